From an optimization exercise on the open Yosys and OpenROAD flow, aimed at small area; shortcuts taken in it are not production practice. RTL that was checked went through simulation tests only; none was proved equivalent to the original. Order is by start time. A run may have started before the one above it ended, and the first run may already hold edits. Not every run is shown, and edits may drop behaviour that the tests do not exercise. Function not checked in runs 3 to 5, 12 to 14, 16, 18, 19 and 21 to 25: the RTL went through the layout flow alone.

## design/flow/design.v

```verilog
`timescale 1ns / 1ps
package sdaq_pkg;
   localparam int QUEUE_DEPTH_DEF = 16;
   localparam int TIME_WIDTH_DEF  = 32;
   localparam int ID_W      = 8;
   localparam int DUR_W     = 16;
   localparam int NOW_W     = 32;
   localparam int TPU_W     = 10;
   localparam int PROD_W    = DUR_W + TPU_W;
   localparam int CNT_OUT_W = 5;
   localparam logic [TPU_W-1:0] TPU_RESET = TPU_W'(100);
   localparam int CSR_ADDR_W = 3;
   localparam int CSR_DATA_W = 32;
   localparam logic [0:0] REG_TICKS_PER_UNIT = 1'b0;
   localparam logic OP_SLEEP = 1'b0;
   localparam logic OP_CHECK = 1'b1;
   localparam logic STATUS_OK   = 1'b0;
   localparam logic STATUS_FULL = 1'b1;
   typedef struct packed {
      logic             operation;
      logic [ID_W-1:0]  waiter_id;
      logic [DUR_W-1:0] duration;
      logic [NOW_W-1:0] now;
   } req_type;
   typedef struct packed {
      logic                 woke;
      logic [ID_W-1:0]      woken_id;
      logic                 last;
      logic                 status;
      logic [CNT_OUT_W-1:0] waiting_count;
   } rsp_type;
   typedef enum logic [3:0] {
      S_IDLE,
      S_MUL,
      S_ADD,
      S_SCAN_RD,
      S_SCAN_CMP,
      S_SHIFT_RD,
      S_SHIFT_WR,
      S_INSERT,
      S_CHK_RD,
      S_CHK_CMP,
      S_REPLY
   } state_type;
endpackage
`timescale 1ns / 1ps
module sdaq_ram #(
   parameter int WIDTH = 8,
   parameter int DEPTH = 16
) (
   input  logic                     clock,
   input  logic                     we,
   input  logic [$clog2(DEPTH)-1:0] waddr,
   input  logic [WIDTH-1:0]         wdata,
   input  logic [$clog2(DEPTH)-1:0] raddr,
   output logic [WIDTH-1:0]         rdata
);
   logic [WIDTH-1:0] mem [DEPTH];
   logic [WIDTH-1:0] rdata_ff;
   always_ff @(posedge clock) begin
      if (we) begin
         mem[waddr] <= wdata;
      end
      rdata_ff <= mem[raddr];
   end
   assign rdata = rdata_ff;
endmodule
`timescale 1ns / 1ps
import sdaq_pkg::*;
module sorted_deadline_alarm_queue #(
   parameter int QUEUE_DEPTH = QUEUE_DEPTH_DEF,
   parameter int TIME_WIDTH  = TIME_WIDTH_DEF
) (
   input  logic                  clock,
   input  logic                  reset,
   input  logic                  req_valid,
   output logic                  req_stall,
   input  sdaq_pkg::req_type     req_data,
   output logic                  rsp_valid,
   input  logic                  rsp_stall,
   output sdaq_pkg::rsp_type     rsp_data,
   input  logic                  psel,
   input  logic                  penable,
   input  logic                  pwrite,
   input  logic [CSR_ADDR_W-1:0] paddr,
   input  logic [CSR_DATA_W-1:0] pwdata,
   output logic [CSR_DATA_W-1:0] prdata,
   output logic                  pready
);
   localparam int PTR_W = $clog2(QUEUE_DEPTH);
   localparam int CNT_W = $clog2(QUEUE_DEPTH + 1);
   localparam int ENT_W = TIME_WIDTH + ID_W;
   logic [TPU_W-1:0] tpu_ff;
   logic             csr_wr;
   logic             csr_hit;
   assign pready  = 1'b1;
   assign csr_hit = (paddr[CSR_ADDR_W-1:2] == REG_TICKS_PER_UNIT);
   assign csr_wr  = psel && penable && pwrite && pready;
   assign prdata  = csr_hit ? CSR_DATA_W'(tpu_ff) : '0;
   always_ff @(posedge clock) begin
      if (reset) begin
         tpu_ff <= TPU_RESET;
      end else if (csr_wr && csr_hit) begin
         tpu_ff <= pwdata[TPU_W-1:0];
      end
   end
   sdaq_pkg::state_type  state_ff, state_in;
   logic [PTR_W-1:0]     head_ff, head_in;
   logic [CNT_W-1:0]     count_ff, count_in;
   logic [CNT_W-1:0]     idx_ff, idx_in;       
   logic [CNT_W-1:0]     pos_ff, pos_in;       
   logic                 have_pend_ff, have_pend_in;
   logic                 reply_status_ff, reply_status_in;
   logic                 rsp_valid_ff, rsp_valid_in;
   logic                  op_ff, op_in;
   logic [ID_W-1:0]       id_ff, id_in;
   logic [DUR_W-1:0]      dur_ff, dur_in;
   logic [TIME_WIDTH-1:0] now_ff, now_in;
   logic [PROD_W-1:0]     prod_ff, prod_in;
   logic [TIME_WIDTH-1:0] dl_ff, dl_in;
   logic [ID_W-1:0]       pend_id_ff, pend_id_in;
   logic [CNT_W-1:0]      pend_cnt_ff, pend_cnt_in;
   sdaq_pkg::rsp_type     rsp_ff, rsp_in;
   logic                  ram_we;
   logic [PTR_W-1:0]      ram_waddr, ram_raddr;
   logic [ENT_W-1:0]      ram_wdata, ram_rdata;
   logic [TIME_WIDTH-1:0] rd_dl;
   logic [ID_W-1:0]       rd_id;
   logic out_free;
   logic head_due;
   assign rd_dl = ram_rdata[ENT_W-1:ID_W];
   assign rd_id = ram_rdata[ID_W-1:0];
   function automatic logic [PTR_W-1:0] slot(input logic [PTR_W-1:0] hd,
                                             input logic [CNT_W-1:0] ofs);
      logic [PTR_W:0] sum;
      sum = {1'b0, hd} + (PTR_W+1)'(ofs);
      if (sum >= (PTR_W+1)'(QUEUE_DEPTH)) begin
         sum = sum - (PTR_W+1)'(QUEUE_DEPTH);
      end
      slot = sum[PTR_W-1:0];
   endfunction
   function automatic logic time_after(input logic [TIME_WIDTH-1:0] a,
                                       input logic [TIME_WIDTH-1:0] b);
      logic [TIME_WIDTH-1:0] d;
      d = a - b;
      time_after = (d != '0) && !d[TIME_WIDTH-1];
   endfunction
   sdaq_ram #(
      .WIDTH(ENT_W),
      .DEPTH(QUEUE_DEPTH)
   ) u_store (
      .clock (clock),
      .we    (ram_we),
      .waddr (ram_waddr),
      .wdata (ram_wdata),
      .raddr (ram_raddr),
      .rdata (ram_rdata)
   );
   assign out_free  = !rsp_valid_ff || !rsp_stall;
   assign req_stall = (state_ff != S_IDLE);
   assign rsp_valid = rsp_valid_ff;
   assign rsp_data  = rsp_ff;
   assign head_due  = !time_after(rd_dl, now_ff);
   always_comb begin
      state_in        = state_ff;
      head_in         = head_ff;
      count_in        = count_ff;
      idx_in          = idx_ff;
      pos_in          = pos_ff;
      have_pend_in    = have_pend_ff;
      reply_status_in = reply_status_ff;
      op_in           = op_ff;
      id_in           = id_ff;
      dur_in          = dur_ff;
      now_in          = now_ff;
      prod_in         = prod_ff;
      dl_in           = dl_ff;
      pend_id_in      = pend_id_ff;
      pend_cnt_in     = pend_cnt_ff;
      rsp_in          = rsp_ff;
      rsp_valid_in    = rsp_valid_ff && rsp_stall;
      ram_we          = 1'b0;
      ram_waddr       = slot(head_ff, idx_ff);
      ram_wdata       = ram_rdata;
      ram_raddr       = slot(head_ff, idx_ff);
      case (state_ff)
         S_IDLE: begin
            if (req_valid) begin
               op_in           = req_data.operation;
               id_in           = req_data.waiter_id;
               dur_in          = req_data.duration;
               now_in          = TIME_WIDTH'(req_data.now);
               have_pend_in    = 1'b0;
               reply_status_in = STATUS_OK;
               idx_in          = '0;
               if (req_data.operation == OP_SLEEP) begin
                  if (count_ff == CNT_W'(QUEUE_DEPTH)) begin
                     reply_status_in = STATUS_FULL;
                     state_in        = S_REPLY;
                  end else begin
                     state_in = S_MUL;
                  end
               end else begin
                  state_in = S_CHK_RD;
               end
            end
         end
         S_MUL: begin
            prod_in  = PROD_W'(dur_ff) * PROD_W'(tpu_ff);
            state_in = S_ADD;
         end
         S_ADD: begin
            dl_in    = now_ff + TIME_WIDTH'(prod_ff);
            state_in = S_SCAN_RD;
         end
         S_SCAN_RD: begin
            if (idx_ff == count_ff) begin
               pos_in   = count_ff;    
               idx_in   = count_ff;
               state_in = S_SHIFT_RD;
            end else begin
               state_in = S_SCAN_CMP;
            end
         end
         S_SCAN_CMP: begin
            if (time_after(rd_dl, dl_ff)) begin
               pos_in   = idx_ff;
               idx_in   = count_ff;
               state_in = S_SHIFT_RD;
            end else begin
               idx_in   = idx_ff + 1'b1;
               state_in = S_SCAN_RD;
            end
         end
         S_SHIFT_RD: begin
            ram_raddr = slot(head_ff, idx_ff - 1'b1);
            if (idx_ff == pos_ff) begin
               state_in = S_INSERT;
            end else begin
               state_in = S_SHIFT_WR;
            end
         end
         S_SHIFT_WR: begin
            ram_we   = 1'b1;
            ram_wdata = ram_rdata;
            idx_in   = idx_ff - 1'b1;
            state_in = S_SHIFT_RD;
         end
         S_INSERT: begin
            ram_we    = 1'b1;
            ram_waddr = slot(head_ff, pos_ff);
            ram_wdata = {dl_ff, id_ff};
            count_in  = count_ff + 1'b1;
            state_in  = S_REPLY;
         end
         S_CHK_RD: begin
            ram_raddr = head_ff;
            if (count_ff == '0) begin
               state_in = S_REPLY;
            end else begin
               state_in = S_CHK_CMP;
            end
         end
         S_CHK_CMP: begin
            ram_raddr = head_ff;    
            if (!head_due) begin
               state_in = S_REPLY;
            end else if (!have_pend_ff || out_free) begin
               if (have_pend_ff) begin
                  rsp_in.woke = 1'b1;
                  rsp_in.woken_id = pend_id_ff;
                  rsp_in.last = 1'b0;
                  rsp_in.status = STATUS_OK;
                  rsp_in.waiting_count = CNT_OUT_W'(pend_cnt_ff);
                  rsp_valid_in = 1'b1;
               end
               have_pend_in = 1'b1;
               pend_id_in   = rd_id;
               pend_cnt_in  = count_ff - 1'b1;
               count_in     = count_ff - 1'b1;
               head_in      = (head_ff == PTR_W'(QUEUE_DEPTH - 1)) ? '0
                                                                  : head_ff + 1'b1;
               state_in     = S_CHK_RD;
            end
         end
         S_REPLY: begin
            if (out_free) begin
               if (have_pend_ff) begin
                  rsp_in.woke = 1'b1;
                  rsp_in.woken_id = pend_id_ff;
                  rsp_in.last = 1'b1;
                  rsp_in.status = STATUS_OK;
                  rsp_in.waiting_count = CNT_OUT_W'(pend_cnt_ff);
               end else begin
                  rsp_in.woke = 1'b0;
                  rsp_in.woken_id = '0;
                  rsp_in.last = 1'b1;
                  rsp_in.status = reply_status_ff;
                  rsp_in.waiting_count = CNT_OUT_W'(count_ff);
               end
               rsp_valid_in = 1'b1;
               have_pend_in = 1'b0;
               state_in     = S_IDLE;
            end
         end
         default: begin
            state_in = S_IDLE;
         end
      endcase
   end
   always_ff @(posedge clock) begin
      if (reset) begin
         state_ff        <= S_IDLE;
         head_ff         <= '0;
         count_ff        <= '0;
         idx_ff          <= '0;
         pos_ff          <= '0;
         have_pend_ff    <= 1'b0;
         reply_status_ff <= STATUS_OK;
         rsp_valid_ff    <= 1'b0;
      end else begin
         state_ff        <= state_in;
         head_ff         <= head_in;
         count_ff        <= count_in;
         idx_ff          <= idx_in;
         pos_ff          <= pos_in;
         have_pend_ff    <= have_pend_in;
         reply_status_ff <= reply_status_in;
         rsp_valid_ff    <= rsp_valid_in;
      end
   end
   always_ff @(posedge clock) begin
      op_ff       <= op_in;
      id_ff       <= id_in;
      dur_ff      <= dur_in;
      now_ff      <= now_in;
      prod_ff     <= prod_in;
      dl_ff       <= dl_in;
      pend_id_ff  <= pend_id_in;
      pend_cnt_ff <= pend_cnt_in;
      rsp_ff      <= rsp_in;
   end
endmodule
```

## design/flow/run.sh

```bash
#!/bin/bash
# synth_recipe.tcl (not shown) runs the flow's synth.tcl, then flattens the netlist and writes it again
# the make line also repeats each setting of config.mk as NAME=value (left out here)
make -C /OpenROAD-flow-scripts/flow DESIGN_CONFIG=/design/flow/config.mk WORK_HOME=/design/flow/orfs CLKGATE_MAP_FILE= SYNTH_SCRIPT=/design/flow/synth_recipe.tcl finish
```

## design/flow/config.mk

```make
export PLATFORM = sky130hd
export DESIGN_NAME = sorted_deadline_alarm_queue
export DESIGN_NICKNAME = sorted_deadline_alarm_queue
export VERILOG_FILES = /design/flow/design.v
export SDC_FILE = /design/flow/constraint.sdc
export NUM_CORES = 4
export LEC_CHECK = 0
export CAP_MARGIN = 20
export CORE_MARGIN = 2
export CORE_UTILIZATION = 40
export SLEW_MARGIN = 20
```

## design/flow/constraint.sdc

```tcl
create_clock -name core_clock -period 10.0 [get_ports {clock}]
set_input_delay 2.0000 -clock core_clock [delete_from_list [all_inputs] [get_ports {clock}]]
set_output_delay 2.0000 -clock core_clock [all_outputs]
set_load 0.01 [all_outputs]
```

==> flow_summary.json, run 1 <==
{
  "yosysWarnings": 2,
  "initial_utilization_pct": 40.3,
  "min-delay-path-class": "reg2reg",
  "wire_per_inst_um": 21.6,
  "synth_edf_count": 783,
  "synthCells": 3929,
  "chipWidth_um": 338,
  "pin_count": 150,
  "setup_viol": 0,
  "postCtsHoldBufs": 0,
  "yosys_register_bits": 859,
  "fin_skew_ns": 0.0341,
  "clkTransAtPathRegs_ns": 0.06,
  "ant_nets": 0,
  "place.gp.congestion": 0.921,
  "avgSynthCellArea_um2": 11.4,
  "grt_setup_unrepaired": "no",
  "yosysSeqAreaShare_pct": 56.1,
  "portBuffers": 102,
  "hp-start": "u_store.rdata_ff[1]",
  "min_period_over_period_pct": 61.5,
  "htree_num_levels": 3,
  "grt_use_total_pct": 20.7,
  "path_cells": "nand2_1, fa_1, inv_1, fa_1, inv_1, fa_1, fa_1, fa_1, inv_1, ha_1, and3_1, a21oi_1, o21ai_0, o41a_1, a41oi_1, nor3_1, o31a_1, nor2_1, xnor2_1",
  "min_path_cells": 0,
  "die_area_um2": 114000,
  "syn-cell-area_um2": 44600,
  "cts_setup_buffers": 0,
  "drive_gt1_share_pct": 6.31,
  "cts_sinks": 859,
  "cts_buffer_depth": 3,
  "cts_root_buf": "clkbuf_16",
  "design.core.area_um2": 111000,
  "fin_ws_ns": 3.85,
  "cp_slowest_cell": "dfxtp_1",
  "final_nets": 4343,
  "yosysTopAreaCell": "edfxtp_1",
  "rows": 122,
  "grt_overflow": 0,
  "dp_slack_ns": 3.87,
  "worst_pin_slew_ns": 1.18,
  "grt_max_degree": 193,
  "via_per_inst": 5.53,
  "firstDrtPassIters": 5,
  "antenna_found_initial": 0,
  "r2r-start": "tpu_ff[1]",
  "min_to": "pend_id_ff[1]",
  "area_growth_pct": 12.8,
  "crit_arrival_ns": 6.58,
  "place_hpwl_um": 71700,
  "cts_tree": "done",
  "drc_errors": 0,
  "critPathMaxStageDelay_ns": 0.77,
  "timing.hold.ws_ns": 0.448,
  "max-cap-violations": 0,
  "cp_num_cells": 19,
  "crit_type": "reg2reg",
  "clk_latency_ns": 0.69,
  "crit_family": "adder cells",
  "finalSetupTns_ns": 0,
  "synth_ff_type": "edfxtp_1",
  "route.vias.total": 30600,
  "reg2reg_depth": 19,
  "die_y_um": 338,
  "path_common_cell": "fa_1",
  "cp-end-kind": "flop",
  "grt_pass1_wl_um": 179000,
  "synth_top_area_share_pct": 52.7,
  "finalWorstPathRequiredPeriod_ns": 6.15,
  "critPathMaxFanout": 18,
  "cts_buffers": 94,
  "fmax_ghz": 0.163,
  "hold_violations": 0,
  "drt_wl_total_um": 120000,
  "synthTopCellsByArea": "edfxtp_1, fa_1, nand2_1",
  "critPathBufInv": 3,
  "r2r_end": "prod_ff[24]",
  "drv_slew": 0,
  "grt_pass1_vias": 29500,
  "cts_resized": 0,
  "status": "finished clean",
  "critical_path_required_ns": 10.43,
  "synth_cell_types": 83,
  "initialDrtViolationCount": 2642,
  "critPathLaunchType": "flop",
  "fill_cells": 10000,
  "reg2reg_slack_ns": 3.85,
  "async_reset_ff_share_pct": 0,
  "maxSlewHeadroom_pct": 21.5
}
[registers in the layout (all words and copies together), names as in the netlist, 5 cells and up]
name	count
u_store.mem	640
u_store.rdata_ff	40
dl_ff	32
now_ff	32
prod_ff	26
dur_ff	16
rsp_ff	16
tpu_ff	10
id_ff	8
pend_id_ff	8
count_ff	5
idx_ff	5
pend_cnt_ff	5
pos_ff	5
[worst max-delay path by stage]
stage | from | end | slack (ns)
after floorplan | tpu_ff[1] | prod_ff[24] | 4.34
after global placement | tpu_ff[1] | prod_ff[24] | 3.90
after detailed placement | tpu_ff[1] | prod_ff[24] | 3.87
after CTS | tpu_ff[1] | prod_ff[24] | 3.86
after global routing | tpu_ff[1] | prod_ff[24] | 3.55
final | tpu_ff[1] | prod_ff[24] | 3.85
[kinds of logic (layout without fill, tap and decap cells)]
logic type | Yosys count | in the layout | synth area share [%]
compound gates | 938 | 938 | 14.3
xor+xnor | 94 | 94 | 1.84
fa+ha+maj | 280 | 280 | 9.80
buf+inv | 489 | 583 | 4.31
flops | 859 | 859 | 56.1
mux | 12 | 12 | 0.286
other cells | 2 | 24 | 0.0168
simple gates | 1255 | 1255 | 13.4
[cell type report]
cell class                      count  area (um^2)  share of cell area [%]
Timing Repair Buffer              172         1580                    3.15
Clock buffer                      131         2590                    5.15
Multi-Input combinational cell   2602        18000                    35.7
Tap cell                         1488         1860                    3.70
Clock inverter                     45          430                   0.855
Antenna cell                        1         2.50                 0.00497
Inverter                          235          882                    1.75
Sequential cell                   859        25000                    49.7
[per-stage QoR]
step                      cells  area, um^2  utilization, %
final                      5533       50300            45.5
after detailed placement   5356       47300            42.8
after CTS                  5532       50300            45.5
after floorplan            3950       44700               -
after global routing       5532       50300            45.5
after global placement     5356       47300            42.8
[Yosys cell counts (64+ instances only)]
cell and instances:
dfxtp_1 76, inv_1 235, fa_1 116, a311oi_1 87, a31oi_1 97, and2_1 244, o21ai_0 106, a211oi_1 221
a21oi_1 216, nand2_1 612, edfxtp_1 783, xnor2_1 64, ha_1 164, clkbuf_1 225, nor2_1 127
[routing by layer]
| layer | up-vias | wire length, um | track usage (%) |
|---|---|---|---|
| met5 | - | 0 | 0 |
| met4 | 0 | 3670 | 6.60 |
| met3 | 184 | 5970 | 2.75 |
| met2 | 899 | 55900 | 33.6 |
| met1 | 15200 | 53900 | 28.8 |
| li1 | 14400 | - | - |
[cell usage in the layout, fill, tap and decap left out, types with 11 or more instances in the layout]
cell and instances:
o211ai_1 15, xnor2_1 64, nor4_1 18, nor2_1 111
a311oi_1 87, o21a_1 28, dfxtp_1 76, o21bai_1 15
clkinv_2 17, clkbuf_1 27, and2_1 244, fa_1 116
a211oi_1 221, buf_4 67, nor2b_1 32, o31ai_1 13
a21oi_1 216, a21o_1 35, nor3_1 49, nor2_4 16
or3_1 18, nand2_1 611, nor3b_1 11, nand2b_1 23
clkdlybuf4s50_1 102, clkbuf_16 94, conb_1 23, xor2_1 30
and3_1 19, o21ai_0 106, inv_1 234, ha_1 164
nand3_1 47, edfxtp_1 783, nand4_1 19, a31oi_1 97
Power of run 1 is not shown: the default activity estimate is doubtful for this run.
==> run 2: changes to the inputs <==
==> design/flow/design.v (replaced) <==
`timescale 1ns / 1ps
package sdaq_pkg;
   localparam int QUEUE_DEPTH_DEF = 16;
   localparam int TIME_WIDTH_DEF  = 32;
   localparam int ID_W      = 8;
   localparam int DUR_W     = 16;
   localparam int NOW_W     = 32;
   localparam int TPU_W     = 10;
   localparam int PROD_W    = DUR_W + TPU_W;
   localparam int CNT_OUT_W = 5;
   localparam logic [TPU_W-1:0] TPU_RESET = TPU_W'(100);
   localparam int CSR_ADDR_W = 3;
   localparam int CSR_DATA_W = 32;
   localparam logic [0:0] REG_TICKS_PER_UNIT = 1'b0;
   localparam logic OP_SLEEP = 1'b0;
   localparam logic OP_CHECK = 1'b1;
   localparam logic STATUS_OK   = 1'b0;
   localparam logic STATUS_FULL = 1'b1;
   typedef struct packed {
      logic             operation;
      logic [ID_W-1:0]  waiter_id;
      logic [DUR_W-1:0] duration;
      logic [NOW_W-1:0] now;
   } req_type;
   typedef struct packed {
      logic                 woke;
      logic [ID_W-1:0]      woken_id;
      logic                 last;
      logic                 status;
      logic [CNT_OUT_W-1:0] waiting_count;
   } rsp_type;
   typedef enum logic [3:0] {
      S_IDLE,
      S_MUL,
      S_ADD,
      S_SCAN_RD,
      S_SCAN_CMP,
      S_SHIFT_RD,
      S_SHIFT_WR,
      S_INSERT,
      S_CHK_RD,
      S_CHK_CMP,
      S_REPLY
   } state_type;
endpackage
`timescale 1ns / 1ps
module sdaq_ram #(
   parameter int WIDTH = 8,
   parameter int DEPTH = 16
) (
   input  logic                     clock,
   input  logic                     we,
   input  logic [$clog2(DEPTH)-1:0] waddr,
   input  logic [WIDTH-1:0]         wdata,
   input  logic [$clog2(DEPTH)-1:0] raddr,
   output logic [WIDTH-1:0]         rdata
);
   logic [WIDTH-1:0] mem [DEPTH];
   logic [WIDTH-1:0] rdata_ff;
   always_ff @(posedge clock) begin
      if (we) begin
         mem[waddr] <= wdata;
      end
      rdata_ff <= mem[raddr];
   end
   assign rdata = rdata_ff;
endmodule
`timescale 1ns / 1ps
import sdaq_pkg::*;
module sorted_deadline_alarm_queue #(
   parameter int QUEUE_DEPTH = QUEUE_DEPTH_DEF,
   parameter int TIME_WIDTH  = TIME_WIDTH_DEF
) (
   input  logic                  clock,
   input  logic                  reset,
   input  logic                  req_valid,
   output logic                  req_stall,
   input  sdaq_pkg::req_type     req_data,
   output logic                  rsp_valid,
   input  logic                  rsp_stall,
   output sdaq_pkg::rsp_type     rsp_data,
   input  logic                  psel,
   input  logic                  penable,
   input  logic                  pwrite,
   input  logic [CSR_ADDR_W-1:0] paddr,
   input  logic [CSR_DATA_W-1:0] pwdata,
   output logic [CSR_DATA_W-1:0] prdata,
   output logic                  pready
);
   localparam int ENT_W = TIME_WIDTH + ID_W;    
   localparam int W     = 4;                    
   localparam int L     = ENT_W / W;            
   localparam int DLC   = TIME_WIDTH / W;       
   localparam int CW    = $clog2(L);
   localparam int NS    = 16;                   
   localparam logic [2:0] S_IDLE = 3'd0;
   localparam logic [2:0] S_CALC = 3'd1;
   localparam logic [2:0] S_SCAN = 3'd2;
   localparam logic [2:0] S_INS  = 3'd3;
   localparam logic [2:0] S_POP  = 3'd4;
   logic [TPU_W-1:0] tpu_ff;
   logic             csr_wr;
   logic             csr_hit;
   assign pready  = 1'b1;
   assign csr_hit = (paddr[CSR_ADDR_W-1:2] == REG_TICKS_PER_UNIT);
   assign csr_wr  = psel && penable && pwrite;
   assign prdata  = csr_hit ? CSR_DATA_W'(tpu_ff) : '0;
   always_ff @(posedge clock) begin
      if (reset) begin
         tpu_ff <= TPU_RESET;
      end else if (csr_wr && csr_hit) begin
         tpu_ff <= pwdata[TPU_W-1:0];
      end
   end
   logic [CW-1:0] c_ff;      
   logic [3:0]    k_ff;      
   logic          c_last;
   assign c_last = (c_ff == CW'(L - 1));
   always_ff @(posedge clock) begin
      if (reset) begin
         c_ff <= '0;
         k_ff <= '0;
      end else begin
         c_ff <= c_last ? '0 : c_ff + 1'b1;
         if (c_last) begin
            k_ff <= k_ff + 1'b1;
         end
      end
   end
   logic [W*NS*L-1:0] ring_ff;
   logic [W*L-1:0]    s_ff;
   logic [W-1:0]      x, tap, s_out, y, s_in;
   assign x     = ring_ff[W-1:0];
   assign tap   = ring_ff[W*L +: W];
   assign s_out = s_ff[W-1:0];
   always_ff @(posedge clock) begin
      ring_ff <= {y, ring_ff[W*NS*L-1:W]};
      s_ff    <= {s_in, s_ff[W*L-1:W]};
   end
   logic [2:0] state_ff;
   logic [4:0] n_ff;         
   logic [3:0] h_ff;         
   logic [4:0] i_ff;         
   logic [4:0] j_ff;         
   logic       rsp_valid_ff;
   logic       woke_ff, last_ff, status_ff;
   logic [ID_W-1:0] id_ff;
   logic       op;
   assign op = req_data.operation;
   logic [W*L-1:0] rate_v, new_v;
   logic [W-1:0]   a, b, sum;
   logic           dbl_ff, cy_ff;
   logic           cy_in, cy_out;
   logic           pass_now, first, dbit;
   assign rate_v   = (W*L)'(tpu_ff);
   assign new_v    = {req_data.waiter_id, req_data.now};
   assign pass_now = j_ff[4];
   assign first    = (j_ff == 5'd0) || op;
   assign dbit     = req_data.duration[~j_ff[3:0]];
   always_comb begin
      if (first) begin
         a = '0;
      end else if (pass_now) begin
         a = s_out;
      end else begin
         a = {s_out[W-2:0], (c_ff == '0) ? 1'b0 : dbl_ff};
      end
      if (pass_now) begin
         b = new_v[W*c_ff +: W];
      end else begin
         b = dbit ? rate_v[W*c_ff +: W] : '0;
      end
      cy_in = (c_ff == '0) ? 1'b0 : cy_ff;
      {cy_out, sum} = {1'b0, a} + {1'b0, b} + (W+1)'(cy_in);
      if (pass_now && (c_ff >= CW'(DLC))) begin
         sum = b;
      end
   end
   always_ff @(posedge clock) begin
      dbl_ff <= s_out[W-1];
      cy_ff  <= cy_out;
   end
   logic [W-1:0] diff;
   logic         bw_in, bw_out, bw_ff, nz, nz_ff, later_ff;
   always_comb begin
      bw_in = (c_ff == '0) ? 1'b0 : bw_ff;
      {bw_out, diff} = {1'b0, tap} - {1'b0, s_out} - (W+1)'(bw_in);
      nz = ((c_ff == '0) ? 1'b0 : nz_ff) | (|diff);
   end
   always_ff @(posedge clock) begin
      bw_ff <= bw_out;
      nz_ff <= nz;
      if (c_ff == CW'(DLC - 1)) begin
         later_ff <= nz && !diff[W-1];
      end
   end
   assign y    = (state_ff == S_INS) ? s_out : x;
   assign s_in = (state_ff == S_CALC) ? sum :
                 (state_ff == S_INS)  ? x   : s_out;
   logic [3:0] jt, jx;
   logic       pop_go, pop_ok_ff, accept;
   assign jt     = k_ff + 4'd1 - h_ff;    
   assign jx     = k_ff - h_ff;           
   assign pop_go = (state_ff == S_POP) && (k_ff == h_ff) && !rsp_valid_ff;
   always_comb begin
      accept = 1'b0;
      case (state_ff)
         S_IDLE: accept = !rsp_valid_ff && !op && (n_ff == 5'd16);
         S_SCAN: accept = op && c_last && (jt == i_ff[3:0]) &&
                          ((i_ff == n_ff) || later_ff);
         S_INS:  accept = c_last && (jx == n_ff[3:0]);
         default: accept = 1'b0;
      endcase
   end
   assign req_stall = !accept;
   always_ff @(posedge clock) begin
      if (c_ff == CW'(DLC)) begin
         pop_ok_ff <= pop_go;
      end
      if (pop_go && (c_ff >= CW'(DLC))) begin
         id_ff[W*(c_ff - CW'(DLC)) +: W] <= x;
      end
   end
   always_ff @(posedge clock) begin
      if (reset) begin
         state_ff     <= S_IDLE;
         n_ff         <= '0;
         h_ff         <= '0;
         rsp_valid_ff <= 1'b0;
      end else begin
         if (rsp_valid_ff && !rsp_stall) begin
            rsp_valid_ff <= 1'b0;
         end
         case (state_ff)
            S_IDLE: begin
               if (req_valid && !rsp_valid_ff) begin
                  if (accept) begin
                     rsp_valid_ff <= 1'b1;
                     woke_ff      <= 1'b0;
                     last_ff      <= 1'b1;
                     status_ff    <= STATUS_FULL;
                  end else if (c_last) begin
                     state_ff <= S_CALC;
                     j_ff     <= op ? 5'd16 : 5'd0;
                  end
               end
            end
            S_CALC: begin
               if (c_last) begin
                  if (pass_now) begin
                     state_ff <= S_SCAN;
                     i_ff     <= '0;
                  end else begin
                     j_ff <= j_ff + 1'b1;
                  end
               end
            end
            S_SCAN: begin
               if (c_last && (jt == i_ff[3:0])) begin
                  if ((i_ff == n_ff) || later_ff) begin
                     if (!op) begin
                        state_ff <= S_INS;
                     end else if (i_ff == '0) begin
                        state_ff     <= S_IDLE;
                        rsp_valid_ff <= 1'b1;
                        woke_ff      <= 1'b0;
                        last_ff      <= 1'b1;
                        status_ff    <= STATUS_OK;
                     end else begin
                        state_ff <= S_POP;
                     end
                  end else begin
                     i_ff <= i_ff + 1'b1;
                  end
               end
            end
            S_INS: begin
               if (accept) begin
                  state_ff     <= S_IDLE;
                  n_ff         <= n_ff + 1'b1;
                  rsp_valid_ff <= 1'b1;
                  woke_ff      <= 1'b0;
                  last_ff      <= 1'b1;
                  status_ff    <= STATUS_OK;
               end
            end
            S_POP: begin
               if (pop_go && c_last && ((DLC == L - 1) || pop_ok_ff)) begin
                  rsp_valid_ff <= 1'b1;
                  woke_ff      <= 1'b1;
                  last_ff      <= (i_ff == 5'd1);
                  status_ff    <= STATUS_OK;
                  n_ff         <= n_ff - 1'b1;
                  h_ff         <= h_ff + 1'b1;
                  i_ff         <= i_ff - 1'b1;
                  if (i_ff == 5'd1) begin
                     state_ff <= S_IDLE;
                  end
               end
            end
            default: begin
               state_ff <= S_IDLE;
            end
         endcase
      end
   end
   assign rsp_valid              = rsp_valid_ff;
   assign rsp_data.woke          = woke_ff;
   assign rsp_data.woken_id      = woke_ff ? id_ff : '0;
   assign rsp_data.last          = last_ff;
   assign rsp_data.status        = status_ff;
   assign rsp_data.waiting_count = n_ff;
endmodule
==> run 2 against run 1 <==
Maximum frequency fell by 3.0%. Final cell count fell by 63%. Synthesized cell count is 68% lower. Via count decreased by 72%. Sequential cell count shrank 121. Global-route usage decreased by 8.6 points. Utilization rose by 3.4 points. Critical endpoint is now req_stall. Clock skew decreased by 0.0085 ns. Still clean.
==> flow_summary.json, run 2 <==
{
  "status": "finished clean",
  "yosysSeqAreaShare_pct": 80.7,
  "synth_edf_count": 23,
  "netlist_top_cells_count": "dfxtp_1, nand2_1, inv_1",
  "initial_utilization_pct": 40.7,
  "cts_resized": 0,
  "rows": 78,
  "pin_count": 150,
  "synthCells": 1247,
  "layout_common_cells": "dfxtp_1, clkdlybuf4s50_1, nand2_1",
  "htree_num_levels": 3,
  "finalSetupTns_ns": 0,
  "area_growth_pct": 20.2,
  "critical_path_required_ns": 8.00,
  "ant_nets": 0,
  "avgSynthCellArea_um2": 14.9,
  "largest_registers": "ring_ff (640), s_ff (40), tpu_ff (10)",
  "antenna_found_initial": 0,
  "route.vias.total": 8679,
  "syn-cell-area_um2": 18600,
  "drv_slew": 0,
  "cts_buffers": 66,
  "drive_gt1_share_pct": 9.74,
  "via_per_inst": 4.26,
  "synth_top_area_share_pct": 77.0,
  "cts_root_buf": "clkbuf_16",
  "postCtsHoldBufs": 0,
  "finish.utilization_pct": 48.9,
  "grt_use_total_pct": 12.1,
  "finalWorstPathRequiredPeriod_ns": 6.34,
  "portBuffers": 102,
  "grt_setup_unrepaired": "no",
  "cp-end-kind": "primary output",
  "min-delay-path-class": "reg2reg",
  "regMostFlops": "ring_ff",
  "drc_errors": 0,
  "grt_max_degree": 36,
  "final_nets": 1526,
  "fin_skew_ns": 0.0256,
  "clkTransAtPathRegs_ns": 0.06,
  "grt_overflow": 0,
  "fmax_ghz": 0.158,
  "die_area_um2": 48200,
  "setup_viol": 0,
  "crit_type": "in2out",
  "yosysTopAreaCell": "dfxtp_1",
  "cts_tree": "done",
  "largest_reg_flops": 640,
  "final_common_cell": "dfxtp_1",
  "async_reset_ff_share_pct": 0,
  "n_antenna_cell": 0,
  "wire_per_inst_um": 13.8,
  "critPathLaunchType": "primary input",
  "initialDrtViolationCount": 408,
  "yosys_register_bits": 738,
  "cts_buffer_depth": 3,
  "critPathMaxFanout": 6,
  "min_period_over_period_pct": 63.4,
  "max-cap-violations": 0,
  "cts_setup_buffers": 0,
  "drt_wl_total_um": 28000,
  "cts_sinks": 738,
  "synth.most_common_cell": "dfxtp_1",
  "hold_violations": 0,
  "yosysWarnings": 1,
  "die_y_um": 220,
  "clk_latency_ns": 0.58,
  "synth_ff_type": "dfxtp_1",
  "place.gp.congestion": 0.786,
  "worst_pin_slew_ns": 0.808,
  "synthTopCellsByArea": "dfxtp_1, edfxtp_1, ha_1",
  "firstDrtPassIters": 5,
  "place_hpwl_um": 17300,
  "grt_pass1_wl_um": 45800,
  "synth_cell_types": 66,
  "maxSlewHeadroom_pct": 45.6,
  "grt_pass1_vias": 8706,
  "crit_arrival_ns": 4.34,
  "chipWidth_um": 220,
  "design.core.area_um2": 45700
}
==> run 2: per-stage QoR <==
step	std cells	cell area, um^2	hold WS [ns]	setup slack (ns)
floorplan	1268	18700	0.310	5.13
global placement	1918	20100	0.310	3.75
detailed placement	1918	20100	0.312	3.73
CTS	2037	22300	0.314	3.72
global route	2037	22300	0.319	3.57
finish	2037	22300	0.315	3.66
==> run 2: metal layers <==
layer  routed length [um]  vias to the layer above  share of wire, %  GRT usage, %
met1                14600                     4088                52          17.9
met3                 1720                       61               6.1          3.38
li1                     -                     4304                 -             -
met2                11000                      226                39          16.3
met4                  770                        0               2.7          5.23
met5                    0                        -                 0             0
==> run 2: cells by family (layout without fill, tap and decap cells) <==
group           count (synthesis)  in the layout  share of synthesized area (%)
flops                         738            738                           80.7
simple gates                  199            199                           5.49
compound gates                 97             97                           3.22
buf+inv                        95            264                           2.71
fa+ha+maj                      41             41                           3.04
xor+xnor                       38             38                           1.86
mux                            37             37                           2.93
other cells                     2             23                         0.0404
==> run 2: worst max-delay path, cell delays in order <==
cell	delay, ns
clkdlybuf4s50_1	0.57
nor4b_1	0.33
nand2_1	0.09
nor4_1	0.63
nor3_1	0.16
clkdlybuf4s50_1	0.56
==> run 2: cell type report <==
class | instances | area, um^2
clock buffers | 98 | 1990
fillers | 3977 | 23300
flip-flops and latches | 738 | 15000
multi-input cells | 435 | 3170
repair buffers | 107 | 1060
clock inverters | 21 | 238
inverters | 38 | 143
well taps | 600 | 751
==> run 2: final timing paths <==
kind / from / endpoint / slack [ns] / cells past startpoint
worst min-delay path: ring_ff[386] / ring_ff[382] / 0.31 / 0
worst max-delay path: req_data[56] / req_stall / 3.66 / 6
worst min register to register: ring_ff[386] / ring_ff[382] / 0.31 / 0
worst max register to register: j_ff[0] / s_ff[39] / 6.44 / 11
Power of run 2 is not shown: the default activity estimate is doubtful for this run.
==> run 3: changes to the inputs <==
--- a/design/flow/design.v
+++ b/design/flow/design.v
@@ -92,11 +92,11 @@
    localparam int L     = ENT_W / W;            
    localparam int DLC   = TIME_WIDTH / W;       
    localparam int CW    = $clog2(L);
-   localparam int NS    = 16;                   
+   localparam int NR    = 15;                   
    localparam logic [2:0] S_IDLE = 3'd0;
-   localparam logic [2:0] S_CALC = 3'd1;
-   localparam logic [2:0] S_SCAN = 3'd2;
-   localparam logic [2:0] S_INS  = 3'd3;
+   localparam logic [2:0] S_DROP = 3'd1;
+   localparam logic [2:0] S_CALC = 3'd2;
+   localparam logic [2:0] S_SCAN = 3'd3;
    localparam logic [2:0] S_POP  = 3'd4;
    logic [TPU_W-1:0] tpu_ff;
    logic             csr_wr;
@@ -112,51 +112,39 @@
          tpu_ff <= pwdata[TPU_W-1:0];
       end
    end
-   logic [CW-1:0] c_ff;      
-   logic [3:0]    k_ff;      
-   logic          c_last;
+   logic [2:0]      state_ff;
+   logic [CW-1:0]   c_ff;         
+   logic [3:0]      q_ff;         
+   logic [4:0]      n_ff;         
+   logic [4:0]      i_ff;         
+   logic            rsp_valid_ff;
+   logic            woke_ff, last_ff, status_ff;
+   logic [ID_W-1:0] id_ff;
+   logic            c_last, op, inloop;
    assign c_last = (c_ff == CW'(L - 1));
-   always_ff @(posedge clock) begin
-      if (reset) begin
-         c_ff <= '0;
-         k_ff <= '0;
-      end else begin
-         c_ff <= c_last ? '0 : c_ff + 1'b1;
-         if (c_last) begin
-            k_ff <= k_ff + 1'b1;
-         end
-      end
-   end
-   logic [W*NS*L-1:0] ring_ff;
+   assign op     = req_data.operation;
+   assign inloop = !((state_ff == S_CALC) || ((state_ff == S_SCAN) && !op));
+   logic [W*NR*L-1:0] ring_ff;
    logic [W*L-1:0]    s_ff;
    logic [W-1:0]      x, tap, s_out, y, s_in;
    assign x     = ring_ff[W-1:0];
    assign tap   = ring_ff[W*L +: W];
    assign s_out = s_ff[W-1:0];
    always_ff @(posedge clock) begin
-      ring_ff <= {y, ring_ff[W*NS*L-1:W]};
+      ring_ff <= {y, ring_ff[W*NR*L-1:W]};
       s_ff    <= {s_in, s_ff[W*L-1:W]};
    end
-   logic [2:0] state_ff;
-   logic [4:0] n_ff;         
-   logic [3:0] h_ff;         
-   logic [4:0] i_ff;         
-   logic [4:0] j_ff;         
-   logic       rsp_valid_ff;
-   logic       woke_ff, last_ff, status_ff;
-   logic [ID_W-1:0] id_ff;
-   logic       op;
-   assign op = req_data.operation;
    logic [W*L-1:0] rate_v, new_v;
-   logic [W-1:0]   a, b, sum;
+   logic [W-1:0]   a, b, sum, new_lane;
    logic           dbl_ff, cy_ff;
    logic           cy_in, cy_out;
    logic           pass_now, first, dbit;
    assign rate_v   = (W*L)'(tpu_ff);
    assign new_v    = {req_data.waiter_id, req_data.now};
-   assign pass_now = j_ff[4];
-   assign first    = (j_ff == 5'd0) || op;
-   assign dbit     = req_data.duration[~j_ff[3:0]];
+   assign new_lane = new_v[W*c_ff +: W];
+   assign pass_now = i_ff[4];
+   assign first    = (i_ff == 5'd0);
+   assign dbit     = req_data.duration[~i_ff[3:0]];
    always_comb begin
       if (first) begin
          a = '0;
@@ -166,7 +154,7 @@
          a = {s_out[W-2:0], (c_ff == '0) ? 1'b0 : dbl_ff};
       end
       if (pass_now) begin
-         b = new_v[W*c_ff +: W];
+         b = new_lane;
       end else begin
          b = dbit ? rate_v[W*c_ff +: W] : '0;
       end
@@ -180,11 +168,12 @@
       dbl_ff <= s_out[W-1];
       cy_ff  <= cy_out;
    end
-   logic [W-1:0] diff;
+   logic [W-1:0] cmp_v, diff;
    logic         bw_in, bw_out, bw_ff, nz, nz_ff, later_ff;
+   assign cmp_v = op ? new_lane : s_out;
    always_comb begin
       bw_in = (c_ff == '0) ? 1'b0 : bw_ff;
-      {bw_out, diff} = {1'b0, tap} - {1'b0, s_out} - (W+1)'(bw_in);
+      {bw_out, diff} = {1'b0, tap} - {1'b0, cmp_v} - (W+1)'(bw_in);
       nz = ((c_ff == '0) ? 1'b0 : nz_ff) | (|diff);
    end
    always_ff @(posedge clock) begin
@@ -194,21 +183,18 @@
          later_ff <= nz && !diff[W-1];
       end
    end
-   assign y    = (state_ff == S_INS) ? s_out : x;
+   assign y    = inloop ? s_out : x;
    assign s_in = (state_ff == S_CALC) ? sum :
-                 (state_ff == S_INS)  ? x   : s_out;
-   logic [3:0] jt, jx;
-   logic       pop_go, pop_ok_ff, accept;
-   assign jt     = k_ff + 4'd1 - h_ff;    
-   assign jx     = k_ff - h_ff;           
-   assign pop_go = (state_ff == S_POP) && (k_ff == h_ff) && !rsp_valid_ff;
+                 inloop               ? x   : s_out;
+   logic pop_go, pop_ok_ff, scan_eval, scan_done, accept;
+   assign pop_go    = (state_ff == S_POP) && (q_ff == 4'd0) && !rsp_valid_ff;
+   assign scan_eval = (i_ff != '0) || (q_ff == (inloop ? 4'd15 : 4'd14));
+   assign scan_done = (i_ff == n_ff) || later_ff;
    always_comb begin
       accept = 1'b0;
       case (state_ff)
          S_IDLE: accept = !rsp_valid_ff && !op && (n_ff == 5'd16);
-         S_SCAN: accept = op && c_last && (jt == i_ff[3:0]) &&
-                          ((i_ff == n_ff) || later_ff);
-         S_INS:  accept = c_last && (jx == n_ff[3:0]);
+         S_SCAN: accept = c_last && scan_eval && scan_done;
          default: accept = 1'b0;
       endcase
    end
@@ -224,10 +210,19 @@
    always_ff @(posedge clock) begin
       if (reset) begin
          state_ff     <= S_IDLE;
+         c_ff         <= '0;
+         q_ff         <= '0;
          n_ff         <= '0;
-         h_ff         <= '0;
          rsp_valid_ff <= 1'b0;
       end else begin
+         c_ff <= c_last ? '0 : c_ff + 1'b1;
+         if (c_last) begin
+            if (!inloop) begin
+               q_ff <= (q_ff == 4'd14) ? 4'd0 : q_ff + 1'b1;
+            end else begin
+               q_ff <= q_ff + 1'b1;
+            end
+         end
          if (rsp_valid_ff && !rsp_stall) begin
             rsp_valid_ff <= 1'b0;
          end
@@ -240,26 +235,38 @@
                      last_ff      <= 1'b1;
                      status_ff    <= STATUS_FULL;
                   end else if (c_last) begin
-                     state_ff <= S_CALC;
-                     j_ff     <= op ? 5'd16 : 5'd0;
+                     state_ff <= op ? S_SCAN : S_DROP;
+                     i_ff     <= '0;
                   end
                end
             end
+            S_DROP: begin
+               if (c_last && (q_ff == n_ff[3:0])) begin
+                  state_ff <= S_CALC;
+                  q_ff     <= (q_ff == 4'd15) ? 4'd0 : q_ff;
+               end
+            end
             S_CALC: begin
                if (c_last) begin
                   if (pass_now) begin
                      state_ff <= S_SCAN;
                      i_ff     <= '0;
                   end else begin
-                     j_ff <= j_ff + 1'b1;
+                     i_ff <= i_ff + 1'b1;
                   end
                end
             end
             S_SCAN: begin
-               if (c_last && (jt == i_ff[3:0])) begin
-                  if ((i_ff == n_ff) || later_ff) begin
+               if (c_last && scan_eval) begin
+                  if (scan_done) begin
                      if (!op) begin
-                        state_ff <= S_INS;
+                        state_ff     <= S_IDLE;
+                        q_ff         <= i_ff[3:0] + 1'b1;
+                        n_ff         <= n_ff + 1'b1;
+                        rsp_valid_ff <= 1'b1;
+                        woke_ff      <= 1'b0;
+                        last_ff      <= 1'b1;
+                        status_ff    <= STATUS_OK;
                      end else if (i_ff == '0) begin
                         state_ff     <= S_IDLE;
                         rsp_valid_ff <= 1'b1;
@@ -274,16 +281,6 @@
                   end
                end
             end
-            S_INS: begin
-               if (accept) begin
-                  state_ff     <= S_IDLE;
-                  n_ff         <= n_ff + 1'b1;
-                  rsp_valid_ff <= 1'b1;
-                  woke_ff      <= 1'b0;
-                  last_ff      <= 1'b1;
-                  status_ff    <= STATUS_OK;
-               end
-            end
             S_POP: begin
                if (pop_go && c_last && ((DLC == L - 1) || pop_ok_ff)) begin
                   rsp_valid_ff <= 1'b1;
@@ -291,7 +288,7 @@
                   last_ff      <= (i_ff == 5'd1);
                   status_ff    <= STATUS_OK;
                   n_ff         <= n_ff - 1'b1;
-                  h_ff         <= h_ff + 1'b1;
+                  q_ff         <= q_ff;    
                   i_ff         <= i_ff - 1'b1;
                   if (i_ff == 5'd1) begin
                      state_ff <= S_IDLE;
--- a/design/flow/config.mk
+++ b/design/flow/config.mk
@@ -8,4 +8,5 @@
 export CAP_MARGIN = 20
 export CORE_MARGIN = 2
 export CORE_UTILIZATION = 40
+export CTS_BUF_LIST = sky130_fd_sc_hd__clkbuf_4
 export SLEW_MARGIN = 20
==> run 3 against run 2 <==
Highest routed layer unchanged. Via count increased by 3.2%. Critical path type unchanged. Hold slack got worse by 0.036 ns. Maximum frequency decreased by 0.52%. Synthesized area decreased by 5.6%. Sequential share of layout area decreased by 1.0 points. Setup slack got worse by 0.033 ns. Non-clock buffer count decreased by 1. Clock-buffer cell count increased by 144. Wire length decreased by 3.9%. Final area decreased by 5.4%. Sequential cell count decreased by 49.
==> flow_summary.json, run 3 <==
{
  "status": "finished clean",
  "critPathMaxFanout": 12,
  "cp-end-kind": "primary output",
  "clk_latency_ns": 0.80,
  "place.gp.congestion": 0.889,
  "portBuffers": 102,
  "yosysSeqAreaShare_pct": 79.6,
  "crit_type": "in2out",
  "route.vias.total": 8960,
  "initial_utilization_pct": 40.7,
  "synth.most_common_cell": "dfxtp_1",
  "async_reset_ff_share_pct": 0,
  "critical_path_required_ns": 8.00,
  "crit_family": "buffers and inverters",
  "synthTopCellsByArea": "dfxtp_1, edfxtp_1, ha_1",
  "synth_ff_type": "dfxtp_1",
  "r2r-start": "c_ff[0]",
  "drv_slew": 0,
  "grt_use_total_pct": 12.5,
  "largest_registers": "ring_ff (600), s_ff (40), tpu_ff (10)",
  "drt_wl_total_um": 26900,
  "regMostFlops": "ring_ff",
  "crit_arrival_ns": 4.37,
  "synthCells": 1194,
  "setup_viol": 0,
  "max-cap-violations": 0,
  "path_cells": "clkdlybuf4s50_1, nand2_1, nand4_1, nand3b_4, and4_1, nor2_1, clkdlybuf4s50_1",
  "critPathBufInv": 2,
  "critPathMaxStageDelay_ns": 0.83,
  "finalWorstPathRequiredPeriod_ns": 6.37,
  "final_common_cell": "dfxtp_1",
  "maxSlewHeadroom_pct": 41.8,
  "die_area_um2": 45600,
  "hp-start": "s_ff[8]",
  "cp_slowest_cell": "clkdlybuf4s50_1",
  "seqCellArea_um2": 14000,
  "min_period_over_period_pct": 63.7,
  "critPathLaunchType": "primary input",
  "cts_sinks": 689,
  "pin_count": 150,
  "grt_max_degree": 30,
  "multi_input_area_um2": 3190,
  "netlist_top_cells_count": "dfxtp_1, nand2_1, a21oi_1",
  "place_hpwl_um": 16000,
  "area_growth_pct": 20.4,
  "crit_start": "req_data[56]",
  "yosysTopAreaCell": "dfxtp_1",
  "synth_edf_count": 18,
  "final_nets": 1554,
  "chipWidth_um": 213,
  "via_per_inst": 4.21,
  "yosysWarnings": 1,
  "wire_per_inst_um": 12.7,
  "min-delay-path-class": "reg2reg",
  "grt_pass1_wl_um": 45100,
  "synth_cell_types": 85,
  "cts_buffer_depth": 3,
  "cts_buffers": 157,
  "grt_pass1_vias": 9357,
  "avgSynthCellArea_um2": 14.7,
  "cts_resized": 0,
  "fmax_ghz": 0.157,
  "rows": 76,
  "cts_tree": "done",
  "drc_errors": 0,
  "design.core.area_um2": 43200,
  "drive_gt1_share_pct": 20.1,
  "initialDrtViolationCount": 418,
  "postCtsHoldBufs": 0,
  "ant_nets": 0,
  "path_common_cell": "clkdlybuf4s50_1",
  "clkTransAtPathRegs_ns": 0.06,
  "antenna_found_initial": 1,
  "hold_violations": 0,
  "fin_skew_ns": 0.0463,
  "largest_reg_flops": 600,
  "synth_top_area_share_pct": 76.5,
  "syn-cell-area_um2": 17600,
  "grt_setup_unrepaired": "no",
  "grt_overflow": 0,
  "finalSetupTns_ns": 0,
  "worst_pin_slew_ns": 0.871,
  "cts_root_buf": "clkbuf_4",
  "die_y_um": 213,
  "yosys_register_bits": 689,
  "cts_setup_buffers": 0,
  "firstDrtPassIters": 4,
  "htree_num_levels": 4,
  "fill_cells": 3838,
  "layout_common_cells": "dfxtp_1, clkbuf_4, clkdlybuf4s50_1"
}
[run 3: cell count changes after synthesis, moves of 6 or more]
cell | before | now
xor2_1 | 22 | 13
a21oi_1 | 32 | 42
inv_1 | 37 | 23
ha_1 | 34 | 28
nand2_1 | 71 | 55
dfxtp_1 | 715 | 671
[run 3: layout make-up]
class                           count  area share [%]
Antenna cell                        1          0.0118
Clock buffer                      242            8.60
Clock inverter                     35            1.28
Inverter                           25           0.444
Multi-Input combinational cell    443            15.1
Sequential cell                   689            66.1
Tap cell                          585            3.46
Timing Repair Buffer              106            4.97
[run 3: worst paths after layout]
kind,end,slack (ns),cells after the start
max reg2reg,later_ff,6.27,10
max,req_stall,3.63,7
min,s_ff[4],0.28,0
min reg2reg,s_ff[4],0.28,0
[run 3: metal layers]
| metal | track usage [%] | up-vias | part of all wire [%] |
|---|---|---|---|
| li1 | - | 4500 | - |
| met1 | 16.1 | 4226 | 49 |
| met2 | 18.1 | 189 | 44 |
| met3 | 4.77 | 45 | 5.4 |
| met4 | 6.63 | 0 | 1.9 |
| met5 | 0 | - | 0 |
[run 3: per-stage QoR]
stage               worst slack (ns)  instance area [um^2]  util [%]  hold slack [ns]  std cells
floorplan                       5.22                 17600         -            0.310       1215
global placement                3.66                 19000      44.1            0.311       1848
detailed placement              3.64                 19000      44.1            0.312       1848
CTS                             3.64                 21100      48.9            0.285       2125
global route                    3.50                 21100      48.9            0.306       2126
finish                          3.63                 21100      48.9            0.278       2126
[run 3: cells by family after synthesis]
kind of cell	synth area share [%]
other	0.0428
adders and majority gates	2.57
and+or+nand+nor	6.19
muxes	3.15
AOI/OAI and AO/OA	4.64
xor gates and xnor gates	1.15
DFF	79.6
buffers and inverters	2.65
Power of run 3 is not shown: the default activity estimate is doubtful for this run.
==> run 4: changes to the inputs <==
--- a/design/flow/config.mk
+++ b/design/flow/config.mk
@@ -8,5 +8,7 @@
 export CAP_MARGIN = 20
 export CORE_MARGIN = 2
 export CORE_UTILIZATION = 40
-export CTS_BUF_LIST = sky130_fd_sc_hd__clkbuf_4
+export CTS_BUF_LIST = sky130_fd_sc_hd__clkbuf_8
+export CTS_CLUSTER_DIAMETER = 60
+export CTS_CLUSTER_SIZE = 20
 export SLEW_MARGIN = 20
==> run 4 against run 3 <==
Global-route usage fell by 1.2 points. Utilization is 3.3 points lower. Largest cell class unchanged. Non-clock buffer count unchanged.
==> flow_summary.json, run 4 <==
{
  "largest_reg_flops": 600,
  "final_nets": 1439,
  "critPathMaxStageDelay_ns": 0.83,
  "cp_slowest_cell": "clkdlybuf4s50_1",
  "antenna_found_initial": 0,
  "synth_edf_count": 18,
  "path_cells": "clkdlybuf4s50_1, nand2_1, nand4_1, nand3b_4, and4_1, nor2_1, clkdlybuf4s50_1",
  "avgSynthCellArea_um2": 14.7,
  "grt_pass1_vias": 8108,
  "area_growth_pct": 12.4,
  "min-delay-path-class": "reg2reg",
  "fill_cells": 3912,
  "critical_path_required_ns": 8.00,
  "grt_overflow": 0,
  "cts_buffers": 42,
  "layout_common_cells": "dfxtp_1, clkdlybuf4s50_1, nand2_1",
  "critPathLaunchType": "primary input",
  "drc_errors": 0,
  "status": "finished clean",
  "chipWidth_um": 213,
  "via_per_inst": 4.31,
  "cp-end-kind": "primary output",
  "largest_registers": "ring_ff (600), s_ff (40), tpu_ff (10)",
  "cts_sinks": 689,
  "hp-start": "s_ff[7]",
  "die_y_um": 213,
  "synthCells": 1194,
  "r2r-start": "c_ff[0]",
  "hold_violations": 0,
  "yosysTopAreaCell": "dfxtp_1",
  "syn-cell-area_um2": 17600,
  "grt_max_degree": 30,
  "critPathBufInv": 2,
  "yosysSeqAreaShare_pct": 79.6,
  "postCtsHoldBufs": 0,
  "grt_pass1_wl_um": 41400,
  "maxSlewHeadroom_pct": 41.8,
  "critPathMaxFanout": 12,
  "min_period_over_period_pct": 63.7,
  "wire_per_inst_um": 13.3,
  "drt_wl_total_um": 25300,
  "max-cap-violations": 0,
  "grt_use_total_pct": 11.3,
  "netlist_top_cells_count": "dfxtp_1, nand2_1, a21oi_1",
  "min_to": "s_ff[3]",
  "portBuffers": 102,
  "cts_root_buf": "clkbuf_8",
  "htree_num_levels": 2,
  "place_hpwl_um": 16000,
  "fmax_ghz": 0.157,
  "min_path_cells": 0,
  "seqCellArea_um2": 14000,
  "yosys_register_bits": 689,
  "place.gp.congestion": 0.889,
  "reg2reg_depth": 10,
  "cts_buffer_depth": 3,
  "firstDrtPassIters": 4,
  "yosysWarnings": 1,
  "synth_cell_types": 85,
  "setup_viol": 0,
  "rows": 76,
  "cts_resized": 0,
  "die_area_um2": 45600,
  "multi_input_area_um2": 3190,
  "initialDrtViolationCount": 413,
  "drive_gt1_share_pct": 7.82,
  "final_common_cell": "dfxtp_1",
  "cts_tree": "done",
  "crit_arrival_ns": 4.37,
  "crit_type": "in2out",
  "finalSetupTns_ns": 0,
  "synth_top_area_share_pct": 76.5,
  "n_antenna_cell": 0,
  "reg2reg_slack_ns": 6.26,
  "drv_slew": 0,
  "synthTopCellsByArea": "dfxtp_1, edfxtp_1, ha_1",
  "async_reset_ff_share_pct": 0,
  "ant_nets": 0,
  "worst_pin_slew_ns": 0.871,
  "finish.utilization_pct": 45.7,
  "regMostFlops": "ring_ff",
  "synth_ff_type": "dfxtp_1",
  "path_common_cell": "clkdlybuf4s50_1",
  "clk_latency_ns": 0.60,
  "synth.most_common_cell": "dfxtp_1",
  "pin_count": 150,
  "grt_setup_unrepaired": "no",
  "initial_utilization_pct": 40.7,
  "r2r_end": "later_ff",
  "crit_family": "buffers and inverters",
  "cts_setup_buffers": 0,
  "design.core.area_um2": 43200,
  "route.vias.total": 8193,
  "clkTransAtPathRegs_ns": 0.11,
  "fin_skew_ns": 0.0379,
  "finalWorstPathRequiredPeriod_ns": 6.37
}
-- run 4: cell counts after synthesis --
No cell type changed its count.
-- run 4: cell type report --
cell class	count	area share (%)
timing repair buffer	106	5.33
multi-input combinational	443	16.2
tap	585	3.71
sequential	689	70.8
inverter	25	0.476
clock inverter	12	0.527
clock buffer	42	2.93
-- run 4: how the worst max path moves through the flow --
stage | end | start | depth (start not counted)
final | req_stall | req_data[56] | 7
after global routing | req_stall | req_data[56] | 7
after CTS | req_stall | req_data[56] | 7
after detailed placement | req_stall | req_data[56] | 7
after global placement | req_stall | req_data[56] | 7
after floorplan | req_stall | req_data[56] | 5
-- run 4: metrics by stage --
stage / std cells / cell area [um^2] / setup slack (ns) / hold WS [ns]
after floorplan: 1215 / 17600 / 5.22 / 0.310
after global placement: 1848 / 19000 / 3.66 / 0.311
after detailed placement: 1848 / 19000 / 3.64 / 0.312
after CTS: 1902 / 19700 / 3.64 / 0.320
after global routing: 1902 / 19700 / 3.50 / 0.317
final: 1902 / 19700 / 3.63 / 0.308
-- run 4: cell families (layout without fill, tap and decap cells) --
kind of cell / count (synthesis) / count (layout) / share of synthesized area (%)
flip-flops: 689 / 689 / 79.6
AND/OR/NAND/NOR: 198 / 198 / 6.19
AO/OA/AOI/OAI: 125 / 125 / 4.64
buffers and inverters: 83 / 185 / 2.65
multiplexers: 41 / 41 / 3.15
adder cells (fa/ha/maj): 33 / 33 / 2.57
XOR/XNOR: 23 / 23 / 1.15
other: 2 / 23 / 0.0428
-- run 4: layer usage --
metal | track usage (%) | share of wire, % | vias to the layer above
met3 | 2.65 | 5.0 | 50
met5 | 0 | 0 | -
met2 | 16.9 | 42 | 144
met1 | 16.0 | 51 | 3888
met4 | 4.17 | 2.3 | 0
li1 | - | - | 4111
Power of run 4 is not shown: the default activity estimate is doubtful for this run.
==> run 5: changes to the inputs <==
--- a/design/flow/config.mk
+++ b/design/flow/config.mk
@@ -8,7 +8,7 @@
 export CAP_MARGIN = 20
 export CORE_MARGIN = 2
 export CORE_UTILIZATION = 40
-export CTS_BUF_LIST = sky130_fd_sc_hd__clkbuf_8
-export CTS_CLUSTER_DIAMETER = 60
-export CTS_CLUSTER_SIZE = 20
+export CTS_BUF_LIST = sky130_fd_sc_hd__clkbuf_16
+export CTS_CLUSTER_DIAMETER = 100
+export CTS_CLUSTER_SIZE = 36
 export SLEW_MARGIN = 20
==> run 5 against run 4 <==
Final cell count shrank 1.3%. Non-clock buffer count is the same. Sequential share of layout area shrank 0.058 points. Clock-buffer cell count shrank 18. Die area is the same. Via count shrank 1.3%. Critical path depth is the same. Synthesized cell count is the same.
==> flow_summary.json, run 5 <==
{
  "fin_skew_ns": 0.0132,
  "synth.most_common_cell": "dfxtp_1",
  "clkTransAtPathRegs_ns": 0.12,
  "layout_common_cells": "dfxtp_1, clkdlybuf4s50_1, nand2_1",
  "rows": 76,
  "grt_setup_unrepaired": "no",
  "via_per_inst": 4.31,
  "cts_root_buf": "clkbuf_16",
  "drc_errors": 0,
  "firstDrtPassIters": 4,
  "grt_pass1_wl_um": 41000,
  "final_common_cell": "dfxtp_1",
  "finish.utilization_pct": 45.7,
  "regMostFlops": "ring_ff",
  "n_antenna_cell": 0,
  "place_hpwl_um": 16000,
  "min_path_cells": 0,
  "largest_reg_flops": 600,
  "cts_buffers": 24,
  "antenna_found_initial": 0,
  "min-delay-path-class": "reg2reg",
  "area_growth_pct": 12.5,
  "place.gp.congestion": 0.889,
  "die_area_um2": 45600,
  "chipWidth_um": 213,
  "ant_nets": 0,
  "synth_ff_type": "dfxtp_1",
  "htree_num_levels": 1,
  "status": "finished clean",
  "placed_area_um2": 19000,
  "largest_registers": "ring_ff (600), s_ff (40), tpu_ff (10)",
  "grt_use_total_pct": 11.1,
  "drt_wl_total_um": 25000,
  "setup_viol": 0,
  "cts_tree": "done",
  "yosysTopAreaCell": "dfxtp_1",
  "cts_buffer_depth": 3,
  "reg2reg_depth": 10,
  "cts_sinks": 689,
  "grt_overflow": 0,
  "final_nets": 1421,
  "synthTopCellsByArea": "dfxtp_1, edfxtp_1, ha_1",
  "cp-end-kind": "primary output",
  "clk_latency_ns": 0.57,
  "crit_arrival_ns": 4.39,
  "hold_violations": 0,
  "finalWorstPathRequiredPeriod_ns": 6.39,
  "critPathMaxFanout": 12,
  "postCtsHoldBufs": 0,
  "synth_edf_count": 18,
  "portBuffers": 102,
  "route.vias.total": 8086,
  "drive_gt1_share_pct": 6.34,
  "maxSlewHeadroom_pct": 41.6,
  "yosys_register_bits": 689,
  "async_reset_ff_share_pct": 0,
  "initial_utilization_pct": 40.7,
  "wire_per_inst_um": 13.3,
  "syn-cell-area_um2": 17600,
  "critical_path_required_ns": 8.00,
  "synth_cell_types": 85,
  "cts_setup_buffers": 0,
  "initialDrtViolationCount": 435,
  "synth_top_area_share_pct": 76.5,
  "critPathLaunchType": "primary input",
  "synthCells": 1194,
  "max-cap-violations": 0,
  "grt_max_degree": 38,
  "worst_pin_slew_ns": 0.874,
  "yosysWarnings": 1,
  "crit_type": "in2out",
  "min_period_over_period_pct": 63.9,
  "reg2reg_slack_ns": 6.26,
  "pin_count": 150,
  "fmax_ghz": 0.157,
  "yosysSeqAreaShare_pct": 79.6,
  "finalSetupTns_ns": 0,
  "netlist_top_cells_count": "dfxtp_1, nand2_1, a21oi_1",
  "drv_slew": 0,
  "fin_area_um2": 19700,
  "cts_resized": 0,
  "design.core.area_um2": 43200,
  "grt_pass1_vias": 7924,
  "die_y_um": 213,
  "avgSynthCellArea_um2": 14.7
}
[run 5: cell counts after synthesis]
No cell type changed its count.
[run 5: per-layer routing]
metal	global-route usage, %	share of wire [%]	vias to the layer above
li1	-	-	4073
met1	16.1	51	3860
met2	17.0	42	111
met3	1.83	3.8	42
met4	3.45	2.4	0
met5	0	0	-
[run 5: through the flow]
step | hold slack (ns) | std cells | worst slack (ns)
2_1_floorplan | 0.310 | 1215 | 5.22
3_3_place_gp | 0.311 | 1848 | 3.66
3_5_place_dp | 0.312 | 1848 | 3.64
4_1_cts | 0.325 | 1878 | 3.64
5_1_grt | 0.331 | 1878 | 3.50
6_report | 0.322 | 1878 | 3.61
[run 5: cell type report]
cell class	count	area (um^2)
Sequential cell	689	14000
Multi-Input combinational cell	443	3190
Inverter	25	93.8
Clock buffer	24	601
Clock inverter	6	97.6
Timing Repair Buffer	106	1050
Fill cell	3889	23400
Tap cell	585	732
[run 5: cell families (layout without fill, tap and decap cells)]
group | count (synthesis) | in the layout | synth area share [%]
flip-flops | 689 | 689 | 79.6
AND/OR/NAND/NOR | 198 | 198 | 6.19
AO/OA/AOI/OAI | 125 | 125 | 4.64
buffers and inverters | 83 | 161 | 2.65
multiplexers | 41 | 41 | 3.15
adder cells (fa/ha/maj) | 33 | 33 | 2.57
XOR/XNOR | 23 | 23 | 1.15
other | 2 | 23 | 0.0428
[run 5: final timing paths]
path,start,to
worst min register to register,ring_ff[216],ring_ff[212]
worst max register to register,c_ff[0],later_ff
worst min-delay path,ring_ff[216],ring_ff[212]
worst max-delay path,req_data[56],req_stall
[run 5: critical path: stages]
cell and delay, ns:
clkdlybuf4s50_1 0.84, nand2_1 0.29, nand4_1 0.21, nand3b_4 0.14, and4_1 0.24, nor2_1 0.12, clkdlybuf4s50_1 0.55
Power of run 5 is not shown: the default activity estimate is doubtful for this run.
==> run 6: changes to the inputs <==
--- a/design/flow/design.v
+++ b/design/flow/design.v
@@ -186,7 +186,7 @@
    assign y    = inloop ? s_out : x;
    assign s_in = (state_ff == S_CALC) ? sum :
                  inloop               ? x   : s_out;
-   logic pop_go, pop_ok_ff, scan_eval, scan_done, accept;
+   logic pop_go, scan_eval, scan_done, accept;
    assign pop_go    = (state_ff == S_POP) && (q_ff == 4'd0) && !rsp_valid_ff;
    assign scan_eval = (i_ff != '0) || (q_ff == (inloop ? 4'd15 : 4'd14));
    assign scan_done = (i_ff == n_ff) || later_ff;
@@ -200,11 +200,8 @@
    end
    assign req_stall = !accept;
    always_ff @(posedge clock) begin
-      if (c_ff == CW'(DLC)) begin
-         pop_ok_ff <= pop_go;
-      end
-      if (pop_go && (c_ff >= CW'(DLC))) begin
-         id_ff[W*(c_ff - CW'(DLC)) +: W] <= x;
+      if (pop_go && c_last) begin
+         id_ff <= {x, s_ff[W*L-1 -: W]};
       end
    end
    always_ff @(posedge clock) begin
@@ -282,7 +279,7 @@
                end
             end
             S_POP: begin
-               if (pop_go && c_last && ((DLC == L - 1) || pop_ok_ff)) begin
+               if (pop_go && c_last) begin
                   rsp_valid_ff <= 1'b1;
                   woke_ff      <= 1'b1;
                   last_ff      <= (i_ff == 5'd1);
==> design/flow/config.mk (replaced) <==
export PLATFORM = sky130hd
export DESIGN_NAME = sorted_deadline_alarm_queue
export DESIGN_NICKNAME = sorted_deadline_alarm_queue
export VERILOG_FILES = /design/flow/design.v
export SDC_FILE = /design/flow/constraint.sdc
export NUM_CORES = 4
export LEC_CHECK = 0
export ABC_AREA = 1
export CAP_MARGIN = 20
export CORE_MARGIN = 2
export CORE_UTILIZATION = 40
export CTS_BUF_LIST = sky130_fd_sc_hd__clkbuf_8
export CTS_CLUSTER_DIAMETER = 60
export CTS_CLUSTER_SIZE = 20
export SLEW_MARGIN = 20
==> run 6 against run 5 <==
Die area decreased by 1.4%. Via count increased by 3.9%. Highest routed layer is now met5. Final cell count increased by 7.6%.
==> flow_summary.json, run 6 <==
{
  "placed_area_um2": 18800,
  "place.gp.congestion": 0.832,
  "cts_tree": "done",
  "yosysWarnings": 1,
  "die_area_um2": 44900,
  "status": "finished clean",
  "cts_setup_buffers": 0,
  "crit_arrival_ns": 4.47,
  "hold_violations": 0,
  "path_common_cell": "nand2_1",
  "cts_root_buf": "clkbuf_8",
  "chipWidth_um": 212,
  "fmax_ghz": 0.154,
  "rows": 76,
  "grt_setup_unrepaired": "no",
  "grt_overflow": 0,
  "fill_cells": 3907,
  "wire_per_inst_um": 12.8,
  "yosysTopAreaCell": "dfxtp_1",
  "crit_type": "in2out",
  "grt_max_degree": 22,
  "setup_viol": 0,
  "cp_slowest_cell": "clkdlybuf4s50_1",
  "maxSlewHeadroom_pct": 44.7,
  "synth_cell_types": 51,
  "finalWorstPathRequiredPeriod_ns": 6.47,
  "area_growth_pct": 12.8,
  "cts_buffer_depth": 3,
  "firstDrtPassIters": 4,
  "postCtsHoldBufs": 0,
  "min-delay-path-class": "reg2reg",
  "final_nets": 1556,
  "antenna_found_initial": 1,
  "synthCells": 1311,
  "critPathBufInv": 4,
  "drive_gt1_share_pct": 6.13,
  "max-cap-violations": 0,
  "clk_latency_ns": 0.60,
  "initial_utilization_pct": 40.3,
  "clkTransAtPathRegs_ns": 0.10,
  "yosysSeqAreaShare_pct": 80.6,
  "synth_top_area_share_pct": 77.7,
  "synth_ff_type": "dfxtp_1",
  "initialDrtViolationCount": 512,
  "drc_errors": 0,
  "netlist_top_cells_count": "dfxtp_1, nand2_1, inv_1",
  "dp_slack_ns": 3.55,
  "reg2reg_slack_ns": 6.13,
  "regMostFlops": "ring_ff",
  "route.vias.total": 8400,
  "worst_pin_slew_ns": 0.823,
  "portBuffers": 102,
  "grt_use_total_pct": 11.7,
  "critPathMaxFanout": 12,
  "grt_pass1_wl_um": 42000,
  "cp-end-kind": "primary output",
  "crit_family": "buffers and inverters",
  "critical_path_required_ns": 8.00,
  "grt_pass1_vias": 8221,
  "via_per_inst": 4.16,
  "layout_common_cells": "dfxtp_1, nand2_1, clkdlybuf4s50_1",
  "fin_skew_ns": 0.0221,
  "fin_area_um2": 19500,
  "critPathMaxStageDelay_ns": 0.77,
  "synth.most_common_cell": "dfxtp_1",
  "syn-cell-area_um2": 17300,
  "synthTopCellsByArea": "dfxtp_1, nand2_1, edfxtp_1",
  "cts_sinks": 688,
  "cts_resized": 0,
  "finalSetupTns_ns": 0,
  "critPathLaunchType": "primary input",
  "async_reset_ff_share_pct": 0,
  "htree_num_levels": 2,
  "avgSynthCellArea_um2": 13.2,
  "drt_wl_total_um": 25800,
  "final_common_cell": "dfxtp_1",
  "n_antenna_cell": 0,
  "yosys_register_bits": 688,
  "largest_registers": "ring_ff (600), s_ff (40), tpu_ff (10)",
  "pin_count": 150,
  "drv_slew": 0,
  "design.core.area_um2": 42900,
  "largest_reg_flops": 600,
  "cts_buffers": 42,
  "die_y_um": 212,
  "path_cells": "clkdlybuf4s50_1, inv_1, nand2_2, nand2_2, nand2_1, nand2_1, nand2_1, nand2_2, nand3_1, nand2_1, inv_1, clkdlybuf4s50_1",
  "synth_edf_count": 17,
  "fin_ws_ns": 3.53,
  "place_hpwl_um": 16600,
  "min_period_over_period_pct": 64.7,
  "ant_nets": 0
}
run 6: final cells by class:
type                    instances  area (um^2)  area share [%]
multi-input cells             497         2740            14.1
inverters                      94          353            1.81
clock buffers                  42          578            2.96
repair buffers                106         1050            5.39
clock inverters                 9          105           0.539
flip-flops and latches        688        13900            71.5
well taps                     585          732            3.75
run 6: stage by stage:
step | hold slack [ns] | util, % | instances
after floorplan | 0.310 | - | 1332
after global placement | 0.310 | 43.9 | 1970
after detailed placement | 0.312 | 43.9 | 1970
after CTS | 0.317 | 45.5 | 2021
after global routing | 0.322 | 45.5 | 2021
final | 0.317 | 45.5 | 2021
run 6: final timing paths:
path / startpoint / end / cells past startpoint
max reg2reg: c_ff[0] / later_ff / 12
max: req_data[56] / req_stall / 12
min reg2reg: ring_ff[231] / ring_ff[227] / 0
min: ring_ff[231] / ring_ff[227] / 0
run 6: metal layers:
| layer | up-vias | global-route usage, % | routed length [um] |
|---|---|---|---|
| met1 | 3897 | 17.3 | 13700 |
| met4 | 2 | 4.40 | 675 |
| met3 | 53 | 2.80 | 1150 |
| li1 | 4301 | - | - |
| met5 | - | 0 | 11 |
| met2 | 147 | 16.5 | 10300 |
run 6: logic make-up (layout without fill, tap and decap cells):
group	after synthesis	after routing	share of synthesized area, %
AOI/OAI and AO/OA	134	134	4.59
xor gates and xnor gates	16	16	0.810
adders and majority gates	28	28	2.24
buffers and inverters	147	251	3.99
DFF	688	688	80.6
muxes	2	2	0.116
other	2	23	0.0434
and+or+nand+nor	294	294	7.59
Power of run 6 is not shown: the default activity estimate is doubtful for this run.
==> run 7: changes to the inputs <==
==> design/flow/flow/run.sh (new file) <==
#!/bin/bash
# The standard layout (standard.sh: ORFS from synthesis to the
# final layout), with the port buffers made of the smallest buffer cell.
set -e
export BUFFER_PORTS_ARGS="-buffer_cell sky130_fd_sc_hd__buf_1"
bash standard.sh > standard.log 2>&1
==> design/flow/standard.sh (new file) <==
#!/bin/bash
# synth_recipe.tcl (not shown) runs the flow's synth.tcl, then flattens the netlist and writes it again
# the make line also repeats each setting of config.mk as NAME=value (left out here)
make -C /OpenROAD-flow-scripts/flow DESIGN_CONFIG=/design/flow/config.mk WORK_HOME=/design/flow/orfs CLKGATE_MAP_FILE= SYNTH_SCRIPT=/design/flow/synth_recipe.tcl "${@:-finish}"
removed: design/flow/run.sh
==> run 7 against run 6 <==
Global-route usage shrank 0.35 points. Sequential cell count unchanged. First-iteration DRC count shrank 36%. Maximum frequency increased by 12%. Setup slack improved by 0.68 ns. Clock skew is essentially flat. Register-to-register slack worse by 0.11 ns. Critical endpoint unchanged.
==> flow_summary.json, run 7 <==
{
  "n_antenna_cell": 0,
  "largest_registers": "ring_ff (600), s_ff (40), tpu_ff (10)",
  "final_common_cell": "dfxtp_1",
  "r2r-start": "c_ff[1]",
  "setup_viol": 0,
  "initial_utilization_pct": 40.3,
  "maxSlewHeadroom_pct": 48.5,
  "critPathBufInv": 4,
  "hp-start": "s_ff[26]",
  "clkTransAtPathRegs_ns": 0.10,
  "r2r_end": "later_ff",
  "busiest_layer": "met1",
  "avgSynthCellArea_um2": 13.2,
  "grt_setup_unrepaired": "no",
  "reg2reg_slack_ns": 6.02,
  "async_reset_ff_share_pct": 0,
  "finalWorstPathRequiredPeriod_ns": 5.80,
  "netlist_top_cells_count": "dfxtp_1, nand2_1, inv_1",
  "critPathMaxFanout": 12,
  "firstDrtPassIters": 5,
  "postCtsHoldBufs": 0,
  "crit_arrival_ns": 3.80,
  "synth_ff_type": "dfxtp_1",
  "cp-end-kind": "primary output",
  "min_period_over_period_pct": 58.0,
  "drt_wl_total_um": 25200,
  "rows": 76,
  "synth_edf_count": 17,
  "path_cells": "buf_1, inv_1, nand2_2, nand2_2, nand2_1, nand2_1, nand2_1, nand2_2, nand3_1, nand2_1, inv_1, buf_1",
  "min_to": "s_ff[22]",
  "antenna_found_initial": 0,
  "met2_usage_pct": 15.7,
  "chipWidth_um": 212,
  "via_per_inst": 4.20,
  "fmax_ghz": 0.173,
  "yosysWarnings": 1,
  "crit_start": "req_data[56]",
  "crit_type": "in2out",
  "place.gp.congestion": 0.838,
  "largest_reg_flops": 600,
  "grt_pass1_wl_um": 40600,
  "grt_use_total_pct": 11.4,
  "wire_per_inst_um": 12.5,
  "drv_slew": 0,
  "cts_sinks": 688,
  "critPathMaxStageDelay_ns": 0.44,
  "max-cap-violations": 0,
  "cts_resized": 0,
  "critical_path_required_ns": 8.00,
  "critPathLaunchType": "primary input",
  "regMostFlops": "ring_ff",
  "drive_gt1_share_pct": 6.46,
  "pin_count": 150,
  "worst_pin_slew_ns": 0.766,
  "min_path_cells": 0,
  "min-delay-path-class": "reg2reg",
  "cts_buffer_depth": 3,
  "route.vias.total": 8504,
  "yosys_register_bits": 688,
  "die_area_um2": 44900,
  "cts_root_buf": "clkbuf_8",
  "crit_family": "buffers and inverters",
  "cp_slowest_cell": "buf_1",
  "yosysTopAreaCell": "dfxtp_1",
  "synthCells": 1311,
  "htree_num_levels": 2,
  "layout_common_cells": "dfxtp_1, nand2_1, buf_1",
  "area_growth_pct": 9.58,
  "cts_setup_buffers": 0,
  "finalSetupTns_ns": 0,
  "yosysSeqAreaShare_pct": 80.6,
  "path_common_cell": "nand2_1",
  "drc_errors": 0,
  "use_met1_pct": 16.9,
  "syn-cell-area_um2": 17300,
  "grt_pass1_vias": 8115,
  "synth_top_area_share_pct": 77.7,
  "fin_skew_ns": 0.0219,
  "initialDrtViolationCount": 329,
  "design.core.area_um2": 42900,
  "status": "finished clean",
  "grt_max_degree": 30,
  "place_hpwl_um": 16300,
  "synthTopCellsByArea": "dfxtp_1, nand2_1, edfxtp_1",
  "hold_violations": 0,
  "die_y_um": 212,
  "clk_latency_ns": 0.59,
  "cts_tree": "done",
  "ant_nets": 0,
  "cts_buffers": 43,
  "reg2reg_depth": 12,
  "grt_overflow": 0,
  "portBuffers": 102,
  "met3_usage_pct": 2.88,
  "final_nets": 1555,
  "synth_cell_types": 51,
  "synth.most_common_cell": "dfxtp_1"
}
run 7: cells by family after synthesis:
group	Yosys count	synth area share, %
other	2	0.0434
AOI/OAI and AO/OA	134	4.59
muxes	2	0.116
adders and majority gates	28	2.24
buffers and inverters	147	3.99
DFF	688	80.6
xor gates and xnor gates	16	0.810
and+or+nand+nor	294	7.59
run 7: how the worst max path moves through the flow:
| stage | endpoint | slack, ns | cells past startpoint |
|---|---|---|---|
| 2_1_floorplan | req_stall | 5.24 | 10 |
| 3_3_place_gp | req_stall | 4.25 | 12 |
| 6_report | req_stall | 4.20 | 12 |
| 5_1_grt | req_stall | 4.04 | 12 |
| 4_1_cts | req_stall | 4.22 | 12 |
| 3_5_place_dp | req_stall | 4.23 | 12 |
run 7: per-stage QoR:
| stage | hold slack [ns] | instances | area, um^2 | worst slack, ns | util (%) |
|---|---|---|---|---|---|
| 3_3_place_gp | 0.310 | 1968 | 18200 | 4.25 | 42.4 |
| 3_5_place_dp | 0.312 | 1968 | 18200 | 4.23 | 42.4 |
| 4_1_cts | 0.320 | 2024 | 19000 | 4.22 | 44.2 |
| 6_report | 0.321 | 2024 | 19000 | 4.20 | 44.2 |
| 2_1_floorplan | 0.310 | 1332 | 17400 | 5.24 | - |
| 5_1_grt | 0.336 | 2024 | 19000 | 4.04 | 44.2 |
run 7: worst register-to-register path: stages (launching register included):
cell,delay (ns)
dfxtp_1,0.82
inv_1,0.14
buf_4,0.25
o21ai_0,0.17
o21ai_0,0.16
a211oi_1,0.52
o21ai_0,0.20
fa_1,0.47
fa_1,0.44
nand2_1,0.10
nand3_1,0.08
a211oi_1,0.27
nor2_1,0.09
run 7: cell type report:
cell class / count / area, um^2
Fill cell: 3936 / 23900
Sequential cell: 688 / 13900
Multi-Input combinational cell: 497 / 2740
Tap cell: 585 / 732
Clock buffer: 45 / 619
Timing Repair Buffer: 104 / 398
Inverter: 94 / 353
Clock inverter: 11 / 166
run 7: per-layer routing:
layer	up-vias	share of wire [%]
met5	-	0
met4	0	2.5
met3	55	5.3
met2	179	40
met1	3973	52
li1	4297	-
Power of run 7 is not shown: the default activity estimate is doubtful for this run.
==> run 8: changes to the inputs <==
==> design/flow/flow/run.sh (replaced) <==
#!/bin/bash
# The standard layout (standard.sh: ORFS from synthesis to the
# final layout), with the port buffers made of the smallest buffer cell,
# clock tree synthesis without dummy loads, and the resizer's power recovery
# (downsizing off the critical paths) after global routing.
set -e
export BUFFER_PORTS_ARGS="-buffer_cell sky130_fd_sc_hd__buf_1"
export RECOVER_POWER=100
export CTS_ARGS="-sink_clustering_enable -repair_clock_nets -buf_list sky130_fd_sc_hd__clkbuf_8 -sink_clustering_size 20 -sink_clustering_max_diameter 60 -dont_use_dummy_load"
bash standard.sh > standard.log 2>&1
==> run 8 against run 7 <==
Still clean on timing, DRC and antenna. Clock-buffer cell count fell by 2. Wire length up 0.37%. Maximum frequency down 2.4%. Sequential share of layout area is 0.99 points higher. Highest routed layer unchanged.
==> flow_summary.json, run 8 <==
{
  "finish.utilization_pct": 43.6,
  "largest_reg_flops": 600,
  "status": "finished clean",
  "synth_top_area_share_pct": 77.7,
  "cts_resized": 0,
  "wire_per_inst_um": 12.6,
  "synth.most_common_cell": "dfxtp_1",
  "grt_use_total_pct": 11.3,
  "max-cap-violations": 0,
  "fmax_ghz": 0.168,
  "grt_pass1_vias": 8084,
  "ant_nets": 0,
  "critical_path_required_ns": 8.00,
  "reg2reg_depth": 12,
  "setup_viol": 0,
  "syn-cell-area_um2": 17300,
  "drv_slew": 0,
  "fin_skew_ns": 0.0583,
  "yosys.area_share.simple_pct": 7.59,
  "min-delay-path-class": "reg2reg",
  "critPathMaxFanout": 12,
  "cts_root_buf": "clkbuf_8",
  "drive_gt1_share_pct": 4.70,
  "synth_adder_area_share_pct": 2.24,
  "cts_sinks": 688,
  "portBuffers": 102,
  "pin_count": 150,
  "drt_wl_total_um": 25300,
  "crit_end": "req_stall",
  "netlist_top_cells_count": "dfxtp_1, nand2_1, inv_1",
  "rows": 76,
  "synthCells": 1311,
  "cts_setup_buffers": 0,
  "place.gp.congestion": 0.838,
  "firstDrtPassIters": 5,
  "route.vias.total": 8466,
  "place_inst": 1968,
  "final_common_cell": "dfxtp_1",
  "timing.hold.ws_ns": 0.306,
  "area_growth_pct": 8.12,
  "via_per_inst": 4.21,
  "synth_cell_types": 51,
  "clk_latency_ns": 0.57,
  "synth_xor_area_share_pct": 0.810,
  "grt_setup_unrepaired": "no",
  "synth_ff_type": "dfxtp_1",
  "clkTransAtPathRegs_ns": 0.11,
  "worst_pin_slew_ns": 1.20,
  "r2r-start": "c_ff[1]",
  "final_nets": 1555,
  "grt_pass1_wl_um": 40600,
  "cts_buffer_depth": 3,
  "design.core.area_um2": 42900,
  "synth_compound_area_share_pct": 4.59,
  "reg2reg_slack_ns": 6.02,
  "drc_errors": 0,
  "initialDrtViolationCount": 391,
  "antenna_found_initial": 0,
  "yosys_register_bits": 688,
  "regMostFlops": "ring_ff",
  "chipWidth_um": 212,
  "initial_utilization_pct": 40.3,
  "hold_violations": 0,
  "muxShareOfSynthArea_pct": 0.116,
  "finalWorstPathRequiredPeriod_ns": 5.94,
  "grt_max_degree": 30,
  "r2r_end": "later_ff",
  "synth_comb_area_leader": "simple AND/OR/NAND/NOR gates",
  "grt_overflow": 0,
  "finalSetupTns_ns": 0,
  "layoutNonFillerInstCount": 2011,
  "min_period_over_period_pct": 59.4,
  "critPathLaunchType": "primary input",
  "yosysSeqAreaShare_pct": 80.6,
  "synthTopCellsByArea": "dfxtp_1, nand2_1, edfxtp_1",
  "die_y_um": 212,
  "yosysWarnings": 1,
  "place_hpwl_um": 16300,
  "crit_arrival_ns": 3.94,
  "synth_edf_count": 17,
  "avgSynthCellArea_um2": 13.2,
  "htree_num_levels": 2,
  "die_area_um2": 44900,
  "async_reset_ff_share_pct": 0,
  "n_antenna_cell": 0,
  "cts_buffers": 43,
  "largest_registers": "ring_ff (600), s_ff (40), tpu_ff (10)",
  "cts_tree": "done",
  "crit_type": "in2out",
  "layout_common_cells": "dfxtp_1, nand2_1, buf_1",
  "cp-end-kind": "primary output",
  "postCtsHoldBufs": 0,
  "maxSlewHeadroom_pct": 19.2,
  "yosysTopAreaCell": "dfxtp_1",
  "crit_start": "req_data[56]"
}
run 8: cell count changes in the layout (fill, tap and decap cells not counted), sizes merged:
cell	delta
clkinv	-2
buf	-3
clkinvlp	-1
bufinv	-2
clkbuf	+1
inv	-6
run 8: area by class of cell:
cell class	instances	area, um^2
flip-flops and latches	688	13900
repair buffers	104	398
inverters	94	353
clock buffers	43	592
multi-input cells	497	2680
well taps	585	732
fillers	3962	24200
run 8: worst min-delay path by stage:
stage | slack, ns | start | endpoint | cells past startpoint
6_report | 0.31 | ring_ff[99] | ring_ff[95] | 0
5_1_grt | 0.31 | s_ff[31] | s_ff[27] | 0
4_1_cts | 0.30 | ring_ff[497] | ring_ff[493] | 0
3_5_place_dp | 0.31 | ring_ff[258] | ring_ff[254] | 0
3_3_place_gp | 0.31 | s_ff[25] | s_ff[21] | 0
2_1_floorplan | 0.31 | ring_ff[4] | ring_ff[0] | 0
run 8: routing by layer:
layer | part of all wire (%) | global-route usage [%] | up-vias
met2 | 40 | 15.7 | 175
met3 | 4.8 | 2.80 | 50
met5 | 0 | 0 | -
met1 | 53 | 17.0 | 3960
met4 | 2.5 | 4.18 | 0
li1 | - | - | 4281
run 8: worst max-delay path, cell delays in order:
cell      delay (ns)
clkbuf_1        0.43
inv_1           0.26
nand2_1         0.24
nand2_1         0.25
nand2_1         0.12
nand2_1         0.07
nand2_1         0.06
nand2_1         0.09
nand3_1         0.10
nand2_1         0.06
inv_1           0.09
buf_1           0.16
run 8: cells by family after synthesis:
kind of cell | after synthesis
compound gates | 134
xor+xnor | 16
fa+ha+maj | 28
buf+inv | 147
flops | 688
mux | 2
other cells | 2
simple gates | 294
run 8: through the flow:
step / setup WS, ns / cell area (um^2)
2_1_floorplan: 5.24 / 17400
3_3_place_gp: 4.25 / 18200
3_5_place_dp: 4.23 / 18200
4_1_cts: 4.22 / 18800
5_1_grt: 3.85 / 18700
6_report: 4.06 / 18700
Power of run 8 is not shown: the default activity estimate is doubtful for this run.
==> run 9: changes to the inputs <==
==> design/flow/flow/run.sh (replaced) <==
#!/bin/bash
# The standard layout (standard.sh: ORFS from synthesis to the
# final layout), with the port buffers made of the smallest buffer cell and
# the resizer's power recovery (downsizing off the critical paths) after
# global routing.
set -e
export BUFFER_PORTS_ARGS="-buffer_cell sky130_fd_sc_hd__buf_1"
export RECOVER_POWER=100
bash standard.sh > standard.log 2>&1
==> run 9 against run 8 <==
First-iteration DRC count grew 0.51%. Synthesized area did not move. Utilization rose by 0.46 points. Final area grew 1.1%. Still clean on timing, DRC and antenna. Wire length is essentially flat. Via count grew 0.53%. Hold slack better by 0.014 ns. Register-to-register slack barely moved. Synthesized cell count did not move. Sequential cell count unchanged. Maximum frequency increased by 0.38%. Die area stayed put.
==> flow_summary.json, run 9 <==
{
  "final_nets": 1555,
  "regMostFlops": "ring_ff",
  "yosys_register_bits": 688,
  "cts_sinks": 688,
  "grt_use_total_pct": 11.4,
  "synth_cell_types": 51,
  "yosysSeqAreaShare_pct": 80.6,
  "area_growth_pct": 9.25,
  "max-cap-violations": 0,
  "die_y_um": 212,
  "crit_type": "in2out",
  "finalWorstPathRequiredPeriod_ns": 5.92,
  "synthTopCellsByArea": "dfxtp_1, nand2_1, edfxtp_1",
  "cts_setup_buffers": 0,
  "grt_pass1_wl_um": 40600,
  "fill_cells": 3947,
  "synth_edf_count": 17,
  "place_hpwl_um": 16300,
  "wire_per_inst_um": 12.5,
  "critPathLaunchType": "primary input",
  "worst_pin_slew_ns": 1.19,
  "avgSynthCellArea_um2": 13.2,
  "place.gp.congestion": 0.838,
  "design.core.area_um2": 42900,
  "hold_violations": 0,
  "postCtsHoldBufs": 0,
  "cts_buffer_depth": 3,
  "yosysTopAreaCell": "dfxtp_1",
  "finalSetupTns_ns": 0,
  "syn-cell-area_um2": 17300,
  "pin_count": 150,
  "clkTransAtPathRegs_ns": 0.10,
  "layout_common_cells": "dfxtp_1, nand2_1, buf_1",
  "setup_viol": 0,
  "synthCells": 1311,
  "cts_resized": 0,
  "clk_latency_ns": 0.60,
  "largest_reg_flops": 600,
  "maxSlewHeadroom_pct": 20.0,
  "critPathMaxFanout": 12,
  "crit_arrival_ns": 3.92,
  "cts_tree": "done",
  "min_period_over_period_pct": 59.2,
  "portBuffers": 102,
  "async_reset_ff_share_pct": 0,
  "synth_top_area_share_pct": 77.7,
  "grt_pass1_vias": 8115,
  "grt_overflow": 0,
  "chipWidth_um": 212,
  "min-delay-path-class": "reg2reg",
  "drt_wl_total_um": 25300,
  "status": "finished clean",
  "route.vias.total": 8511,
  "cts_buffers": 43,
  "largest_registers": "ring_ff (600), s_ff (40), tpu_ff (10)",
  "final_common_cell": "dfxtp_1",
  "drv_slew": 0,
  "cp-end-kind": "primary output",
  "n_antenna_cell": 0,
  "synth.most_common_cell": "dfxtp_1",
  "initialDrtViolationCount": 393,
  "fmax_ghz": 0.169,
  "fin_skew_ns": 0.0220,
  "grt_setup_unrepaired": "no",
  "yosysWarnings": 1,
  "netlist_top_cells_count": "dfxtp_1, nand2_1, inv_1",
  "firstDrtPassIters": 6,
  "synth_ff_type": "dfxtp_1",
  "drc_errors": 0,
  "ant_nets": 0,
  "via_per_inst": 4.21,
  "grt_max_degree": 30,
  "drive_gt1_share_pct": 5.63,
  "htree_num_levels": 2,
  "rows": 76,
  "antenna_found_initial": 0,
  "die_area_um2": 44900,
  "reg2reg_slack_ns": 6.03,
  "cts_root_buf": "clkbuf_8",
  "critical_path_required_ns": 8.00,
  "initial_utilization_pct": 40.3
}
run 9: layout make-up:
class | count | area (um^2) | area share [%]
Inverter | 94 | 353 | 1.87
Timing Repair Buffer | 104 | 398 | 2.11
Clock buffer | 45 | 619 | 3.28
Multi-Input combinational cell | 497 | 2680 | 14.2
Clock inverter | 11 | 166 | 0.881
Sequential cell | 688 | 13900 | 73.8
Tap cell | 585 | 732 | 3.87
run 9: worst max-delay path, stage by stage:
cell and delay [ns]:
clkbuf_1 0.42, inv_1 0.26, nand2_1 0.23, nand2_1 0.26, nand2_1 0.12, nand2_1 0.07
nand2_1 0.06, nand2_1 0.09, nand3_1 0.10, nand2_1 0.07, inv_1 0.09, buf_1 0.16
run 9: metal layers:
layer / track usage (%) / wire [um] / vias to the layer above
met5: 0 / 0 / -
met4: 4.27 / 611 / 0
met3: 2.88 / 1390 / 51
met2: 15.7 / 10100 / 183
met1: 16.9 / 13200 / 3981
li1: - / - / 4296
run 9: path summary, 6_finish.rpt:
check	from	to	cells after the start
max	req_data[56]	req_stall	12
min	s_ff[26]	s_ff[22]	0
min reg2reg	s_ff[26]	s_ff[22]	0
max reg2reg	c_ff[1]	later_ff	12
run 9: kinds of logic after synthesis:
| kind of cell | count (synthesis) | synth area share (%) |
|---|---|---|
| muxes | 2 | 0.116 |
| adders and majority gates | 28 | 2.24 |
| xor gates and xnor gates | 16 | 0.810 |
| and+or+nand+nor | 294 | 7.59 |
| AOI/OAI and AO/OA | 134 | 4.59 |
| buffers and inverters | 147 | 3.99 |
| other | 2 | 0.0434 |
| DFF | 688 | 80.6 |
run 9: per-stage QoR:
| stage | cells | util (%) | hold slack, ns | area, um^2 | worst slack [ns] |
|---|---|---|---|---|---|
| global route | 2024 | 44.1 | 0.336 | 18900 | 3.86 |
| detailed placement | 1968 | 42.4 | 0.312 | 18200 | 4.23 |
| floorplan | 1332 | - | 0.310 | 17400 | 5.24 |
| global placement | 1968 | 42.4 | 0.310 | 18200 | 4.25 |
| CTS | 2024 | 44.2 | 0.320 | 19000 | 4.22 |
| finish | 2024 | 44.1 | 0.320 | 18900 | 4.08 |
Power of run 9 is not shown: the default activity estimate is doubtful for this run.
==> run 10: changes to the inputs <==
==> design/flow/flow/run.sh (replaced) <==
#!/bin/bash
# The standard layout (standard.sh: ORFS from synthesis to the
# final layout), with the port buffers made of the smallest buffer cell,
# clock tree synthesis without dummy loads, and the resizer's power recovery
# (downsizing off the critical paths) after global routing.
set -e
export BUFFER_PORTS_ARGS="-buffer_cell sky130_fd_sc_hd__buf_1"
export RECOVER_POWER=100
export SKIP_REPAIR_TIE_FANOUT=1
export CTS_ARGS="-sink_clustering_enable -repair_clock_nets -buf_list sky130_fd_sc_hd__clkbuf_8 -sink_clustering_size 20 -sink_clustering_max_diameter 60 -dont_use_dummy_load"
bash standard.sh > standard.log 2>&1
==> run 10 against run 9 <==
First-iteration DRC count decreased by 9.4%. Final cell count decreased by 1.7%. Sequential cell count unchanged. Final area decreased by 1.5%. Hold slack got worse by 0.027 ns. Via count decreased by 2.0%. Utilization decreased by 0.65 points. Register-to-register slack got worse by 0.33 ns. Maximum frequency decreased by 0.77%. Global-route usage about the same. Synthesized area unchanged. Setup slack got worse by 0.046 ns. Critical path type unchanged. Highest routed layer unchanged.
==> flow_summary.json, run 10 <==
{
  "syn-cell-area_um2": 17300,
  "synth_top_area_share_pct": 77.7,
  "r2r-start": "c_ff[1]",
  "path_common_cell": "nand2_1",
  "netlist_top_cells_count": "dfxtp_1, nand2_1, inv_1",
  "path_cells": "clkbuf_1, inv_1, nand2_1, nand2_1, nand2_1, nand2_1, nand2_1, nand2_1, nand3_1, nand2_1, inv_1, buf_1",
  "synth_compound_area_share_pct": 4.59,
  "setup_viol": 0,
  "grt_setup_unrepaired": "no",
  "die_y_um": 212,
  "yosys_register_bits": 688,
  "fin_skew_ns": 0.0622,
  "cts_tree": "done",
  "synth.most_common_cell": "dfxtp_1",
  "r2r_end": "later_ff",
  "yosys.area_share.simple_pct": 7.59,
  "fin_area_um2": 18600,
  "clk_latency_ns": 0.58,
  "synth_ff_type": "dfxtp_1",
  "grt_max_degree": 30,
  "crit_type": "in2out",
  "design.core.area_um2": 42900,
  "cts_buffer_depth": 3,
  "finalWorstPathRequiredPeriod_ns": 5.96,
  "synth_comb_area_leader": "simple AND/OR/NAND/NOR gates",
  "async_reset_ff_share_pct": 0,
  "placed_area_um2": 18100,
  "synthTopCellsByArea": "dfxtp_1, nand2_1, edfxtp_1",
  "route.vias.total": 8344,
  "initial_utilization_pct": 40.3,
  "synth_xor_area_share_pct": 0.810,
  "cts_buffers": 43,
  "fmax_ghz": 0.168,
  "synthCells": 1311,
  "hold_violations": 0,
  "min_period_over_period_pct": 59.6,
  "postCtsHoldBufs": 0,
  "maxSlewHeadroom_pct": 16.0,
  "worst_pin_slew_ns": 1.25,
  "firstDrtPassIters": 5,
  "cts_sinks": 688,
  "die_area_um2": 44900,
  "drc_errors": 0,
  "final_nets": 1533,
  "via_per_inst": 4.20,
  "hp-start": "ring_ff[121]",
  "pin_count": 150,
  "reg2reg_depth": 11,
  "fin_ws_ns": 4.04,
  "n_antenna_cell": 0,
  "drt_wl_total_um": 25300,
  "chipWidth_um": 212,
  "min-delay-path-class": "reg2reg",
  "reg2reg_slack_ns": 5.70,
  "layout_common_cells": "dfxtp_1, nand2_1, buf_1",
  "met2_usage_pct": 15.2,
  "cp-end-kind": "primary output",
  "critical_path_required_ns": 8.00,
  "drive_gt1_share_pct": 4.84,
  "status": "finished clean",
  "largest_registers": "ring_ff (600), s_ff (40), tpu_ff (10)",
  "area_growth_pct": 7.63,
  "met3_usage_pct": 2.20,
  "largest_reg_flops": 600,
  "yosysTopAreaCell": "dfxtp_1",
  "dp_slack_ns": 4.14,
  "place.gp.congestion": 0.836,
  "critPathMaxStageDelay_ns": 0.45,
  "use_met1_pct": 17.8,
  "drv_slew": 0,
  "wire_per_inst_um": 12.7,
  "timing.hold.ws_ns": 0.293,
  "antenna_found_initial": 0,
  "cp_slowest_cell": "clkbuf_1",
  "muxShareOfSynthArea_pct": 0.116,
  "htree_num_levels": 2,
  "ant_nets": 0,
  "busiest_layer": "met1",
  "portBuffers": 102,
  "synth_cell_types": 51,
  "min_to": "ring_ff[117]",
  "regMostFlops": "ring_ff",
  "crit_arrival_ns": 3.96,
  "cts_setup_buffers": 0,
  "initialDrtViolationCount": 356,
  "critPathLaunchType": "primary input",
  "yosysSeqAreaShare_pct": 80.6,
  "grt_pass1_vias": 7920,
  "critPathMaxFanout": 12,
  "avgSynthCellArea_um2": 13.2,
  "grt_pass1_wl_um": 40800,
  "max-cap-violations": 0,
  "finalSetupTns_ns": 0,
  "synth_edf_count": 17,
  "clkTransAtPathRegs_ns": 0.11,
  "yosysWarnings": 1,
  "min_path_cells": 0,
  "cts_resized": 0,
  "rows": 76,
  "final_common_cell": "dfxtp_1",
  "grt_overflow": 0,
  "place_hpwl_um": 16200,
  "synth_adder_area_share_pct": 2.24,
  "grt_use_total_pct": 11.4,
  "cts_root_buf": "clkbuf_8"
}
-- run 10: cell counts after synthesis --
No cell type changed its count.
-- run 10: worst max-delay path, delay by kind of cell --
kind	cells	cell delay [ns]
simple gates	8	1.03
buf+inv	4	0.96
-- run 10: layout make-up --
cell class / instances / area [um^2]
fillers: 3898 / 24300
inverters: 94 / 353
flip-flops and latches: 688 / 13900
well taps: 585 / 732
repair buffers: 103 / 390
clock buffers: 43 / 592
multi-input cells: 476 / 2610
-- run 10: worst max-delay path by stage --
stage                             from        end  slack [ns]  depth (start not counted)
after detailed placement  req_data[56]  req_stall        4.14                         12
after global placement    req_data[56]  req_stall        4.18                         12
after floorplan           req_data[56]  req_stall        5.24                         10
after CTS                 req_data[56]  req_stall        4.14                         12
final                     req_data[56]  req_stall        4.04                         12
after global routing      req_data[56]  req_stall        3.71                         12
-- run 10: cell families after synthesis --
family	count (synthesis)
compound gates	134
xor+xnor	16
flops	688
buf+inv	147
other cells	2
simple gates	294
mux	2
fa+ha+maj	28
-- run 10: per-layer routing --
layer  wire length [um]  up-vias
met2               9640      187
li1                   -     4268
met5                  0        -
met3               1140       50
met4                642        0
met1              13900     3839
-- run 10: through the flow --
step                      utilization [%]  std cells
after detailed placement             42.2       1946
after global placement               42.2       1946
after CTS                            43.5       1989
after global routing                 43.4       1989
final                                43.4       1989
after floorplan                         -       1311
Power of run 10 is not shown: the default activity estimate is doubtful for this run.
==> run 11: changes to the inputs <==
==> design/flow/flow/run.sh (replaced) <==
#!/bin/bash
# The standard layout (standard.sh: ORFS from synthesis to the
# final layout), with the port buffers made of the smallest buffer cell,
# clock tree synthesis without dummy loads, and the resizer's power recovery
# (downsizing off the critical paths) after global routing.
set -e
export BUFFER_PORTS_ARGS="-buffer_cell sky130_fd_sc_hd__buf_1"
export RECOVER_POWER=100
export CTS_ARGS="-sink_clustering_enable -repair_clock_nets -buf_list sky130_fd_sc_hd__clkbuf_8 -sink_clustering_size 24 -sink_clustering_max_diameter 50 -dont_use_dummy_load"
bash standard.sh > standard.log 2>&1
--- a/design/flow/config.mk
+++ b/design/flow/config.mk
@@ -8,8 +8,9 @@
 export ABC_AREA = 1
 export CAP_MARGIN = 20
 export CORE_MARGIN = 2
-export CORE_UTILIZATION = 40
+export CORE_UTILIZATION = 70
 export CTS_BUF_LIST = sky130_fd_sc_hd__clkbuf_8
 export CTS_CLUSTER_DIAMETER = 60
 export CTS_CLUSTER_SIZE = 20
+export PLACE_DENSITY = 0.8
 export SLEW_MARGIN = 20
==> run 11 against run 10 <==
Maximum frequency decreased by 0.52%. Clock-buffer cell count down 5. Register-to-register slack improved by 0.25 ns. Final area is 1.6% lower. Clock skew rose by 0.022 ns. Hold slack got worse by 0.017 ns. Wire length up 3.2%. Via count grew 2.0%. Critical path type unchanged. Critical endpoint unchanged. Largest cell class unchanged. Highest routed layer unchanged.
==> flow_summary.json, run 11 <==
{
  "status": "finished clean",
  "synth_edf_count": 17,
  "pin_count": 150,
  "grt_setup_unrepaired": "no",
  "cts_buffer_depth": 3,
  "crit_type": "in2out",
  "design.core.area_um2": 24300,
  "fmax_ghz": 0.167,
  "ant_nets": 0,
  "synth_top_area_share_pct": 77.7,
  "fin_skew_ns": 0.0841,
  "wire_per_inst_um": 14.9,
  "setup_viol": 0,
  "synthTopCellsByArea": "dfxtp_1, nand2_1, edfxtp_1",
  "drive_gt1_share_pct": 4.29,
  "max-cap-violations": 0,
  "critPathLaunchType": "primary input",
  "yosysSeqAreaShare_pct": 80.6,
  "finalWorstPathRequiredPeriod_ns": 5.99,
  "die_y_um": 161,
  "postCtsHoldBufs": 0,
  "drv_slew": 0,
  "reg2reg_slack_ns": 5.95,
  "cts_buffers": 38,
  "clkTransAtPathRegs_ns": 0.12,
  "synthCells": 1311,
  "yosysTopAreaCell": "dfxtp_1",
  "cts_resized": 0,
  "final_nets": 1552,
  "timing.hold.ws_ns": 0.276,
  "largest_registers": "ring_ff (600), s_ff (40), tpu_ff (10)",
  "cts_tree": "done",
  "hold_violations": 0,
  "critical_path_required_ns": 8.00,
  "cts_sinks": 688,
  "grt_pass1_wl_um": 42300,
  "async_reset_ff_share_pct": 0,
  "synth.most_common_cell": "dfxtp_1",
  "synth_ff_type": "dfxtp_1",
  "syn-cell-area_um2": 17300,
  "finalSetupTns_ns": 0,
  "path_common_cell": "nand2_1",
  "critPathBufInv": 5,
  "min_to": "ring_ff[560]",
  "place.gp.congestion": 0.871,
  "initial_utilization_pct": 71.1,
  "n_antenna_cell": 0,
  "rows": 57,
  "yosys_register_bits": 688,
  "yosysWarnings": 1,
  "hp-start": "ring_ff[564]",
  "layout_common_cells": "dfxtp_1, nand2_1, buf_1",
  "cts_root_buf": "clkbuf_8",
  "die_area_um2": 26000,
  "synth_cell_types": 51,
  "critPathMaxFanout": 12,
  "clk_latency_ns": 0.57,
  "firstDrtPassIters": 5,
  "route.vias.total": 8508,
  "worst_pin_slew_ns": 1.30,
  "drt_wl_total_um": 26100,
  "drc_errors": 0,
  "final_common_cell": "dfxtp_1",
  "largest_reg_flops": 600,
  "maxSlewHeadroom_pct": 13.0,
  "min_path_cells": 0,
  "htree_num_levels": 2,
  "crit_arrival_ns": 3.99,
  "crit_family": "buffers and inverters",
  "cp_slowest_cell": "clkbuf_1",
  "area_growth_pct": 5.88,
  "grt_overflow": 0,
  "place_hpwl_um": 17100,
  "reg2reg_depth": 12,
  "min-delay-path-class": "reg2reg",
  "avgSynthCellArea_um2": 13.2,
  "cts_setup_buffers": 0,
  "cp-end-kind": "primary output",
  "grt_max_degree": 29,
  "min_period_over_period_pct": 59.9,
  "antenna_found_initial": 1,
  "initialDrtViolationCount": 454,
  "portBuffers": 102,
  "regMostFlops": "ring_ff",
  "critPathMaxStageDelay_ns": 0.45,
  "path_cells": "buf_1, clkbuf_1, inv_1, nand2_1, nand2_1, nand2_1, nand2_1, nand2_1, nand2_1, nand3_1, nand2_1, inv_1, buf_1",
  "r2r-start": "c_ff[0]",
  "chipWidth_um": 161,
  "via_per_inst": 4.87,
  "netlist_top_cells_count": "dfxtp_1, nand2_1, inv_1",
  "fill_cells": 1530,
  "grt_pass1_vias": 8177,
  "grt_use_total_pct": 20.7,
  "r2r_end": "later_ff"
}
## run 11: changes by cell type in the layout (fill, tap and decap cells not counted)
cell and change:
nor2_1 +1, nand2_1 +1, clkbuf_8 -5, inv_1 +2, nor2_2 -1, buf_1 +1
inv_2 -2, conb_1 +21, buf_4 +2, nand2_2 -1
## run 11: layer usage
| metal | global-route usage [%] | routed length [um] | share of wire (%) |
|---|---|---|---|
| met5 | 0 | 0 | 0 |
| met4 | 4.87 | 468 | 1.8 |
| met3 | 3.95 | 1620 | 6.2 |
| met2 | 31.9 | 11400 | 43 |
| met1 | 31.1 | 12700 | 48 |
## run 11: metrics by stage
step / instances / instance area [um^2] / utilization (%) / setup slack [ns]
3_3_place_gp: 1709 / 17900 / 73.4 / 4.56
2_1_floorplan: 1332 / 17400 / - / 5.24
3_5_place_dp: 1709 / 17900 / 73.4 / 4.55
6_report: 1747 / 18300 / 75.3 / 4.01
5_1_grt: 1747 / 18300 / 75.3 / 3.81
4_1_cts: 1747 / 18400 / 75.6 / 4.54
## run 11: worst max path at each step
stage | start | end | slack, ns | depth (start not counted)
4_1_cts | req_data[56] | req_stall | 4.54 | 13
2_1_floorplan | req_data[56] | req_stall | 5.24 | 10
5_1_grt | req_data[56] | req_stall | 3.81 | 13
6_report | req_data[56] | req_stall | 4.01 | 13
3_5_place_dp | req_data[56] | req_stall | 4.55 | 13
3_3_place_gp | req_data[56] | req_stall | 4.56 | 13
## run 11: area by class of cell
| class | instances | area [um^2] | share of cell area [%] |
|---|---|---|---|
| flip-flops and latches | 688 | 13900 | 76.1 |
| multi-input cells | 497 | 2680 | 14.6 |
| well taps | 324 | 405 | 2.21 |
| repair buffers | 106 | 409 | 2.23 |
| clock buffers | 38 | 523 | 2.86 |
| inverters | 94 | 353 | 1.93 |
## run 11: cell families (layout without fill, tap and decap cells)
family / Yosys count / after routing / share of synthesized area (%)
flip-flops: 688 / 688 / 80.6
AND/OR/NAND/NOR: 294 / 294 / 7.59
buffers and inverters: 147 / 238 / 3.99
AO/OA/AOI/OAI: 134 / 134 / 4.59
adder cells (fa/ha/maj): 28 / 28 / 2.24
XOR/XNOR: 16 / 16 / 0.810
other: 2 / 23 / 0.0434
multiplexers: 2 / 2 / 0.116
Power of run 11 is not shown: the default activity estimate is doubtful for this run.
==> run 12: changes to the inputs <==
--- a/design/flow/design.v
+++ b/design/flow/design.v
@@ -134,17 +134,17 @@
       ring_ff <= {y, ring_ff[W*NR*L-1:W]};
       s_ff    <= {s_in, s_ff[W*L-1:W]};
    end
-   logic [W*L-1:0] rate_v, new_v;
+   logic [W*L-1:0] dur_v, new_v;
    logic [W-1:0]   a, b, sum, new_lane;
    logic           dbl_ff, cy_ff;
    logic           cy_in, cy_out;
-   logic           pass_now, first, dbit;
-   assign rate_v   = (W*L)'(tpu_ff);
+   logic           pass_now, first, rbit;
+   assign dur_v    = (W*L)'(req_data.duration);
    assign new_v    = {req_data.waiter_id, req_data.now};
    assign new_lane = new_v[W*c_ff +: W];
    assign pass_now = i_ff[4];
-   assign first    = (i_ff == 5'd0);
-   assign dbit     = req_data.duration[~i_ff[3:0]];
+   assign first    = (i_ff == 5'd6);
+   assign rbit     = tpu_ff[~i_ff[3:0]];
    always_comb begin
       if (first) begin
          a = '0;
@@ -156,7 +156,7 @@
       if (pass_now) begin
          b = new_lane;
       end else begin
-         b = dbit ? rate_v[W*c_ff +: W] : '0;
+         b = rbit ? dur_v[W*c_ff +: W] : '0;
       end
       cy_in = (c_ff == '0) ? 1'b0 : cy_ff;
       {cy_out, sum} = {1'b0, a} + {1'b0, b} + (W+1)'(cy_in);
@@ -240,6 +240,7 @@
             S_DROP: begin
                if (c_last && (q_ff == n_ff[3:0])) begin
                   state_ff <= S_CALC;
+                  i_ff     <= 5'd6;
                   q_ff     <= (q_ff == 4'd15) ? 4'd0 : q_ff;
                end
             end
--- a/design/flow/flow/run.sh
+++ b/design/flow/flow/run.sh
@@ -6,5 +6,6 @@
 set -e
 export BUFFER_PORTS_ARGS="-buffer_cell sky130_fd_sc_hd__buf_1"
 export RECOVER_POWER=100
-export CTS_ARGS="-sink_clustering_enable -repair_clock_nets -buf_list sky130_fd_sc_hd__clkbuf_8 -sink_clustering_size 24 -sink_clustering_max_diameter 50 -dont_use_dummy_load"
+export SKIP_REPAIR_TIE_FANOUT=1
+export CTS_ARGS="-sink_clustering_enable -repair_clock_nets -buf_list sky130_fd_sc_hd__clkbuf_8 -sink_clustering_size 20 -sink_clustering_max_diameter 60 -dont_use_dummy_load"
 bash standard.sh > standard.log 2>&1
--- a/design/flow/config.mk
+++ b/design/flow/config.mk
@@ -8,9 +8,8 @@
 export ABC_AREA = 1
 export CAP_MARGIN = 20
 export CORE_MARGIN = 2
-export CORE_UTILIZATION = 70
+export CORE_UTILIZATION = 40
 export CTS_BUF_LIST = sky130_fd_sc_hd__clkbuf_8
 export CTS_CLUSTER_DIAMETER = 60
 export CTS_CLUSTER_SIZE = 20
-export PLACE_DENSITY = 0.8
 export SLEW_MARGIN = 20
==> run 12 against run 11 <==
Die area increased by 73%. Setup slack got worse by 0.047 ns. Global-route usage down 9.2 points. First-iteration DRC count grew 13%. Register-to-register slack worse by 0.30 ns. Wire length fell by 3.6%. Final area increased by 1.1%. Synthesized area is 0.21% lower. Sequential share of layout area decreased by 0.80 points. Final cell count rose by 12%. Utilization shrank 32 points. Highest routed layer unchanged.
==> flow_summary.json, run 12 <==
{
  "yosysTopAreaCell": "dfxtp_1",
  "cts_buffers": 42,
  "initial_utilization_pct": 40.3,
  "async_reset_ff_share_pct": 0,
  "initialDrtViolationCount": 512,
  "final_common_cell": "dfxtp_1",
  "drc_errors": 0,
  "grt_max_degree": 33,
  "firstDrtPassIters": 5,
  "max-cap-violations": 0,
  "cts_resized": 0,
  "finalSetupTns_ns": 0,
  "layout_common_cells": "dfxtp_1, nand2_1, buf_1",
  "min-delay-path-class": "reg2reg",
  "place.gp.congestion": 0.855,
  "critPathMaxFanout": 12,
  "largest_reg_flops": 600,
  "avgSynthCellArea_um2": 13.1,
  "final_nets": 1541,
  "wire_per_inst_um": 12.9,
  "synth_ff_type": "dfxtp_1",
  "drv_slew": 0,
  "grt_use_total_pct": 11.6,
  "die_area_um2": 44800,
  "grt_setup_unrepaired": "no",
  "place_hpwl_um": 16000,
  "cts_tree": "done",
  "design.core.area_um2": 42800,
  "synth_edf_count": 17,
  "crit_family": "simple AND/OR/NAND/NOR gates",
  "regMostFlops": "ring_ff",
  "worst_pin_slew_ns": 1.22,
  "status": "finished clean",
  "cts_buffer_depth": 3,
  "grt_pass1_wl_um": 41700,
  "critical_path_required_ns": 8.00,
  "clk_latency_ns": 0.58,
  "drive_gt1_share_pct": 4.32,
  "n_antenna_cell": 0,
  "rows": 76,
  "critPathBufInv": 4,
  "ant_nets": 0,
  "netlist_top_cells_count": "dfxtp_1, nand2_1, inv_1",
  "antenna_found_initial": 0,
  "yosys_register_bits": 688,
  "via_per_inst": 4.29,
  "drt_wl_total_um": 25200,
  "fmax_ghz": 0.166,
  "largest_registers": "ring_ff (600), s_ff (40), tpu_ff (10)",
  "path_cells": "clkbuf_1, inv_1, nand2_1, nand2_1, nand2_2, nand2_1, nand2_1, nand2_2, nand2_1, o21ai_0, inv_1, buf_1",
  "hold_violations": 0,
  "grt_pass1_vias": 8286,
  "yosysSeqAreaShare_pct": 80.8,
  "pin_count": 150,
  "area_growth_pct": 7.23,
  "layoutNonFillerInstCount": 1957,
  "portBuffers": 102,
  "synthCells": 1318,
  "postCtsHoldBufs": 0,
  "chipWidth_um": 212,
  "min_period_over_period_pct": 60.4,
  "finalWorstPathRequiredPeriod_ns": 6.04,
  "synth.most_common_cell": "dfxtp_1",
  "critPathMaxStageDelay_ns": 0.46,
  "crit_type": "in2out",
  "path_common_cell": "nand2_1",
  "die_y_um": 212,
  "fin_skew_ns": 0.0570,
  "synthTopCellsByArea": "dfxtp_1, edfxtp_1, nand2_1",
  "yosysWarnings": 1,
  "grt_overflow": 0,
  "critPathLaunchType": "primary input",
  "clkTransAtPathRegs_ns": 0.10,
  "cts_setup_buffers": 0,
  "syn-cell-area_um2": 17300,
  "cp-end-kind": "primary output",
  "crit_arrival_ns": 4.04,
  "cts_root_buf": "clkbuf_8",
  "place_inst": 1915,
  "route.vias.total": 8390,
  "maxSlewHeadroom_pct": 18.0,
  "htree_num_levels": 2,
  "synth_cell_types": 47,
  "cts_sinks": 688,
  "setup_viol": 0,
  "cp_slowest_cell": "clkbuf_1",
  "synth_top_area_share_pct": 77.8
}
## run 12: cell count changes after synthesis, moves of 5 or more
cell	delta
nor2_1	+23
o21ai_0	+17
a21oi_1	-6
nand2_1	-19
nand3_1	+5
## run 12: layout make-up
| cell class | instances | area [um^2] |
|---|---|---|
| multi-input cells | 479 | 2540 |
| flip-flops and latches | 688 | 13900 |
| repair buffers | 102 | 383 |
| inverters | 100 | 377 |
| well taps | 546 | 683 |
| fillers | 3998 | 24300 |
| clock buffers | 42 | 578 |
## run 12: path summary, 6_finish.rpt
| check | startpoint | end | slack (ns) | depth (start not counted) |
|---|---|---|---|---|
| worst min register to register | ring_ff[572] | ring_ff[568] | 0.29 | 0 |
| worst min-delay path | ring_ff[572] | ring_ff[568] | 0.29 | 0 |
| worst max-delay path | req_data[56] | req_stall | 3.96 | 12 |
| worst max register to register | c_ff[0] | later_ff | 5.65 | 13 |
## run 12: stage by stage
stage	hold WS (ns)	setup WS [ns]	util, %	area, um^2
floorplan	0.310	5.04	-	17300
global placement	0.311	4.22	42.1	18000
detailed placement	0.312	4.22	42.1	18000
CTS	0.285	4.22	43.5	18600
global route	0.279	3.69	43.2	18500
finish	0.285	3.96	43.2	18500
## run 12: kinds of logic after synthesis
logic type / count (synthesis) / synth area share [%]
AOI/OAI and AO/OA: 141 / 4.61
buffers and inverters: 151 / 4.02
xor gates and xnor gates: 14 / 0.710
DFF: 688 / 80.8
adders and majority gates: 29 / 2.32
other: 2 / 0.0435
and+or+nand+nor: 293 / 7.50
## run 12: layer usage
layer / track usage, % / part of all wire, % / vias up
met4: 4.08 / 2.7 / 0
met1: 16.9 / 53 / 3844
met5: 0 / 0 / -
met3: 3.23 / 6.5 / 58
li1: - / - / 4280
met2: 16.3 / 38 / 208
Power of run 12 is not shown: the default activity estimate is doubtful for this run.
==> run 13: changes to the inputs <==
--- a/design/flow/design.v
+++ b/design/flow/design.v
@@ -134,9 +134,9 @@
       ring_ff <= {y, ring_ff[W*NR*L-1:W]};
       s_ff    <= {s_in, s_ff[W*L-1:W]};
    end
+   logic f1_ff, f2_ff;    
    logic [W*L-1:0] dur_v, new_v;
    logic [W-1:0]   a, b, sum, new_lane;
-   logic           dbl_ff, cy_ff;
    logic           cy_in, cy_out;
    logic           pass_now, first, rbit;
    assign dur_v    = (W*L)'(req_data.duration);
@@ -151,34 +151,30 @@
       end else if (pass_now) begin
          a = s_out;
       end else begin
-         a = {s_out[W-2:0], (c_ff == '0) ? 1'b0 : dbl_ff};
+         a = {s_out[W-2:0], (c_ff == '0) ? 1'b0 : f2_ff};
       end
       if (pass_now) begin
          b = new_lane;
       end else begin
          b = rbit ? dur_v[W*c_ff +: W] : '0;
       end
-      cy_in = (c_ff == '0) ? 1'b0 : cy_ff;
+      cy_in = (c_ff == '0) ? 1'b0 : f1_ff;
       {cy_out, sum} = {1'b0, a} + {1'b0, b} + (W+1)'(cy_in);
       if (pass_now && (c_ff >= CW'(DLC))) begin
          sum = b;
       end
    end
-   always_ff @(posedge clock) begin
-      dbl_ff <= s_out[W-1];
-      cy_ff  <= cy_out;
-   end
    logic [W-1:0] cmp_v, diff;
-   logic         bw_in, bw_out, bw_ff, nz, nz_ff, later_ff;
+   logic         bw_in, bw_out, nz, later_ff;
    assign cmp_v = op ? new_lane : s_out;
    always_comb begin
-      bw_in = (c_ff == '0) ? 1'b0 : bw_ff;
+      bw_in = (c_ff == '0) ? 1'b0 : f1_ff;
       {bw_out, diff} = {1'b0, tap} - {1'b0, cmp_v} - (W+1)'(bw_in);
-      nz = ((c_ff == '0) ? 1'b0 : nz_ff) | (|diff);
+      nz = ((c_ff == '0) ? 1'b0 : f2_ff) | (|diff);
    end
    always_ff @(posedge clock) begin
-      bw_ff <= bw_out;
-      nz_ff <= nz;
+      f1_ff <= (state_ff == S_CALC) ? cy_out : bw_out;
+      f2_ff <= (state_ff == S_CALC) ? s_out[W-1] : nz;
       if (c_ff == CW'(DLC - 1)) begin
          later_ff <= nz && !diff[W-1];
       end
@@ -231,7 +227,7 @@
                      woke_ff      <= 1'b0;
                      last_ff      <= 1'b1;
                      status_ff    <= STATUS_FULL;
-                  end else if (c_last) begin
+                  end else begin
                      state_ff <= op ? S_SCAN : S_DROP;
                      i_ff     <= '0;
                   end
==> run 13 against run 12 <==
The layout now fails its checks (capacitance limit, slew limit). Non-clock buffer count up 3. Utilization is 0.61 points higher. First-iteration DRC count fell by 6.3%. Clock skew increased by 0.0093 ns. Final cell count down 1.0%. Synthesized area fell by 0.99%. Synthesized cell count fell by 1.5%. Clock-buffer cell count is 1 higher. Die area is 0.97% lower. Critical endpoint unchanged.
==> flow_summary.json, run 13 <==
{
  "cts_resized": 0,
  "yosysTopAreaCell": "dfxtp_1",
  "fmax_ghz": 0.170,
  "place.gp.congestion": 0.841,
  "area_growth_pct": 7.90,
  "grt_pass1_vias": 7983,
  "crit_arrival_ns": 3.89,
  "status": "finished with violations",
  "die_area_um2": 44400,
  "layout_common_cells": "dfxtp_1, nand2_1, buf_1",
  "synth_top_area_share_pct": 78.4,
  "firstDrtPassIters": 5,
  "regMostFlops": "ring_ff",
  "cts_sinks": 686,
  "postCtsHoldBufs": 0,
  "grt_max_degree": 31,
  "antenna_found_initial": 1,
  "place_hpwl_um": 17200,
  "synth_xor_area_share_pct": 0.513,
  "grt_pass1_wl_um": 42200,
  "yosysWarnings": 1,
  "critPathLaunchType": "primary input",
  "grt_use_total_pct": 11.9,
  "cts_setup_buffers": 0,
  "ant_nets": 0,
  "critical_path_required_ns": 8.00,
  "max-cap-violations": 1,
  "grt_overflow": 0,
  "portBuffers": 102,
  "n_antenna_cell": 0,
  "finalSetupTns_ns": 0,
  "drc_errors": 0,
  "initial_utilization_pct": 40.6,
  "so_faults": "capacitance limit, slew limit",
  "clk_latency_ns": 0.58,
  "via_per_inst": 4.32,
  "htree_num_levels": 2,
  "die_y_um": 211,
  "largest_registers": "ring_ff (600), s_ff (40), tpu_ff (10)",
  "muxShareOfSynthArea_pct": 0.0586,
  "synthTopCellsByArea": "dfxtp_1, edfxtp_1, nand2_1",
  "grt_setup_unrepaired": "no",
  "wire_per_inst_um": 13.6,
  "initialDrtViolationCount": 480,
  "async_reset_ff_share_pct": 0,
  "cts_tree": "done",
  "pin_count": 150,
  "synthCells": 1298,
  "r2r-start": "c_ff[0]",
  "hp-start": "ring_ff[100]",
  "cp-end-kind": "primary output",
  "avgSynthCellArea_um2": 13.2,
  "cts_buffers": 43,
  "synth_adder_area_share_pct": 2.34,
  "crit_start": "req_data[56]",
  "drive_gt1_share_pct": 3.86,
  "finalWorstPathRequiredPeriod_ns": 5.89,
  "largest_reg_flops": 600,
  "synth_comb_area_leader": "simple AND/OR/NAND/NOR gates",
  "clkTransAtPathRegs_ns": 0.10,
  "syn-cell-area_um2": 17100,
  "synth.most_common_cell": "dfxtp_1",
  "final_common_cell": "dfxtp_1",
  "yosys_register_bits": 686,
  "netlist_top_cells_count": "dfxtp_1, nand2_1, inv_1",
  "hold_violations": 0,
  "crit_type": "in2out",
  "final_nets": 1528,
  "worst_pin_slew_ns": 1.66,
  "route.vias.total": 8368,
  "synth_ff_type": "dfxtp_1",
  "critPathMaxFanout": 12,
  "drt_wl_total_um": 26300,
  "fin_skew_ns": 0.0663,
  "synth_edf_count": 17,
  "synth_cell_types": 46,
  "synth_compound_area_share_pct": 5.10,
  "min_period_over_period_pct": 58.9,
  "min-delay-path-class": "reg2reg",
  "drv_slew": 31,
  "cts_root_buf": "clkbuf_8",
  "maxSlewHeadroom_pct": -10.9,
  "cts_buffer_depth": 3,
  "yosysSeqAreaShare_pct": 81.4,
  "setup_viol": 0,
  "yosys.area_share.simple_pct": 6.77,
  "design.core.area_um2": 42000,
  "chipWidth_um": 211,
  "rows": 75
}
==> run 13: layer usage <==
metal	vias up	global-route usage (%)	part of all wire, %
li1	4265	-	-
met4	0	4.42	2.9
met5	-	0	0
met3	54	2.27	4.5
met1	3877	18.0	53
met2	172	16.9	39
==> run 13: worst paths after layout <==
check	endpoint	slack, ns	depth (start not counted)
setup / recovery	req_stall	4.11	12
hold / removal	ring_ff[96]	0.29	0
setup reg to reg	later_ff	5.08	18
hold reg to reg	ring_ff[96]	0.29	0
==> run 13: worst max-delay path: stages <==
cell and delay, ns:
clkbuf_1 0.41, inv_1 0.21, nand2_1 0.26, nand2_1 0.27, nand2_1 0.12, nand2_1 0.05
nand2_1 0.05, nand2_1 0.04, nand2_1 0.09, o21ai_0 0.11, inv_2 0.06, buf_1 0.19
==> run 13: per-stage QoR <==
step / hold slack, ns / setup slack (ns) / instance area (um^2) / util, % / instances
floorplan: 0.310 / 5.23 / 17100 / - / 1298
global placement: 0.310 / 4.37 / 17900 / 42.6 / 1894
detailed placement: 0.312 / 4.37 / 17900 / 42.6 / 1894
CTS: 0.289 / 4.36 / 18500 / 44.0 / 1937
global route: 0.287 / 3.75 / 18400 / 43.9 / 1937
finish: 0.289 / 4.11 / 18400 / 43.9 / 1937
==> run 13: cells by family after synthesis <==
family                     count (synthesis)
buffers and inverters                    147
muxes                                      1
DFF                                      686
adders and majority gates                 29
and+or+nand+nor                          268
xor gates and xnor gates                  10
AOI/OAI and AO/OA                        155
other                                      2
==> run 13: area by class of cell <==
class / count / area (um^2)
fill: 3852 / 23600
timing repair buffer: 105 / 402
tap: 539 / 674
sequential: 686 / 13900
clock buffer: 43 / 592
multi-input combinational: 465 / 2500
inverter: 99 / 372
Power of run 13 is not shown: the default activity estimate is doubtful for this run.
==> run 14: changes to the inputs <==
--- a/design/flow/design.v
+++ b/design/flow/design.v
@@ -134,9 +134,9 @@
       ring_ff <= {y, ring_ff[W*NR*L-1:W]};
       s_ff    <= {s_in, s_ff[W*L-1:W]};
    end
-   logic f1_ff, f2_ff;    
    logic [W*L-1:0] dur_v, new_v;
    logic [W-1:0]   a, b, sum, new_lane;
+   logic           dbl_ff, cy_ff;
    logic           cy_in, cy_out;
    logic           pass_now, first, rbit;
    assign dur_v    = (W*L)'(req_data.duration);
@@ -151,30 +151,34 @@
       end else if (pass_now) begin
          a = s_out;
       end else begin
-         a = {s_out[W-2:0], (c_ff == '0) ? 1'b0 : f2_ff};
+         a = {s_out[W-2:0], (c_ff == '0) ? 1'b0 : dbl_ff};
       end
       if (pass_now) begin
          b = new_lane;
       end else begin
          b = rbit ? dur_v[W*c_ff +: W] : '0;
       end
-      cy_in = (c_ff == '0) ? 1'b0 : f1_ff;
+      cy_in = (c_ff == '0) ? 1'b0 : cy_ff;
       {cy_out, sum} = {1'b0, a} + {1'b0, b} + (W+1)'(cy_in);
       if (pass_now && (c_ff >= CW'(DLC))) begin
          sum = b;
       end
    end
+   always_ff @(posedge clock) begin
+      dbl_ff <= s_out[W-1];
+      cy_ff  <= cy_out;
+   end
    logic [W-1:0] cmp_v, diff;
-   logic         bw_in, bw_out, nz, later_ff;
+   logic         bw_in, bw_out, bw_ff, nz, nz_ff, later_ff;
    assign cmp_v = op ? new_lane : s_out;
    always_comb begin
-      bw_in = (c_ff == '0) ? 1'b0 : f1_ff;
+      bw_in = (c_ff == '0) ? 1'b0 : bw_ff;
       {bw_out, diff} = {1'b0, tap} - {1'b0, cmp_v} - (W+1)'(bw_in);
-      nz = ((c_ff == '0) ? 1'b0 : f2_ff) | (|diff);
+      nz = ((c_ff == '0) ? 1'b0 : nz_ff) | (|diff);
    end
    always_ff @(posedge clock) begin
-      f1_ff <= (state_ff == S_CALC) ? cy_out : bw_out;
-      f2_ff <= (state_ff == S_CALC) ? s_out[W-1] : nz;
+      bw_ff <= bw_out;
+      nz_ff <= nz;
       if (c_ff == CW'(DLC - 1)) begin
          later_ff <= nz && !diff[W-1];
       end
@@ -227,7 +231,7 @@
                      woke_ff      <= 1'b0;
                      last_ff      <= 1'b1;
                      status_ff    <= STATUS_FULL;
-                  end else begin
+                  end else if (c_last) begin
                      state_ff <= op ? S_SCAN : S_DROP;
                      i_ff     <= '0;
                   end
--- a/design/flow/flow/run.sh
+++ b/design/flow/flow/run.sh
@@ -7,5 +7,5 @@
 export BUFFER_PORTS_ARGS="-buffer_cell sky130_fd_sc_hd__buf_1"
 export RECOVER_POWER=100
 export SKIP_REPAIR_TIE_FANOUT=1
-export CTS_ARGS="-sink_clustering_enable -repair_clock_nets -buf_list sky130_fd_sc_hd__clkbuf_8 -sink_clustering_size 20 -sink_clustering_max_diameter 60 -dont_use_dummy_load"
+export CTS_ARGS="-sink_clustering_enable -repair_clock_nets -buf_list sky130_fd_sc_hd__clkbuf_16 -sink_clustering_size 32 -sink_clustering_max_diameter 60 -dont_use_dummy_load"
 bash standard.sh > standard.log 2>&1
==> run 14 against run 13 <==
The run now finishes clean. Final cell count increased by 0.62%. Global-route usage decreased by 0.43 points. Clock skew increased by 0.0023 ns. Sequential cell count increased by 2. Hold slack got worse by 0.027 ns. Critical path depth unchanged. Setup slack got worse by 0.16 ns. Register-to-register slack improved by 0.59 ns. Utilization about the same.
==> flow_summary.json, run 14 <==
{
  "critPathMaxFanout": 12,
  "grt_setup_unrepaired": "no",
  "place_hpwl_um": 16000,
  "largest_reg_flops": 600,
  "synth_edf_count": 17,
  "synthCells": 1318,
  "wire_per_inst_um": 12.9,
  "clkTransAtPathRegs_ns": 0.09,
  "finalSetupTns_ns": 0,
  "seqCellArea_um2": 13900,
  "avgSynthCellArea_um2": 13.1,
  "cts_setup_buffers": 0,
  "critPathMaxStageDelay_ns": 0.45,
  "drc_errors": 0,
  "drt_wl_total_um": 25200,
  "firstDrtPassIters": 5,
  "finish.utilization_pct": 43.9,
  "grt_use_total_pct": 11.5,
  "portBuffers": 102,
  "design.core.area_um2": 42800,
  "grt_pass1_vias": 8151,
  "worst_pin_slew_ns": 1.21,
  "cts_buffers": 34,
  "fin_area_um2": 18800,
  "rows": 76,
  "cp_num_cells": 12,
  "hold_violations": 0,
  "cp-end-kind": "primary output",
  "fin_skew_ns": 0.0686,
  "multi_input_area_um2": 2540,
  "final_nets": 1533,
  "path_common_cell": "nand2_1",
  "cts_resized": 0,
  "crit_family": "simple AND/OR/NAND/NOR gates",
  "status": "finished clean",
  "muxShareOfSynthArea_pct": 0,
  "min-delay-path-class": "reg2reg",
  "setup_viol": 0,
  "ant_nets": 0,
  "drive_gt1_share_pct": 3.78,
  "cts_tree": "done",
  "yosys_register_bits": 688,
  "min_path_cells": 0,
  "grt_pass1_wl_um": 41500,
  "synth_cell_types": 47,
  "final_common_cell": "dfxtp_1",
  "cts_buffer_depth": 3,
  "n_antenna_cell": 0,
  "yosysSeqAreaShare_pct": 80.8,
  "synth_adder_area_share_pct": 2.32,
  "synth.most_common_cell": "dfxtp_1",
  "finalWorstPathRequiredPeriod_ns": 6.05,
  "yosys.area_share.simple_pct": 7.50,
  "die_y_um": 212,
  "async_reset_ff_share_pct": 0,
  "postCtsHoldBufs": 0,
  "reg2reg_slack_ns": 5.67,
  "maxSlewHeadroom_pct": 18.8,
  "fmax_ghz": 0.165,
  "synth_top_area_share_pct": 77.8,
  "cts_sinks": 688,
  "syn-cell-area_um2": 17300,
  "cp_slowest_cell": "clkbuf_1",
  "critPathBufInv": 4,
  "initialDrtViolationCount": 489,
  "grt_max_degree": 33,
  "synth_comb_area_leader": "simple AND/OR/NAND/NOR gates",
  "reg2reg_depth": 13,
  "place.gp.congestion": 0.855,
  "netlist_top_cells_count": "dfxtp_1, nand2_1, inv_1",
  "max-cap-violations": 0,
  "crit_arrival_ns": 4.05,
  "layout_common_cells": "dfxtp_1, nand2_1, buf_1",
  "min_period_over_period_pct": 60.5,
  "clk_latency_ns": 0.54,
  "yosysWarnings": 1,
  "area_growth_pct": 8.81,
  "fill_cells": 3966,
  "synthTopCellsByArea": "dfxtp_1, edfxtp_1, nand2_1",
  "htree_num_levels": 2,
  "chipWidth_um": 212,
  "crit_type": "in2out",
  "antenna_found_initial": 0,
  "largest_registers": "ring_ff (600), s_ff (40), tpu_ff (10)",
  "critical_path_required_ns": 8.00,
  "placed_area_um2": 18000,
  "regMostFlops": "ring_ff",
  "yosysTopAreaCell": "dfxtp_1",
  "route.vias.total": 8376,
  "initial_utilization_pct": 40.3,
  "via_per_inst": 4.30,
  "drv_slew": 0,
  "path_cells": "clkbuf_1, inv_1, nand2_1, nand2_1, nand2_2, nand2_1, nand2_1, nand2_2, nand2_1, o21ai_0, inv_1, buf_1",
  "critPathLaunchType": "primary input",
  "die_area_um2": 44800,
  "grt_overflow": 0,
  "pin_count": 150,
  "synth_xor_area_share_pct": 0.710,
  "cts_root_buf": "clkbuf_16",
  "synth_compound_area_share_pct": 4.61,
  "synth_ff_type": "dfxtp_1"
}
run 14: cell types whose count changed after synthesis, moves of 4 or more:
cell / previous run / this run
nand2_1: 123 / 136
buf_2: 2 / 12
clkbuf_1: 18 / 9
a21oi_1: 41 / 36
o21ai_1: 7 / 2
xnor2_1: 3 / 8
nand4_1: 3 / 7
nor2_1: 78 / 82
nor3_1: 8 / 4
run 14: routing by layer:
layer	vias to the layer above	GRT usage [%]	share of wire [%]
met5	-	0	0
met4	0	3.74	2.5
met3	52	3.17	7.0
met2	218	16.3	38
met1	3837	16.9	52
li1	4269	-	-
run 14: final cells by class:
| class | instances | share of cell area [%] |
|---|---|---|
| Clock buffer | 34 | 4.53 |
| Inverter | 100 | 2.01 |
| Multi-Input combinational cell | 479 | 13.5 |
| Sequential cell | 688 | 74.2 |
| Tap cell | 546 | 3.64 |
| Timing Repair Buffer | 102 | 2.04 |
run 14: worst paths after layout:
| kind | start | endpoint |
|---|---|---|
| setup / recovery | req_data[56] | req_stall |
| hold reg to reg | ring_ff[582] | ring_ff[578] |
| hold / removal | ring_ff[582] | ring_ff[578] |
| setup reg to reg | c_ff[0] | later_ff |
run 14: per-stage QoR:
| stage | hold slack, ns | worst slack, ns | cells |
|---|---|---|---|
| 6_report | 0.262 | 3.95 | 1949 |
| 5_1_grt | 0.250 | 3.69 | 1949 |
| 4_1_cts | 0.256 | 4.22 | 1949 |
| 3_5_place_dp | 0.312 | 4.22 | 1915 |
| 3_3_place_gp | 0.311 | 4.22 | 1915 |
| 2_1_floorplan | 0.310 | 5.04 | 1318 |
run 14: logic make-up (layout without fill, tap and decap cells):
logic type | after synthesis | in the layout
AOI/OAI and AO/OA | 141 | 141
xor gates and xnor gates | 14 | 14
adders and majority gates | 29 | 29
buffers and inverters | 151 | 236
DFF | 688 | 688
other | 2 | 2
and+or+nand+nor | 293 | 293
Power of run 14 is not shown: the default activity estimate is doubtful for this run.
==> run 15: changes to the inputs <==
--- a/design/flow/design.v
+++ b/design/flow/design.v
@@ -98,6 +98,7 @@
    localparam logic [2:0] S_CALC = 3'd2;
    localparam logic [2:0] S_SCAN = 3'd3;
    localparam logic [2:0] S_POP  = 3'd4;
+   localparam logic [2:0] S_INS  = 3'd5;
    logic [TPU_W-1:0] tpu_ff;
    logic             csr_wr;
    logic             csr_hit;
@@ -118,12 +119,13 @@
    logic [4:0]      n_ff;         
    logic [4:0]      i_ff;         
    logic            rsp_valid_ff;
-   logic            woke_ff, last_ff, status_ff;
+   logic            woke_ff, flag_ff;    
    logic [ID_W-1:0] id_ff;
    logic            c_last, op, inloop;
    assign c_last = (c_ff == CW'(L - 1));
    assign op     = req_data.operation;
-   assign inloop = !((state_ff == S_CALC) || ((state_ff == S_SCAN) && !op));
+   assign inloop = !((state_ff == S_CALC) || (state_ff == S_INS) ||
+                     ((state_ff == S_SCAN) && !op));
    logic [W*NR*L-1:0] ring_ff;
    logic [W*L-1:0]    s_ff;
    logic [W-1:0]      x, tap, s_out, y, s_in;
@@ -134,9 +136,9 @@
       ring_ff <= {y, ring_ff[W*NR*L-1:W]};
       s_ff    <= {s_in, s_ff[W*L-1:W]};
    end
+   logic f1_ff, f2_ff;    
    logic [W*L-1:0] dur_v, new_v;
    logic [W-1:0]   a, b, sum, new_lane;
-   logic           dbl_ff, cy_ff;
    logic           cy_in, cy_out;
    logic           pass_now, first, rbit;
    assign dur_v    = (W*L)'(req_data.duration);
@@ -151,37 +153,32 @@
       end else if (pass_now) begin
          a = s_out;
       end else begin
-         a = {s_out[W-2:0], (c_ff == '0) ? 1'b0 : dbl_ff};
+         a = {s_out[W-2:0], (c_ff == '0) ? 1'b0 : f2_ff};
       end
       if (pass_now) begin
          b = new_lane;
       end else begin
          b = rbit ? dur_v[W*c_ff +: W] : '0;
       end
-      cy_in = (c_ff == '0) ? 1'b0 : cy_ff;
+      cy_in = (c_ff == '0) ? 1'b0 : f1_ff;
       {cy_out, sum} = {1'b0, a} + {1'b0, b} + (W+1)'(cy_in);
       if (pass_now && (c_ff >= CW'(DLC))) begin
          sum = b;
       end
    end
-   always_ff @(posedge clock) begin
-      dbl_ff <= s_out[W-1];
-      cy_ff  <= cy_out;
-   end
    logic [W-1:0] cmp_v, diff;
-   logic         bw_in, bw_out, bw_ff, nz, nz_ff, later_ff;
+   logic         bw_in, bw_out, nz, later, cmp_end;
    assign cmp_v = op ? new_lane : s_out;
+   assign cmp_end = (c_ff == CW'(DLC - 1));
+   assign later   = nz && !diff[W-1];
    always_comb begin
-      bw_in = (c_ff == '0) ? 1'b0 : bw_ff;
+      bw_in = (c_ff == '0) ? 1'b0 : f1_ff;
       {bw_out, diff} = {1'b0, tap} - {1'b0, cmp_v} - (W+1)'(bw_in);
-      nz = ((c_ff == '0) ? 1'b0 : nz_ff) | (|diff);
+      nz = ((c_ff == '0) ? 1'b0 : f2_ff) | (|diff);
    end
    always_ff @(posedge clock) begin
-      bw_ff <= bw_out;
-      nz_ff <= nz;
-      if (c_ff == CW'(DLC - 1)) begin
-         later_ff <= nz && !diff[W-1];
-      end
+      f1_ff <= (state_ff == S_CALC) ? cy_out : bw_out;
+      f2_ff <= (state_ff == S_CALC) ? s_out[W-1] : nz;
    end
    assign y    = inloop ? s_out : x;
    assign s_in = (state_ff == S_CALC) ? sum :
@@ -189,12 +186,13 @@
    logic pop_go, scan_eval, scan_done, accept;
    assign pop_go    = (state_ff == S_POP) && (q_ff == 4'd0) && !rsp_valid_ff;
    assign scan_eval = (i_ff != '0) || (q_ff == (inloop ? 4'd15 : 4'd14));
-   assign scan_done = (i_ff == n_ff) || later_ff;
+   assign scan_done = (i_ff == n_ff) || later;
    always_comb begin
       accept = 1'b0;
       case (state_ff)
          S_IDLE: accept = !rsp_valid_ff && !op && (n_ff == 5'd16);
-         S_SCAN: accept = c_last && scan_eval && scan_done;
+         S_SCAN: accept = op && cmp_end && scan_eval && scan_done;
+         S_INS:  accept = c_last;
          default: accept = 1'b0;
       endcase
    end
@@ -229,9 +227,8 @@
                   if (accept) begin
                      rsp_valid_ff <= 1'b1;
                      woke_ff      <= 1'b0;
-                     last_ff      <= 1'b1;
-                     status_ff    <= STATUS_FULL;
-                  end else if (c_last) begin
+                     flag_ff      <= 1'b1;
+                  end else begin
                      state_ff <= op ? S_SCAN : S_DROP;
                      i_ff     <= '0;
                   end
@@ -255,22 +252,15 @@
                end
             end
             S_SCAN: begin
-               if (c_last && scan_eval) begin
+               if (cmp_end && scan_eval) begin
                   if (scan_done) begin
                      if (!op) begin
-                        state_ff     <= S_IDLE;
-                        q_ff         <= i_ff[3:0] + 1'b1;
-                        n_ff         <= n_ff + 1'b1;
-                        rsp_valid_ff <= 1'b1;
-                        woke_ff      <= 1'b0;
-                        last_ff      <= 1'b1;
-                        status_ff    <= STATUS_OK;
+                        state_ff <= S_INS;
                      end else if (i_ff == '0) begin
                         state_ff     <= S_IDLE;
                         rsp_valid_ff <= 1'b1;
                         woke_ff      <= 1'b0;
-                        last_ff      <= 1'b1;
-                        status_ff    <= STATUS_OK;
+                        flag_ff      <= 1'b0;
                      end else begin
                         state_ff <= S_POP;
                      end
@@ -279,12 +269,21 @@
                   end
                end
             end
+            S_INS: begin
+               if (c_last) begin
+                  state_ff     <= S_IDLE;
+                  q_ff         <= i_ff[3:0] + 1'b1;
+                  n_ff         <= n_ff + 1'b1;
+                  rsp_valid_ff <= 1'b1;
+                  woke_ff      <= 1'b0;
+                  flag_ff      <= 1'b0;
+               end
+            end
             S_POP: begin
                if (pop_go && c_last) begin
                   rsp_valid_ff <= 1'b1;
                   woke_ff      <= 1'b1;
-                  last_ff      <= (i_ff == 5'd1);
-                  status_ff    <= STATUS_OK;
+                  flag_ff      <= (i_ff != 5'd1);
                   n_ff         <= n_ff - 1'b1;
                   q_ff         <= q_ff;    
                   i_ff         <= i_ff - 1'b1;
@@ -302,7 +301,7 @@
    assign rsp_valid              = rsp_valid_ff;
    assign rsp_data.woke          = woke_ff;
    assign rsp_data.woken_id      = woke_ff ? id_ff : '0;
-   assign rsp_data.last          = last_ff;
-   assign rsp_data.status        = status_ff;
+   assign rsp_data.last          = !(woke_ff && flag_ff);
+   assign rsp_data.status        = !woke_ff && flag_ff;
    assign rsp_data.waiting_count = n_ff;
 endmodule
==> design/flow/flow/run.sh (replaced) <==
#!/bin/bash
# The standard layout (standard.sh: ORFS from synthesis to the
# final layout) with three changes: the port buffers are made of the
# smallest buffer cell, clock tree synthesis inserts no dummy loads, and the
# constant outputs share the single tie cell synthesis made.
set -e
export BUFFER_PORTS_ARGS="-buffer_cell sky130_fd_sc_hd__buf_1"
export SKIP_REPAIR_TIE_FANOUT=1
export CTS_ARGS="-sink_clustering_enable -repair_clock_nets -buf_list sky130_fd_sc_hd__clkbuf_8 -sink_clustering_size 20 -sink_clustering_max_diameter 60 -dont_use_dummy_load"
bash standard.sh > standard.log 2>&1
--- a/design/flow/config.mk
+++ b/design/flow/config.mk
@@ -5,7 +5,6 @@
 export SDC_FILE = /design/flow/constraint.sdc
 export NUM_CORES = 4
 export LEC_CHECK = 0
-export ABC_AREA = 1
 export CAP_MARGIN = 20
 export CORE_MARGIN = 2
 export CORE_UTILIZATION = 40
==> run 15 against run 14 <==
Sequential cell count is 4 lower. Maximum frequency is 24% lower. Register-to-register slack worse by 0.92 ns. Synthesized area is 0.99% lower. Utilization hardly changed. Via count is 7.3% lower. Clock-buffer cell count is 9 higher. Setup slack worse by 2.0 ns. Non-clock buffer count is 2 higher. Critical endpoint unchanged. Highest routed layer unchanged.
==> flow_summary.json, run 15 <==
{
  "critPathMaxFanout": 4,
  "largest_registers": "ring_ff (600), s_ff (40), tpu_ff (10)",
  "clkTransAtPathRegs_ns": 0.11,
  "synth.most_common_cell": "dfxtp_1",
  "clk_latency_ns": 0.62,
  "synth_edf_count": 15,
  "drv_slew": 0,
  "place.gp.congestion": 0.877,
  "cts_buffer_depth": 3,
  "worst_pin_slew_ns": 0.733,
  "grt_pass1_wl_um": 39300,
  "drive_gt1_share_pct": 6.78,
  "htree_num_levels": 2,
  "rows": 75,
  "final_common_cell": "dfxtp_1",
  "cp-end-kind": "primary output",
  "wire_per_inst_um": 13.6,
  "initial_utilization_pct": 40.6,
  "via_per_inst": 4.36,
  "grt_pass1_vias": 7515,
  "drc_errors": 0,
  "area_growth_pct": 7.99,
  "synth_cell_types": 74,
  "chipWidth_um": 211,
  "synthTopCellsByArea": "dfxtp_1, edfxtp_1, ha_1",
  "pin_count": 150,
  "regMostFlops": "ring_ff",
  "status": "finished clean",
  "firstDrtPassIters": 5,
  "yosys_register_bits": 684,
  "hold_violations": 0,
  "syn-cell-area_um2": 17100,
  "cts_resized": 0,
  "crit_arrival_ns": 6.00,
  "final_nets": 1369,
  "ant_nets": 0,
  "timing.hold.ws_ns": 0.272,
  "drt_wl_total_um": 24200,
  "synth_top_area_share_pct": 78.4,
  "netlist_top_cells_count": "dfxtp_1, nand2_1, nor2_1",
  "grt_setup_unrepaired": "no",
  "yosysWarnings": 1,
  "grt_max_degree": 29,
  "cts_root_buf": "clkbuf_8",
  "met3_usage_pct": 2.80,
  "initialDrtViolationCount": 400,
  "finalSetupTns_ns": 0,
  "min-delay-path-class": "reg2reg",
  "cts_setup_buffers": 0,
  "place_hpwl_um": 15000,
  "cts_buffers": 43,
  "max-cap-violations": 0,
  "cts_sinks": 684,
  "layout_common_cells": "dfxtp_1, buf_1, nand2_1",
  "antenna_found_initial": 0,
  "crit_type": "in2out",
  "critical_path_required_ns": 8.00,
  "grt_overflow": 0,
  "cts_tree": "done",
  "die_y_um": 211,
  "avgSynthCellArea_um2": 15.0,
  "reg2reg_depth": 14,
  "die_area_um2": 44400,
  "fill_cells": 3813,
  "synth_ff_type": "dfxtp_1",
  "route.vias.total": 7762,
  "maxSlewHeadroom_pct": 51.1,
  "fin_skew_ns": 0.104,
  "met2_usage_pct": 15.0,
  "largest_reg_flops": 600,
  "yosysSeqAreaShare_pct": 81.0,
  "design.core.area_um2": 42000,
  "min_period_over_period_pct": 80.0,
  "busiest_layer": "met1",
  "setup_viol": 0,
  "yosysTopAreaCell": "dfxtp_1",
  "postCtsHoldBufs": 0,
  "finalWorstPathRequiredPeriod_ns": 8.00,
  "portBuffers": 102,
  "critPathLaunchType": "primary input",
  "fmax_ghz": 0.125,
  "synthCells": 1142,
  "async_reset_ff_share_pct": 0,
  "min_path_cells": 0,
  "use_met1_pct": 16.6,
  "grt_use_total_pct": 11.1
}
-- run 15: changes by cell type after synthesis, sizes merged, moves of 7 or more --
| cell | delta |
|---|---|
| nand2 | -96 |
| inv | -74 |
| nor2 | -49 |
| o21ai | -43 |
| nand3 | -25 |
| nor2b | +17 |
| mux2i | +13 |
| mux4 | +13 |
| nor3 | +12 |
| and2 | +11 |
| xor2 | +8 |
| mux2 | +7 |
-- run 15: worst max-delay path, stage by stage --
cell and delay, ns:
buf_1 0.07, mux4_2 0.44, mux2i_1 0.33, o22ai_1 0.16, mux2i_1 0.26, fa_1 0.50
ha_1 0.21, or2_2 0.28, fa_1 0.40, xor2_1 0.20, a2111oi_4 0.31, a21oi_2 0.13
a21o_1 0.21, a41oi_1 0.29, buf_1 0.19
-- run 15: kinds of logic after synthesis --
| logic type | share of synthesized area (%) |
|---|---|
| AOI/OAI and AO/OA | 4.44 |
| xor gates and xnor gates | 1.13 |
| adders and majority gates | 2.34 |
| buffers and inverters | 2.34 |
| DFF | 81.0 |
| muxes | 2.96 |
| other | 0.0439 |
| and+or+nand+nor | 5.74 |
-- run 15: per-layer routing --
metal | vias to the layer above | part of all wire [%]
li1 | 3895 | -
met1 | 3654 | 52
met2 | 158 | 40
met3 | 55 | 5.2
met4 | 0 | 3.1
met5 | - | 0
-- run 15: layout make-up --
cell class | instances | area [um^2] | share of cell area [%]
antenna | 1 | 2.50 | 0.0136
clock buffer | 43 | 592 | 3.21
tap | 539 | 674 | 3.65
sequential | 684 | 13800 | 75.0
multi-input combinational | 382 | 2850 | 15.4
inverter | 26 | 97.6 | 0.529
timing repair buffer | 104 | 398 | 2.16
-- run 15: worst paths after layout --
path                              startpoint     endpoint  slack (ns)
worst min register to register   ring_ff[29]  ring_ff[25]        0.27
worst min-delay path             ring_ff[29]  ring_ff[25]        0.27
worst max-delay path            req_data[28]    req_stall        2.00
worst max register to register       c_ff[0]      i_ff[3]        4.75
-- run 15: through the flow --
| step | area, um^2 | cells | util (%) | worst slack (ns) |
|---|---|---|---|---|
| 2_1_floorplan | 17100 | 1142 | - | 2.77 |
| 5_1_grt | 18500 | 1778 | 43.9 | 1.80 |
| 6_report | 18500 | 1779 | 43.9 | 2.00 |
| 3_5_place_dp | 17900 | 1735 | 42.5 | 1.95 |
| 4_1_cts | 18500 | 1778 | 43.9 | 1.93 |
| 3_3_place_gp | 17900 | 1735 | 42.5 | 1.99 |
Power of run 15 is not shown: the default activity estimate is doubtful for this run.
==> run 16: changes to the inputs <==
--- a/design/flow/design.v
+++ b/design/flow/design.v
@@ -98,7 +98,6 @@
    localparam logic [2:0] S_CALC = 3'd2;
    localparam logic [2:0] S_SCAN = 3'd3;
    localparam logic [2:0] S_POP  = 3'd4;
-   localparam logic [2:0] S_INS  = 3'd5;
    logic [TPU_W-1:0] tpu_ff;
    logic             csr_wr;
    logic             csr_hit;
@@ -124,8 +123,7 @@
    logic            c_last, op, inloop;
    assign c_last = (c_ff == CW'(L - 1));
    assign op     = req_data.operation;
-   assign inloop = !((state_ff == S_CALC) || (state_ff == S_INS) ||
-                     ((state_ff == S_SCAN) && !op));
+   assign inloop = !((state_ff == S_CALC) || ((state_ff == S_SCAN) && !op));
    logic [W*NR*L-1:0] ring_ff;
    logic [W*L-1:0]    s_ff;
    logic [W-1:0]      x, tap, s_out, y, s_in;
@@ -167,10 +165,8 @@
       end
    end
    logic [W-1:0] cmp_v, diff;
-   logic         bw_in, bw_out, nz, later, cmp_end;
+   logic         bw_in, bw_out, nz, later_ff;
    assign cmp_v = op ? new_lane : s_out;
-   assign cmp_end = (c_ff == CW'(DLC - 1));
-   assign later   = nz && !diff[W-1];
    always_comb begin
       bw_in = (c_ff == '0) ? 1'b0 : f1_ff;
       {bw_out, diff} = {1'b0, tap} - {1'b0, cmp_v} - (W+1)'(bw_in);
@@ -179,6 +175,9 @@
    always_ff @(posedge clock) begin
       f1_ff <= (state_ff == S_CALC) ? cy_out : bw_out;
       f2_ff <= (state_ff == S_CALC) ? s_out[W-1] : nz;
+      if (c_ff == CW'(DLC - 1)) begin
+         later_ff <= nz && !diff[W-1];
+      end
    end
    assign y    = inloop ? s_out : x;
    assign s_in = (state_ff == S_CALC) ? sum :
@@ -186,13 +185,12 @@
    logic pop_go, scan_eval, scan_done, accept;
    assign pop_go    = (state_ff == S_POP) && (q_ff == 4'd0) && !rsp_valid_ff;
    assign scan_eval = (i_ff != '0) || (q_ff == (inloop ? 4'd15 : 4'd14));
-   assign scan_done = (i_ff == n_ff) || later;
+   assign scan_done = (i_ff == n_ff) || later_ff;
    always_comb begin
       accept = 1'b0;
       case (state_ff)
          S_IDLE: accept = !rsp_valid_ff && !op && (n_ff == 5'd16);
-         S_SCAN: accept = op && cmp_end && scan_eval && scan_done;
-         S_INS:  accept = c_last;
+         S_SCAN: accept = c_last && scan_eval && scan_done;
          default: accept = 1'b0;
       endcase
    end
@@ -252,10 +250,15 @@
                end
             end
             S_SCAN: begin
-               if (cmp_end && scan_eval) begin
+               if (c_last && scan_eval) begin
                   if (scan_done) begin
                      if (!op) begin
-                        state_ff <= S_INS;
+                        state_ff     <= S_IDLE;
+                        q_ff         <= i_ff[3:0] + 1'b1;
+                        n_ff         <= n_ff + 1'b1;
+                        rsp_valid_ff <= 1'b1;
+                        woke_ff      <= 1'b0;
+                        flag_ff      <= 1'b0;
                      end else if (i_ff == '0) begin
                         state_ff     <= S_IDLE;
                         rsp_valid_ff <= 1'b1;
@@ -269,16 +272,6 @@
                   end
                end
             end
-            S_INS: begin
-               if (c_last) begin
-                  state_ff     <= S_IDLE;
-                  q_ff         <= i_ff[3:0] + 1'b1;
-                  n_ff         <= n_ff + 1'b1;
-                  rsp_valid_ff <= 1'b1;
-                  woke_ff      <= 1'b0;
-                  flag_ff      <= 1'b0;
-               end
-            end
             S_POP: begin
                if (pop_go && c_last) begin
                   rsp_valid_ff <= 1'b1;
--- a/design/flow/config.mk
+++ b/design/flow/config.mk
@@ -5,6 +5,7 @@
 export SDC_FILE = /design/flow/constraint.sdc
 export NUM_CORES = 4
 export LEC_CHECK = 0
+export ABC_AREA = 1
 export CAP_MARGIN = 20
 export CORE_MARGIN = 2
 export CORE_UTILIZATION = 40
==> run 16 against run 15 <==
Maximum frequency up 46%. Utilization barely moved. Final cell count is 8.6% higher. Hold slack gained 0.0023 ns. Wire length is 1.2% higher. Critical path type unchanged.
==> flow_summary.json, run 16 <==
{
  "fmax_ghz": 0.182,
  "synth_cell_types": 50,
  "synth_edf_count": 16,
  "grt_use_total_pct": 11.3,
  "cts_setup_buffers": 0,
  "pin_count": 150,
  "ant_nets": 0,
  "antenna_found_initial": 1,
  "drv_slew": 0,
  "crit_family": "buffers and inverters",
  "hold_violations": 0,
  "drt_wl_total_um": 24500,
  "drive_gt1_share_pct": 4.45,
  "yosysSeqAreaShare_pct": 81.1,
  "chipWidth_um": 211,
  "crit_type": "in2out",
  "critical_path_required_ns": 8.00,
  "cp-end-kind": "primary output",
  "min-delay-path-class": "reg2reg",
  "crit_arrival_ns": 3.49,
  "max-cap-violations": 0,
  "regMostFlops": "ring_ff",
  "async_reset_ff_share_pct": 0,
  "min_period_over_period_pct": 54.9,
  "synthCells": 1295,
  "initialDrtViolationCount": 520,
  "path_common_cell": "nand2_4",
  "yosys_register_bits": 685,
  "critPathBufInv": 5,
  "grt_pass1_wl_um": 40300,
  "final_nets": 1523,
  "portBuffers": 102,
  "worst_pin_slew_ns": 0.961,
  "setup_viol": 0,
  "wire_per_inst_um": 12.7,
  "cts_buffer_depth": 3,
  "cts_root_buf": "clkbuf_8",
  "initial_utilization_pct": 40.7,
  "postCtsHoldBufs": 0,
  "clkTransAtPathRegs_ns": 0.10,
  "n_antenna_cell": 0,
  "grt_setup_unrepaired": "no",
  "design.core.area_um2": 42000,
  "synth.most_common_cell": "dfxtp_1",
  "critPathLaunchType": "primary input",
  "synth_top_area_share_pct": 78.3,
  "place_hpwl_um": 15700,
  "final_common_cell": "dfxtp_1",
  "synth_ff_type": "dfxtp_1",
  "rows": 75,
  "finalSetupTns_ns": 0,
  "cts_resized": 0,
  "critPathMaxFanout": 12,
  "grt_overflow": 0,
  "clk_latency_ns": 0.57,
  "largest_registers": "ring_ff (600), s_ff (40), tpu_ff (10)",
  "syn-cell-area_um2": 17100,
  "avgSynthCellArea_um2": 13.2,
  "yosysWarnings": 1,
  "via_per_inst": 4.31,
  "area_growth_pct": 7.93,
  "cts_buffers": 41,
  "firstDrtPassIters": 5,
  "status": "finished clean",
  "cts_sinks": 685,
  "yosysTopAreaCell": "dfxtp_1",
  "finalWorstPathRequiredPeriod_ns": 5.49,
  "netlist_top_cells_count": "dfxtp_1, nand2_1, inv_1",
  "route.vias.total": 8323,
  "die_area_um2": 44400,
  "die_y_um": 211,
  "path_cells": "buf_1, buf_4, inv_1, nand2_4, nand2_4, nand2_2, nand2_1, nand2_1, nand2_2, nand2_4, o21ai_1, inv_1, buf_1",
  "layout_common_cells": "dfxtp_1, nand2_1, buf_1",
  "critPathMaxStageDelay_ns": 0.21,
  "htree_num_levels": 2,
  "grt_pass1_vias": 7907,
  "maxSlewHeadroom_pct": 35.8,
  "cts_tree": "done",
  "synthTopCellsByArea": "dfxtp_1, edfxtp_1, nand2_1",
  "largest_reg_flops": 600,
  "drc_errors": 0,
  "place.gp.congestion": 0.825,
  "grt_max_degree": 31,
  "fin_skew_ns": 0.0659,
  "cp_slowest_cell": "inv_1"
}
-- run 16: cell count changes after synthesis, sizes merged, moves of 12 or more --
cell	previous run	this run
inv	25	94
mux4	13	0
mux2i	13	1
nor2	38	90
nand3	13	25
nand2	52	130
o21ai	25	77
nor2b	17	0
-- run 16: per-stage QoR --
step                util (%)  setup slack [ns]  hold WS [ns]  cell area (um^2)  cells
floorplan                  -              5.03         0.310             17100   1295
global placement        42.5              4.45         0.310             17900   1891
detailed placement      42.5              4.48         0.312             17900   1891
CTS                     43.9              4.48         0.271             18500   1932
global route            43.9              4.33         0.266             18500   1932
finish                  43.9              4.51         0.274             18500   1932
-- run 16: final cells by class --
type	instances	area, um^2
sequential	685	13900
clock buffer	41	564
timing repair buffer	103	390
tap	539	674
multi-input combinational	467	2580
fill	3848	23600
inverter	97	364
-- run 16: per-layer routing --
metal | wire, um | GRT usage (%)
met1 | 12600 | 16.5
met2 | 9720 | 16.2
met3 | 1560 | 2.97
met4 | 564 | 3.69
met5 | 10 | 0
-- run 16: logic make-up after synthesis --
family	share of synthesized area, %
buffers and inverters	3.77
xor gates and xnor gates	0.564
muxes	0.0586
and+or+nand+nor	6.81
adders and majority gates	2.34
DFF	81.1
AOI/OAI and AO/OA	5.27
other	0.0439
-- run 16: final timing paths --
kind | start | slack (ns) | cells past startpoint | to
min reg2reg | s_ff[25] | 0.27 | 0 | s_ff[21]
min | s_ff[25] | 0.27 | 0 | s_ff[21]
max | req_data[56] | 4.51 | 13 | req_stall
max reg2reg | c_ff[0] | 4.77 | 17 | later_ff
Power of run 16 is not shown: the default activity estimate is doubtful for this run.
==> run 17: changes to the inputs <==
==> design/flow/design.v: back to that of run 15 <==
==> run 17 against run 16 <==
Setup slack worse by 2.1 ns. Final area fell by 0.49%. Final cell count decreased by 0.52%. Critical path depth increased by 7. Register-to-register slack got worse by 0.20 ns. Wire length is 0.30% lower. Critical endpoint unchanged.
==> flow_summary.json, run 17 <==
{
  "route.vias.total": 8205,
  "drive_gt1_share_pct": 4.48,
  "critPathMaxFanout": 32,
  "cts_root_buf": "clkbuf_8",
  "yosys_register_bits": 684,
  "r2r_end": "i_ff[2]",
  "largest_reg_flops": 600,
  "initialDrtViolationCount": 454,
  "netlist_top_cells_count": "dfxtp_1, nand2_1, inv_1",
  "grt_use_total_pct": 11.2,
  "synth_ff_type": "dfxtp_1",
  "crit_arrival_ns": 5.56,
  "drv_slew": 0,
  "seqCellArea_um2": 13800,
  "die_area_um2": 44300,
  "postCtsHoldBufs": 0,
  "drt_wl_total_um": 24400,
  "wl_met3_um": 1130,
  "portBuffers": 102,
  "reg2reg_slack_ns": 4.57,
  "grt_pass1_vias": 7805,
  "synthTopCellsByArea": "dfxtp_1, nand2_1, edfxtp_1",
  "min_to": "ring_ff[5]",
  "fmax_ghz": 0.132,
  "path_cells": "inv_1, o21ai_0, o22ai_1, nand2_1, nand3_1, o21ai_0, fa_1, ha_1, or2_2, fa_1, inv_1, nand2_1, nor2_1, nand3_1, nand2_1, nand2_1, nand3_1, nor2_1, nor2_2, buf_1",
  "critPathLaunchType": "flop",
  "design.core.area_um2": 42000,
  "hp-start": "ring_ff[9]",
  "n_antenna_cell": 0,
  "cts_buffers": 41,
  "highest_layer": "met4",
  "dp_slack_ns": 2.68,
  "regMostFlops": "ring_ff",
  "synthCells": 1290,
  "synth_top_area_share_pct": 78.5,
  "hold_violations": 0,
  "clkTransAtPathRegs_ns": 0.11,
  "grt_setup_unrepaired": "no",
  "via_per_inst": 4.27,
  "cp-end-kind": "primary output",
  "finish.utilization_pct": 43.7,
  "firstDrtPassIters": 9,
  "cp_slowest_cell": "dfxtp_1",
  "synth.most_common_cell": "dfxtp_1",
  "clk_latency_ns": 0.57,
  "crit_type": "reg2out",
  "dr_wl_met2_um": 9680,
  "reg2reg_depth": 19,
  "ant_nets": 0,
  "rows": 75,
  "fin_skew_ns": 0.0416,
  "chipWidth_um": 211,
  "place_hpwl_um": 15500,
  "pin_count": 150,
  "layout_common_cells": "dfxtp_1, nand2_1, buf_1",
  "timing.hold.ws_ns": 0.298,
  "cts_resized": 0,
  "yosysWarnings": 1,
  "cts_tree": "done",
  "setup_viol": 0,
  "final_common_cell": "dfxtp_1",
  "grt_max_degree": 33,
  "async_reset_ff_share_pct": 0,
  "min_period_over_period_pct": 75.6,
  "place.gp.congestion": 0.826,
  "drc_errors": 0,
  "fin_ws_ns": 2.44,
  "finalWorstPathRequiredPeriod_ns": 7.56,
  "largest_registers": "ring_ff (600), s_ff (40), tpu_ff (10)",
  "crit_family": "simple AND/OR/NAND/NOR gates",
  "worst_pin_slew_ns": 0.956,
  "synth_cell_types": 46,
  "cts_sinks": 684,
  "grt_pass1_wl_um": 39900,
  "min-delay-path-class": "reg2reg",
  "wl_met1_um": 12900,
  "initial_utilization_pct": 40.6,
  "critPathBufInv": 3,
  "maxSlewHeadroom_pct": 36.2,
  "htree_num_levels": 2,
  "path_common_cell": "nand2_1",
  "synth_edf_count": 15,
  "wire_per_inst_um": 12.7,
  "r2r-start": "c_ff[0]",
  "max-cap-violations": 0,
  "status": "finished clean",
  "yosysTopAreaCell": "dfxtp_1",
  "die_y_um": 211,
  "antenna_found_initial": 2,
  "multi_input_area_um2": 2560,
  "cts_buffer_depth": 3,
  "grt_overflow": 0,
  "cts_setup_buffers": 0,
  "finalSetupTns_ns": 0,
  "area_growth_pct": 7.61,
  "final_nets": 1513,
  "avgSynthCellArea_um2": 13.2,
  "critPathMaxStageDelay_ns": 0.96,
  "yosysSeqAreaShare_pct": 81.1,
  "min_path_cells": 0,
  "syn-cell-area_um2": 17100,
  "fill_cells": 3802,
  "critical_path_required_ns": 8.00
}
## run 17: changes by cell type in the layout (fill, tap and decap cells not counted), sizes merged, moves of 3 or more
cell,before,now
nor2,90,81
a21oi,46,35
inv,94,87
nand2,130,141
o22ai,10,14
nand4,2,5
nand3b,4,0
xor2,8,11
nand3,25,30
## run 17: routing by layer
metal	GRT usage, %	vias up
li1	-	4203
met3	2.41	46
met4	4.42	0
met2	16.0	186
met1	16.4	3770
met5	0	-
## run 17: how the worst max path moves through the flow
| stage | start | endpoint | cells after the start |
|---|---|---|---|
| final | c_ff[0] | req_stall | 20 |
| after global routing | c_ff[0] | req_stall | 20 |
| after CTS | c_ff[0] | req_stall | 20 |
| after detailed placement | req_data[56] | req_stall | 17 |
| after global placement | req_data[56] | req_stall | 17 |
| after floorplan | req_data[4] | req_stall | 18 |
## run 17: cell type report
type	instances	area share, %
repair buffers	102	2.09
well taps	539	3.67
multi-input cells	467	13.9
inverters	89	1.82
flip-flops and latches	684	75.4
clock buffers	41	3.07
## run 17: logic make-up after synthesis
family / count (synthesis) / synth area share, %
AND/OR/NAND/NOR: 270 / 6.85
other: 2 / 0.0440
buffers and inverters: 139 / 3.85
flip-flops: 684 / 81.1
adder cells (fa/ha/maj): 29 / 2.35
XOR/XNOR: 16 / 0.821
AO/OA/AOI/OAI: 150 / 4.95
## run 17: per-stage QoR
step	instance area, um^2	instances
floorplan	17100	1290
detailed placement	17800	1881
global placement	17800	1881
global route	18400	1922
finish	18400	1922
CTS	18400	1922
Power of run 17 is not shown: the default activity estimate is doubtful for this run.
==> run 18: changes to the inputs <==
--- a/design/flow/design.v
+++ b/design/flow/design.v
@@ -187,6 +187,13 @@
    assign pop_go    = (state_ff == S_POP) && (q_ff == 4'd0) && !rsp_valid_ff;
    assign scan_eval = (i_ff != '0) || (q_ff == (inloop ? 4'd15 : 4'd14));
    assign scan_done = (i_ff == n_ff) || later;
+   logic [3:0] q_inc;
+   logic [4:0] i_step, n_step;
+   logic       down;
+   assign down   = (state_ff == S_POP);
+   assign q_inc  = ((state_ff == S_INS) ? i_ff[3:0] : q_ff) + 1'b1;
+   assign i_step = i_ff + {{4{down}}, 1'b1};
+   assign n_step = n_ff + {{4{down}}, 1'b1};
    always_comb begin
       accept = 1'b0;
       case (state_ff)
@@ -213,9 +220,9 @@
          c_ff <= c_last ? '0 : c_ff + 1'b1;
          if (c_last) begin
             if (!inloop) begin
-               q_ff <= (q_ff == 4'd14) ? 4'd0 : q_ff + 1'b1;
+               q_ff <= (q_ff == 4'd14) ? 4'd0 : q_inc;
             end else begin
-               q_ff <= q_ff + 1'b1;
+               q_ff <= q_inc;
             end
          end
          if (rsp_valid_ff && !rsp_stall) begin
@@ -247,7 +254,7 @@
                      state_ff <= S_SCAN;
                      i_ff     <= '0;
                   end else begin
-                     i_ff <= i_ff + 1'b1;
+                     i_ff <= i_step;
                   end
                end
             end
@@ -265,15 +272,15 @@
                         state_ff <= S_POP;
                      end
                   end else begin
-                     i_ff <= i_ff + 1'b1;
+                     i_ff <= i_step;
                   end
                end
             end
             S_INS: begin
                if (c_last) begin
                   state_ff     <= S_IDLE;
-                  q_ff         <= i_ff[3:0] + 1'b1;
-                  n_ff         <= n_ff + 1'b1;
+                  q_ff         <= q_inc;
+                  n_ff         <= n_step;
                   rsp_valid_ff <= 1'b1;
                   woke_ff      <= 1'b0;
                   flag_ff      <= 1'b0;
@@ -284,9 +291,9 @@
                   rsp_valid_ff <= 1'b1;
                   woke_ff      <= 1'b1;
                   flag_ff      <= (i_ff != 5'd1);
-                  n_ff         <= n_ff - 1'b1;
+                  n_ff         <= n_step;
                   q_ff         <= q_ff;    
-                  i_ff         <= i_ff - 1'b1;
+                  i_ff         <= i_step;
                   if (i_ff == 5'd1) begin
                      state_ff <= S_IDLE;
                   end
==> run 18 against run 17 <==
Highest routed layer unchanged. Die area shrank 0.36%. Critical endpoint unchanged. Maximum frequency is 2.2% higher. Non-clock buffer count grew 1. Final area about the same. Clock skew is 0.021 ns higher. Wire length is 1.2% lower. Register-to-register slack gained 0.44 ns. Hold slack lost 0.0038 ns.
==> flow_summary.json, run 18 <==
{
  "layout_common_cells": "dfxtp_1, nand2_1, buf_1",
  "yosysTopAreaCell": "dfxtp_1",
  "crit_arrival_ns": 5.39,
  "grt_overflow": 0,
  "synth.most_common_cell": "dfxtp_1",
  "place_hpwl_um": 15300,
  "yosys_register_bits": 684,
  "portBuffers": 102,
  "setup_viol": 0,
  "largest_reg_flops": 600,
  "critPathMaxStageDelay_ns": 0.58,
  "area_growth_pct": 7.91,
  "synth_cell_types": 46,
  "grt_setup_unrepaired": "no",
  "synthTopCellsByArea": "dfxtp_1, nand2_1, edfxtp_1",
  "min-delay-path-class": "reg2reg",
  "postCtsHoldBufs": 0,
  "place.gp.congestion": 0.862,
  "syn-cell-area_um2": 17000,
  "grt_pass1_vias": 7742,
  "cts_tree": "done",
  "regMostFlops": "ring_ff",
  "crit_family": "simple AND/OR/NAND/NOR gates",
  "clk_latency_ns": 0.57,
  "netlist_top_cells_count": "dfxtp_1, nand2_1, nor2_1",
  "rows": 75,
  "synthCells": 1292,
  "cts_buffer_depth": 3,
  "r2r_end": "i_ff[0]",
  "design.core.area_um2": 41900,
  "status": "finished clean",
  "cp-end-kind": "primary output",
  "fin_ws_ns": 2.61,
  "drv_slew": 0,
  "finalSetupTns_ns": 0,
  "synth_edf_count": 15,
  "async_reset_ff_share_pct": 0,
  "crit_start": "req_data[8]",
  "critPathBufInv": 5,
  "final_nets": 1515,
  "wire_per_inst_um": 12.5,
  "grt_use_total_pct": 11.2,
  "drc_errors": 0,
  "firstDrtPassIters": 6,
  "critPathMaxFanout": 3,
  "dp_slack_ns": 2.59,
  "multi_input_area_um2": 2550,
  "synth_top_area_share_pct": 78.8,
  "fill_cells": 3837,
  "die_area_um2": 44200,
  "cts_setup_buffers": 0,
  "hold_violations": 0,
  "maxSlewHeadroom_pct": 37.3,
  "finish.utilization_pct": 43.7,
  "cts_buffers": 41,
  "clkTransAtPathRegs_ns": 0.11,
  "cp_num_cells": 22,
  "critical_path_required_ns": 8.00,
  "largest_registers": "ring_ff (600), s_ff (40), tpu_ff (10)",
  "yosysSeqAreaShare_pct": 81.4,
  "ant_nets": 0,
  "via_per_inst": 4.24,
  "crit_type": "in2out",
  "finalWorstPathRequiredPeriod_ns": 7.39,
  "reg2reg_slack_ns": 5.01,
  "cts_sinks": 684,
  "yosys.area_share.simple_pct": 7.65,
  "avgSynthCellArea_um2": 13.2,
  "synth_xor_area_share_pct": 0.927,
  "grt_max_degree": 33,
  "antenna_found_initial": 0,
  "grt_pass1_wl_um": 39800,
  "final_common_cell": "dfxtp_1",
  "initial_utilization_pct": 40.5,
  "worst_pin_slew_ns": 0.937,
  "drt_wl_total_um": 24100,
  "crit_end": "req_stall",
  "timing.hold.ws_ns": 0.294,
  "path_cells": "buf_1, o21ai_0, o22ai_1, nand2_1, and3_1, nand2_1, o21ai_0, fa_1, inv_1, ha_1, or2_2, fa_1, inv_1, nand2_1, nor2_1, nand3_1, nand2_1, nand2_1, nand4_1, nand2_1, inv_1, buf_1",
  "htree_num_levels": 2,
  "max-cap-violations": 0,
  "synth_adder_area_share_pct": 2.11,
  "reg2reg_depth": 21,
  "initialDrtViolationCount": 465,
  "route.vias.total": 8175,
  "synth_compound_area_share_pct": 4.23,
  "chipWidth_um": 210,
  "synth_ff_type": "dfxtp_1",
  "cts_resized": 0,
  "die_y_um": 210,
  "muxShareOfSynthArea_pct": 0.0589,
  "path_common_cell": "nand2_1",
  "drive_gt1_share_pct": 4.82,
  "cp_slowest_cell": "fa_1",
  "critPathLaunchType": "primary input",
  "min_period_over_period_pct": 73.9,
  "fin_skew_ns": 0.0629,
  "pin_count": 150,
  "yosysWarnings": 1,
  "r2r-start": "c_ff[0]",
  "fmax_ghz": 0.135,
  "seqCellArea_um2": 13800,
  "n_antenna_cell": 0,
  "synth_comb_area_leader": "simple AND/OR/NAND/NOR gates",
  "cts_root_buf": "clkbuf_8"
}
-- run 18: cell count changes after synthesis, moves of 4 or more --
cell,change
nor2_1,+17
inv_1,-6
a21oi_1,-5
ha_1,-5
clkbuf_1,+4
nand4_1,+4
o211ai_1,-4
o21ai_0,-4
o21ai_1,+4
o22ai_1,-4
-- run 18: how the worst min path moves through the flow --
stage	startpoint	endpoint	slack (ns)	cells past startpoint
after floorplan	ring_ff[4]	ring_ff[0]	0.31	0
after global placement	s_ff[21]	s_ff[17]	0.31	0
after detailed placement	ring_ff[130]	ring_ff[126]	0.31	0
after CTS	ring_ff[137]	ring_ff[133]	0.29	0
after global routing	ring_ff[137]	ring_ff[133]	0.29	0
final	ring_ff[137]	ring_ff[133]	0.29	0
-- run 18: per-stage QoR --
stage | instances | area, um^2
global route | 1928 | 18300
finish | 1928 | 18300
CTS | 1928 | 18300
global placement | 1887 | 17800
floorplan | 1292 | 17000
detailed placement | 1887 | 17800
-- run 18: cell type report --
type	count	share of cell area, %
Timing Repair Buffer	103	2.13
Multi-Input combinational cell	476	13.9
Clock buffer	41	3.08
Tap cell	539	3.68
Sequential cell	684	75.5
Inverter	85	1.74
-- run 18: cells by family after synthesis --
group	after synthesis
multiplexers	1
flip-flops	684
AO/OA/AOI/OAI	132
adder cells (fa/ha/maj)	25
AND/OR/NAND/NOR	298
XOR/XNOR	18
buffers and inverters	132
other	2
-- run 18: per-layer routing --
metal  up-vias  track usage (%)  routed length, um
met4         0             4.21                623
li1       4214                -                  -
met5         -                0                  0
met1      3733             16.8              13000
met3        52             2.52               1170
met2       176             15.7               9330
-- run 18: worst reg2reg max path, delay by kind of cell, from the launching register on --
family / cells / cell delay [ns]
AND/OR/NAND/NOR: 12 / 1.58
adder cells (fa/ha/maj): 3 / 1.13
buffers and inverters: 3 / 0.97
AO/OA/AOI/OAI: 3 / 0.66
flip-flops: 1 / 0.32
Power of run 18 is not shown: the default activity estimate is doubtful for this run.
==> run 19: changes to the inputs <==
--- a/design/flow/design.v
+++ b/design/flow/design.v
@@ -122,7 +122,7 @@
    logic            woke_ff, flag_ff;    
    logic [ID_W-1:0] id_ff;
    logic            c_last, op, inloop;
-   assign c_last = (c_ff == CW'(L - 1));
+   assign c_last = c_ff[3] && c_ff[0];
    assign op     = req_data.operation;
    assign inloop = !((state_ff == S_CALC) || (state_ff == S_INS) ||
                      ((state_ff == S_SCAN) && !op));
@@ -143,7 +143,8 @@
    logic           pass_now, first, rbit;
    assign dur_v    = (W*L)'(req_data.duration);
    assign new_v    = {req_data.waiter_id, req_data.now};
-   assign new_lane = new_v[W*c_ff +: W];
+   assign new_lane = c_ff[3] ? (c_ff[0] ? new_v[39:36] : new_v[35:32])
+                             : new_v[W*c_ff[2:0] +: W];
    assign pass_now = i_ff[4];
    assign first    = (i_ff == 5'd6);
    assign rbit     = tpu_ff[~i_ff[3:0]];
@@ -158,18 +159,18 @@
       if (pass_now) begin
          b = new_lane;
       end else begin
-         b = rbit ? dur_v[W*c_ff +: W] : '0;
+         b = (rbit && !c_ff[3] && !c_ff[2]) ? dur_v[W*c_ff[1:0] +: W] : '0;
       end
       cy_in = (c_ff == '0) ? 1'b0 : f1_ff;
       {cy_out, sum} = {1'b0, a} + {1'b0, b} + (W+1)'(cy_in);
-      if (pass_now && (c_ff >= CW'(DLC))) begin
+      if (pass_now && c_ff[3]) begin    
          sum = b;
       end
    end
    logic [W-1:0] cmp_v, diff;
    logic         bw_in, bw_out, nz, later, cmp_end;
    assign cmp_v = op ? new_lane : s_out;
-   assign cmp_end = (c_ff == CW'(DLC - 1));
+   assign cmp_end = (c_ff[2:0] == 3'd7);
    assign later   = nz && !diff[W-1];
    always_comb begin
       bw_in = (c_ff == '0) ? 1'b0 : f1_ff;
==> run 19 against run 18 <==
Global-route usage up 0.72 points. Final cell count down 0.26%. First-iteration DRC count down 12%. Synthesized area down 0.35%. Final area down 0.30%. Die area down 0.34%. Critical path type unchanged. Critical endpoint unchanged.
==> flow_summary.json, run 19 <==
{
  "crit_arrival_ns": 5.56,
  "grt_pass1_wl_um": 41100,
  "regMostFlops": "ring_ff",
  "cts_sinks": 684,
  "synth_cell_types": 44,
  "pin_count": 150,
  "cts_tree": "done",
  "fin_skew_ns": 0.0535,
  "initial_utilization_pct": 40.5,
  "synth_comb_area_leader": "simple AND/OR/NAND/NOR gates",
  "clkTransAtPathRegs_ns": 0.10,
  "ant_nets": 0,
  "die_y_um": 210,
  "critPathLaunchType": "primary input",
  "clk_latency_ns": 0.57,
  "maxSlewHeadroom_pct": 44.9,
  "cts_buffer_depth": 3,
  "portBuffers": 102,
  "drc_errors": 0,
  "cp_slowest_cell": "fa_1",
  "largest_registers": "ring_ff (600), s_ff (40), tpu_ff (10)",
  "cp-end-kind": "primary output",
  "cts_buffers": 42,
  "design.core.area_um2": 41900,
  "yosys_register_bits": 684,
  "syn-cell-area_um2": 16900,
  "n_antenna_cell": 0,
  "wire_per_inst_um": 13.3,
  "synth_top_area_share_pct": 79.1,
  "synth_adder_area_share_pct": 2.11,
  "initialDrtViolationCount": 407,
  "critPathMaxFanout": 3,
  "drive_gt1_share_pct": 4.55,
  "synthCells": 1285,
  "firstDrtPassIters": 7,
  "async_reset_ff_share_pct": 0,
  "synth_compound_area_share_pct": 4.58,
  "r2r-start": "c_ff[1]",
  "worst_pin_slew_ns": 0.825,
  "final_common_cell": "dfxtp_1",
  "largest_reg_flops": 600,
  "postCtsHoldBufs": 0,
  "final_nets": 1510,
  "rows": 75,
  "route.vias.total": 8225,
  "cts_resized": 0,
  "drv_slew": 0,
  "cts_root_buf": "clkbuf_8",
  "netlist_top_cells_count": "dfxtp_1, nand2_1, nor2_1",
  "place.gp.congestion": 0.835,
  "avgSynthCellArea_um2": 13.2,
  "place_hpwl_um": 16800,
  "cts_setup_buffers": 0,
  "grt_overflow": 0,
  "crit_type": "in2out",
  "synth_edf_count": 15,
  "grt_pass1_vias": 7853,
  "grt_max_degree": 31,
  "yosysWarnings": 1,
  "yosys.area_share.simple_pct": 7.16,
  "drt_wl_total_um": 25500,
  "hp-start": "ring_ff[59]",
  "grt_setup_unrepaired": "no",
  "path_common_cell": "nand2_1",
  "finalWorstPathRequiredPeriod_ns": 7.56,
  "max-cap-violations": 0,
  "critical_path_required_ns": 8.00,
  "yosysSeqAreaShare_pct": 81.7,
  "area_growth_pct": 7.96,
  "synth.most_common_cell": "dfxtp_1",
  "fmax_ghz": 0.132,
  "setup_viol": 0,
  "antenna_found_initial": 1,
  "crit_start": "req_data[8]",
  "chipWidth_um": 210,
  "layout_common_cells": "dfxtp_1, nand2_1, buf_1",
  "status": "finished clean",
  "synth_ff_type": "dfxtp_1",
  "reg2reg_slack_ns": 4.61,
  "min-delay-path-class": "reg2reg",
  "yosysTopAreaCell": "dfxtp_1",
  "finalSetupTns_ns": 0,
  "via_per_inst": 4.28,
  "hold_violations": 0,
  "htree_num_levels": 2,
  "path_cells": "buf_1, o21ai_0, o22ai_1, nand2_1, o211ai_1, o21ai_0, fa_1, inv_1, ha_1, or2_2, fa_1, inv_1, nand2_1, nor2_1, nand3_1, nand2_1, a21oi_1, nand2_1, nand2_1, inv_1, buf_1",
  "critPathMaxStageDelay_ns": 0.57,
  "fill_cells": 3888,
  "grt_use_total_pct": 11.9,
  "die_area_um2": 44000,
  "synthTopCellsByArea": "dfxtp_1, nand2_1, edfxtp_1",
  "min_period_over_period_pct": 75.6,
  "synth_xor_area_share_pct": 0.620,
  "muxShareOfSynthArea_pct": 0
}
run 19: cell count changes in the layout (fill, tap and decap cells not counted), sizes merged, moves of 3 or more:
cell,before,now
xnor2,7,4
nor2,97,94
nor3,11,14
xor2,11,8
nand4,8,1
o211ai,6,12
o21ai,74,67
inv,84,88
a21oi,29,41
nand3,33,29
run 19: per-stage QoR:
step                util [%]  hold WS [ns]  setup slack (ns)  cell area (um^2)  instances
detailed placement      42.3         0.312              2.43             17700       1881
global placement        42.3         0.310              2.45             17700       1881
global route            43.7         0.265              2.06             18300       1923
CTS                     43.7         0.273              2.42             18300       1923
finish                  43.7         0.269              2.44             18300       1923
floorplan                  -         0.310              3.35             16900       1285
run 19: worst max-delay path: cells and delay by family:
| family | cells | cell delay (ns) |
|---|---|---|
| buffers and inverters | 5 | 0.38 |
| AND/OR/NAND/NOR | 8 | 0.82 |
| adder cells (fa/ha/maj) | 3 | 1.22 |
| AO/OA/AOI/OAI | 5 | 1.10 |
run 19: final cells by class:
type / count / area, um^2 / share of cell area (%)
inverters: 91 / 343 / 1.87
flip-flops and latches: 684 / 13800 / 75.7
repair buffers: 103 / 390 / 2.13
well taps: 539 / 674 / 3.69
clock buffers: 42 / 578 / 3.16
multi-input cells: 464 / 2460 / 13.5
run 19: logic make-up (layout without fill, tap and decap cells):
logic type                 count (synthesis)  count (layout)
adders and majority gates                 25              25
DFF                                      684             684
buffers and inverters                    137             236
xor gates and xnor gates                  12              12
and+or+nand+nor                          285             285
other                                      2               2
AOI/OAI and AO/OA                        140             140
run 19: routing by layer:
layer	vias to the layer above	wire length (um)	share of wire [%]	global-route usage (%)
met5	-	13	0.051	0
met4	2	603	2.4	4.04
met3	51	1450	5.7	2.87
met2	182	10100	40	17.1
met1	3798	13300	52	17.6
li1	4192	-	-	-
run 19: path summary, 6_finish.rpt:
kind | to | cells past startpoint
max | req_stall | 21
min | ring_ff[55] | 0
max reg2reg | i_ff[1] | 17
min reg2reg | ring_ff[55] | 0
Power of run 19 is not shown: the default activity estimate is doubtful for this run.
==> run 20: changes to the inputs <==
==> design/flow/design.v: back to that of run 15 <==
--- a/design/flow/flow/run.sh
+++ b/design/flow/flow/run.sh
@@ -6,5 +6,5 @@
 set -e
 export BUFFER_PORTS_ARGS="-buffer_cell sky130_fd_sc_hd__buf_1"
 export SKIP_REPAIR_TIE_FANOUT=1
-export CTS_ARGS="-sink_clustering_enable -repair_clock_nets -buf_list sky130_fd_sc_hd__clkbuf_8 -sink_clustering_size 20 -sink_clustering_max_diameter 60 -dont_use_dummy_load"
+export CTS_ARGS="-sink_clustering_enable -repair_clock_nets -buf_list sky130_fd_sc_hd__clkbuf_8 -sink_clustering_size 22 -sink_clustering_max_diameter 55 -dont_use_dummy_load"
 bash standard.sh > standard.log 2>&1
--- a/design/flow/config.mk
+++ b/design/flow/config.mk
@@ -8,8 +8,6 @@
 export ABC_AREA = 1
 export CAP_MARGIN = 20
 export CORE_MARGIN = 2
-export CORE_UTILIZATION = 40
-export CTS_BUF_LIST = sky130_fd_sc_hd__clkbuf_8
-export CTS_CLUSTER_DIAMETER = 60
-export CTS_CLUSTER_SIZE = 20
+export CORE_UTILIZATION = 60
+export PLACE_DENSITY = 0.7
 export SLEW_MARGIN = 20
==> run 20 against run 19 <==
Critical path depth shrank 1. Final area is 0.77% lower. Maximum frequency increased by 2.6%. Critical path type is now reg2out.
==> flow_summary.json, run 20 <==
{
  "status": "finished clean",
  "syn-cell-area_um2": 17100,
  "synthTopCellsByArea": "dfxtp_1, nand2_1, edfxtp_1",
  "grt_pass1_wl_um": 38600,
  "via_per_inst": 4.65,
  "fin_skew_ns": 0.0785,
  "place_hpwl_um": 14800,
  "cp_slowest_cell": "dfxtp_1",
  "wire_per_inst_um": 13.3,
  "postCtsHoldBufs": 0,
  "chipWidth_um": 173,
  "crit_type": "reg2out",
  "die_y_um": 173,
  "timing.hold.ws_ns": 0.281,
  "initial_utilization_pct": 61.2,
  "fmax_ghz": 0.136,
  "initialDrtViolationCount": 641,
  "firstDrtPassIters": 5,
  "cts_root_buf": "clkbuf_8",
  "portBuffers": 102,
  "final_nets": 1512,
  "maxSlewHeadroom_pct": 35.2,
  "final_common_cell": "dfxtp_1",
  "synthCells": 1290,
  "synth_edf_count": 15,
  "route.vias.total": 8197,
  "critPathMaxStageDelay_ns": 0.95,
  "clkTransAtPathRegs_ns": 0.11,
  "place.gp.congestion": 0.857,
  "async_reset_ff_share_pct": 0,
  "cts_buffers": 40,
  "area_growth_pct": 6.37,
  "synth.most_common_cell": "dfxtp_1",
  "min_period_over_period_pct": 73.6,
  "avgSynthCellArea_um2": 13.2,
  "rows": 61,
  "layout_common_cells": "dfxtp_1, nand2_1, buf_1",
  "synth_ff_type": "dfxtp_1",
  "yosysSeqAreaShare_pct": 81.1,
  "yosys_register_bits": 684,
  "grt_use_total_pct": 15.7,
  "yosysWarnings": 1,
  "clk_latency_ns": 0.56,
  "drt_wl_total_um": 23500,
  "grt_max_degree": 33,
  "crit_arrival_ns": 5.36,
  "synth_top_area_share_pct": 78.5,
  "drv_slew": 0,
  "design.core.area_um2": 27900,
  "critPathMaxFanout": 32,
  "cts_buffer_depth": 3,
  "grt_pass1_vias": 7739,
  "die_area_um2": 29800,
  "grt_overflow": 0,
  "cts_tree": "done",
  "grt_setup_unrepaired": "no",
  "htree_num_levels": 2,
  "antenna_found_initial": 1,
  "max-cap-violations": 0,
  "drc_errors": 0,
  "min-delay-path-class": "reg2reg",
  "hold_violations": 0,
  "cp-end-kind": "primary output",
  "path_common_cell": "nand2_1",
  "pin_count": 150,
  "drive_gt1_share_pct": 4.41,
  "netlist_top_cells_count": "dfxtp_1, nand2_1, inv_1",
  "cts_resized": 0,
  "setup_viol": 0,
  "regMostFlops": "ring_ff",
  "yosysTopAreaCell": "dfxtp_1",
  "ant_nets": 0,
  "cts_setup_buffers": 0,
  "critPathLaunchType": "flop",
  "finalSetupTns_ns": 0,
  "path_cells": "inv_1, o21ai_0, o22ai_1, nand2_1, nand3_1, o21ai_0, fa_1, ha_1, or2_2, fa_1, inv_1, nand2_1, nor2_1, nand3_1, nand2_1, nand2_1, nand3_1, nor2_1, nor2_2, buf_1",
  "cts_sinks": 684,
  "largest_registers": "ring_ff (600), s_ff (40), tpu_ff (10)",
  "synth_cell_types": 46,
  "critical_path_required_ns": 8.00,
  "worst_pin_slew_ns": 0.971,
  "finalWorstPathRequiredPeriod_ns": 7.36,
  "largest_reg_flops": 600
}
==> run 20: cell types whose count changed after synthesis, sizes merged, moves of 3 or more <==
| cell | change |
|---|---|
| nor2 | -13 |
| o21ai | +8 |
| nor3 | -7 |
| a21oi | -6 |
| o22ai | +6 |
| ha | +5 |
| nand4 | +4 |
| buf | +3 |
| nand2 | +3 |
| o21bai | +3 |
| xor2 | +3 |
==> run 20: worst paths after layout <==
| kind | from | to | slack, ns | cells after the start |
|---|---|---|---|---|
| max | c_ff[0] | req_stall | 2.64 | 20 |
| min | s_ff[29] | s_ff[25] | 0.28 | 0 |
| max reg2reg | c_ff[0] | i_ff[3] | 4.76 | 19 |
| min reg2reg | s_ff[29] | s_ff[25] | 0.28 | 0 |
==> run 20: layer usage <==
| layer | track usage [%] | vias to the layer above | routed length, um | part of all wire (%) |
|---|---|---|---|---|
| met5 | 0 | - | 0 | 0 |
| met4 | 5.63 | 0 | 673 | 2.9 |
| met3 | 3.14 | 47 | 1170 | 5.0 |
| li1 | - | 4204 | - | - |
| met1 | 24.0 | 3736 | 12400 | 53 |
| met2 | 22.2 | 210 | 9210 | 39 |
==> run 20: per-stage QoR <==
stage | std cells | util, % | worst slack, ns | area, um^2
5_1_grt | 1760 | 65.1 | 2.22 | 18100
6_report | 1761 | 65.1 | 2.64 | 18100
2_1_floorplan | 1290 | - | 3.41 | 17100
3_3_place_gp | 1720 | 63.2 | 2.84 | 17600
4_1_cts | 1760 | 65.1 | 2.66 | 18100
3_5_place_dp | 1720 | 63.2 | 2.77 | 17600
==> run 20: critical path: cells and delay by family (launching register included) <==
kind	cells	cell delay, ns
buf+inv	3	0.93
flops	1	0.95
compound gates	3	0.69
simple gates	11	1.18
fa+ha+maj	3	1.11
==> run 20: cell families (layout without fill, tap and decap cells) <==
group | Yosys count | in the layout | share of synthesized area [%]
other | 2 | 3 | 0.0440
adders and majority gates | 29 | 29 | 2.35
buffers and inverters | 139 | 231 | 3.85
xor gates and xnor gates | 16 | 16 | 0.821
and+or+nand+nor | 270 | 270 | 6.85
AOI/OAI and AO/OA | 150 | 150 | 4.95
DFF | 684 | 684 | 81.1
==> run 20: final cells by class <==
type / count / area (um^2)
flip-flops and latches: 684 / 13800
fillers: 2050 / 9710
multi-input cells: 467 / 2560
clock buffers: 40 / 551
well taps: 378 / 473
repair buffers: 102 / 383
inverters: 89 / 334
diodes: 1 / 2.50
Power of run 20 is not shown: the default activity estimate is doubtful for this run.
==> run 21: changes to the inputs <==
--- a/design/flow/design.v
+++ b/design/flow/design.v
@@ -122,7 +122,7 @@
    logic            woke_ff, flag_ff;    
    logic [ID_W-1:0] id_ff;
    logic            c_last, op, inloop;
-   assign c_last = (c_ff == CW'(L - 1));
+   assign c_last = c_ff[3] && c_ff[0];
    assign op     = req_data.operation;
    assign inloop = !((state_ff == S_CALC) || (state_ff == S_INS) ||
                      ((state_ff == S_SCAN) && !op));
@@ -143,7 +143,8 @@
    logic           pass_now, first, rbit;
    assign dur_v    = (W*L)'(req_data.duration);
    assign new_v    = {req_data.waiter_id, req_data.now};
-   assign new_lane = new_v[W*c_ff +: W];
+   assign new_lane = c_ff[3] ? (c_ff[0] ? new_v[39:36] : new_v[35:32])
+                             : new_v[W*c_ff[2:0] +: W];
    assign pass_now = i_ff[4];
    assign first    = (i_ff == 5'd6);
    assign rbit     = tpu_ff[~i_ff[3:0]];
@@ -158,18 +159,18 @@
       if (pass_now) begin
          b = new_lane;
       end else begin
-         b = rbit ? dur_v[W*c_ff +: W] : '0;
+         b = (rbit && !c_ff[3] && !c_ff[2]) ? dur_v[W*c_ff[1:0] +: W] : '0;
       end
       cy_in = (c_ff == '0) ? 1'b0 : f1_ff;
       {cy_out, sum} = {1'b0, a} + {1'b0, b} + (W+1)'(cy_in);
-      if (pass_now && (c_ff >= CW'(DLC))) begin
+      if (pass_now && c_ff[3]) begin    
          sum = b;
       end
    end
    logic [W-1:0] cmp_v, diff;
    logic         bw_in, bw_out, nz, later, cmp_end;
    assign cmp_v = op ? new_lane : s_out;
-   assign cmp_end = (c_ff == CW'(DLC - 1));
+   assign cmp_end = (c_ff[2:0] == 3'd7);
    assign later   = nz && !diff[W-1];
    always_comb begin
       bw_in = (c_ff == '0) ? 1'b0 : f1_ff;
@@ -187,6 +188,13 @@
    assign pop_go    = (state_ff == S_POP) && (q_ff == 4'd0) && !rsp_valid_ff;
    assign scan_eval = (i_ff != '0) || (q_ff == (inloop ? 4'd15 : 4'd14));
    assign scan_done = (i_ff == n_ff) || later;
+   logic [3:0] q_inc;
+   logic [4:0] i_step, n_step;
+   logic       down;
+   assign down   = (state_ff == S_POP);
+   assign q_inc  = ((state_ff == S_INS) ? i_ff[3:0] : q_ff) + 1'b1;
+   assign i_step = i_ff + {{4{down}}, 1'b1};
+   assign n_step = n_ff + {{4{down}}, 1'b1};
    always_comb begin
       accept = 1'b0;
       case (state_ff)
@@ -202,6 +210,18 @@
          id_ff <= {x, s_ff[W*L-1 -: W]};
       end
    end
+   logic emit, scan_hit;
+   assign scan_hit = cmp_end && scan_eval && scan_done;
+   assign emit     = (req_valid && accept && (state_ff == S_IDLE)) ||
+                     ((state_ff == S_INS) && c_last) ||
+                     (scan_hit && op && (i_ff == '0)) ||
+                     (pop_go && c_last);
+   always_ff @(posedge clock) begin
+      if (emit) begin
+         woke_ff <= (state_ff == S_POP);
+         flag_ff <= (state_ff == S_POP) ? (i_ff != 5'd1) : (state_ff == S_IDLE);
+      end
+   end
    always_ff @(posedge clock) begin
       if (reset) begin
          state_ff     <= S_IDLE;
@@ -210,28 +230,20 @@
          n_ff         <= '0;
          rsp_valid_ff <= 1'b0;
       end else begin
-         c_ff <= c_last ? '0 : c_ff + 1'b1;
+         c_ff         <= c_last ? '0 : c_ff + 1'b1;
+         rsp_valid_ff <= emit || (rsp_valid_ff && rsp_stall);
          if (c_last) begin
             if (!inloop) begin
-               q_ff <= (q_ff == 4'd14) ? 4'd0 : q_ff + 1'b1;
+               q_ff <= (q_ff == 4'd14) ? 4'd0 : q_inc;
             end else begin
-               q_ff <= q_ff + 1'b1;
+               q_ff <= q_inc;
             end
          end
-         if (rsp_valid_ff && !rsp_stall) begin
-            rsp_valid_ff <= 1'b0;
-         end
          case (state_ff)
             S_IDLE: begin
-               if (req_valid && !rsp_valid_ff) begin
-                  if (accept) begin
-                     rsp_valid_ff <= 1'b1;
-                     woke_ff      <= 1'b0;
-                     flag_ff      <= 1'b1;
-                  end else begin
-                     state_ff <= op ? S_SCAN : S_DROP;
-                     i_ff     <= '0;
-                  end
+               if (req_valid && !rsp_valid_ff && !accept) begin
+                  state_ff <= op ? S_SCAN : S_DROP;
+                  i_ff     <= '0;
                end
             end
             S_DROP: begin
@@ -247,46 +259,29 @@
                      state_ff <= S_SCAN;
                      i_ff     <= '0;
                   end else begin
-                     i_ff <= i_ff + 1'b1;
+                     i_ff <= i_step;
                   end
                end
             end
             S_SCAN: begin
-               if (cmp_end && scan_eval) begin
-                  if (scan_done) begin
-                     if (!op) begin
-                        state_ff <= S_INS;
-                     end else if (i_ff == '0) begin
-                        state_ff     <= S_IDLE;
-                        rsp_valid_ff <= 1'b1;
-                        woke_ff      <= 1'b0;
-                        flag_ff      <= 1'b0;
-                     end else begin
-                        state_ff <= S_POP;
-                     end
-                  end else begin
-                     i_ff <= i_ff + 1'b1;
-                  end
+               if (scan_hit) begin
+                  state_ff <= !op ? S_INS : (i_ff == '0) ? S_IDLE : S_POP;
+               end else if (cmp_end && scan_eval) begin
+                  i_ff <= i_step;
                end
             end
             S_INS: begin
                if (c_last) begin
-                  state_ff     <= S_IDLE;
-                  q_ff         <= i_ff[3:0] + 1'b1;
-                  n_ff         <= n_ff + 1'b1;
-                  rsp_valid_ff <= 1'b1;
-                  woke_ff      <= 1'b0;
-                  flag_ff      <= 1'b0;
+                  state_ff <= S_IDLE;
+                  q_ff     <= q_inc;
+                  n_ff     <= n_step;
                end
             end
             S_POP: begin
                if (pop_go && c_last) begin
-                  rsp_valid_ff <= 1'b1;
-                  woke_ff      <= 1'b1;
-                  flag_ff      <= (i_ff != 5'd1);
-                  n_ff         <= n_ff - 1'b1;
-                  q_ff         <= q_ff;    
-                  i_ff         <= i_ff - 1'b1;
+                  n_ff <= n_step;
+                  q_ff <= q_ff;    
+                  i_ff <= i_step;
                   if (i_ff == 5'd1) begin
                      state_ff <= S_IDLE;
                   end
--- a/design/flow/flow/run.sh
+++ b/design/flow/flow/run.sh
@@ -6,5 +6,5 @@
 set -e
 export BUFFER_PORTS_ARGS="-buffer_cell sky130_fd_sc_hd__buf_1"
 export SKIP_REPAIR_TIE_FANOUT=1
-export CTS_ARGS="-sink_clustering_enable -repair_clock_nets -buf_list sky130_fd_sc_hd__clkbuf_8 -sink_clustering_size 22 -sink_clustering_max_diameter 55 -dont_use_dummy_load"
+export CTS_ARGS="-sink_clustering_enable -repair_clock_nets -buf_list sky130_fd_sc_hd__clkbuf_8 -sink_clustering_size 20 -sink_clustering_max_diameter 60 -dont_use_dummy_load"
 bash standard.sh > standard.log 2>&1
--- a/design/flow/config.mk
+++ b/design/flow/config.mk
@@ -8,6 +8,8 @@
 export ABC_AREA = 1
 export CAP_MARGIN = 20
 export CORE_MARGIN = 2
-export CORE_UTILIZATION = 60
-export PLACE_DENSITY = 0.7
+export CORE_UTILIZATION = 40
+export CTS_BUF_LIST = sky130_fd_sc_hd__clkbuf_8
+export CTS_CLUSTER_DIAMETER = 60
+export CTS_CLUSTER_SIZE = 20
 export SLEW_MARGIN = 20
==> run 21 against run 20 <==
Still clean on timing, DRC and antenna. Setup slack got worse by 0.42 ns. Clock skew is 0.015 ns lower. Clock-buffer cell count grew 3. Wire length up 3.7%. Register-to-register slack got worse by 0.59 ns. Synthesized area fell by 0.81%. Critical endpoint unchanged. Highest routed layer unchanged.
==> flow_summary.json, run 21 <==
{
  "status": "finished clean",
  "largest_registers": "ring_ff (600), s_ff (40), tpu_ff (10)",
  "min_period_over_period_pct": 77.8,
  "wire_per_inst_um": 12.8,
  "largest_reg_flops": 600,
  "maxSlewHeadroom_pct": 31.8,
  "crit_type": "reg2out",
  "cp_slowest_cell": "dfxtp_1",
  "crit_family": "adder cells",
  "drv_slew": 0,
  "yosysTopAreaCell": "dfxtp_1",
  "setup_viol": 0,
  "synth.most_common_cell": "dfxtp_1",
  "drt_wl_total_um": 24300,
  "antenna_found_initial": 0,
  "netlist_top_cells_count": "dfxtp_1, nand2_1, inv_1",
  "hold_violations": 0,
  "grt_max_degree": 32,
  "max-cap-violations": 0,
  "initialDrtViolationCount": 442,
  "fin_skew_ns": 0.0634,
  "critPathBufInv": 3,
  "cts_setup_buffers": 0,
  "cts_tree": "done",
  "finish.utilization_pct": 43.7,
  "drive_gt1_share_pct": 5.21,
  "postCtsHoldBufs": 0,
  "layout_common_cells": "dfxtp_1, nand2_1, buf_1",
  "cts_buffers": 43,
  "route.vias.total": 8071,
  "yosysSeqAreaShare_pct": 81.8,
  "drc_errors": 0,
  "place_hpwl_um": 15600,
  "yosysWarnings": 1,
  "final_common_cell": "dfxtp_1",
  "cts_sinks": 684,
  "cp-end-kind": "primary output",
  "critPathLaunchType": "flop",
  "synth_ff_type": "dfxtp_1",
  "fin_ws_ns": 2.22,
  "grt_pass1_vias": 7690,
  "synthTopCellsByArea": "dfxtp_1, nand2_1, edfxtp_1",
  "die_area_um2": 44000,
  "avgSynthCellArea_um2": 13.4,
  "async_reset_ff_share_pct": 0,
  "via_per_inst": 4.25,
  "path_cells": "clkinv_1, o21ai_0, o22ai_1, nand2_1, nand3_1, o21ai_0, fa_1, ha_1, or2_2, fa_1, inv_1, nand2_1, nor2_1, nand3_1, nand2_1, nand2_1, nand3_4, o21ai_0, nand2_1, buf_1",
  "ant_nets": 0,
  "cts_root_buf": "clkbuf_8",
  "min-delay-path-class": "reg2reg",
  "synth_top_area_share_pct": 79.1,
  "worst_pin_slew_ns": 1.02,
  "chipWidth_um": 210,
  "firstDrtPassIters": 5,
  "clkTransAtPathRegs_ns": 0.10,
  "fill_cells": 3848,
  "critPathMaxFanout": 31,
  "regMostFlops": "ring_ff",
  "critPathMaxStageDelay_ns": 1.00,
  "clk_latency_ns": 0.58,
  "finalSetupTns_ns": 0,
  "synth_cell_types": 47,
  "finalWorstPathRequiredPeriod_ns": 7.78,
  "cts_resized": 0,
  "rows": 75,
  "fmax_ghz": 0.128,
  "area_growth_pct": 8.12,
  "pin_count": 150,
  "yosys_register_bits": 684,
  "crit_arrival_ns": 5.78,
  "grt_use_total_pct": 11.1,
  "htree_num_levels": 2,
  "portBuffers": 102,
  "synthCells": 1262,
  "dp_slack_ns": 2.58,
  "initial_utilization_pct": 40.4,
  "critical_path_required_ns": 8.00,
  "place.gp.congestion": 0.809,
  "die_y_um": 210,
  "n_antenna_cell": 0,
  "design.core.area_um2": 41900,
  "syn-cell-area_um2": 16900,
  "path_common_cell": "nand2_1",
  "cts_buffer_depth": 3,
  "grt_overflow": 0,
  "synth_edf_count": 15,
  "grt_pass1_wl_um": 39300,
  "final_nets": 1488,
  "grt_setup_unrepaired": "no"
}
-- run 21: cells by family after synthesis --
| logic type | share of synthesized area (%) |
|---|---|
| AND/OR/NAND/NOR | 6.97 |
| flip-flops | 81.8 |
| buffers and inverters | 3.67 |
| adder cells (fa/ha/maj) | 2.11 |
| other | 0.0444 |
| XOR/XNOR | 0.673 |
| AO/OA/AOI/OAI | 4.73 |
-- run 21: layer usage --
layer / routed length (um) / GRT usage [%]
met1: 12100 / 15.7
met2: 10000 / 16.6
met3: 1530 / 2.87
met4: 676 / 3.64
met5: 0 / 0
-- run 21: final cells by class --
class                   instances  area, um^2  area share, %
clock buffers                  43         592           3.23
flip-flops and latches        684       13800           75.7
multi-input cells             441        2460           13.4
repair buffers                102         383           2.09
well taps                     539         674           3.69
inverters                      92         345           1.89
-- run 21: metrics by stage --
| stage | area (um^2) | cells | hold slack, ns |
|---|---|---|---|
| finish | 18300 | 1901 | 0.265 |
| global route | 18300 | 1901 | 0.243 |
| CTS | 18300 | 1901 | 0.249 |
| detailed placement | 17700 | 1858 | 0.312 |
| global placement | 17700 | 1858 | 0.310 |
| floorplan | 16900 | 1262 | 0.310 |
-- run 21: final timing paths --
path                     from           to  slack [ns]  cells after the start
setup reg to reg      c_ff[0]      i_ff[1]        4.17                     21
hold / removal    ring_ff[27]  ring_ff[23]        0.26                      0
hold reg to reg   ring_ff[27]  ring_ff[23]        0.26                      0
setup / recovery      c_ff[0]    req_stall        2.22                     20
Power of run 21 is not shown: the default activity estimate is doubtful for this run.
==> run 22: changes to the inputs <==
--- a/design/flow/design.v
+++ b/design/flow/design.v
@@ -247,10 +247,9 @@
                end
             end
             S_DROP: begin
-               if (c_last && (q_ff == n_ff[3:0])) begin
+               if (c_last && (q_ff == 4'd15)) begin
                   state_ff <= S_CALC;
                   i_ff     <= 5'd6;
-                  q_ff     <= (q_ff == 4'd15) ? 4'd0 : q_ff;
                end
             end
             S_CALC: begin
==> run 22 against run 21 <==
Still clean on timing, DRC and antenna. Final cell count down 1.8%. Clock-buffer cell count down 3. Final area down 1.2%. Utilization up 0.25 points. Die area down 1.1%. Critical path depth down 1.
==> flow_summary.json, run 22 <==
{
  "wire_per_inst_um": 12.6,
  "synth_top_area_share_pct": 80.0,
  "synth_ff_type": "dfxtp_1",
  "dr_wl_met2_um": 8810,
  "synthCells": 1237,
  "min_period_over_period_pct": 72.1,
  "route.vias.total": 7904,
  "initialDrtViolationCount": 481,
  "drive_gt1_share_pct": 4.49,
  "yosysTopAreaCell": "dfxtp_1",
  "yosysWarnings": 1,
  "wl_met3_um": 1510,
  "worst_pin_slew_ns": 0.916,
  "synthTopCellsByArea": "dfxtp_1, edfxtp_1, nand2_1",
  "portBuffers": 102,
  "postCtsHoldBufs": 0,
  "grt_pass1_vias": 7377,
  "grt_max_degree": 32,
  "final_nets": 1461,
  "design.core.area_um2": 41100,
  "clkTransAtPathRegs_ns": 0.11,
  "grt_overflow": 0,
  "cts_buffers": 40,
  "initial_utilization_pct": 40.7,
  "cts_sinks": 684,
  "status": "finished clean",
  "critPathMaxFanout": 10,
  "min-delay-path-class": "reg2reg",
  "max-cap-violations": 0,
  "area_growth_pct": 7.97,
  "critPathBufInv": 5,
  "path_cells": "buf_1, inv_1, o21ai_0, fa_1, ha_1, nor2_1, inv_1, fa_1, inv_1, nand2_1, nand2_1, nor2_1, nand3_1, nand2_1, nand2_1, nand3_2, o21ai_1, nand2_1, buf_1",
  "grt_pass1_wl_um": 38100,
  "fmax_ghz": 0.139,
  "drc_errors": 0,
  "cts_buffer_depth": 3,
  "critical_path_required_ns": 8.00,
  "wl_met1_um": 12700,
  "finalWorstPathRequiredPeriod_ns": 7.21,
  "syn-cell-area_um2": 16700,
  "crit_arrival_ns": 5.21,
  "via_per_inst": 4.23,
  "grt_use_total_pct": 10.8,
  "grt_setup_unrepaired": "no",
  "synth.most_common_cell": "dfxtp_1",
  "highest_layer": "met4",
  "finalSetupTns_ns": 0,
  "fill_cells": 3748,
  "n_antenna_cell": 0,
  "fin_skew_ns": 0.0524,
  "hold_violations": 0,
  "path_common_cell": "nand2_1",
  "cp_slowest_cell": "fa_1",
  "clk_latency_ns": 0.59,
  "critPathLaunchType": "primary input",
  "synth_cell_types": 43,
  "crit_type": "in2out",
  "cp-end-kind": "primary output",
  "final_common_cell": "dfxtp_1",
  "antenna_found_initial": 1,
  "chipWidth_um": 209,
  "drt_wl_total_um": 23500,
  "ant_nets": 0,
  "layout_common_cells": "dfxtp_1, nand2_1, buf_1",
  "yosysSeqAreaShare_pct": 82.7,
  "cts_setup_buffers": 0,
  "drv_slew": 0,
  "place.gp.congestion": 0.861,
  "crit_family": "adder cells",
  "largest_reg_flops": 600,
  "pin_count": 150,
  "critPathMaxStageDelay_ns": 0.49,
  "synth_edf_count": 15,
  "avgSynthCellArea_um2": 13.5,
  "async_reset_ff_share_pct": 0,
  "largest_registers": "ring_ff (600), s_ff (40), tpu_ff (10)",
  "setup_viol": 0,
  "htree_num_levels": 2,
  "maxSlewHeadroom_pct": 38.7,
  "die_area_um2": 43500,
  "regMostFlops": "ring_ff",
  "rows": 74,
  "firstDrtPassIters": 5,
  "die_y_um": 209,
  "netlist_top_cells_count": "dfxtp_1, nand2_1, inv_1",
  "cts_tree": "done",
  "cts_root_buf": "clkbuf_8",
  "yosys_register_bits": 684,
  "cts_resized": 0,
  "place_hpwl_um": 15000
}
[run 22: layout make-up]
type                       instances  area (um^2)  area share (%)
tap                              532          666            3.68
timing repair buffer             103          390            2.16
multi-input combinational        422         2300            12.7
inverter                          86          323            1.79
sequential                       684        13800            76.6
clock buffer                      40          551            3.05
[run 22: metrics by stage]
stage	util, %	instance area [um^2]	setup slack, ns	std cells	hold slack, ns
final	44.0	18100	2.79	1867	0.294
after global routing	44.0	18100	2.46	1867	0.304
after CTS	44.0	18100	2.85	1867	0.300
after detailed placement	42.6	17500	2.85	1827	0.312
after global placement	42.6	17500	2.88	1827	0.311
after floorplan	-	16700	3.52	1237	0.310
[run 22: metal layers]
layer,GRT usage (%),vias up
met1,17.0,3605
met3,2.30,34
met2,14.8,216
li1,-,4049
met4,3.28,0
met5,0,-
[run 22: worst paths after layout]
path | slack, ns | to | from | depth (start not counted)
min | 0.29 | ring_ff[318] | ring_ff[322] | 0
min reg2reg | 0.29 | ring_ff[318] | ring_ff[322] | 0
max reg2reg | 5.14 | i_ff[0] | c_ff[1] | 22
max | 2.79 | req_stall | req_data[56] | 19
[run 22: cell families after synthesis]
| logic type | Yosys count | share of synthesized area [%] |
|---|---|---|
| AOI/OAI and AO/OA | 133 | 4.60 |
| xor gates and xnor gates | 12 | 0.628 |
| adders and majority gates | 25 | 2.14 |
| buffers and inverters | 131 | 3.55 |
| DFF | 684 | 82.7 |
| other | 2 | 0.0449 |
| and+or+nand+nor | 250 | 6.35 |
Power of run 22 is not shown: the default activity estimate is doubtful for this run.
==> run 23: changes to the inputs <==
--- a/design/flow/design.v
+++ b/design/flow/design.v
@@ -219,7 +219,7 @@
    always_ff @(posedge clock) begin
       if (emit) begin
          woke_ff <= (state_ff == S_POP);
-         flag_ff <= (state_ff == S_POP) ? (i_ff != 5'd1) : (state_ff == S_IDLE);
+         flag_ff <= (state_ff == S_IDLE);    
       end
    end
    always_ff @(posedge clock) begin
@@ -233,11 +233,7 @@
          c_ff         <= c_last ? '0 : c_ff + 1'b1;
          rsp_valid_ff <= emit || (rsp_valid_ff && rsp_stall);
          if (c_last) begin
-            if (!inloop) begin
-               q_ff <= (q_ff == 4'd14) ? 4'd0 : q_inc;
-            end else begin
-               q_ff <= q_inc;
-            end
+            q_ff <= q_inc;
          end
          case (state_ff)
             S_IDLE: begin
@@ -295,7 +291,7 @@
    assign rsp_valid              = rsp_valid_ff;
    assign rsp_data.woke          = woke_ff;
    assign rsp_data.woken_id      = woke_ff ? id_ff : '0;
-   assign rsp_data.last          = !(woke_ff && flag_ff);
-   assign rsp_data.status        = !woke_ff && flag_ff;
+   assign rsp_data.last          = !(woke_ff && (state_ff == S_POP));
+   assign rsp_data.status        = flag_ff;
    assign rsp_data.waiting_count = n_ff;
 endmodule
==> run 23 against run 22 <==
Hold slack worse by 0.034 ns. Via count decreased by 0.28%. Still clean. Largest cell class unchanged. Critical endpoint unchanged. Maximum frequency rose by 0.81%. Utilization is 0.16 points higher. Setup slack gained 0.058 ns. Critical path type unchanged. Final cell count fell by 0.16%.
==> flow_summary.json, run 23 <==
{
  "timing.hold.ws_ns": 0.260,
  "yosysSeqAreaShare_pct": 82.6,
  "critPathMaxStageDelay_ns": 0.48,
  "htree_num_levels": 2,
  "grt_setup_unrepaired": "no",
  "cts_sinks": 684,
  "drv_slew": 0,
  "crit_start": "req_data[56]",
  "regMostFlops": "ring_ff",
  "cp_slowest_cell": "fa_1",
  "pin_count": 150,
  "max-cap-violations": 0,
  "n_antenna_cell": 0,
  "rows": 74,
  "status": "finished clean",
  "die_y_um": 209,
  "synthTopCellsByArea": "dfxtp_1, edfxtp_1, nand2_1",
  "reg2reg_slack_ns": 5.13,
  "wl_met1_um": 12200,
  "via_per_inst": 4.23,
  "crit_type": "in2out",
  "drc_errors": 0,
  "grt_pass1_vias": 7719,
  "netlist_top_cells_count": "dfxtp_1, nand2_1, nor2_1",
  "worst_pin_slew_ns": 0.793,
  "synth.most_common_cell": "dfxtp_1",
  "firstDrtPassIters": 4,
  "antenna_found_initial": 1,
  "synthCells": 1230,
  "area_growth_pct": 8.27,
  "synth_top_area_share_pct": 79.9,
  "design.core.area_um2": 41100,
  "drive_gt1_share_pct": 5.78,
  "final_nets": 1458,
  "yosys_register_bits": 684,
  "final_common_cell": "dfxtp_1",
  "grt_overflow": 0,
  "grt_pass1_wl_um": 39800,
  "cts_buffer_depth": 3,
  "finalSetupTns_ns": 0,
  "syn-cell-area_um2": 16800,
  "yosysTopAreaCell": "dfxtp_1",
  "largest_registers": "ring_ff (600), s_ff (40), tpu_ff (10)",
  "async_reset_ff_share_pct": 0,
  "place_hpwl_um": 15400,
  "r2r-start": "c_ff[1]",
  "wire_per_inst_um": 12.9,
  "drt_wl_total_um": 24000,
  "cts_buffers": 44,
  "die_area_um2": 43500,
  "cts_setup_buffers": 0,
  "dr_wl_met2_um": 9820,
  "hold_violations": 0,
  "maxSlewHeadroom_pct": 46.9,
  "critical_path_required_ns": 8.00,
  "yosysWarnings": 1,
  "crit_arrival_ns": 5.15,
  "fill_cells": 3825,
  "wl_met3_um": 1450,
  "ant_nets": 0,
  "postCtsHoldBufs": 0,
  "place.gp.congestion": 0.802,
  "highest_layer": "met5",
  "chipWidth_um": 209,
  "portBuffers": 102,
  "cts_root_buf": "clkbuf_8",
  "fmax_ghz": 0.140,
  "cts_resized": 0,
  "initial_utilization_pct": 40.8,
  "cts_tree": "done",
  "path_cells": "buf_1, inv_1, o21ai_0, fa_1, ha_1, nor2_1, inv_1, fa_1, inv_1, nand2_1, nand2_1, nor2_1, nand3_1, nand2_1, a21oi_1, nand2_2, nand2_1, inv_1, buf_1",
  "critPathLaunchType": "primary input",
  "fin_skew_ns": 0.0543,
  "grt_use_total_pct": 11.4,
  "synth_edf_count": 15,
  "critPathMaxFanout": 12,
  "avgSynthCellArea_um2": 13.6,
  "largest_reg_flops": 600,
  "clk_latency_ns": 0.59,
  "grt_max_degree": 32,
  "min-delay-path-class": "reg2reg",
  "clkTransAtPathRegs_ns": 0.11,
  "finalWorstPathRequiredPeriod_ns": 7.15,
  "hp-start": "ring_ff[356]",
  "synth_ff_type": "dfxtp_1",
  "synth_cell_types": 47,
  "layout_common_cells": "dfxtp_1, nand2_1, buf_1",
  "cp-end-kind": "primary output",
  "route.vias.total": 7882,
  "initialDrtViolationCount": 466,
  "min_period_over_period_pct": 71.5,
  "setup_viol": 0
}
run 23: changes by cell type after synthesis, moves of 3 or more:
cell / change
nand4_1: -3
inv_2: +5
clkbuf_1: -3
nand2_1: -12
o21ai_0: +3
nor2_1: +3
inv_1: -7
buf_2: +4
run 23: metal layers:
metal	vias up	GRT usage (%)
li1	4039	-
met1	3652	16.3
met2	148	16.7
met3	41	3.17
met4	2	3.52
met5	-	0
run 23: logic make-up after synthesis:
family	after synthesis	share of synthesized area, %
simple gates	242	6.33
flops	684	82.6
xor+xnor	12	0.627
compound gates	135	4.67
buf+inv	130	3.58
other cells	2	0.0448
fa+ha+maj	25	2.14
run 23: worst max-delay path: cells and delay by family:
kind	cells	cell delay [ns]
buffers and inverters	6	0.94
AOI/OAI and AO/OA	2	0.47
and+or+nand+nor	8	0.72
adders and majority gates	3	1.02
run 23: final cells by class:
| class | instances | area [um^2] | area share (%) |
|---|---|---|---|
| sequential | 684 | 13800 | 76.3 |
| multi-input combinational | 416 | 2310 | 12.8 |
| tap | 532 | 666 | 3.67 |
| clock buffer | 44 | 606 | 3.34 |
| timing repair buffer | 104 | 398 | 2.19 |
| inverter | 84 | 315 | 1.74 |
run 23: final timing paths:
kind | to | cells after the start
max | req_stall | 19
min | ring_ff[352] | 0
max reg2reg | i_ff[0] | 22
min reg2reg | ring_ff[352] | 0
run 23: stage by stage:
stage,utilization (%),area (um^2),instances,setup WS [ns]
6_report,44.1,18100,1864,2.85
5_1_grt,44.1,18100,1864,2.48
4_1_cts,44.1,18100,1864,2.86
3_5_place_dp,42.7,17500,1820,2.87
3_3_place_gp,42.7,17500,1820,2.86
2_1_floorplan,-,16800,1230,3.60
Power of run 23 is not shown: the default activity estimate is doubtful for this run.
==> run 24: changes to the inputs <==
--- a/design/flow/flow/run.sh
+++ b/design/flow/flow/run.sh
@@ -6,5 +6,5 @@
 set -e
 export BUFFER_PORTS_ARGS="-buffer_cell sky130_fd_sc_hd__buf_1"
 export SKIP_REPAIR_TIE_FANOUT=1
-export CTS_ARGS="-sink_clustering_enable -repair_clock_nets -buf_list sky130_fd_sc_hd__clkbuf_8 -sink_clustering_size 20 -sink_clustering_max_diameter 60 -dont_use_dummy_load"
+export CTS_ARGS="-sink_clustering_enable -repair_clock_nets -buf_list {sky130_fd_sc_hd__clkbuf_4 sky130_fd_sc_hd__clkbuf_8} -sink_clustering_buffer sky130_fd_sc_hd__clkbuf_8 -sink_clustering_size 20 -sink_clustering_max_diameter 60 -dont_use_dummy_load"
 bash standard.sh > standard.log 2>&1
==> run 24 against run 23 <==
Still clean on timing, DRC and antenna. First-iteration DRC count did not move. Synthesized area did not move. Clock-buffer cell count did not move. Clock skew did not move. Synthesized cell count did not move. Sequential cell count did not move. Critical endpoint unchanged. Via count did not move. Non-clock buffer count did not move. Hold slack did not move. Maximum frequency did not move.
==> flow_summary.json, run 24 <==
{
  "status": "finished clean",
  "grt_overflow": 0,
  "regMostFlops": "ring_ff",
  "critPathLaunchType": "primary input",
  "grt_max_degree": 32,
  "timing.hold.ws_ns": 0.260,
  "grt_pass1_vias": 7719,
  "wire_per_inst_um": 12.9,
  "fin_ws_ns": 2.85,
  "htree_num_levels": 2,
  "reg2reg_depth": 22,
  "critical_path_required_ns": 8.00,
  "cts_sinks": 684,
  "hp-start": "ring_ff[356]",
  "max-cap-violations": 0,
  "fill_cells": 3825,
  "design.core.area_um2": 41100,
  "drc_errors": 0,
  "grt_pass1_wl_um": 39800,
  "synth_cell_types": 47,
  "synthTopCellsByArea": "dfxtp_1, edfxtp_1, nand2_1",
  "min_path_cells": 0,
  "worst_pin_slew_ns": 0.793,
  "postCtsHoldBufs": 0,
  "initialDrtViolationCount": 466,
  "cts_buffer_depth": 3,
  "route.vias.total": 7882,
  "yosys_register_bits": 684,
  "r2r_end": "i_ff[0]",
  "crit_start": "req_data[56]",
  "synth_top_area_share_pct": 79.9,
  "via_per_inst": 4.23,
  "largest_registers": "ring_ff (600), s_ff (40), tpu_ff (10)",
  "crit_arrival_ns": 5.15,
  "clk_latency_ns": 0.59,
  "async_reset_ff_share_pct": 0,
  "final_nets": 1458,
  "final_common_cell": "dfxtp_1",
  "maxSlewHeadroom_pct": 46.9,
  "synth_edf_count": 15,
  "synthCells": 1230,
  "fmax_ghz": 0.140,
  "finalWorstPathRequiredPeriod_ns": 7.15,
  "yosysSeqAreaShare_pct": 82.6,
  "die_area_um2": 43500,
  "largest_reg_flops": 600,
  "r2r-start": "c_ff[1]",
  "initial_utilization_pct": 40.8,
  "crit_end": "req_stall",
  "min-delay-path-class": "reg2reg",
  "die_y_um": 209,
  "critPathMaxFanout": 12,
  "drt_wl_total_um": 24000,
  "fin_skew_ns": 0.0543,
  "dp_slack_ns": 2.87,
  "place.gp.congestion": 0.802,
  "drive_gt1_share_pct": 5.78,
  "chipWidth_um": 209,
  "hold_violations": 0,
  "finalSetupTns_ns": 0,
  "reg2reg_slack_ns": 5.13,
  "n_antenna_cell": 0,
  "antenna_found_initial": 1,
  "cts_root_buf": "clkbuf_8",
  "firstDrtPassIters": 4,
  "netlist_top_cells_count": "dfxtp_1, nand2_1, nor2_1",
  "place_hpwl_um": 15400,
  "rows": 74,
  "yosysWarnings": 1,
  "cts_resized": 0,
  "grt_use_total_pct": 11.4,
  "cts_setup_buffers": 0,
  "grt_setup_unrepaired": "no",
  "crit_type": "in2out",
  "drv_slew": 0,
  "min_period_over_period_pct": 71.5,
  "multi_input_area_um2": 2310,
  "avgSynthCellArea_um2": 13.6,
  "portBuffers": 102,
  "cts_buffers": 44,
  "ant_nets": 0,
  "seqCellArea_um2": 13800,
  "finish.utilization_pct": 44.1,
  "layout_common_cells": "dfxtp_1, nand2_1, buf_1",
  "synth_ff_type": "dfxtp_1",
  "cp-end-kind": "primary output",
  "area_growth_pct": 8.27,
  "syn-cell-area_um2": 16800,
  "setup_viol": 0,
  "yosysTopAreaCell": "dfxtp_1",
  "clkTransAtPathRegs_ns": 0.11,
  "synth.most_common_cell": "dfxtp_1",
  "pin_count": 150,
  "cts_tree": "done"
}
==> run 24: cell counts after synthesis <==
No cell type changed its count.
==> run 24: worst max-delay path, stage by stage <==
cell	delay, ns
buf_1	0.40
inv_1	0.23
o21ai_0	0.29
fa_1	0.48
ha_1	0.19
nor2_1	0.11
inv_1	0.07
fa_1	0.35
inv_1	0.08
nand2_1	0.06
nand2_1	0.06
nor2_1	0.05
nand3_1	0.12
nand2_1	0.13
a21oi_1	0.18
nand2_2	0.09
nand2_1	0.10
inv_1	0.04
buf_1	0.12
==> run 24: logic make-up (layout without fill, tap and decap cells) <==
kind of cell | Yosys count | after routing | synth area share [%]
other cells | 2 | 2 | 0.0448
compound gates | 135 | 135 | 4.67
xor+xnor | 12 | 12 | 0.627
buf+inv | 130 | 232 | 3.58
fa+ha+maj | 25 | 25 | 2.14
simple gates | 242 | 242 | 6.33
flops | 684 | 684 | 82.6
==> run 24: worst min path at each step <==
stage / end / slack (ns)
5_1_grt: ring_ff[352] / 0.26
6_report: ring_ff[352] / 0.26
2_1_floorplan: ring_ff[0] / 0.31
3_5_place_dp: ring_ff[156] / 0.31
4_1_cts: ring_ff[352] / 0.26
3_3_place_gp: s_ff[18] / 0.31
==> run 24: layout make-up <==
| class | count | area share [%] |
|---|---|---|
| Tap cell | 532 | 3.67 |
| Multi-Input combinational cell | 416 | 12.8 |
| Timing Repair Buffer | 104 | 2.19 |
| Inverter | 84 | 1.74 |
| Clock buffer | 44 | 3.34 |
| Sequential cell | 684 | 76.3 |
==> run 24: through the flow <==
step                std cells  instance area, um^2
floorplan                1230                16800
global placement         1820                17500
detailed placement       1820                17500
CTS                      1864                18100
global route             1864                18100
finish                   1864                18100
==> run 24: per-layer routing <==
layer	part of all wire, %	GRT usage (%)
met4	2.0	3.52
met1	51	16.3
met5	0.054	0
met3	6.1	3.17
met2	41	16.7
Power of run 24 is not shown: the default activity estimate is doubtful for this run.
==> run 25: changes to the inputs <==
--- a/design/flow/design.v
+++ b/design/flow/design.v
@@ -136,11 +136,13 @@
       ring_ff <= {y, ring_ff[W*NR*L-1:W]};
       s_ff    <= {s_in, s_ff[W*L-1:W]};
    end
-   logic f1_ff, f2_ff;    
+   logic f1_ff, f2_ff;
    logic [W*L-1:0] dur_v, new_v;
    logic [W-1:0]   a, b, sum, new_lane;
    logic           cy_in, cy_out;
-   logic           pass_now, first, rbit;
+   logic           calc, c0, pass_now, first, rbit;
+   assign calc     = (state_ff == S_CALC);
+   assign c0       = (c_ff == '0);
    assign dur_v    = (W*L)'(req_data.duration);
    assign new_v    = {req_data.waiter_id, req_data.now};
    assign new_lane = c_ff[3] ? (c_ff[0] ? new_v[39:36] : new_v[35:32])
@@ -149,41 +151,37 @@
    assign first    = (i_ff == 5'd6);
    assign rbit     = tpu_ff[~i_ff[3:0]];
    always_comb begin
-      if (first) begin
-         a = '0;
-      end else if (pass_now) begin
-         a = s_out;
+      if (!calc) begin
+         a = tap;
+         b = ~(op ? new_lane : s_out);
       end else begin
-         a = {s_out[W-2:0], (c_ff == '0) ? 1'b0 : f2_ff};
-      end
-      if (pass_now) begin
-         b = new_lane;
-      end else begin
-         b = (rbit && !c_ff[3] && !c_ff[2]) ? dur_v[W*c_ff[1:0] +: W] : '0;
-      end
-      cy_in = (c_ff == '0) ? 1'b0 : f1_ff;
+         if (first) begin
+            a = '0;
+         end else if (pass_now) begin
+            a = s_out;
+         end else begin
+            a = {s_out[W-2:0], c0 ? 1'b0 : f2_ff};
+         end
+         if (pass_now) begin
+            b = new_lane;
+         end else begin
+            b = (rbit && !c_ff[3] && !c_ff[2]) ? dur_v[W*c_ff[1:0] +: W] : '0;
+         end
+      end
+      cy_in = c0 ? !calc : f1_ff;
       {cy_out, sum} = {1'b0, a} + {1'b0, b} + (W+1)'(cy_in);
-      if (pass_now && c_ff[3]) begin    
-         sum = b;
-      end
-   end
-   logic [W-1:0] cmp_v, diff;
-   logic         bw_in, bw_out, nz, later, cmp_end;
-   assign cmp_v = op ? new_lane : s_out;
+   end
+   logic nz, later, cmp_end;
    assign cmp_end = (c_ff[2:0] == 3'd7);
-   assign later   = nz && !diff[W-1];
-   always_comb begin
-      bw_in = (c_ff == '0) ? 1'b0 : f1_ff;
-      {bw_out, diff} = {1'b0, tap} - {1'b0, cmp_v} - (W+1)'(bw_in);
-      nz = ((c_ff == '0) ? 1'b0 : f2_ff) | (|diff);
-   end
-   always_ff @(posedge clock) begin
-      f1_ff <= (state_ff == S_CALC) ? cy_out : bw_out;
-      f2_ff <= (state_ff == S_CALC) ? s_out[W-1] : nz;
+   assign nz      = (c0 ? 1'b0 : f2_ff) | (|sum);
+   assign later   = nz && !sum[W-1];
+   always_ff @(posedge clock) begin
+      f1_ff <= cy_out;
+      f2_ff <= calc ? s_out[W-1] : nz;
    end
    assign y    = inloop ? s_out : x;
-   assign s_in = (state_ff == S_CALC) ? sum :
-                 inloop               ? x   : s_out;
+   assign s_in = calc     ? ((pass_now && c_ff[3]) ? b : sum) :    
+                 inloop   ? x : s_out;
    logic pop_go, scan_eval, scan_done, accept;
    assign pop_go    = (state_ff == S_POP) && (q_ff == 4'd0) && !rsp_valid_ff;
    assign scan_eval = (i_ff != '0) || (q_ff == (inloop ? 4'd15 : 4'd14));
==> design/flow/flow/run.sh (replaced) <==
#!/bin/bash
# The standard layout (standard.sh: ORFS from synthesis to the
# final layout) with three changes: the port buffers are made of the
# smallest buffer cell, clock tree synthesis inserts no dummy loads, and the
# constant outputs share the single tie cell synthesis made.
set -e
export BUFFER_PORTS_ARGS="-buffer_cell sky130_fd_sc_hd__buf_1"
export SKIP_REPAIR_TIE_FANOUT=1
export CTS_ARGS="-sink_clustering_enable -repair_clock_nets -buf_list sky130_fd_sc_hd__clkbuf_8 -sink_clustering_size 20 -sink_clustering_max_diameter 60 -dont_use_dummy_load"
bash standard.sh > standard.log 2>&1
==> run 25 against run 24 <==
Register-to-register slack improved by 0.58 ns. First-iteration DRC count decreased by 33%. Critical path depth decreased by 1. Wire length decreased by 9.9%. Still clean on timing, DRC and antenna. Via count decreased by 1.3%. Global-route usage decreased by 1.2 points. Largest cell class unchanged. Utilization decreased by 0.29 points.
==> flow_summary.json, run 25 <==
{
  "status": "finished clean",
  "setup_viol": 0,
  "critical_path_required_ns": 8.00,
  "chipWidth_um": 207,
  "via_per_inst": 4.21,
  "rows": 74,
  "min_path_cells": 0,
  "fill_cells": 3688,
  "cp-end-kind": "primary output",
  "layoutNonFillerInstCount": 1847,
  "grt_pass1_vias": 7651,
  "crit_arrival_ns": 4.65,
  "cts_setup_buffers": 0,
  "grt_pass1_wl_um": 36700,
  "drive_gt1_share_pct": 4.56,
  "largest_reg_flops": 600,
  "route.vias.total": 7779,
  "async_reset_ff_share_pct": 0,
  "n_antenna_cell": 0,
  "netlist_top_cells_count": "dfxtp_1, nand2_1, nor2_1",
  "htree_num_levels": 2,
  "fin_skew_ns": 0.0502,
  "hold_violations": 0,
  "worst_pin_slew_ns": 1.03,
  "grt_setup_unrepaired": "no",
  "clk_latency_ns": 0.57,
  "avgSynthCellArea_um2": 13.6,
  "critPathLaunchType": "primary input",
  "synth_cell_types": 37,
  "met3_usage_pct": 2.68,
  "grt_use_total_pct": 10.2,
  "met2_usage_pct": 14.2,
  "busiest_layer": "met1",
  "crit_type": "in2out",
  "yosysSeqAreaShare_pct": 83.7,
  "yosysWarnings": 1,
  "yosysTopAreaCell": "dfxtp_1",
  "cts_sinks": 684,
  "synth_ff_type": "dfxtp_1",
  "cts_buffer_depth": 3,
  "synthTopCellsByArea": "dfxtp_1, edfxtp_1, o21ai_0",
  "layout_common_cells": "dfxtp_1, buf_1, nand2_1",
  "min_period_over_period_pct": 66.5,
  "max-cap-violations": 0,
  "fmax_ghz": 0.150,
  "maxSlewHeadroom_pct": 31.3,
  "synth_edf_count": 15,
  "design.core.area_um2": 40800,
  "place.gp.congestion": 0.851,
  "cts_root_buf": "clkbuf_8",
  "critPathMaxFanout": 9,
  "regMostFlops": "ring_ff",
  "area_growth_pct": 8.20,
  "r2r-start": "c_ff[1]",
  "grt_max_degree": 31,
  "use_met1_pct": 15.0,
  "reg2reg_depth": 18,
  "portBuffers": 102,
  "syn-cell-area_um2": 16500,
  "drv_slew": 0,
  "synth.most_common_cell": "dfxtp_1",
  "initialDrtViolationCount": 311,
  "final_common_cell": "dfxtp_1",
  "cts_buffers": 42,
  "yosys_register_bits": 684,
  "r2r_end": "i_ff[2]",
  "postCtsHoldBufs": 0,
  "wire_per_inst_um": 11.7,
  "firstDrtPassIters": 4,
  "final_nets": 1433,
  "die_y_um": 207,
  "clkTransAtPathRegs_ns": 0.11,
  "ant_nets": 0,
  "finalSetupTns_ns": 0,
  "place_hpwl_um": 13100,
  "synth_top_area_share_pct": 80.9,
  "synthCells": 1215,
  "cts_tree": "done",
  "antenna_found_initial": 0,
  "cts_resized": 0,
  "initial_utilization_pct": 40.5,
  "seqCellArea_um2": 13800,
  "die_area_um2": 43000,
  "largest_registers": "ring_ff (600), s_ff (40), tpu_ff (10)",
  "multi_input_area_um2": 2120,
  "finalWorstPathRequiredPeriod_ns": 6.65,
  "drc_errors": 0,
  "pin_count": 150,
  "place_inst": 1805,
  "drt_wl_total_um": 21600,
  "min_to": "ring_ff[193]",
  "grt_overflow": 0,
  "reg2reg_slack_ns": 5.71,
  "hp-start": "ring_ff[197]",
  "min-delay-path-class": "reg2reg"
}
-- run 25: kinds of logic (layout without fill, tap and decap cells) --
kind of cell               count (synthesis)  count (layout)  synth area share, %
and+or+nand+nor                          234             234                 5.99
other                                      2               2               0.0454
AOI/OAI and AO/OA                        137             137                 4.55
adders and majority gates                 17              17                 1.47
buffers and inverters                    127             227                 3.54
xor gates and xnor gates                  14              14                0.741
DFF                                      684             684                 83.7
-- run 25: how the worst max path moves through the flow --
stage                 start        end  depth (start not counted)
6_report       req_data[56]  req_stall                         18
4_1_cts        req_data[56]  req_stall                         18
3_5_place_dp   req_data[56]  req_stall                         18
3_3_place_gp   req_data[56]  req_stall                         18
2_1_floorplan   req_data[4]  req_stall                         19
5_1_grt        req_data[56]  req_stall                         18
-- run 25: worst max-delay path, cell delays in order --
cell and delay (ns):
buf_1 0.25, inv_1 0.21, a21oi_1 0.16, o21ai_0 0.09, nand2_1 0.10, inv_1 0.07, fa_1 0.41, inv_1 0.08
fa_1 0.42, inv_1 0.06, nor2_1 0.04, nand3_1 0.10, nand2_1 0.07, nand2_1 0.11, nand4_1 0.14, nand2_1 0.12
inv_1 0.06, buf_1 0.12
-- run 25: metrics by stage --
step | hold slack [ns] | setup WS, ns | utilization (%) | area [um^2]
2_1_floorplan | 0.310 | 3.88 | - | 16500
3_3_place_gp | 0.310 | 3.39 | 42.4 | 17300
3_5_place_dp | 0.312 | 3.38 | 42.4 | 17300
4_1_cts | 0.268 | 3.36 | 43.8 | 17900
5_1_grt | 0.263 | 3.03 | 43.8 | 17900
6_report | 0.264 | 3.35 | 43.8 | 17900
-- run 25: routing by layer --
metal / wire length [um] / vias up
li1: - / 3975
met1: 11200 / 3581
met2: 8510 / 176
met3: 1240 / 47
met4: 611 / 0
met5: 0 / -
-- run 25: cell type report --
cell class                 count  area share, %
sequential                   684           77.3
tap                          532           3.72
timing repair buffer         103           2.18
clock buffer                  42           3.23
multi-input combinational    404           11.8
inverter                      82           1.72
Power of run 25 is not shown: the default activity estimate is doubtful for this run.
==> run 26: changes to the inputs <==
--- a/design/flow/design.v
+++ b/design/flow/design.v
@@ -140,7 +140,7 @@
    logic [W*L-1:0] dur_v, new_v;
    logic [W-1:0]   a, b, sum, new_lane;
    logic           cy_in, cy_out;
-   logic           calc, c0, pass_now, first, rbit;
+   logic           calc, c0, pass_now, first, idc, rbit;
    assign calc     = (state_ff == S_CALC);
    assign c0       = (c_ff == '0);
    assign dur_v    = (W*L)'(req_data.duration);
@@ -150,12 +150,13 @@
    assign pass_now = i_ff[4];
    assign first    = (i_ff == 5'd6);
    assign rbit     = tpu_ff[~i_ff[3:0]];
+   assign idc      = calc && pass_now && c_ff[3];
    always_comb begin
       if (!calc) begin
          a = tap;
          b = ~(op ? new_lane : s_out);
       end else begin
-         if (first) begin
+         if (first || idc) begin
             a = '0;
          end else if (pass_now) begin
             a = s_out;
@@ -168,7 +169,7 @@
             b = (rbit && !c_ff[3] && !c_ff[2]) ? dur_v[W*c_ff[1:0] +: W] : '0;
          end
       end
-      cy_in = c0 ? !calc : f1_ff;
+      cy_in = (c0 || idc) ? !calc : f1_ff;
       {cy_out, sum} = {1'b0, a} + {1'b0, b} + (W+1)'(cy_in);
    end
    logic nz, later, cmp_end;
@@ -180,8 +181,8 @@
       f2_ff <= calc ? s_out[W-1] : nz;
    end
    assign y    = inloop ? s_out : x;
-   assign s_in = calc     ? ((pass_now && c_ff[3]) ? b : sum) :    
-                 inloop   ? x : s_out;
+   assign s_in = calc   ? sum :
+                 inloop ? x   : s_out;
    logic pop_go, scan_eval, scan_done, accept;
    assign pop_go    = (state_ff == S_POP) && (q_ff == 4'd0) && !rsp_valid_ff;
    assign scan_eval = (i_ff != '0) || (q_ff == (inloop ? 4'd15 : 4'd14));
@@ -235,7 +236,7 @@
          end
          case (state_ff)
             S_IDLE: begin
-               if (req_valid && !rsp_valid_ff && !accept) begin
+               if (req_valid && !rsp_valid_ff && !accept && c_last) begin
                   state_ff <= op ? S_SCAN : S_DROP;
                   i_ff     <= '0;
                end
--- a/design/flow/config.mk
+++ b/design/flow/config.mk
@@ -5,7 +5,6 @@
 export SDC_FILE = /design/flow/constraint.sdc
 export NUM_CORES = 4
 export LEC_CHECK = 0
-export ABC_AREA = 1
 export CAP_MARGIN = 20
 export CORE_MARGIN = 2
 export CORE_UTILIZATION = 40
==> run 26 against run 25 <==
Still clean. Utilization barely moved. Sequential share of layout area barely moved. Clock skew rose by 0.0095 ns. Non-clock buffer count rose by 2. Global-route usage rose by 0.21 points. Clock-buffer cell count did not move. Wire length rose by 2.5%. Synthesized area rose by 0.14%. Critical path type unchanged.
==> flow_summary.json, run 26 <==
{
  "async_reset_ff_share_pct": 0,
  "min_period_over_period_pct": 75.5,
  "grt_setup_unrepaired": "no",
  "synth.most_common_cell": "dfxtp_1",
  "synth_ff_type": "dfxtp_1",
  "largest_registers": "ring_ff (600), s_ff (40), tpu_ff (10)",
  "yosysWarnings": 1,
  "cts_setup_buffers": 0,
  "grt_overflow": 0,
  "crit_type": "in2out",
  "critPathMaxFanout": 5,
  "firstDrtPassIters": 4,
  "synthTopCellsByArea": "dfxtp_1, edfxtp_1, mux4_2",
  "avgSynthCellArea_um2": 15.4,
  "grt_max_degree": 31,
  "yosysTopAreaCell": "dfxtp_1",
  "place_hpwl_um": 13500,
  "fin_skew_ns": 0.0597,
  "cp_slowest_cell": "mux4_2",
  "synthCells": 1078,
  "final_common_cell": "dfxtp_1",
  "yosysSeqAreaShare_pct": 83.6,
  "place_inst": 1663,
  "synth_top_area_share_pct": 80.8,
  "route.vias.total": 7291,
  "chipWidth_um": 208,
  "ant_nets": 0,
  "initial_utilization_pct": 40.6,
  "synth_cell_types": 67,
  "htree_num_levels": 2,
  "layout_common_cells": "dfxtp_1, buf_1, nand2_1",
  "critPathBufInv": 3,
  "final_nets": 1291,
  "synth_edf_count": 15,
  "crit_arrival_ns": 5.55,
  "hold_violations": 0,
  "cts_resized": 0,
  "die_area_um2": 43100,
  "r2r-start": "state_ff[1]",
  "fill_cells": 3675,
  "finalSetupTns_ns": 0,
  "design.core.area_um2": 40800,
  "setup_viol": 0,
  "wire_per_inst_um": 13.0,
  "syn-cell-area_um2": 16600,
  "min-delay-path-class": "reg2reg",
  "layoutNonFillerInstCount": 1705,
  "place.gp.congestion": 0.865,
  "cp-end-kind": "primary output",
  "min_path_cells": 0,
  "cts_root_buf": "clkbuf_8",
  "via_per_inst": 4.28,
  "min_to": "ring_ff[577]",
  "portBuffers": 102,
  "cts_buffers": 42,
  "grt_pass1_wl_um": 37000,
  "grt_use_total_pct": 10.4,
  "antenna_found_initial": 0,
  "pin_count": 150,
  "cts_buffer_depth": 3,
  "critical_path_required_ns": 8.00,
  "area_growth_pct": 8.10,
  "grt_pass1_vias": 7225,
  "critPathMaxStageDelay_ns": 0.47,
  "netlist_top_cells_count": "dfxtp_1, nand2_1, a21oi_1",
  "regMostFlops": "ring_ff",
  "path_cells": "buf_1, mux4_2, o22ai_1, a21oi_1, mux2_2, o21ai_0, fa_1, inv_1, fa_1, xnor2_1, a2111oi_2, o21bai_1, a32oi_4, a31oi_1, buf_1",
  "cts_sinks": 684,
  "max-cap-violations": 0,
  "largest_reg_flops": 600,
  "status": "finished clean",
  "fmax_ghz": 0.132,
  "die_y_um": 208,
  "clkTransAtPathRegs_ns": 0.11,
  "critPathLaunchType": "primary input",
  "rows": 74,
  "worst_pin_slew_ns": 1.00,
  "reg2reg_slack_ns": 5.14,
  "drive_gt1_share_pct": 6.73,
  "drc_errors": 0,
  "initialDrtViolationCount": 424,
  "n_antenna_cell": 0,
  "reg2reg_depth": 12,
  "drv_slew": 0,
  "yosys_register_bits": 684,
  "crit_family": "compound AO/OA/AOI/OAI gates",
  "drt_wl_total_um": 22200,
  "postCtsHoldBufs": 0,
  "cts_tree": "done",
  "r2r_end": "i_ff[2]",
  "finalWorstPathRequiredPeriod_ns": 7.55,
  "hp-start": "ring_ff[581]",
  "maxSlewHeadroom_pct": 32.7,
  "clk_latency_ns": 0.59
}
-- run 26: layout make-up --
cell class                 count  area [um^2]  share of cell area (%)
sequential                   684        13800                    77.3
multi-input combinational    323         2350                    13.1
tap                          532          666                    3.72
clock buffer                  42          578                    3.23
timing repair buffer         105          405                    2.26
inverter                      19         71.3                   0.398
-- run 26: worst max-delay path by stage --
| stage | startpoint | end | slack (ns) | cells after the start |
|---|---|---|---|---|
| after floorplan | req_data[28] | req_stall | 3.14 | 13 |
| after global placement | req_data[28] | req_stall | 2.49 | 15 |
| after detailed placement | req_data[28] | req_stall | 2.45 | 15 |
| after CTS | req_data[28] | req_stall | 2.46 | 15 |
| after global routing | req_data[28] | req_stall | 2.25 | 15 |
| final | req_data[28] | req_stall | 2.45 | 15 |
-- run 26: cell families after synthesis --
logic type                 share of synthesized area (%)
AOI/OAI and AO/OA                                   3.76
xor gates and xnor gates                           0.740
adders and majority gates                           1.47
buffers and inverters                               2.32
DFF                                                 83.6
muxes                                               3.02
other                                             0.0453
and+or+nand+nor                                     5.09
-- run 26: metal layers --
metal	share of wire (%)	up-vias	GRT usage, %
met4	2.9	0	4.01
met5	0	-	0
li1	-	3661	-
met1	53	3454	15.5
met2	40	117	14.5
met3	4.9	59	2.51
-- run 26: metrics by stage --
| stage | setup WS (ns) | instance area [um^2] | util, % | hold WS, ns |
|---|---|---|---|---|
| after floorplan | 3.14 | 16600 | - | 0.310 |
| after global placement | 2.49 | 17300 | 42.4 | 0.311 |
| after detailed placement | 2.45 | 17300 | 42.4 | 0.312 |
| after CTS | 2.46 | 17900 | 43.9 | 0.300 |
| after global routing | 2.25 | 17900 | 43.9 | 0.300 |
| final | 2.45 | 17900 | 43.9 | 0.299 |
Power of run 26 is not shown: the default activity estimate is doubtful for this run.
==> run 27: changes to the inputs <==
--- a/design/flow/config.mk
+++ b/design/flow/config.mk
@@ -5,6 +5,7 @@
 export SDC_FILE = /design/flow/constraint.sdc
 export NUM_CORES = 4
 export LEC_CHECK = 0
+export ABC_AREA = 1
 export CAP_MARGIN = 20
 export CORE_MARGIN = 2
 export CORE_UTILIZATION = 40
==> run 27 against run 26 <==
Critical path type unchanged. Critical path depth up 4. Hold slack better by 0.0040 ns. Utilization down 0.097 points. Largest cell class unchanged. Sequential cell count unchanged. Clock skew down 0.020 ns. Synthesized area down 0.51%. First-iteration DRC count down 35%. Still clean. Maximum frequency up 9.9%.
==> flow_summary.json, run 27 <==
{
  "status": "finished clean",
  "clkTransAtPathRegs_ns": 0.10,
  "cts_setup_buffers": 0,
  "antenna_found_initial": 0,
  "grt_use_total_pct": 10.1,
  "regMostFlops": "ring_ff",
  "fill_cells": 3711,
  "ant_nets": 0,
  "layoutNonFillerInstCount": 1815,
  "r2r-start": "state_ff[2]",
  "cts_sinks": 684,
  "fin_skew_ns": 0.0396,
  "synth_cell_types": 45,
  "synth_top_area_share_pct": 81.3,
  "die_y_um": 207,
  "netlist_top_cells_count": "dfxtp_1, nand2_1, inv_1",
  "final_nets": 1401,
  "synth_edf_count": 15,
  "setup_viol": 0,
  "drt_wl_total_um": 21400,
  "drc_errors": 0,
  "clk_latency_ns": 0.59,
  "n_antenna_cell": 0,
  "portBuffers": 102,
  "cts_root_buf": "clkbuf_8",
  "min_period_over_period_pct": 68.7,
  "die_area_um2": 42800,
  "drv_slew": 0,
  "largest_registers": "ring_ff (600), s_ff (40), tpu_ff (10)",
  "initial_utilization_pct": 40.5,
  "drive_gt1_share_pct": 4.91,
  "hold_violations": 0,
  "max-cap-violations": 0,
  "critPathLaunchType": "primary input",
  "route.vias.total": 7534,
  "cp-end-kind": "primary output",
  "finish.utilization_pct": 43.8,
  "synth_ff_type": "dfxtp_1",
  "grt_pass1_wl_um": 34800,
  "layout_common_cells": "dfxtp_1, buf_1, nand2_1",
  "seqCellArea_um2": 13800,
  "chipWidth_um": 207,
  "place_hpwl_um": 13100,
  "wl_met3_um": 1120,
  "yosysTopAreaCell": "dfxtp_1",
  "rows": 74,
  "synthTopCellsByArea": "dfxtp_1, edfxtp_1, nand2_1",
  "path_cells": "buf_1, o21ai_0, o22ai_1, a21oi_1, nand2_1, o21ai_0, o21ai_0, a21oi_1, fa_1, inv_1, fa_1, xor2_1, nand3_1, nand2_1, nand2_1, nand4_2, nand2_1, inv_1, buf_1",
  "grt_overflow": 0,
  "synthCells": 1184,
  "worst_pin_slew_ns": 0.726,
  "cts_tree": "done",
  "cts_buffers": 41,
  "synth.most_common_cell": "dfxtp_1",
  "grt_max_degree": 29,
  "critPathMaxStageDelay_ns": 0.40,
  "htree_num_levels": 2,
  "syn-cell-area_um2": 16500,
  "crit_arrival_ns": 4.87,
  "async_reset_ff_share_pct": 0,
  "cts_resized": 0,
  "hp-start": "ring_ff[232]",
  "critical_path_required_ns": 8.00,
  "min-delay-path-class": "reg2reg",
  "cts_buffer_depth": 3,
  "crit_family": "compound AO/OA/AOI/OAI gates",
  "postCtsHoldBufs": 0,
  "largest_reg_flops": 600,
  "dr_wl_met2_um": 8310,
  "initialDrtViolationCount": 274,
  "highest_layer": "met4",
  "finalSetupTns_ns": 0,
  "avgSynthCellArea_um2": 13.9,
  "multi_input_area_um2": 2090,
  "place.gp.congestion": 0.838,
  "final_common_cell": "dfxtp_1",
  "grt_setup_unrepaired": "no",
  "firstDrtPassIters": 4,
  "crit_type": "in2out",
  "area_growth_pct": 8.18,
  "wire_per_inst_um": 11.8,
  "wl_met1_um": 11400,
  "yosys_register_bits": 684,
  "maxSlewHeadroom_pct": 51.6,
  "yosysWarnings": 1,
  "yosysSeqAreaShare_pct": 84.0,
  "pin_count": 150,
  "place_inst": 1774,
  "critPathBufInv": 4,
  "critPathMaxFanout": 3,
  "grt_pass1_vias": 7157,
  "fmax_ghz": 0.146,
  "finalWorstPathRequiredPeriod_ns": 6.87,
  "design.core.area_um2": 40700,
  "cp_slowest_cell": "fa_1",
  "crit_start": "req_data[4]",
  "path_common_cell": "nand2_1",
  "via_per_inst": 4.15
}
## run 27: cell types whose count changed after synthesis, sizes merged, moves of 6 or more
| cell | change |
|---|---|
| mux4 | -13 |
| mux2 | -6 |
| nand3 | +14 |
| o211ai | +7 |
| nor2 | +34 |
| o21ai | +51 |
| nand2 | +50 |
| inv | +53 |
| nor2b | -13 |
| mux2i | -13 |
| and2 | -10 |
## run 27: cells by family after synthesis
logic type	share of synthesized area, %
adders and majority gates	1.47
other	0.0456
and+or+nand+nor	5.38
AOI/OAI and AO/OA	4.96
muxes	0.0607
buffers and inverters	3.34
xor gates and xnor gates	0.744
DFF	84.0
## run 27: cell type report
class | count | area share (%)
inverters | 72 | 1.52
flip-flops and latches | 684 | 77.6
multi-input cells | 382 | 11.7
clock buffers | 41 | 3.16
repair buffers | 104 | 2.23
well taps | 532 | 3.73
## run 27: metrics by stage
step                hold slack, ns  area, um^2  setup WS [ns]
floorplan                    0.310       16500           3.83
global placement             0.310       17300           3.22
detailed placement           0.312       17300           3.17
CTS                          0.299       17800           3.16
global route                 0.304       17800           2.87
finish                       0.303       17800           3.13
## run 27: per-layer routing
metal	GRT usage [%]	up-vias
met4	4.48	0
li1	-	3908
met5	0	-
met1	14.5	3463
met3	2.45	35
met2	14.6	128
## run 27: final timing paths
check	cells after the start	to	slack, ns
max	19	req_stall	3.13
min	0	ring_ff[228]	0.30
min reg2reg	0	ring_ff[228]	0.30
max reg2reg	18	i_ff[0]	5.40
## run 27: worst register-to-register path, delay by kind of cell, from the launching register on
family	cells	cell delay, ns
compound gates	2	0.42
flops	1	0.39
buf+inv	2	0.25
xor+xnor	1	0.27
simple gates	11	2.29
fa+ha+maj	2	0.61
Power of run 27 is not shown: the default activity estimate is doubtful for this run.
==> run 28: changes to the inputs <==
--- a/design/flow/design.v
+++ b/design/flow/design.v
@@ -94,7 +94,6 @@
    localparam int CW    = $clog2(L);
    localparam int NR    = 15;                   
    localparam logic [2:0] S_IDLE = 3'd0;
-   localparam logic [2:0] S_DROP = 3'd1;
    localparam logic [2:0] S_CALC = 3'd2;
    localparam logic [2:0] S_SCAN = 3'd3;
    localparam logic [2:0] S_POP  = 3'd4;
@@ -216,7 +215,7 @@
                      (scan_hit && op && (i_ff == '0)) ||
                      (pop_go && c_last);
    always_ff @(posedge clock) begin
-      if (emit) begin
+      if (!rsp_valid_ff) begin
          woke_ff <= (state_ff == S_POP);
          flag_ff <= (state_ff == S_IDLE);    
       end
@@ -237,14 +236,13 @@
          case (state_ff)
             S_IDLE: begin
                if (req_valid && !rsp_valid_ff && !accept && c_last) begin
-                  state_ff <= op ? S_SCAN : S_DROP;
-                  i_ff     <= '0;
-               end
-            end
-            S_DROP: begin
-               if (c_last && (q_ff == 4'd15)) begin
-                  state_ff <= S_CALC;
-                  i_ff     <= 5'd6;
+                  if (op) begin
+                     state_ff <= S_SCAN;
+                     i_ff     <= '0;
+                  end else if (q_ff == 4'd15) begin
+                     state_ff <= S_CALC;
+                     i_ff     <= 5'd6;
+                  end
                end
             end
             S_CALC: begin
==> run 28 against run 27 <==
Still clean on timing, DRC and antenna. First-iteration DRC count increased by 33%. Wire length increased by 2.6%. Critical path depth decreased by 1. Hold slack got worse by 0.024 ns. Largest cell class unchanged.
==> flow_summary.json, run 28 <==
{
  "avgSynthCellArea_um2": 13.8,
  "htree_num_levels": 2,
  "drc_errors": 0,
  "grt_setup_unrepaired": "no",
  "reg2reg_slack_ns": 5.58,
  "largest_reg_flops": 600,
  "synth_cell_types": 42,
  "initial_utilization_pct": 40.6,
  "wire_per_inst_um": 11.9,
  "crit_type": "in2out",
  "min-delay-path-class": "reg2reg",
  "largest_registers": "ring_ff (600), s_ff (40), tpu_ff (10)",
  "place.gp.congestion": 0.881,
  "setup_viol": 0,
  "critical_path_required_ns": 8.00,
  "rows": 74,
  "yosysWarnings": 1,
  "worst_pin_slew_ns": 0.767,
  "postCtsHoldBufs": 0,
  "synthCells": 1199,
  "grt_pass1_wl_um": 36800,
  "fill_cells": 3702,
  "status": "finished clean",
  "n_antenna_cell": 0,
  "finalWorstPathRequiredPeriod_ns": 6.77,
  "cts_sinks": 684,
  "synth_edf_count": 15,
  "drive_gt1_share_pct": 6.14,
  "area_growth_pct": 8.28,
  "crit_arrival_ns": 4.77,
  "yosysTopAreaCell": "dfxtp_1",
  "regMostFlops": "ring_ff",
  "reg2reg_depth": 17,
  "max-cap-violations": 0,
  "fin_skew_ns": 0.0583,
  "die_y_um": 208,
  "drt_wl_total_um": 21900,
  "route.vias.total": 7650,
  "cts_buffer_depth": 3,
  "min_period_over_period_pct": 67.7,
  "cts_resized": 0,
  "final_common_cell": "dfxtp_1",
  "synthTopCellsByArea": "dfxtp_1, edfxtp_1, o21ai_0",
  "netlist_top_cells_count": "dfxtp_1, nand2_1, nor2_1",
  "final_nets": 1420,
  "dp_slack_ns": 3.26,
  "die_area_um2": 43100,
  "drv_slew": 0,
  "hold_violations": 0,
  "yosysSeqAreaShare_pct": 83.5,
  "cts_tree": "done",
  "clk_latency_ns": 0.57,
  "place_hpwl_um": 13500,
  "cp-end-kind": "primary output",
  "clkTransAtPathRegs_ns": 0.11,
  "chipWidth_um": 208,
  "synth_ff_type": "dfxtp_1",
  "initialDrtViolationCount": 365,
  "yosys_register_bits": 684,
  "design.core.area_um2": 40800,
  "cts_root_buf": "clkbuf_8",
  "synth_top_area_share_pct": 80.8,
  "grt_max_degree": 32,
  "pin_count": 150,
  "critPathLaunchType": "primary input",
  "fin_ws_ns": 3.23,
  "layout_common_cells": "dfxtp_1, buf_1, nand2_1",
  "finalSetupTns_ns": 0,
  "via_per_inst": 4.17,
  "ant_nets": 0,
  "cts_buffers": 42,
  "critPathMaxFanout": 5,
  "async_reset_ff_share_pct": 0,
  "syn-cell-area_um2": 16600,
  "fmax_ghz": 0.148,
  "min_path_cells": 0,
  "firstDrtPassIters": 5,
  "synth.most_common_cell": "dfxtp_1",
  "grt_overflow": 0,
  "portBuffers": 102,
  "grt_pass1_vias": 7416,
  "maxSlewHeadroom_pct": 48.3,
  "antenna_found_initial": 0,
  "grt_use_total_pct": 10.3,
  "cts_setup_buffers": 0
}
==> run 28: changes by cell type after synthesis, sizes merged, moves of 4 or more <==
| cell | previous run | this run |
|---|---|---|
| xor2 | 11 | 5 |
| nand2 | 105 | 94 |
| o21a | 5 | 1 |
| nor2 | 63 | 85 |
| o21ai | 69 | 77 |
| clkbuf | 14 | 9 |
| inv | 72 | 77 |
| nor3 | 7 | 3 |
| a21oi | 34 | 38 |
| nand3 | 23 | 29 |
==> run 28: per-stage QoR <==
stage | instance area [um^2] | hold WS (ns) | std cells | util [%]
2_1_floorplan | 16600 | 0.310 | 1199 | -
3_3_place_gp | 17400 | 0.310 | 1792 | 42.5
3_5_place_dp | 17400 | 0.312 | 1792 | 42.5
4_1_cts | 17900 | 0.285 | 1834 | 43.9
5_1_grt | 17900 | 0.289 | 1834 | 43.9
6_report | 17900 | 0.279 | 1834 | 43.9
==> run 28: metal layers <==
metal	vias to the layer above	track usage, %	share of wire, %
li1	3959	-	-
met1	3469	15.1	52
met2	175	14.6	39
met3	47	2.50	5.5
met4	0	3.87	2.6
met5	-	0	0
==> run 28: worst max-delay path: stages <==
cell,delay (ns)
buf_1,0.18
inv_1,0.15
nor2_1,0.23
inv_1,0.08
o21ai_0,0.18
a21oi_1,0.08
fa_1,0.45
inv_1,0.09
fa_1,0.43
nand2_1,0.08
nor2_1,0.05
nand2_2,0.06
nand2_2,0.07
nand2_1,0.10
nand3_2,0.11
o21ai_1,0.18
nand2_1,0.08
buf_1,0.15
==> run 28: cells by family after synthesis <==
kind of cell             share of synthesized area (%)
buffers and inverters                             3.36
XOR/XNOR                                         0.476
AO/OA/AOI/OAI                                     5.19
AND/OR/NAND/NOR                                   5.93
adder cells (fa/ha/maj)                           1.46
flip-flops                                        83.5
other                                           0.0453
==> run 28: cell type report <==
cell class / count / area, um^2 / area share [%]
clock buffer: 42 / 578 / 3.22
sequential: 684 / 13800 / 77.1
multi-input combinational: 395 / 2170 / 12.1
timing repair buffer: 103 / 390 / 2.18
inverter: 78 / 294 / 1.64
tap: 532 / 666 / 3.71
==> run 28: worst paths after layout <==
path | startpoint | end
worst min register to register | ring_ff[140] | ring_ff[136]
worst max-delay path | req_data[56] | req_stall
worst max register to register | i_ff[1] | i_ff[4]
worst min-delay path | ring_ff[140] | ring_ff[136]
Power of run 28 is not shown: the default activity estimate is doubtful for this run.
==> run 29: changes to the inputs <==
--- a/design/flow/design.v
+++ b/design/flow/design.v
@@ -94,6 +94,7 @@
    localparam int CW    = $clog2(L);
    localparam int NR    = 15;                   
    localparam logic [2:0] S_IDLE = 3'd0;
+   localparam logic [2:0] S_DROP = 3'd1;
    localparam logic [2:0] S_CALC = 3'd2;
    localparam logic [2:0] S_SCAN = 3'd3;
    localparam logic [2:0] S_POP  = 3'd4;
@@ -215,7 +216,7 @@
                      (scan_hit && op && (i_ff == '0)) ||
                      (pop_go && c_last);
    always_ff @(posedge clock) begin
-      if (!rsp_valid_ff) begin
+      if (emit) begin
          woke_ff <= (state_ff == S_POP);
          flag_ff <= (state_ff == S_IDLE);    
       end
@@ -236,13 +237,14 @@
          case (state_ff)
             S_IDLE: begin
                if (req_valid && !rsp_valid_ff && !accept && c_last) begin
-                  if (op) begin
-                     state_ff <= S_SCAN;
-                     i_ff     <= '0;
-                  end else if (q_ff == 4'd15) begin
-                     state_ff <= S_CALC;
-                     i_ff     <= 5'd6;
-                  end
+                  state_ff <= op ? S_SCAN : S_DROP;
+                  i_ff     <= '0;
+               end
+            end
+            S_DROP: begin
+               if (c_last && (q_ff == 4'd15)) begin
+                  state_ff <= S_CALC;
+                  i_ff     <= 5'd6;
                end
             end
             S_CALC: begin
--- a/design/flow/flow/run.sh
+++ b/design/flow/flow/run.sh
@@ -6,5 +6,5 @@
 set -e
 export BUFFER_PORTS_ARGS="-buffer_cell sky130_fd_sc_hd__buf_1"
 export SKIP_REPAIR_TIE_FANOUT=1
-export CTS_ARGS="-sink_clustering_enable -repair_clock_nets -buf_list sky130_fd_sc_hd__clkbuf_8 -sink_clustering_size 20 -sink_clustering_max_diameter 60 -dont_use_dummy_load"
+export CTS_ARGS="-sink_clustering_enable -repair_clock_nets -buf_list sky130_fd_sc_hd__clkbuf_8 -sink_clustering_size 20 -sink_clustering_max_diameter 80 -dont_use_dummy_load"
 bash standard.sh > standard.log 2>&1
==> run 29 against run 28 <==
Non-clock buffer count is 1 higher. Utilization down 0.21 points. Via count decreased by 1.5%. Global-route usage shrank 0.18 points. Sequential cell count unchanged. Register-to-register slack worse by 0.11 ns. Wire length down 3.2%. Die area decreased by 0.53%. Clock-buffer cell count decreased by 2. Critical path type unchanged. Critical endpoint unchanged.
==> flow_summary.json, run 29 <==
{
  "clk_latency_ns": 0.56,
  "chipWidth_um": 207,
  "min_period_over_period_pct": 68.7,
  "layout_common_cells": "dfxtp_1, buf_1, nand2_1",
  "finalSetupTns_ns": 0,
  "muxShareOfSynthArea_pct": 0.0607,
  "place_hpwl_um": 13100,
  "grt_max_degree": 29,
  "portBuffers": 102,
  "syn-cell-area_um2": 16500,
  "synth_adder_area_share_pct": 1.47,
  "yosysTopAreaCell": "dfxtp_1",
  "status": "finished clean",
  "die_y_um": 207,
  "async_reset_ff_share_pct": 0,
  "regMostFlops": "ring_ff",
  "yosysSeqAreaShare_pct": 84.0,
  "synthCells": 1184,
  "synthTopCellsByArea": "dfxtp_1, edfxtp_1, nand2_1",
  "seqCellArea_um2": 13800,
  "hold_violations": 0,
  "route.vias.total": 7536,
  "drt_wl_total_um": 21200,
  "area_growth_pct": 8.11,
  "fmax_ghz": 0.146,
  "fill_cells": 3712,
  "design.core.area_um2": 40700,
  "yosys_register_bits": 684,
  "initial_utilization_pct": 40.5,
  "fin_skew_ns": 0.0503,
  "yosys.area_share.simple_pct": 5.38,
  "synth_comb_area_leader": "simple AND/OR/NAND/NOR gates",
  "cts_tree": "done",
  "grt_use_total_pct": 10.1,
  "grt_pass1_vias": 7157,
  "grt_setup_unrepaired": "no",
  "largest_reg_flops": 600,
  "setup_viol": 0,
  "pin_count": 150,
  "antenna_found_initial": 1,
  "synth.most_common_cell": "dfxtp_1",
  "ant_nets": 0,
  "htree_num_levels": 2,
  "final_nets": 1400,
  "worst_pin_slew_ns": 0.724,
  "cts_buffers": 40,
  "netlist_top_cells_count": "dfxtp_1, nand2_1, inv_1",
  "cts_resized": 0,
  "cts_setup_buffers": 0,
  "synth_top_area_share_pct": 81.3,
  "crit_arrival_ns": 4.87,
  "firstDrtPassIters": 5,
  "cts_buffer_depth": 3,
  "via_per_inst": 4.15,
  "critPathMaxFanout": 3,
  "max-cap-violations": 0,
  "postCtsHoldBufs": 0,
  "synth_edf_count": 15,
  "critPathLaunchType": "primary input",
  "synth_compound_area_share_pct": 4.96,
  "yosysWarnings": 1,
  "wire_per_inst_um": 11.7,
  "crit_type": "in2out",
  "place.gp.congestion": 0.838,
  "clkTransAtPathRegs_ns": 0.10,
  "avgSynthCellArea_um2": 13.9,
  "rows": 74,
  "cts_root_buf": "clkbuf_8",
  "largest_registers": "ring_ff (600), s_ff (40), tpu_ff (10)",
  "critical_path_required_ns": 8.00,
  "min-delay-path-class": "reg2reg",
  "initialDrtViolationCount": 303,
  "grt_pass1_wl_um": 34800,
  "final_common_cell": "dfxtp_1",
  "cp-end-kind": "primary output",
  "drv_slew": 0,
  "maxSlewHeadroom_pct": 51.7,
  "synth_ff_type": "dfxtp_1",
  "cts_sinks": 684,
  "synth_cell_types": 45,
  "synth_xor_area_share_pct": 0.744,
  "finalWorstPathRequiredPeriod_ns": 6.87,
  "grt_overflow": 0,
  "die_area_um2": 42800,
  "drc_errors": 0,
  "drive_gt1_share_pct": 4.84,
  "multi_input_area_um2": 2090
}
==> run 29: changes by cell type in the layout (fill, tap and decap cells not counted), sizes merged, moves of 2 or more <==
cell / change
nand3: -6
o21a: +4
o211ai: -2
o21ai: -8
a21oi: -4
o22ai: -2
nor3: +4
nand2: +11
inv: -5
nor2: -22
clkbuf: -2
xor2: +6
==> run 29: cell families (layout without fill, tap and decap cells) <==
family / Yosys count / count (layout)
multiplexers: 1 / 1
AO/OA/AOI/OAI: 144 / 144
XOR/XNOR: 14 / 14
AND/OR/NAND/NOR: 204 / 204
other: 2 / 3
buffers and inverters: 118 / 216
flip-flops: 684 / 684
adder cells (fa/ha/maj): 17 / 17
==> run 29: final timing paths <==
path / startpoint / endpoint / slack [ns] / cells past startpoint
worst min-delay path: ring_ff[248] / ring_ff[244] / 0.27 / 0
worst max-delay path: req_data[4] / req_stall / 3.13 / 19
worst max register to register: state_ff[2] / i_ff[1] / 5.47 / 18
worst min register to register: ring_ff[248] / ring_ff[244] / 0.27 / 0
==> run 29: final cells by class <==
type	instances	share of cell area, %
well taps	532	3.74
diodes	1	0.0140
flip-flops and latches	684	77.7
multi-input cells	382	11.7
clock buffers	40	3.09
repair buffers	104	2.23
inverters	72	1.52
==> run 29: stage by stage <==
step / instance area, um^2 / hold slack, ns / setup slack (ns) / std cells / utilization [%]
global placement: 17300 / 0.310 / 3.22 / 1774 / 42.4
finish: 17800 / 0.265 / 3.13 / 1815 / 43.7
CTS: 17800 / 0.267 / 3.16 / 1814 / 43.7
detailed placement: 17300 / 0.312 / 3.17 / 1774 / 42.4
floorplan: 16500 / 0.310 / 3.83 / 1184 / -
global route: 17800 / 0.279 / 2.93 / 1814 / 43.7
==> run 29: worst max-delay path, cell delays in order <==
cell and delay (ns):
buf_1 0.07, o21ai_0 0.23, o22ai_1 0.11, a21oi_1 0.22, nand2_1 0.07, o21ai_0 0.09
o21ai_0 0.09, a21oi_1 0.19, fa_1 0.23, inv_1 0.06, fa_1 0.40, xor2_1 0.26
nand3_1 0.15, nand2_1 0.13, nand2_1 0.11, nand4_2 0.14, nand2_1 0.09, inv_1 0.07
buf_1 0.15
==> run 29: metal layers <==
layer	vias to the layer above	routed length (um)	global-route usage [%]	part of all wire, %
met5	-	0	0	0
met4	0	590	4.20	2.8
met3	42	1080	2.40	5.1
met2	138	8310	14.7	39
met1	3457	11200	14.4	53
li1	3899	-	-	-
Power of run 29 is not shown: the default activity estimate is doubtful for this run.

==> separate check: timing with driven ports <==
The results above use ideal ports. As a check the final layouts listed here were re-extracted and re-timed, cells and wires unchanged. Step 1 assumes that a clkbuf_16 drives the clock port and a buf_2 every other input. Step 2 times the ports against the registers' clock, not the clock port: input delays grow and output delays shrink by t, the midpoint of the rising clock arrivals with the driver on. a / b / c = no drivers / after step 1 / after step 2; a / b = the first two.
run | t (ns) | setup WS [ns] | latest minus earliest clock arrival (ns)
run 1 | 0.742 | 3.851 / 3.851 / 3.851 | 0.035 / 0.035
run 2 | 0.619 | 3.662 / 3.629 / 3.629 | 0.027 / 0.027
run 3 | 0.821 | 3.629 / 3.601 / 3.601 | 0.047 / 0.048
run 4 | 0.630 | 3.626 / 3.598 / 3.598 | 0.038 / 0.038
run 5 | 0.614 | 3.614 / 3.585 / 3.585 | 0.021 / 0.020
run 6 | 0.633 | 3.526 / 3.505 / 3.505 | 0.024 / 0.025
run 7 | 0.631 | 4.204 / 4.182 / 4.182 | 0.030 / 0.029
run 8 | 0.598 | 4.062 / 4.039 / 4.039 | 0.094 / 0.094
run 9 | 0.633 | 4.084 / 4.061 / 4.061 | 0.033 / 0.032
run 10 | 0.601 | 4.038 / 4.015 / 4.015 | 0.068 / 0.069
run 11 | 0.570 | 4.007 / 3.969 / 3.969 | 0.088 / 0.088
run 12 | 0.606 | 3.960 / 3.936 / 3.936 | 0.075 / 0.074
run 13 | 0.596 | 4.114 / 4.042 / 4.042 | 0.072 / 0.072
run 14 | 0.562 | 3.954 / 3.931 / 3.931 | 0.072 / 0.072
run 15 | 0.610 | 1.997 / 1.971 / 1.971 | 0.111 / 0.112
run 16 | 0.590 | 4.510 / 4.483 / 4.483 | 0.066 / 0.066
run 17 | 0.599 | 2.444 / 2.398 / 2.620 | 0.051 / 0.051
run 18 | 0.594 | 2.607 / 2.572 / 2.572 | 0.082 / 0.081
run 19 | 0.595 | 2.442 / 2.418 / 2.418 | 0.064 / 0.063
run 20 | 0.562 | 2.635 / 2.594 / 2.720 | 0.087 / 0.087
run 21 | 0.589 | 2.216 / 2.167 / 2.576 | 0.078 / 0.078
run 22 | 0.609 | 2.791 / 2.737 / 2.737 | 0.054 / 0.055
run 23 | 0.598 | 2.849 / 2.800 / 2.800 | 0.073 / 0.073
run 24 | 0.598 | 2.849 / 2.800 / 2.800 | 0.073 / 0.073
run 25 | 0.599 | 3.352 / 3.325 / 3.325 | 0.074 / 0.074
run 26 | 0.606 | 2.448 / 2.427 / 2.427 | 0.062 / 0.062
run 27 | 0.601 | 3.130 / 3.106 / 3.106 | 0.057 / 0.057
run 28 | 0.587 | 3.227 / 3.174 / 3.174 | 0.066 / 0.066
run 29 | 0.592 | 3.132 / 3.108 / 3.108 | 0.074 / 0.075
For run 13, which loses most, drivers alone change the setup slack by -0.072 ns; drivers and shift together by -0.072 ns.
